This is an optimization exercise on Yosys and OpenROAD, whose aim is small area, a short achievable clock period and few clock cycles per item, not a production implementation. Where RTL was checked, it was by simulation tests only, not by an equivalence proof against the original. Order is by start time. A run may have started before the one above it ended, and the first run may already hold edits. Not every run is shown, and edits may drop behaviour that the tests do not exercise. For runs 1 to 3, 5, 15, 18 and 19, only the layout was checked, not whether the RTL still works.

--- design/flow/config.mk ---
export PLATFORM = sky130hd
export DESIGN_NAME = q16_fixed_point_alu_top
export DESIGN_NICKNAME = q16_fixed_point_alu_top
export VERILOG_FILES = /design/flow/design.v
export SDC_FILE = /design/flow/constraint.sdc
export NUM_CORES = 4
export LEC_CHECK = 0
export CAP_MARGIN = 20
export CORE_MARGIN = 2
export CORE_UTILIZATION = 40
export SLEW_MARGIN = 20
--- design/flow/constraint.sdc ---
create_clock -name core_clock -period 12.0 [get_ports {clk}]
set_input_delay 2.4000 -clock core_clock [delete_from_list [all_inputs] [get_ports {clk}]]
set_output_delay 2.4000 -clock core_clock [all_outputs]
set_load 0.01 [all_outputs]
--- design/flow/design.v ---
module q16_fixed_point_alu_top
(
	input  logic        clk,
	input  logic        arst_n,
	input  logic        s_tvalid,
	output logic        s_tready,
	input  logic [71:0] s_tdata,
	output logic        m_tvalid,
	input  logic        m_tready,
	output logic [39:0] m_tdata
);
	localparam logic [2:0] S_EMPTY = 3'd0;
	localparam logic [2:0] S_ABSF  = 3'd1;  
	localparam logic [2:0] S_CONV1 = 3'd2;  
	localparam logic [2:0] S_CONVF = 3'd3;  
	localparam logic [2:0] S_P1    = 3'd4;  
	localparam logic [2:0] S_P2    = 3'd5;  
	localparam logic [2:0] S_ITER  = 3'd6;  
	localparam logic [2:0] S_MDF   = 3'd7;  
	logic [2:0]  st;
	logic        rdy_q;
	logic        is_div;    
	logic        neg;       
	logic        dz;        
	logic        big;       
	logic [4:0]  cnt;       
	logic [5:0]  ush;       
	logic [31:0] R;         
	logic [47:0] NQ;        
	logic [31:0] D;         
	logic [32:0] T3;        
	logic        out_v;
	logic [33:0] out_q;
	logic fin, push, pop, acc;
	assign fin  = (st == S_ABSF) || (st == S_CONVF) || (st == S_MDF);
	assign push = fin && (!out_v || m_tready);
	assign pop  = out_v && m_tready;
	assign acc  = rdy_q && s_tvalid;
	assign s_tready = rdy_q;
	assign m_tvalid = out_v;
	assign m_tdata  = {6'd0, out_q};
	function automatic logic [5:0] bitlen32(input logic [31:0] x);
		logic [5:0] n;
		n = 6'd0;
		for (int i = 0; i < 32; i++)
			if (x[i]) n = 6'(i + 1);
		bitlen32 = n;
	endfunction
	logic [31:0] ma, mb;
	logic [5:0]  la, lb;        
	logic [5:0]  la_hi, lb_hi;  
	logic [6:0]  dsteps;        
	logic [4:0]  div_it, mul_it;
	logic        swap;
	logic [5:0]  nmul;
	assign ma = R[31] ? 32'(-R) : R;
	assign mb = D[31] ? 32'(-D) : D;
	assign la = bitlen32(R[31] ? ~R : R);
	assign lb = bitlen32(D[31] ? ~D : D);
	assign la_hi = la + {5'd0, R[31]};
	assign lb_hi = lb + {5'd0, D[31]};
	assign dsteps = 7'(la_hi) + 7'd17 - 7'(lb);
	always_comb begin
		if (dsteps[6] || dsteps == 7'd0) div_it = 5'd1;
		else if (dsteps >= 7'd47) div_it = 5'd24;
		else div_it = 5'((dsteps + 7'd1) >> 1);
	end
	assign swap = la_hi < lb_hi;  
	assign nmul = swap ? la_hi : lb_hi;
	assign mul_it = (nmul <= 6'd2) ? 5'd1 : 5'((nmul + 6'd1) >> 1);
	logic [7:0]  fexp;
	logic [8:0]  uconv;
	logic [5:0]  u;
	logic [31:0] shx;
	logic [95:0] shf;
	assign fexp = R[30:23];
	assign uconv = {1'b0, fexp} - 9'd102;
	assign u = (st == S_CONV1) ? (uconv[8] ? 6'd0 : uconv[5:0]) : ush;
	assign shx = (st == S_CONV1) ? {8'd0, 1'b1, R[22:0]} : R;
	assign shf = {48'd0, shx, 16'd0} << u;
	logic [32:0] T;
	logic [33:0] d1, d2, d3;
	logic [33:0] ax, ay;
	logic        acin;
	logic [31:0] R_it;
	logic [47:0] NQ_it;
	assign T = {R[30:0], NQ[47:46]};
	assign d1 = {1'b0, T} - {2'b00, D};
	assign d2 = {1'b0, T} - {1'b0, D, 1'b0};
	always_comb begin
		if (is_div) begin
			ax = {1'b0, T};
			ay = ~{1'b0, T3};
			acin = 1'b1;
		end else begin
			ax = {2'b00, R[29:0], 2'b00};
			case (NQ[47:46])
				2'd0: ay = 34'd0;
				2'd1: ay = {2'b00, D};
				2'd2: ay = {1'b0, D, 1'b0};
				default: ay = {1'b0, T3};
			endcase
			acin = 1'b0;
		end
	end
	assign d3 = ax + ay + {33'd0, acin};
	logic [47:0] nqs;
	logic [2:0]  nql;
	logic [45:0] nqh1;
	assign nqs = {NQ[45:0], R[31:30]};
	assign nql = {1'b0, nqs[1:0]} + {1'b0, d3[33:32]};
	assign nqh1 = nqs[47:2] + 46'd1;
	always_comb begin
		if (is_div) begin
			if (!d3[33]) begin
				R_it = d3[31:0];
				NQ_it = {NQ[45:0], 2'd3};
			end else if (!d2[33]) begin
				R_it = d2[31:0];
				NQ_it = {NQ[45:0], 2'd2};
			end else if (!d1[33]) begin
				R_it = d1[31:0];
				NQ_it = {NQ[45:0], 2'd1};
			end else begin
				R_it = T[31:0];
				NQ_it = {NQ[45:0], 2'd0};
			end
		end else begin
			R_it = d3[31:0];
			NQ_it = {nql[2] ? nqh1 : nqs[47:2], nql[1:0]};
		end
	end
	logic [31:0] M;
	logic        inc;
	logic        ovf;
	logic [31:0] res;
	logic [33:0] result;
	logic        cbig;
	always_comb begin
		M = R;
		inc = 1'b1;
		ovf = 1'b0;
		case (st)
			S_ABSF: begin
				ovf = (R == 32'h80000000);
			end
			S_CONVF: begin
				ovf = big || (neg ? (R > 32'h80000000) : R[31]);
			end
			default: begin
				if (is_div) begin
					M = NQ[31:0];
					ovf = neg ? ((NQ[47:31] != 17'd0) && (NQ[47:0] != 48'h80000000)) : (NQ[47:31] != 17'd0);
				end else begin
					M = {NQ[15:0], R[31:16]};
					inc = (R[15:0] == 16'd0);
					ovf = neg ? ((NQ[31:16] != 16'd0) || (NQ[15] && ((NQ[14:0] != 15'd0) || (R != 32'd0))))
					          : (NQ[31:15] != 17'd0);
				end
			end
		endcase
	end
	logic sgn;
	assign sgn = (st == S_ABSF) ? R[31] : neg;
	assign cbig = (st == S_CONVF) && ovf;
	always_comb begin
		res = sgn ? 32'(~M + {31'd0, inc}) : M;
		if (cbig) res = neg ? 32'h80000000 : 32'h7fffffff;
		result = {1'b0, ovf, res};
		if (st == S_MDF && dz) result = {1'b1, 1'b0, 32'd0};
	end
	logic [2:0] st_nx;
	logic       out_v_nx;
	always_comb begin
		if (acc) begin
			case (s_tdata[1:0])
				2'd3: st_nx = S_ABSF;
				2'd2: st_nx = S_CONV1;
				default: st_nx = S_P1;
			endcase
		end else if (st == S_EMPTY || push) begin
			st_nx = S_EMPTY;
		end else begin
			case (st)
				S_CONV1: st_nx = S_CONVF;
				S_P1: st_nx = (is_div && (D[30:0] == 31'd0)) ? S_MDF : S_P2;
				S_P2: st_nx = S_ITER;
				S_ITER: st_nx = (cnt == 5'd1) ? S_MDF : S_ITER;
				default: st_nx = st;
			endcase
		end
	end
	assign out_v_nx = push || (out_v && !pop);
	always_ff @(posedge clk or negedge arst_n) begin
		if (!arst_n) begin
			st <= S_EMPTY;
			out_v <= 1'b0;
			rdy_q <= 1'b1;
		end else begin
			st <= st_nx;
			out_v <= out_v_nx;
			rdy_q <= (st_nx == S_EMPTY) || (((st_nx == S_ABSF) || (st_nx == S_CONVF) || (st_nx == S_MDF)) && !out_v_nx);
		end
	end
	always_ff @(posedge clk) begin
		if (push) out_q <= result;
		if (rdy_q) begin
			R <= s_tdata[33:2];
			D <= s_tdata[65:34];
			is_div <= s_tdata[0];
		end else begin
			case (st)
				S_P1: begin
					neg <= R[31] ^ D[31];
					dz <= is_div && (D[30:0] == 31'd0);
					if (is_div) begin
						R <= ma;
						D <= mb;
						cnt <= div_it;
						ush <= 6'd48 - {div_it, 1'b0};
					end else begin
						R <= swap ? ma : mb;
						D <= swap ? mb : ma;
						cnt <= mul_it;
						ush <= 6'd32 - {mul_it, 1'b0};
					end
				end
				S_CONV1, S_P2: begin
					R <= shf[79:48];
					NQ <= shf[47:0];
					T3 <= {1'b0, D} + {D, 1'b0};
					if (st == S_CONV1) begin
						neg <= R[31];
						big <= (fexp > 8'd142);
					end
				end
				S_ITER: begin
					R <= R_it;
					NQ <= NQ_it;
					cnt <= cnt - 5'd1;
				end
				default: ;
			endcase
		end
	end
endmodule
--- design/flow/run.sh ---
#!/bin/bash
# synth_recipe.tcl (not shown) runs the flow's synth.tcl, then flattens the netlist and writes it again
# the make line also repeats each setting of config.mk as NAME=value (left out here)
make -C /OpenROAD-flow-scripts/flow DESIGN_CONFIG=/design/flow/config.mk WORK_HOME=/design/flow/orfs CLKGATE_MAP_FILE= SYNTH_SCRIPT=/design/flow/synth_recipe.tcl finish
==> run_results.csv, run 1 <==
group,metric,value,unit
floorplanning,ios,118,
worst_setup_path,cpMostUsedCell,"nand2_1",
timing,finalCritPeriodShare,0.787,
timing,slew_viol_final,0,
timing,setup_viol,0,
routing,drc,0,
clock_network,ctsResizeCount,0,
routing,drt_iter0_markers,3346,
clock_network,cts_buffer_depth,2,
worst_setup_path,crit_family,"compound AO/OA/AOI/OAI gates",
floorplanning,core_region_area,63300,um2
run,cap_violations,0,
timing,hold_violations,0,
place,pre_cts_ws,2960,ps
clock_network,cts_buffers,17,
clock_network,clock_latency,540,ps
cells_and_area,layoutNonFillerInstCount,4147,
synthesis,synth.ff_latch_count,198,
worst_setup_path,reg2reg_depth,28,
timing,rsz0062_at_grt,"false",
worst_setup_path,cp_slowest_cell,"buf_4",
clock_network,cts_hold_buf,0,
routing,dr_total_vias,26045,
clock_network,cts.clk_slew.worst_paths,90,ps
synthesis,synth_warnings,1,
worst_setup_path,cp.depth,28,
timing,min_period,9450,ps
cells_and_area,finalNetCount,3564,
routing,vias_per_cell,6.28,
timing,worst_slew_pin_slew,1010,ps
clock_network,cts_root_buffer,"clkbuf_16",
floorplanning,die_area,66300,um2
cells_and_area,area_growth,9.71,%
routing,ant_nets,0,
worst_setup_path,cp_max_fo,67,
cells_and_area,final_cell_mix,"nand2_1 (410), a21oi_1 (261), nor2_1 (244)",
worst_setup_path,cpPeakStageDelay,710,ps
synthesis,async_flop_share,0.0253,
place,port_buffers,105,
synthesis,synthFlopType,"edfxtp_1",
routing,drt_pass1_iterations,6,
cells_and_area,final_common_cell,"nand2_1",
timing,postLayoutSetupSlackWorst,2550,ps
global_routing,grt_first_pass_wirelength,150,mm
timing,tns,0,ps
clock_network,htreeDepth,4,
place,dp_cells,4114,
synthesis,syn_inst,3302,
synthesis,synth.distinct_cells,91,
global_routing,grt.total_usage,0.298,
synthesis,synth.cell_area,25700,um2
routing,wirelength,102,mm
place,finalWeightedCongestion,1.01,
routing,wire_per_inst,24.5,um
hold_path,hold_depth,2,
worst_setup_path,crit_buf_inv,1,
global_routing,grt-ovfl-total,0,
worst_setup_path,end_kind,"flop",
run_status,outcome,"no timing/DRC/antenna violations",
synthesis,synth-edff-count,193,
worst_setup_path,criticalPathCategory,"flop to flop",
floorplanning,start_util,0.406,
floorplanning,dieHeight,258,um
cells_and_area,drive_above_1_share,0.0545,
timing,skew,22.8,ps
synthesis,avgSynthCellArea,7.78,um2
clock_network,cts_setup_buffers,0,
synthesis,yosysSeqAreaShare,0.230,
worst_setup_path,critical_path_arrival,9670,ps
worst_setup_path,crit_required,12220,ps
floorplanning,rows,92,
global_routing,antenna_found_initial,5,
timing,relSlewSlack,0.329,
hold_path,hold_class,"flop to flop",
global_routing,grt_max_degree,114,
floorplanning,die_w,258,um
place,place_hpwl,76.1,mm
clock_network,cts_tree,"built",
worst_setup_path,critPathLaunchType,"flop",
timing,fmax,106,MHz
global_routing,grt_pass1_vias,23520,
clock_network,cts_num_sinks,198,
[layout make-up]
type / count / area (um2)
sequential: 198 / 5930
multi-input combinational: 2762 / 18600
clock buffer: 18 / 429
clock inverter: 13 / 134
antenna: 1 / 2.50
fill: 6510 / 35100
tap: 846 / 1060
inverter: 132 / 495
timing repair buffer: 177 / 1600
[worst paths after layout]
check / startpoint / slack (ps) / end
min: out_v / 580 / out_v
max in group asynchronous: arst_n / 9670 / rdy_q
max: NQ[46] / 2550 / NQ[46]
max reg2reg: NQ[46] / 2550 / NQ[46]
min reg2reg: out_v / 580 / out_v
min in group asynchronous: arst_n / 2080 / st[1]
[synth_stat cells (40+ instances only)]
| cell type | n | area share |
|---|---|---|
| a31oi_1 | 49 | 0.012 |
| and3_1 | 40 | 0.0097 |
| a211oi_1 | 40 | 0.012 |
| o21ai_0 | 232 | 0.045 |
| ha_1 | 193 | 0.094 |
| nor2_1 | 248 | 0.036 |
| xnor2_1 | 166 | 0.057 |
| a21oi_1 | 261 | 0.051 |
| edfxtp_1 | 193 | 0.23 |
| mux2i_1 | 145 | 0.056 |
| clkbuf_1 | 174 | 0.025 |
| nand2_1 | 411 | 0.060 |
| o211ai_1 | 57 | 0.017 |
| nor3_1 | 72 | 0.014 |
| nand3_1 | 88 | 0.017 |
| nand2b_1 | 42 | 0.010 |
| xor2_1 | 96 | 0.033 |
| inv_1 | 128 | 0.019 |
| o22ai_1 | 54 | 0.013 |
| a21o_1 | 53 | 0.015 |
[metal layers]
metal,vias to the layer above,global-route usage,part of all wire
li1,12221,-,-
met1,12240,0.406,0.43
met2,1329,0.439,0.42
met3,251,0.0717,0.10
met4,4,0.150,0.052
met5,-,0,0.00026
[cells by family (layout without fill, tap and decap cells)]
kind of cell	Yosys count	after routing	share of synthesized area
DFF	198	198	0.230
adders and majority gates	200	200	0.0994
xor gates and xnor gates	262	262	0.0893
other	1	7	0.000146
AOI/OAI and AO/OA	1052	1052	0.267
and+or+nand+nor	1072	1072	0.194
buffers and inverters	347	340	0.0528
muxes	170	170	0.0674
[through the flow]
step           cell area, um2  utilization  hold slack (ps)
3_3_place_gp            27600        0.436              573
4_1_cts                 28200        0.445              590
5_1_grt                 28200        0.445              640
2_1_floorplan           25700            -              553
6_report                28200        0.445              581
3_5_place_dp            27600        0.436              557
[sequential cells by signal (all words and copies together) (netlist names)]
signal  flops
ush         5
dz          1
cnt         5
rdy_q       1
neg         1
out_q      34
T3         33
big         1
R          32
out_v       1
D          32
is_div      1
st          3
NQ         48
[worst min-delay path: stages, from the launching register on]
cell and delay (ps):
dfrtp_1 370, nand2b_1 90, nand2_1 90
Power of run 1 is not shown: default switching activity piles up to over one toggle a cycle in this logic, so the estimate is an artifact.
==> run 2: changes to the inputs <==
--- a/design/flow/config.mk
+++ b/design/flow/config.mk
@@ -8,4 +8,5 @@
 export CAP_MARGIN = 20
 export CORE_MARGIN = 2
-export CORE_UTILIZATION = 40
+export CORE_UTILIZATION = 60
+export SETUP_SLACK_MARGIN = 5
 export SLEW_MARGIN = 20
==> run_results.csv, run 2 <==
group,metric,value,unit
timing,fmax,146,MHz
timing,hold_violations,0,
synthesis,syn_inst,3302,
global_routing,grt_pass1_vias,25539,
worst_setup_path,crit-reg2reg-launch,"NQ[47]",
synthesis,yosysSeqAreaShare,0.230,
clock_network,cts_root_buffer,"clkbuf_16",
worst_setup_path,cp.depth,28,
worst_setup_path,cp_max_fo,43,
clock_network,cts_buffer_depth,2,
timing,min_period,6870,ps
place,finalWeightedCongestion,1.07,
cells_and_area,finalNetCount,3572,
timing,postLayoutSetupSlackWorst,5130,ps
routing,ant_nets,0,
worst_setup_path,ff2ff_setup_slack,5130,ps
synthesis,async_flop_share,0.0253,
routing,wire_per_inst,26.6,um
global_routing,grt_max_degree,72,
place,pre_cts_ws,3390,ps
worst_setup_path,cpPeakStageDelay,560,ps
timing,setup_viol,0,
clock_network,cts_tree,"built",
global_routing,antenna_found_initial,1,
worst_setup_path,critical_path_arrival,7120,ps
place,port_buffers,105,
synthesis,synth.cell_area,25700,um2
synthesis,yosysMostFrequentCell,"nand2_1",
global_routing,grt_first_pass_wirelength,152,mm
cells_and_area,seq_area,5930,um2
hold_path,hold_class,"flop to flop",
worst_setup_path,endpoint,"NQ[47]",
routing,dr_total_vias,27519,
worst_setup_path,crit_family,"compound AO/OA/AOI/OAI gates",
timing,finalCritPeriodShare,0.573,
global_routing,grt-ovfl-total,0,
timing,tns,0,ps
routing,vias_per_cell,7.15,
floorplanning,core_region_area,42100,um2
worst_setup_path,critPathLaunchType,"flop",
worst_setup_path,crit_start,"NQ[47]",
synthesis,avgSynthCellArea,7.78,um2
synthesis,synthTopCellsByArea,"edfxtp_1 (23%), ha_1 (9.4%), nand2_1 (6.0%), xnor2_1 (5.7%), mux2i_1 (5.6%)",
routing,drt_pass1_iterations,7,
cells_and_area,final_common_cell,"nand2_1",
timing,worst_slew_pin_slew,1070,ps
place,place_hpwl,74.8,mm
cells_and_area,multi_input_area,18800,um2
synthesis,synth.ff_latch_count,198,
worst_setup_path,crit_required,12250,ps
global_routing,grt.total_usage,0.452,
cells_and_area,area_growth,10.2,%
routing,drt_iter0_markers,4149,
timing,relSlewSlack,0.284,
floorplanning,ios,118,
synthesis,synth_warnings,1,
cells_and_area,fillers,3536,
floorplanning,die_w,211,um
cells_and_area,drive_above_1_share,0.0695,
clock_network,clock_latency,540,ps
worst_setup_path,cp_slowest_cell,"edfxtp_1",
cells_and_area,largest-register,"NQ",
floorplanning,start_util,0.610,
worst_setup_path,reg2reg_depth,28,
clock_network,cts_buffers,17,
timing,rsz0062_at_grt,"true",
worst_setup_path,criticalPathCategory,"flop to flop",
routing,wirelength,103,mm
routing,drc,0,
synthesis,synth_common_cells,"nand2_1 (411), a21oi_1 (261), nor2_1 (248), o21ai_0 (232)",
timing,skew,17.8,ps
worst_setup_path,crit_buf_inv,2,
floorplanning,die_area,44500,um2
worst_setup_path,end_kind,"flop",
clock_network,htreeDepth,4,
floorplanning,dieHeight,211,um
synthesis,yosysTopAreaCellShare,0.225,
clock_network,cts.clk_slew.worst_paths,90,ps
synthesis,yosysTopAreaCell,"edfxtp_1",
cells_and_area,final_cell_mix,"nand2_1 (409), a21oi_1 (254), nor2_1 (242)",
worst_setup_path,r2r-end,"NQ[47]",
cells_and_area,reg_top3,"NQ x48, out_q x34, T3 x33",
synthesis,synth-edff-count,193,
run,cap_violations,0,
cells_and_area,largest_register_ffs,48,
synthesis,synth.distinct_cells,91,
synthesis,synthFlopType,"edfxtp_1",
run_status,outcome,"no timing/DRC/antenna violations",
clock_network,cts_num_sinks,198,
timing,slew_viol_final,0,
floorplanning,rows,75,
## run 2: worst min path at each step
stage / startpoint / to / slack, ps / cells past startpoint
2_1_floorplan: out_v / out_v / 550 / 2
3_3_place_gp: out_v / out_v / 530 / 2
3_5_place_dp: out_v / out_v / 550 / 2
4_1_cts: out_v / out_v / 580 / 2
5_1_grt: out_v / out_v / 610 / 2
6_report: out_v / out_v / 580 / 2
## run 2: kinds of logic (layout without fill, tap and decap cells)
logic type / count (synthesis) / after routing / synth area share
compound gates: 1052 / 1052 / 0.267
xor+xnor: 262 / 262 / 0.0893
fa+ha+maj: 200 / 200 / 0.0994
buf+inv: 347 / 349 / 0.0528
flops: 198 / 198 / 0.230
mux: 170 / 170 / 0.0674
other cells: 1 / 8 / 0.000146
simple gates: 1072 / 1072 / 0.194
## run 2: cell type report
type | count | area share
multi-input combinational | 2762 | 0.665
clock inverter | 15 | 0.00636
clock buffer | 17 | 0.0150
antenna | 2 | 0.000177
timing repair buffer | 185 | 0.0627
sequential | 198 | 0.209
tap | 539 | 0.0238
inverter | 132 | 0.0175
## run 2: per-stage QoR
step / utilization / instance area, um2 / cells / hold slack, ps
global route: 0.672 / 28300 / 3848 / 607
detailed placement: 0.644 / 27100 / 3792 / 549
global placement: 0.644 / 27100 / 3792 / 530
finish: 0.672 / 28300 / 3850 / 579
CTS: 0.665 / 28000 / 3832 / 576
floorplan: - / 25700 / 3307 / 553
## run 2: tightest hold or removal path: stages, from the launching register on
cell and delay, ps:
dfrtp_1 360, nand2b_1 90, nand2_1 100
## run 2: what timing repair did
action,4_1_cts,5_1_grt
gates resized for setup,39,36
pin swaps,5,15
hold buffers,0,0
setup buffers,6,16
setup endpoints to repair,54,23
gates cloned,2,0
## run 2: metal layers
layer,track usage,up-vias,part of all wire,wire (um)
met4,0.323,0,0.085,8720
met1,0.569,12731,0.37,38100
met2,0.661,2066,0.41,41800
li1,-,12249,-,-
met5,0,-,0,0
met3,0.132,473,0.14,13900
Power of run 2 is left out for the same reason.
==> run 3: changes to the inputs <==
==> design/flow/design.v (replaced) <==
module q16_fixed_point_alu_top
(
	input  logic        clk,
	input  logic        arst_n,
	input  logic        s_tvalid,
	output logic        s_tready,
	input  logic [71:0] s_tdata,
	output logic        m_tvalid,
	input  logic        m_tready,
	output logic [39:0] m_tdata
);
	localparam logic [2:0] S_EMPTY = 3'd0;
	localparam logic [2:0] S_ABSF  = 3'd1;  
	localparam logic [2:0] S_CONVF = 3'd2;  
	localparam logic [2:0] S_ITER  = 3'd3;  
	localparam logic [2:0] S_MDF   = 3'd4;  
	function automatic logic [5:0] lzc32(input logic [31:0] x);
		logic [5:0] n;
		n = 6'd32;
		for (int i = 0; i < 32; i++)
			if (x[i]) n = 6'(31 - i);
		lzc32 = n;
	endfunction
	logic        i_v;
	logic [65:0] i_d;
	logic        rdy_q;
	always_ff @(posedge clk) begin
		if (rdy_q) i_d <= s_tdata[65:0];
	end
	logic        a_v;
	logic [1:0]  a_op;
	logic [31:0] a_x;     
	logic [31:0] a_y;     
	logic [5:0]  a_ush;   
	logic        a_neg;
	logic        a_dz;
	logic        a_big;
	logic [1:0]  in_op;
	logic [31:0] in_a, in_b;
	assign in_op = i_d[1:0];
	assign in_a = i_d[33:2];
	assign in_b = i_d[65:34];
	logic [31:0] ma, mb;
	logic [4:0]  ca, cb;        
	logic [5:0]  zb;            
	logic [5:0]  za_lo, zb_lo;  
	logic [7:0]  ushd;          
	logic [5:0]  ush_div, ush_mul;
	logic        swap;
	logic [5:0]  zmax;
	logic [8:0]  uconv;
	assign ma = in_a[31] ? 32'(-in_a) : in_a;
	assign mb = in_b[31] ? 32'(-in_b) : in_b;
	assign ca = 5'(lzc32({in_a[31:1] ^ in_a[30:0], 1'b1}));
	assign cb = 5'(lzc32({in_b[31:1] ^ in_b[30:0], 1'b1}));
	assign zb = {1'b0, cb} + 6'd1;
	assign za_lo = {1'b0, ca} + {5'd0, !in_a[31]};
	assign zb_lo = {1'b0, cb} + {5'd0, !in_b[31]};
	assign ushd = 8'd31 + {2'd0, za_lo} - {2'd0, zb};
	assign ush_div = ushd[7] ? 6'd0 : (ushd >= 8'd46) ? 6'd46 : {ushd[5:1], 1'b0};
	assign swap = za_lo > zb_lo;
	assign zmax = swap ? za_lo : zb_lo;
	assign ush_mul = (zmax >= 6'd30) ? 6'd30 : {zmax[5:1], 1'b0};
	assign uconv = {1'b0, in_a[30:23]} - 9'd102;
	logic i2a;
	always_ff @(posedge clk) begin
		if (i2a) begin
			a_op <= in_op;
			a_y <= (in_op == 2'd0 && !swap) ? ma : mb;
			a_dz <= (in_b[30:0] == 31'd0);
			a_big <= (in_a[30:23] > 8'd142);
			case (in_op)
				2'd0: begin
					a_x <= swap ? ma : mb;
					a_ush <= ush_mul;
					a_neg <= in_a[31] ^ in_b[31];
				end
				2'd1: begin
					a_x <= ma;
					a_ush <= ush_div;
					a_neg <= in_a[31] ^ in_b[31];
				end
				2'd2: begin
					a_x <= {8'd0, 1'b1, in_a[22:0]};
					a_ush <= uconv[8] ? 6'd0 : uconv[5:0];
					a_neg <= in_a[31];
				end
				default: begin
					a_x <= ma;
					a_ush <= 6'd32;
					a_neg <= 1'b0;
				end
			endcase
		end
	end
	logic [2:0]  st;
	logic        is_div;
	logic        neg;
	logic        dz;
	logic        big;
	logic [4:0]  cnt;   
	logic [31:0] R;    
	logic [47:0] NQ;   
	logic [31:0] D;    
	logic [32:0] T3;   
	logic [33:0] Y;    
	logic [1:0]  cq;   
	logic [1:0]  ocnt;  
	logic        out_v;
	logic [33:0] out_q;   
	logic [33:0] out_q1;  
	logic fin, push, pop, acc, xfer;
	assign fin  = (st == S_ABSF) || (st == S_CONVF) || (st == S_MDF);
	assign push = fin && !ocnt[1];
	assign pop  = out_v && m_tready;
	assign acc  = rdy_q && s_tvalid;
	assign xfer = a_v && ((st == S_EMPTY) || push);
	assign i2a  = i_v && (!a_v || xfer);
	assign s_tready = rdy_q;
	assign m_tvalid = out_v;
	assign m_tdata  = {6'd0, out_q};
	logic [95:0] shf;
	logic [32:0] t3new;
	logic [33:0] ynew;
	logic        xdiv;
	assign xdiv = (a_op == 2'd1);
	assign shf  = {48'd0, a_x, 16'd0} << a_ush;
	assign t3new = {1'b0, a_y} + {a_y, 1'b0};
	always_comb begin
		if (xdiv) begin
			ynew = ~{1'b0, t3new};
		end else begin
			case (shf[47:46])
				2'd0: ynew = 34'd0;
				2'd1: ynew = {2'b00, a_y};
				2'd2: ynew = {1'b0, a_y, 1'b0};
				default: ynew = {1'b0, t3new};
			endcase
		end
	end
	logic [32:0] T;
	logic [33:0] d1, d2, d3;
	logic [33:0] ax;
	logic [31:0] R_it;
	logic [47:0] NQ_it;
	logic [33:0] Y_it;
	assign T = {R[30:0], NQ[47:46]};
	assign d1 = {1'b0, T} - {2'b00, D};
	assign d2 = {1'b0, T} - {1'b0, D, 1'b0};
	assign ax = {1'b0, is_div & R[30], R[29:0], is_div ? NQ[47:46] : 2'b00};
	assign d3 = ax + Y + {33'd0, is_div};
	always_comb begin
		case (NQ[45:44])
			2'd0: Y_it = 34'd0;
			2'd1: Y_it = {2'b00, D};
			2'd2: Y_it = {1'b0, D, 1'b0};
			default: Y_it = {1'b0, T3};
		endcase
	end
	logic take3;
	logic [1:0] q;
	assign take3 = !is_div || !d3[33];
	always_comb begin
		if (take3) begin
			R_it = d3[31:0];
			q = 2'd3;
		end else if (!d2[33]) begin
			R_it = d2[31:0];
			q = 2'd2;
		end else if (!d1[33]) begin
			R_it = d1[31:0];
			q = 2'd1;
		end else begin
			R_it = T[31:0];
			q = 2'd0;
		end
	end
	assign NQ_it = {NQ[45:0] + {44'd0, cq}, is_div ? q : R[31:30]};
	logic [31:0] hi;
	logic [31:0] M;
	logic        inc;
	logic        ovf;
	logic        ngt;
	logic [31:0] res;
	logic [33:0] result;
	assign hi = NQ[31:0] + {30'd0, cq};
	always_comb begin
		M = R;
		inc = 1'b1;
		ovf = 1'b0;
		ngt = neg;
		case (st)
			S_ABSF: begin
				ovf = (R == 32'h80000000);
				ngt = 1'b0;
			end
			S_CONVF: begin
				ovf = big || (neg ? (R > 32'h80000000) : R[31]);
			end
			default: begin
				if (is_div) begin
					M = NQ[31:0];
					ovf = neg ? ((NQ[47:31] != 17'd0) && (NQ[47:0] != 48'h80000000)) : (NQ[47:31] != 17'd0);
				end else begin
					M = {hi[15:0], R[31:16]};
					inc = (R[15:0] == 16'd0);
					ovf = neg ? ((hi[31:16] != 16'd0) || (hi[15] && ((hi[14:0] != 15'd0) || (R != 32'd0))))
					          : (hi[31:15] != 17'd0);
				end
			end
		endcase
	end
	always_comb begin
		res = ngt ? 32'(~M + {31'd0, inc}) : M;
		if (st == S_CONVF && ovf) res = neg ? 32'h80000000 : 32'h7fffffff;
		result = {1'b0, ovf, res};
		if (st == S_MDF && dz) result = {1'b1, 1'b0, 32'd0};
	end
	logic [2:0] st_nx;
	logic       a_v_nx, i_v_nx;
	logic [1:0] ocnt_nx;
	always_comb begin
		if (xfer) begin
			case (a_op)
				2'd3: st_nx = S_ABSF;
				2'd2: st_nx = S_CONVF;
				2'd1: st_nx = a_dz ? S_MDF : S_ITER;
				default: st_nx = S_ITER;
			endcase
		end else if (st == S_EMPTY || push) begin
			st_nx = S_EMPTY;
		end else if (st == S_ITER) begin
			st_nx = (cnt == 5'd23) ? S_MDF : S_ITER;
		end else begin
			st_nx = st;
		end
	end
	assign i_v_nx = acc || (i_v && !i2a);
	assign a_v_nx = i2a || (a_v && !xfer);
	assign ocnt_nx = 2'(ocnt + {1'b0, push} - {1'b0, pop});
	always_ff @(posedge clk or negedge arst_n) begin
		if (!arst_n) begin
			st <= S_EMPTY;
			a_v <= 1'b0;
			i_v <= 1'b0;
			out_v <= 1'b0;
			ocnt <= 2'd0;
			rdy_q <= 1'b1;
		end else begin
			st <= st_nx;
			a_v <= a_v_nx;
			i_v <= i_v_nx;
			out_v <= (ocnt_nx != 2'd0);
			ocnt <= ocnt_nx;
			rdy_q <= !i_v_nx || !a_v_nx || (st_nx == S_EMPTY) ||
			         (((st_nx == S_ABSF) || (st_nx == S_CONVF) || (st_nx == S_MDF)) && !ocnt_nx[1]);
		end
	end
	always_ff @(posedge clk) begin
		if (pop ? (ocnt == 2'd2) : 1'b0) out_q <= out_q1;
		else if (push && (pop ? (ocnt == 2'd1) : (ocnt == 2'd0))) out_q <= result;
		if (push && (pop ? (ocnt == 2'd2) : (ocnt == 2'd1))) out_q1 <= result;
		if (xfer) begin
			R <= shf[79:48];
			NQ <= shf[47:0];
			D <= a_y;
			T3 <= t3new;
			Y <= ynew;
			cq <= 2'd0;
			cnt <= a_ush[5:1] + (xdiv ? 5'd0 : 5'd8);
			is_div <= xdiv;
			neg <= a_neg;
			dz <= xdiv && a_dz;
			big <= a_big;
		end else if (st == S_ITER) begin
			R <= R_it;
			NQ <= NQ_it;
			if (!is_div) begin
				Y <= Y_it;
				cq <= d3[33:32];
			end
			cnt <= cnt + 5'd1;
		end
	end
endmodule
--- a/design/flow/config.mk
+++ b/design/flow/config.mk
@@ -9,4 +9,3 @@
 export CORE_MARGIN = 2
 export CORE_UTILIZATION = 60
-export SETUP_SLACK_MARGIN = 5
 export SLEW_MARGIN = 20
==> run_results.csv, run 3 <==
group,metric,value,unit
synthesis,async_flop_share,0.0221,
timing,tns,0,ps
global_routing,grt_max_degree,83,
cells_and_area,final_common_cell,"edfxtp_1",
place,dpl_cell_area,35000,um2
timing,hold_violations,0,
global_routing,top_usage_layer,"met2",
worst_setup_path,end_kind,"flop",
routing,ant_nets,0,
floorplanning,rows,86,
clock_network,cts_tree,"built",
worst_setup_path,criticalPathCategory,"flop to flop",
synthesis,synth_warnings,1,
synthesis,yosysTopAreaCell,"edfxtp_1",
global_routing,grt_first_pass_wirelength,162,mm
clock_network,cts_hold_buf,0,
global_routing,grt-ovfl-total,0,
timing,min_period,6150,ps
cells_and_area,stdcell_area,36700,um2
clock_network,htreeDepth,2,
worst_setup_path,critPathLaunchType,"flop",
global_routing,use_met2,0.585,
routing,drt_iter0_markers,3538,
worst_setup_path,crit_buf_inv,4,
synthesis,synth.ff_latch_count,407,
synthesis,synthFlopType,"edfxtp_1",
timing,worst_slew_pin_slew,1140,ps
synthesis,yosysTopAreaCellShare,0.357,
clock_network,cts_buffers,47,
synthesis,synthTopCellsByArea,"edfxtp_1 (36%), ha_1 (8.3%), a21oi_1 (4.7%), xnor2_1 (4.5%), o21ai_0 (4.1%)",
cells_and_area,finalNetCount,3928,
clock_network,cts_buffer_depth,3,
run_status,outcome,"no timing/DRC/antenna violations",
routing,wirelength,108,mm
clock_network,cts_num_sinks,407,
timing,skew,57.9,ps
global_routing,use_met3,0.0577,
global_routing,grt_pass1_vias,27737,
place,place_hpwl,81.9,mm
synthesis,synth.distinct_cells,91,
synthesis,synth_common_cells,"edfxtp_1 (396), nand2_1 (318), a21oi_1 (311), o21ai_0 (276), nor2_1 (243)",
worst_setup_path,crit_family,"compound AO/OA/AOI/OAI gates",
timing,slew_viol_final,0,
clock_network,ctsResizeCount,0,
clock_network,cts_root_buffer,"clkbuf_16",
floorplanning,start_util,0.606,
worst_setup_path,cp_slowest_cell,"edfxtp_1",
worst_setup_path,critical_path_arrival,6540,ps
synthesis,synth-edff-count,396,
timing,finalCritPeriodShare,0.513,
place,port_buffers,105,
routing,wire_per_inst,24.5,um
synthesis,yosysMostFrequentCell,"edfxtp_1",
routing,vias_per_cell,6.71,
clock_network,clock_latency,630,ps
global_routing,grt.total_usage,0.369,
synthesis,synth.cell_area,33300,um2
routing,drc,0,
timing,setup_viol,0,
cells_and_area,reg_top3,"i_d x66, NQ x48",
worst_setup_path,cp_max_fo,41,
global_routing,grt_use_met1,0.492,
synthesis,yosysSeqAreaShare,0.365,
floorplanning,ios,118,
worst_setup_path,cpPeakStageDelay,540,ps
worst_setup_path,cp_cell_sequence,"inv_1 -> ha_1 -> nor4_1 -> o21ai_0 -> nor4_1 -> o31ai_1 -> o221ai_1 -> nor2_1 -> ha_1 -> xor2_1 -> inv_1 -> ha_1 -> o21a_1 -> o21a_1 -> o211ai_1 -> mux2_1 -> o2111ai_1 -> o31a_1 -> buf_4 -> nand2b_2 -> buf_4 -> mux2i_1",
synthesis,syn_inst,3601,
timing,hold-worst-slack,431,ps
clock_network,cts.clk_slew.worst_paths,60,ps
routing,drt_pass1_iterations,8,
timing,relSlewSlack,0.239,
cells_and_area,fillers,4325,
cells_and_area,largest-register,"i_d",
timing,fmax,163,MHz
synthesis,avgSynthCellArea,9.25,um2
cells_and_area,area_growth,10.0,%
hold_path,hold_class,"flop to flop",
run,cap_violations,0,
routing,dr_total_vias,29590,
worst_setup_path,cpMostUsedCell,"ha_1",
floorplanning,core_region_area,55000,um2
global_routing,antenna_found_initial,0,
timing,rsz0062_at_grt,"false",
clock_network,cts_setup_buffers,0,
place,finalWeightedCongestion,1.00,
cells_and_area,final_cell_mix,"edfxtp_1 (396), nand2_1 (317), a21oi_1 (311)",
cells_and_area,drive_above_1_share,0.0724,
floorplanning,die_w,240,um
cells_and_area,largest_register_ffs,66,
floorplanning,dieHeight,240,um
floorplanning,die_area,57400,um2
worst_setup_path,crit_required,12390,ps
-- run 3: cell types whose count changed after synthesis, moves of 40 or more --
| cell | change |
|---|---|
| a21oi_1 | +50 |
| clkbuf_1 | -45 |
| o21ai_0 | +44 |
| mux2i_1 | -40 |
| nand2_1 | -93 |
| inv_1 | +55 |
| mux2_2 | +53 |
| edfxtp_1 | +203 |
-- run 3: final cells by class --
cell class	instances	area (um2)	area share
clock buffers	53	1200	0.0327
well taps	748	936	0.0255
repair buffers	149	1400	0.0382
inverters	190	718	0.0196
clock inverters	32	463	0.0126
flip-flops and latches	407	12200	0.332
diodes	1	2.50	0.0000683
multi-input cells	2828	19800	0.539
-- run 3: through the flow --
stage,utilization,std cells,setup WS [ps]
finish,0.667,4408,5850
global route,0.667,4407,5440
CTS,0.666,4406,5930
detailed placement,0.636,4321,5960
global placement,0.636,4321,6050
floorplan,-,3606,4610
-- run 3: per-layer routing --
| layer | share of wire | routed length (um) | up-vias |
|---|---|---|---|
| met5 | 0 | 0 | - |
| met4 | 0.051 | 5540 | 0 |
| met1 | 0.40 | 43300 | 14075 |
| met2 | 0.45 | 48900 | 1638 |
| met3 | 0.094 | 10100 | 254 |
| li1 | - | - | 13623 |
-- run 3: worst register-to-register path, cell delays in order, from the launching register on --
cell       delay [ps]
edfxtp_1          540
inv_1             160
ha_1              400
nor4_1            200
o21ai_0           190
nor4_1            430
o31ai_1           220
o221ai_1          250
nor2_1             90
ha_1              240
xor2_1            290
inv_1              90
ha_1              310
o21a_1            120
o21a_1            160
o211ai_1           90
mux2_1            300
o2111ai_1          80
o31a_1            160
buf_4             410
nand2b_2          220
buf_4             470
mux2i_1           510
-- run 3: cell families after synthesis --
group / count (synthesis) / share of synthesized area
other cells: 1 / 0.000113
flops: 407 / 0.365
mux: 214 / 0.0777
simple gates: 1001 / 0.143
xor+xnor: 236 / 0.0621
buf+inv: 371 / 0.0439
fa+ha+maj: 231 / 0.0882
compound gates: 1140 / 0.220
-- run 3: final timing paths --
check	start	to	slack [ps]	cells after the start
max in group asynchronous	arst_n	rdy_q	9610	1
min in group asynchronous	arst_n	i_v	2080	1
min reg2reg	a_big	big	430	0
max reg2reg	i_d[32]	a_y[12]	5850	22
min	a_big	big	430	0
max	i_d[32]	a_y[12]	5850	22
Power of run 3 is left out for the same reason.
==> run 4: changes to the inputs <==
--- a/design/flow/design.v
+++ b/design/flow/design.v
@@ -22,26 +22,21 @@
 		lzc32 = n;
 	endfunction
-	logic        i_v;
-	logic [65:0] i_d;
-	logic        rdy_q;
-	always_ff @(posedge clk) begin
-		if (rdy_q) i_d <= s_tdata[65:0];
-	end
 	logic        a_v;
 	logic [1:0]  a_op;
 	logic [31:0] a_x;     
 	logic [31:0] a_y;     
+	logic        a_swap;  
 	logic [5:0]  a_ush;   
 	logic        a_neg;
 	logic        a_dz;
 	logic        a_big;
+	logic        rdy_q;
 	logic [1:0]  in_op;
 	logic [31:0] in_a, in_b;
-	assign in_op = i_d[1:0];
-	assign in_a = i_d[33:2];
-	assign in_b = i_d[65:34];
+	assign in_op = s_tdata[1:0];
+	assign in_a = s_tdata[33:2];
+	assign in_b = s_tdata[65:34];
 	logic [31:0] ma, mb;
-	logic [4:0]  ca, cb;        
-	logic [5:0]  zb;            
+	logic [5:0]  za, zb;        
 	logic [5:0]  za_lo, zb_lo;  
 	logic [7:0]  ushd;          
@@ -52,9 +47,8 @@
 	assign ma = in_a[31] ? 32'(-in_a) : in_a;
 	assign mb = in_b[31] ? 32'(-in_b) : in_b;
-	assign ca = 5'(lzc32({in_a[31:1] ^ in_a[30:0], 1'b1}));
-	assign cb = 5'(lzc32({in_b[31:1] ^ in_b[30:0], 1'b1}));
-	assign zb = {1'b0, cb} + 6'd1;
-	assign za_lo = {1'b0, ca} + {5'd0, !in_a[31]};
-	assign zb_lo = {1'b0, cb} + {5'd0, !in_b[31]};
+	assign za = lzc32(in_a[31] ? ~in_a : in_a);
+	assign zb = lzc32(in_b[31] ? ~in_b : in_b);
+	assign za_lo = za - {5'd0, in_a[31]};
+	assign zb_lo = zb - {5'd0, in_b[31]};
 	assign ushd = 8'd31 + {2'd0, za_lo} - {2'd0, zb};
 	assign ush_div = ushd[7] ? 6'd0 : (ushd >= 8'd46) ? 6'd46 : {ushd[5:1], 1'b0};
@@ -63,14 +57,14 @@
 	assign ush_mul = (zmax >= 6'd30) ? 6'd30 : {zmax[5:1], 1'b0};
 	assign uconv = {1'b0, in_a[30:23]} - 9'd102;
-	logic i2a;
 	always_ff @(posedge clk) begin
-		if (i2a) begin
+		if (rdy_q) begin
 			a_op <= in_op;
-			a_y <= (in_op == 2'd0 && !swap) ? ma : mb;
+			a_y <= mb;
+			a_swap <= swap;
 			a_dz <= (in_b[30:0] == 31'd0);
 			a_big <= (in_a[30:23] > 8'd142);
 			case (in_op)
 				2'd0: begin
-					a_x <= swap ? ma : mb;
+					a_x <= ma;
 					a_ush <= ush_mul;
 					a_neg <= in_a[31] ^ in_b[31];
@@ -116,8 +110,8 @@
 	assign acc  = rdy_q && s_tvalid;
 	assign xfer = a_v && ((st == S_EMPTY) || push);
-	assign i2a  = i_v && (!a_v || xfer);
 	assign s_tready = rdy_q;
 	assign m_tvalid = out_v;
 	assign m_tdata  = {6'd0, out_q};
+	logic [31:0] shx, dnew;
 	logic [95:0] shf;
 	logic [32:0] t3new;
@@ -125,6 +119,8 @@
 	logic        xdiv;
 	assign xdiv = (a_op == 2'd1);
-	assign shf  = {48'd0, a_x, 16'd0} << a_ush;
-	assign t3new = {1'b0, a_y} + {a_y, 1'b0};
+	assign shx  = (a_op == 2'd0 && !a_swap) ? a_y : a_x;
+	assign dnew = (a_op == 2'd0 && !a_swap) ? a_x : a_y;
+	assign shf  = {48'd0, shx, 16'd0} << a_ush;
+	assign t3new = {1'b0, dnew} + {dnew, 1'b0};
 	always_comb begin
 		if (xdiv) begin
@@ -133,6 +129,6 @@
 			case (shf[47:46])
 				2'd0: ynew = 34'd0;
-				2'd1: ynew = {2'b00, a_y};
-				2'd2: ynew = {1'b0, a_y, 1'b0};
+				2'd1: ynew = {2'b00, dnew};
+				2'd2: ynew = {1'b0, dnew, 1'b0};
 				default: ynew = {1'b0, t3new};
 			endcase
@@ -158,23 +154,24 @@
 		endcase
 	end
-	logic take3;
-	logic [1:0] q;
-	assign take3 = !is_div || !d3[33];
-	always_comb begin
-		if (take3) begin
+	always_comb begin
+		if (is_div) begin
+			if (!d3[33]) begin
+				R_it = d3[31:0];
+				NQ_it = {NQ[45:0], 2'd3};
+			end else if (!d2[33]) begin
+				R_it = d2[31:0];
+				NQ_it = {NQ[45:0], 2'd2};
+			end else if (!d1[33]) begin
+				R_it = d1[31:0];
+				NQ_it = {NQ[45:0], 2'd1};
+			end else begin
+				R_it = T[31:0];
+				NQ_it = {NQ[45:0], 2'd0};
+			end
+		end else begin
 			R_it = d3[31:0];
-			q = 2'd3;
-		end else if (!d2[33]) begin
-			R_it = d2[31:0];
-			q = 2'd2;
-		end else if (!d1[33]) begin
-			R_it = d1[31:0];
-			q = 2'd1;
-		end else begin
-			R_it = T[31:0];
-			q = 2'd0;
-		end
-	end
-	assign NQ_it = {NQ[45:0] + {44'd0, cq}, is_div ? q : R[31:30]};
+			NQ_it = {NQ[45:0], R[31:30]} + {44'd0, cq, 2'b00};
+		end
+	end
 	logic [31:0] hi;
 	logic [31:0] M;
@@ -218,5 +215,5 @@
 	end
 	logic [2:0] st_nx;
-	logic       a_v_nx, i_v_nx;
+	logic       a_v_nx;
 	logic [1:0] ocnt_nx;
 	always_comb begin
@@ -236,6 +233,5 @@
 		end
 	end
-	assign i_v_nx = acc || (i_v && !i2a);
-	assign a_v_nx = i2a || (a_v && !xfer);
+	assign a_v_nx = acc || (a_v && !xfer);
 	assign ocnt_nx = 2'(ocnt + {1'b0, push} - {1'b0, pop});
 	always_ff @(posedge clk or negedge arst_n) begin
@@ -243,5 +239,4 @@
 			st <= S_EMPTY;
 			a_v <= 1'b0;
-			i_v <= 1'b0;
 			out_v <= 1'b0;
 			ocnt <= 2'd0;
@@ -250,8 +245,7 @@
 			st <= st_nx;
 			a_v <= a_v_nx;
-			i_v <= i_v_nx;
 			out_v <= (ocnt_nx != 2'd0);
 			ocnt <= ocnt_nx;
-			rdy_q <= !i_v_nx || !a_v_nx || (st_nx == S_EMPTY) ||
+			rdy_q <= !a_v_nx || (st_nx == S_EMPTY) ||
 			         (((st_nx == S_ABSF) || (st_nx == S_CONVF) || (st_nx == S_MDF)) && !ocnt_nx[1]);
 		end
@@ -264,5 +258,5 @@
 			R <= shf[79:48];
 			NQ <= shf[47:0];
-			D <= a_y;
+			D <= dnew;
 			T3 <= t3new;
 			Y <= ynew;
==> run_results.csv, run 4 <==
group,metric,value,unit
global_routing,grt_max_degree,80,
global_routing,grt_pass1_vias,26648,
synthesis,async_flop_share,0.0235,
cells_and_area,finalNetCount,3705,
clock_network,cts_buffers,38,
global_routing,grt.total_usage,0.380,
worst_setup_path,criticalPathCategory,"input port to flop",
hold_path,hold_class,"flop to flop",
routing,wire_per_inst,25.0,um
floorplanning,start_util,0.607,
global_routing,grt-ovfl-total,0,
cells_and_area,n_antenna_cell,0,
global_routing,grt_first_pass_wirelength,158,mm
synthesis,yosysSeqAreaShare,0.327,
timing,fmax,139,MHz
timing,min_period,7180,ps
synthesis,synth-edff-count,331,
worst_setup_path,end_kind,"flop",
worst_setup_path,crit-reg2reg-launch,"is_div",
place,dp_cells,4103,
timing,setup_viol,0,
synthesis,synthFlopType,"edfxtp_1",
timing,worst_slew_pin_slew,1110,ps
clock_network,cts_root_buffer,"clkbuf_16",
synthesis,synth.distinct_cells,96,
synthesis,avgSynthCellArea,8.87,um2
place,port_buffers,105,
hold_path,min_to,"neg",
routing,ant_nets,0,
floorplanning,core_region_area,51300,um2
cells_and_area,final_cell_mix,"edfxtp_1 (331), nand2_1 (314), o21ai_0 (276)",
synthesis,synth.ff_latch_count,341,
run,cap_violations,0,
floorplanning,rows,83,
timing,slew_viol_final,0,
timing,tns,0,ps
routing,wirelength,104,mm
run_status,outcome,"no timing/DRC/antenna violations",
global_routing,antenna_found_initial,1,
floorplanning,die_area,53700,um2
synthesis,yosysTopAreaCellShare,0.319,
cells_and_area,stdcell_area,33700,um2
worst_setup_path,critPathLaunchType,"input port",
worst_setup_path,crit_required,12270,ps
synthesis,synth.cell_area,31100,um2
synthesis,yosysTopAreaCell,"edfxtp_1",
floorplanning,ios,118,
timing,skew,43.5,ps
hold_path,hold_start,"a_neg",
timing,relSlewSlack,0.262,
timing,hold_violations,0,
worst_setup_path,r2r-end,"R[2]",
timing,rsz0062_at_grt,"false",
clock_network,cts_hold_buf,0,
clock_network,cts_buffer_depth,3,
clock_network,cts.clk_slew.worst_paths,70,ps
floorplanning,dieHeight,232,um
worst_setup_path,cp_max_fo,48,
worst_setup_path,reg2reg_depth,13,
hold_path,hold_depth,0,
routing,dr_total_vias,28924,
clock_network,cts_setup_buffers,0,
floorplanning,die_w,232,um
routing,drc,0,
worst_setup_path,critical_path_arrival,7450,ps
synthesis,synth_common_cells,"edfxtp_1 (331), nand2_1 (315), o21ai_0 (278), a21oi_1 (266), nor2_1 (227)",
synthesis,syn_inst,3506,
synthesis,synthTopCellsByArea,"edfxtp_1 (32%), ha_1 (6.4%), xnor2_1 (5.1%), o21ai_0 (4.5%), a21oi_1 (4.3%)",
timing,finalCritPeriodShare,0.598,
clock_network,cts_num_sinks,341,
clock_network,cts_tree,"built",
routing,drt_iter0_markers,3777,
cells_and_area,largest_register_ffs,48,
worst_setup_path,ff2ff_setup_slack,5760,ps
place,dpl_cell_area,32400,um2
cells_and_area,area_growth,8.20,%
place,finalWeightedCongestion,0.993,
routing,drt_pass1_iterations,6,
cells_and_area,drive_above_1_share,0.0717,
clock_network,htreeDepth,2,
clock_network,ctsResizeCount,0,
synthesis,yosysMostFrequentCell,"edfxtp_1",
cells_and_area,largest-register,"NQ",
place,place_hpwl,79.2,mm
routing,vias_per_cell,6.94,
timing,hold-worst-slack,437,ps
cells_and_area,layoutNonFillerInstCount,4169,
synthesis,synth_warnings,1,
clock_network,clock_latency,580,ps
cells_and_area,final_common_cell,"edfxtp_1",
run 4: worst max-delay path by stage:
stage / startpoint / to / slack, ps / cells after the start
after floorplan: st[2] / NQ[0] / 4620 / 4
final: s_tdata[33] / a_ush[3] / 4820 / 26
after CTS: s_tdata[33] / a_ush[3] / 4920 / 26
after detailed placement: s_tdata[33] / a_ush[3] / 4350 / 26
after global placement: s_tdata[33] / a_ush[3] / 4390 / 26
after global routing: s_tdata[33] / a_ush[3] / 4460 / 26
run 4: layout make-up:
cell class / instances / area [um2]
clock buffers: 45 / 1030
clock inverters: 20 / 241
fillers: 4162 / 17600
inverters: 153 / 579
multi-input cells: 2793 / 19500
flip-flops and latches: 341 / 10200
well taps: 680 / 851
repair buffers: 137 / 1310
run 4: logic make-up after synthesis:
logic type	synth area share
simple gates	0.158
buf+inv	0.0499
other cells	0.000121
mux	0.0897
fa+ha+maj	0.0687
compound gates	0.232
flops	0.327
xor+xnor	0.0743
run 4: worst max-delay path, cell delays in order:
cell             delay [ps]
clkdlybuf4s50_1         460
buf_4                   420
nand3_1                 130
a211o_1                 250
a22oi_1                 170
o211ai_1                180
a21oi_1                 190
o22ai_1                 170
nand2_1                  90
nand2_1                  80
nor2_1                  120
ha_1                    200
a21boi_0                240
a21oi_1                  70
a21oi_1                 320
ha_1                    310
ha_1                    320
o21ai_0                  90
nand2b_1                110
nand2_1                  80
o21ai_0                 160
a22oi_1                 120
a21oi_1                 270
nand2b_1                100
a22oi_1                 210
o21ai_0                 170
run 4: per-layer routing:
layer  routed length (um)  part of all wire  vias to the layer above  global-route usage
met3                11600              0.11                      276              0.0765
met1                41500              0.40                    13724               0.515
met4                 6370             0.061                        0               0.209
li1                     -                 -                    13162                   -
met2                44900              0.43                     1762               0.571
met5                    0                 0                        -                   0
run 4: metrics by stage:
step,util,setup slack (ps)
floorplan,-,4620
finish,0.656,4820
CTS,0.656,4920
global route,0.656,4460
detailed placement,0.631,4350
global placement,0.631,4390
Testbench counts for the RTL of run 4, summed over its fixed seeds: cycles 82,551, items 16,000.
Power of run 4 is not shown: the default activity estimate is doubtful for this run.
==> run 5: changes to the inputs <==
--- a/design/flow/design.v
+++ b/design/flow/design.v
@@ -22,21 +22,48 @@
 		lzc32 = n;
 	endfunction
+	function automatic logic amo32(input logic [31:0] x);
+		logic [31:0] z;  
+		logic [31:0] o;  
+		logic [31:0] z2, o2;
+		z = ~x;
+		o = 32'hffffffff;
+		for (int l = 0; l < 5; l++) begin
+			for (int i = 0; i < 32; i++) begin
+				if ((i % (2 << l)) == 0) begin
+					z2[i] = z[i] & z[i + (1 << l)];
+					o2[i] = (o[i] & z[i + (1 << l)]) | (z[i] & o[i + (1 << l)]);
+				end else begin
+					z2[i] = 1'b0;
+					o2[i] = 1'b0;
+				end
+			end
+			z = z2;
+			o = o2;
+		end
+		amo32 = o[0];
+	endfunction
+	logic        i_v;
+	logic [65:0] i_d;
+	logic        rdy_q;
+	always_ff @(posedge clk) begin
+		if (rdy_q) i_d <= s_tdata[65:0];
+	end
 	logic        a_v;
 	logic [1:0]  a_op;
 	logic [31:0] a_x;     
 	logic [31:0] a_y;     
-	logic        a_swap;  
 	logic [5:0]  a_ush;   
 	logic        a_neg;
 	logic        a_dz;
+	logic        a_p2;    
 	logic        a_big;
-	logic        rdy_q;
 	logic [1:0]  in_op;
 	logic [31:0] in_a, in_b;
-	assign in_op = s_tdata[1:0];
-	assign in_a = s_tdata[33:2];
-	assign in_b = s_tdata[65:34];
+	assign in_op = i_d[1:0];
+	assign in_a = i_d[33:2];
+	assign in_b = i_d[65:34];
 	logic [31:0] ma, mb;
-	logic [5:0]  za, zb;        
+	logic [4:0]  ca, cb;        
+	logic [5:0]  zb;            
 	logic [5:0]  za_lo, zb_lo;  
 	logic [7:0]  ushd;          
@@ -47,8 +74,9 @@
 	assign ma = in_a[31] ? 32'(-in_a) : in_a;
 	assign mb = in_b[31] ? 32'(-in_b) : in_b;
-	assign za = lzc32(in_a[31] ? ~in_a : in_a);
-	assign zb = lzc32(in_b[31] ? ~in_b : in_b);
-	assign za_lo = za - {5'd0, in_a[31]};
-	assign zb_lo = zb - {5'd0, in_b[31]};
+	assign ca = 5'(lzc32({in_a[31:1] ^ in_a[30:0], 1'b1}));
+	assign cb = 5'(lzc32({in_b[31:1] ^ in_b[30:0], 1'b1}));
+	assign zb = {1'b0, cb} + 6'd1;
+	assign za_lo = {1'b0, ca} + {5'd0, !in_a[31]};
+	assign zb_lo = {1'b0, cb} + {5'd0, !in_b[31]};
 	assign ushd = 8'd31 + {2'd0, za_lo} - {2'd0, zb};
 	assign ush_div = ushd[7] ? 6'd0 : (ushd >= 8'd46) ? 6'd46 : {ushd[5:1], 1'b0};
@@ -56,15 +84,20 @@
 	assign zmax = swap ? za_lo : zb_lo;
 	assign ush_mul = (zmax >= 6'd30) ? 6'd30 : {zmax[5:1], 1'b0};
+	logic       p2;
+	logic [5:0] ush_p2;
+	assign p2 = in_b[31] ? amo32({in_b[31:1] ^ in_b[30:0], 1'b0}) : amo32(in_b);
+	assign ush_p2 = {1'b0, cb} + 6'd2 - {5'd0, in_b[31]};
 	assign uconv = {1'b0, in_a[30:23]} - 9'd102;
+	logic i2a;
 	always_ff @(posedge clk) begin
-		if (rdy_q) begin
+		if (i2a) begin
 			a_op <= in_op;
-			a_y <= mb;
-			a_swap <= swap;
+			a_y <= (in_op == 2'd0 && !swap) ? ma : mb;
 			a_dz <= (in_b[30:0] == 31'd0);
+			a_p2 <= p2;
 			a_big <= (in_a[30:23] > 8'd142);
 			case (in_op)
 				2'd0: begin
-					a_x <= ma;
+					a_x <= swap ? ma : mb;
 					a_ush <= ush_mul;
 					a_neg <= in_a[31] ^ in_b[31];
@@ -72,5 +105,5 @@
 				2'd1: begin
 					a_x <= ma;
-					a_ush <= ush_div;
+					a_ush <= p2 ? ush_p2 : ush_div;
 					a_neg <= in_a[31] ^ in_b[31];
 				end
@@ -92,4 +125,5 @@
 	logic        neg;
 	logic        dz;
+	logic        p2q;   
 	logic        big;
 	logic [4:0]  cnt;   
@@ -110,8 +144,8 @@
 	assign acc  = rdy_q && s_tvalid;
 	assign xfer = a_v && ((st == S_EMPTY) || push);
+	assign i2a  = i_v && (!a_v || xfer);
 	assign s_tready = rdy_q;
 	assign m_tvalid = out_v;
 	assign m_tdata  = {6'd0, out_q};
-	logic [31:0] shx, dnew;
 	logic [95:0] shf;
 	logic [32:0] t3new;
@@ -119,8 +153,6 @@
 	logic        xdiv;
 	assign xdiv = (a_op == 2'd1);
-	assign shx  = (a_op == 2'd0 && !a_swap) ? a_y : a_x;
-	assign dnew = (a_op == 2'd0 && !a_swap) ? a_x : a_y;
-	assign shf  = {48'd0, shx, 16'd0} << a_ush;
-	assign t3new = {1'b0, dnew} + {dnew, 1'b0};
+	assign shf  = {48'd0, a_x, 16'd0} << a_ush;
+	assign t3new = {1'b0, a_y} + {a_y, 1'b0};
 	always_comb begin
 		if (xdiv) begin
@@ -129,6 +161,6 @@
 			case (shf[47:46])
 				2'd0: ynew = 34'd0;
-				2'd1: ynew = {2'b00, dnew};
-				2'd2: ynew = {1'b0, dnew, 1'b0};
+				2'd1: ynew = {2'b00, a_y};
+				2'd2: ynew = {1'b0, a_y, 1'b0};
 				default: ynew = {1'b0, t3new};
 			endcase
@@ -154,25 +186,26 @@
 		endcase
 	end
-	always_comb begin
-		if (is_div) begin
-			if (!d3[33]) begin
-				R_it = d3[31:0];
-				NQ_it = {NQ[45:0], 2'd3};
-			end else if (!d2[33]) begin
-				R_it = d2[31:0];
-				NQ_it = {NQ[45:0], 2'd2};
-			end else if (!d1[33]) begin
-				R_it = d1[31:0];
-				NQ_it = {NQ[45:0], 2'd1};
-			end else begin
-				R_it = T[31:0];
-				NQ_it = {NQ[45:0], 2'd0};
-			end
+	logic take3;
+	logic [1:0] q;
+	assign take3 = !is_div || !d3[33];
+	always_comb begin
+		if (take3) begin
+			R_it = d3[31:0];
+			q = 2'd3;
+		end else if (!d2[33]) begin
+			R_it = d2[31:0];
+			q = 2'd2;
+		end else if (!d1[33]) begin
+			R_it = d1[31:0];
+			q = 2'd1;
 		end else begin
-			R_it = d3[31:0];
-			NQ_it = {NQ[45:0], R[31:30]} + {44'd0, cq, 2'b00};
-		end
-	end
+			R_it = T[31:0];
+			q = 2'd0;
+		end
+	end
+	assign NQ_it = {NQ[45:0] + {44'd0, cq}, is_div ? q : R[31:30]};
 	logic [31:0] hi;
+	logic [47:0] qd;
+	assign qd = p2q ? {R, NQ[47:32]} : NQ;
 	logic [31:0] M;
 	logic        inc;
@@ -181,5 +214,5 @@
 	logic [31:0] res;
 	logic [33:0] result;
-	assign hi = NQ[31:0] + {30'd0, cq};
+	assign hi = NQ_it[33:2];  
 	always_comb begin
 		M = R;
@@ -197,6 +230,6 @@
 			default: begin
 				if (is_div) begin
-					M = NQ[31:0];
-					ovf = neg ? ((NQ[47:31] != 17'd0) && (NQ[47:0] != 48'h80000000)) : (NQ[47:31] != 17'd0);
+					M = qd[31:0];
+					ovf = neg ? ((qd[47:31] != 17'd0) && (qd[47:0] != 48'h80000000)) : (qd[47:31] != 17'd0);
 				end else begin
 					M = {hi[15:0], R[31:16]};
@@ -215,5 +248,5 @@
 	end
 	logic [2:0] st_nx;
-	logic       a_v_nx;
+	logic       a_v_nx, i_v_nx;
 	logic [1:0] ocnt_nx;
 	always_comb begin
@@ -222,5 +255,5 @@
 				2'd3: st_nx = S_ABSF;
 				2'd2: st_nx = S_CONVF;
-				2'd1: st_nx = a_dz ? S_MDF : S_ITER;
+				2'd1: st_nx = (a_dz || a_p2) ? S_MDF : S_ITER;
 				default: st_nx = S_ITER;
 			endcase
@@ -233,5 +266,6 @@
 		end
 	end
-	assign a_v_nx = acc || (a_v && !xfer);
+	assign i_v_nx = acc || (i_v && !i2a);
+	assign a_v_nx = i2a || (a_v && !xfer);
 	assign ocnt_nx = 2'(ocnt + {1'b0, push} - {1'b0, pop});
 	always_ff @(posedge clk or negedge arst_n) begin
@@ -239,4 +273,5 @@
 			st <= S_EMPTY;
 			a_v <= 1'b0;
+			i_v <= 1'b0;
 			out_v <= 1'b0;
 			ocnt <= 2'd0;
@@ -245,7 +280,8 @@
 			st <= st_nx;
 			a_v <= a_v_nx;
+			i_v <= i_v_nx;
 			out_v <= (ocnt_nx != 2'd0);
 			ocnt <= ocnt_nx;
-			rdy_q <= !a_v_nx || (st_nx == S_EMPTY) ||
+			rdy_q <= !i_v_nx || !a_v_nx || (st_nx == S_EMPTY) ||
 			         (((st_nx == S_ABSF) || (st_nx == S_CONVF) || (st_nx == S_MDF)) && !ocnt_nx[1]);
 		end
@@ -258,5 +294,5 @@
 			R <= shf[79:48];
 			NQ <= shf[47:0];
-			D <= dnew;
+			D <= a_y;
 			T3 <= t3new;
 			Y <= ynew;
@@ -266,4 +302,5 @@
 			neg <= a_neg;
 			dz <= xdiv && a_dz;
+			p2q <= a_p2;
 			big <= a_big;
 		end else if (st == S_ITER) begin
--- a/design/flow/config.mk
+++ b/design/flow/config.mk
@@ -9,3 +9,4 @@
 export CORE_MARGIN = 2
 export CORE_UTILIZATION = 60
+export SETUP_SLACK_MARGIN = 5
 export SLEW_MARGIN = 20
==> run_results.csv, run 5 <==
group,metric,value,unit
global_routing,use_met2,0.595,
place,finalWeightedCongestion,1.05,
floorplanning,start_util,0.609,
cells_and_area,area_growth,9.24,%
floorplanning,ios,118,
synthesis,yosysSeqAreaShare,0.355,
worst_setup_path,crit_start,"i_d[2]",
timing,hold_violations,0,
hold_path,hold_depth,0,
clock_network,cts_root_buffer,"clkbuf_16",
global_routing,top_usage_layer,"met2",
clock_network,ctsResizeCount,0,
routing,vias_per_cell,6.86,
clock_network,cts_num_sinks,409,
timing,setup_viol,0,
place,dp_cells,4530,
global_routing,grt_max_degree,85,
routing,drt_iter0_markers,3871,
run_status,outcome,"no timing/DRC/antenna violations",
timing,tns,0,ps
floorplanning,core_region_area,56500,um2
floorplanning,dieHeight,243,um
worst_setup_path,reg2reg_depth,22,
routing,drt_pass1_iterations,6,
routing,drc,0,
clock_network,cts_setup_buffers,0,
synthesis,synthMuxAreaShare,0.0662,
synthesis,synthFlopType,"edfxtp_1",
clock_network,cts_tree,"built",
cells_and_area,reg_top3,"i_d x66, NQ x48",
timing,rsz0062_at_grt,"false",
synthesis,synth_warnings,1,
clock_network,cts_buffers,45,
worst_setup_path,crit_required,12330,ps
synthesis,syn_inst,3814,
clock_network,htreeDepth,2,
cells_and_area,largest-register,"i_d",
global_routing,grt_first_pass_wirelength,176,mm
routing,ant_nets,0,
cells_and_area,drive_above_1_share,0.0655,
hold_path,hold_class,"flop to flop",
synthesis,async_flop_share,0.0220,
synthesis,synth-adder-area-share,0.0955,
synthesis,yosysMostFrequentCell,"edfxtp_1",
floorplanning,rows,87,
cells_and_area,fillers,4482,
floorplanning,die_area,59300,um2
worst_setup_path,critical_path_arrival,6420,ps
synthesis,yosys.area_share.simple,0.153,
worst_setup_path,criticalPathCategory,"flop to flop",
worst_setup_path,critPathLaunchType,"flop",
timing,worst_slew_pin_slew,1290,ps
worst_setup_path,crit_family,"compound AO/OA/AOI/OAI gates",
place,place_hpwl,88.1,mm
global_routing,antenna_found_initial,0,
synthesis,synth_comb_area_leader,"compound AO/OA/AOI/OAI gates",
routing,wire_per_inst,25.0,um
worst_setup_path,cp_cell_sequence,"inv_1 -> ha_1 -> nand2b_1 -> a21oi_1 -> o21bai_1 -> a21oi_1 -> a2111oi_0 -> o22ai_1 -> nor2_1 -> ha_1 -> ha_1 -> nor2b_1 -> o21ai_0 -> nand2b_1 -> a211oi_1 -> nand2b_1 -> o211ai_1 -> o221a_2 -> buf_4 -> nor2_1 -> a22o_1 -> a221oi_1",
global_routing,use_met3,0.0692,
clock_network,cts.clk_slew.worst_paths,60,ps
clock_network,cts_buffer_depth,3,
worst_setup_path,crit-reg2reg-launch,"i_d[2]",
clock_network,cts_hold_buf,0,
timing,min_period,6090,ps
cells_and_area,multi_input_area,20800,um2
synthesis,synth-xor-area-share,0.0656,
synthesis,synth-edff-count,398,
worst_setup_path,cp_slowest_cell,"nor2_1",
global_routing,grt-ovfl-total,0,
hold_path,hold_start,"a_neg",
worst_setup_path,end_kind,"flop",
global_routing,grt.total_usage,0.381,
synthesis,yosysTopAreaCellShare,0.347,
timing,finalCritPeriodShare,0.507,
place,port_buffers,105,
timing,skew,29.2,ps
cells_and_area,layoutNonFillerInstCount,4616,
worst_setup_path,cpPeakStageDelay,810,ps
hold_path,min_to,"neg",
timing,relSlewSlack,0.117,
synthesis,synth_compound_area_frac,0.220,
synthesis,synth.distinct_cells,94,
synthesis,synth.ff_latch_count,409,
cells_and_area,largest_register_ffs,66,
global_routing,grt_pass1_vias,29867,
floorplanning,die_w,243,um
routing,wirelength,115,mm
cells_and_area,final_cell_mix,"edfxtp_1 (398), nand2_1 (359), a21oi_1 (342)",
run,cap_violations,0,
synthesis,yosysTopAreaCell,"edfxtp_1",
worst_setup_path,r2r-end,"a_x[14]",
synthesis,avgSynthCellArea,9.02,um2
cells_and_area,seq_area,12200,um2
routing,dr_total_vias,31665,
cells_and_area,final_common_cell,"edfxtp_1",
timing,fmax,164,MHz
synthesis,synth_common_cells,"edfxtp_1 (398), nand2_1 (361), a21oi_1 (342), nor2_1 (307), o21ai_0 (267)",
synthesis,synth.cell_area,34400,um2
synthesis,synthTopCellsByArea,"edfxtp_1 (35%), ha_1 (8.9%), a21oi_1 (5.0%), xnor2_1 (4.8%), nand2_1 (3.9%)",
worst_setup_path,cp_max_fo,31,
worst_setup_path,crit_buf_inv,2,
global_routing,grt_use_met1,0.506,
timing,slew_viol_final,0,
cells_and_area,finalNetCount,4151,
worst_setup_path,ff2ff_setup_slack,5910,ps
cells_and_area,n_antenna_cell,0,
clock_network,clock_latency,620,ps
==> run 5: cell types whose count changed after synthesis, moves of 41 or more <==
cell | previous run | this run
ha_1 | 158 | 245
nand2_1 | 315 | 361
edfxtp_1 | 331 | 398
nor2_1 | 227 | 307
inv_1 | 148 | 189
a21oi_1 | 266 | 342
==> run 5: stage by stage <==
stage	hold slack (ps)	worst slack [ps]	cell area (um2)	util
after floorplan	400	6490	34400	-
after global placement	408	6040	36000	0.638
after detailed placement	411	6090	36000	0.638
after CTS	425	5990	37600	0.665
after global routing	447	5530	37600	0.665
final	423	5910	37600	0.665
==> run 5: worst max path at each step <==
stage | to | slack (ps) | depth (start not counted)
detailed placement | a_x[11] | 6090 | 22
finish | a_x[14] | 5910 | 22
global placement | a_x[11] | 6040 | 22
CTS | a_x[14] | 5990 | 22
floorplan | out_q[0] | 6490 | 3
global route | a_x[14] | 5530 | 22
==> run 5: cells by family after synthesis <==
logic type               after synthesis
AO/OA/AOI/OAI                       1188
XOR/XNOR                             257
adder cells (fa/ha/maj)              260
buffers and inverters                390
flip-flops                           409
multiplexers                         184
other                                  1
AND/OR/NAND/NOR                     1125
==> run 5: layer usage <==
| layer | wire (um) | vias up |
|---|---|---|
| li1 | - | 14345 |
| met1 | 44500 | 14984 |
| met2 | 51500 | 1998 |
| met3 | 12500 | 338 |
| met4 | 7050 | 0 |
| met5 | 0 | - |
==> run 5: final cells by class <==
class | instances | area share
Timing Repair Buffer | 151 | 0.0378
Clock inverter | 29 | 0.00882
Multi-Input combinational cell | 3020 | 0.552
Tap cell | 756 | 0.0252
Inverter | 196 | 0.0197
Clock buffer | 55 | 0.0315
Sequential cell | 409 | 0.325
Power of run 5 is left out: the tool's default activity adds up to more than one toggle a clock period on the data nets, which glitch-free logic cannot reach.
==> run 6: changes to the inputs <==
--- a/design/flow/design.v
+++ b/design/flow/design.v
@@ -138,7 +138,8 @@
 	logic [33:0] out_q;   
 	logic [33:0] out_q1;  
-	logic fin, push, pop, acc, xfer;
+	logic fin, push, pop, acc, xfer, dlast;
 	assign fin  = (st == S_ABSF) || (st == S_CONVF) || (st == S_MDF);
-	assign push = fin && !ocnt[1];
+	assign dlast = (st == S_ITER) && is_div && !neg && (cnt == 5'd23);
+	assign push = (fin || dlast) && !ocnt[1];
 	assign pop  = out_v && m_tready;
 	assign acc  = rdy_q && s_tvalid;
@@ -205,4 +206,6 @@
 	end
 	assign NQ_it = {NQ[45:0] + {44'd0, cq}, is_div ? q : R[31:30]};
+	logic [33:0] dres;
+	assign dres = {1'b0, (NQ[45:29] != 17'd0), NQ[29:0], q};
 	logic [31:0] hi;
 	logic [47:0] qd;
@@ -246,4 +249,5 @@
 		result = {1'b0, ovf, res};
 		if (st == S_MDF && dz) result = {1'b1, 1'b0, 32'd0};
+		if (st == S_ITER) result = dres;
 	end
 	logic [2:0] st_nx;
==> run_results.csv, run 6 <==
group,metric,value,unit
floorplanning,die_w,244,um
place,dp_cells,4534,
worst_setup_path,cp_slowest_cell,"buf_4",
hold_path,hold_class,"flop to flop",
worst_setup_path,cp_max_fo,74,
cells_and_area,final_cell_mix,"edfxtp_1 (398), nand2_1 (391), nor2_1 (309)",
clock_network,ctsResizeCount,0,
cells_and_area,fillers,4535,
floorplanning,die_area,59400,um2
synthesis,synth.cell_area,34500,um2
routing,vias_per_cell,6.76,
floorplanning,start_util,0.610,
synthesis,yosysMostFrequentCell,"edfxtp_1",
routing,dr_total_vias,31195,
run_status,outcome,"no timing/DRC/antenna violations",
synthesis,yosysTopAreaCell,"edfxtp_1",
synthesis,syn_inst,3826,
timing,hold-worst-slack,442,ps
floorplanning,dieHeight,244,um
timing,rsz0062_at_grt,"false",
timing,tns,0,ps
worst_setup_path,crit_family,"buffers and inverters",
clock_network,cts_tree,"built",
clock_network,cts_root_buffer,"clkbuf_16",
routing,drc,0,
cells_and_area,largest_register_ffs,66,
routing,wire_per_inst,24.6,um
clock_network,htreeDepth,2,
worst_setup_path,crit_buf_inv,6,
synthesis,synth-edff-count,398,
worst_setup_path,critical_path_arrival,6540,ps
cells_and_area,area_growth,8.83,%
cells_and_area,final_common_cell,"edfxtp_1",
timing,setup_viol,0,
routing,wirelength,114,mm
timing,hold_violations,0,
synthesis,synthTopCellsByArea,"edfxtp_1 (35%), ha_1 (8.9%), nand2_1 (4.3%), xnor2_1 (4.2%), a21oi_1 (4.1%)",
worst_setup_path,cpMostUsedCell,"buf_4",
clock_network,cts_setup_buffers,0,
cells_and_area,post-route-util,0.663,
worst_setup_path,ff2ff_setup_slack,5860,ps
place,place_hpwl,86.0,mm
global_routing,grt.total_usage,0.373,
synthesis,synthFlopType,"edfxtp_1",
timing,min_period,6140,ps
synthesis,avgSynthCellArea,9.02,um2
synthesis,synth.ff_latch_count,409,
timing,skew,32.8,ps
worst_setup_path,critPathLaunchType,"flop",
global_routing,grt_first_pass_wirelength,172,mm
floorplanning,rows,87,
worst_setup_path,end_kind,"flop",
clock_network,cts.clk_slew.worst_paths,60,ps
clock_network,cts_hold_buf,0,
cells_and_area,largest-register,"i_d",
timing,finalCritPeriodShare,0.511,
floorplanning,core_region_area,56600,um2
routing,ant_nets,0,
worst_setup_path,cpPeakStageDelay,770,ps
synthesis,yosysSeqAreaShare,0.354,
clock_network,cts_buffers,45,
cells_and_area,drive_above_1_share,0.0673,
routing,drt_pass1_iterations,8,
synthesis,synth.distinct_cells,108,
cells_and_area,n_antenna_cell,0,
worst_setup_path,cp_cell_sequence,"buf_4 -> inv_1 -> buf_4 -> o311a_1 -> nor4_1 -> o21ai_4 -> inv_6 -> buf_4 -> buf_4 -> nand2_1 -> nor4b_1 -> mux2_2 -> a311oi_1 -> o21ai_1",
global_routing,grt_pass1_vias,29155,
clock_network,clock_latency,610,ps
global_routing,grt-ovfl-total,0,
worst_setup_path,criticalPathCategory,"flop to flop",
clock_network,cts_buffer_depth,3,
cells_and_area,finalNetCount,4154,
timing,relSlewSlack,0.167,
floorplanning,ios,118,
synthesis,synth_warnings,1,
global_routing,antenna_found_initial,0,
place,port_buffers,105,
timing,worst_slew_pin_slew,1250,ps
timing,slew_viol_final,0,
global_routing,grt_max_degree,77,
synthesis,async_flop_share,0.0220,
routing,drt_iter0_markers,3639,
run,cap_violations,0,
synthesis,yosysTopAreaCellShare,0.346,
worst_setup_path,crit_required,12410,ps
cells_and_area,reg_top3,"i_d x66, NQ x48",
cells_and_area,layoutNonFillerInstCount,4618,
place,finalWeightedCongestion,1.10,
synthesis,synth_common_cells,"edfxtp_1 (398), nand2_1 (392), nor2_1 (310), a21oi_1 (284), o21ai_0 (280)",
timing,fmax,163,MHz
clock_network,cts_num_sinks,409,
-- run 6: changes by cell type after synthesis, moves of 16 or more --
cell,change
a21oi_1,-58
a31oi_1,+33
nand2_1,+31
a211oi_1,-24
xnor2_1,-21
buf_2,+20
xor2_1,+20
nor3_1,-19
o31ai_1,-16
-- run 6: layout make-up --
type	count	area, um2	area share
Clock buffer	62	1250	0.0334
Clock inverter	21	233	0.00620
Inverter	198	748	0.0199
Multi-Input combinational cell	3019	20700	0.552
Sequential cell	409	12200	0.325
Tap cell	756	946	0.0252
Timing Repair Buffer	153	1430	0.0381
-- run 6: cell families after synthesis --
| logic type | Yosys count | share of synthesized area |
|---|---|---|
| AO/OA/AOI/OAI | 1160 | 0.217 |
| buffers and inverters | 403 | 0.0476 |
| other | 1 | 0.000109 |
| adder cells (fa/ha/maj) | 259 | 0.0949 |
| flip-flops | 409 | 0.354 |
| multiplexers | 179 | 0.0622 |
| XOR/XNOR | 255 | 0.0647 |
| AND/OR/NAND/NOR | 1160 | 0.159 |
-- run 6: final timing paths --
| kind | from | endpoint | cells past startpoint |
|---|---|---|---|
| min | a_big | big | 0 |
| max reg2reg | is_div | Y[32] | 14 |
| min in group asynchronous | arst_n | out_v | 1 |
| min reg2reg | a_big | big | 0 |
| max | is_div | Y[32] | 14 |
| max in group asynchronous | arst_n | rdy_q | 1 |
-- run 6: metal layers --
layer  up-vias  track usage  part of all wire
li1      14315            -                 -
met1     14695        0.476              0.38
met2      1854        0.594              0.45
met3       331       0.0692              0.10
met4         0        0.215             0.067
met5         -            0                 0
-- run 6: worst reg2reg max path, delay by kind of cell (launching register included) --
family	cells	cell delay [ps]
DFF	1	320
muxes	1	250
AOI/OAI and AO/OA	4	970
and+or+nand+nor	3	1550
buffers and inverters	6	2890
-- run 6: through the flow --
step | setup WS, ps | instance area (um2)
5_1_grt | 5550 | 37500
4_1_cts | 6050 | 37500
2_1_floorplan | 6490 | 34500
3_3_place_gp | 6350 | 36000
6_report | 5860 | 37500
3_5_place_dp | 6060 | 36000
Testbench counts for the RTL of run 6, summed over its fixed seeds: cycles 72,406, items 16,000.
Power of run 6 is left out for the same reason.
==> run 7: changes to the inputs <==
--- a/design/flow/design.v
+++ b/design/flow/design.v
@@ -53,4 +53,5 @@
 	logic [31:0] a_x;     
 	logic [31:0] a_y;     
+	logic        a_swap;  
 	logic [5:0]  a_ush;   
 	logic        a_neg;
@@ -68,7 +69,6 @@
 	logic [5:0]  za_lo, zb_lo;  
 	logic [7:0]  ushd;          
-	logic [5:0]  ush_div, ush_mul;
+	logic [5:0]  ush_div, ush_mul;  
 	logic        swap;
-	logic [5:0]  zmax;
 	logic [8:0]  uconv;
 	assign ma = in_a[31] ? 32'(-in_a) : in_a;
@@ -82,16 +82,31 @@
 	assign ush_div = ushd[7] ? 6'd0 : (ushd >= 8'd46) ? 6'd46 : {ushd[5:1], 1'b0};
 	assign swap = za_lo > zb_lo;
-	assign zmax = swap ? za_lo : zb_lo;
-	assign ush_mul = (zmax >= 6'd30) ? 6'd30 : {zmax[5:1], 1'b0};
+	function automatic logic [5:0] mul_lut(input logic [5:0] z);
+		case (z)
+			6'd0, 6'd1:          mul_lut = 6'd0;
+			6'd2, 6'd3, 6'd4:    mul_lut = 6'd3;
+			6'd5, 6'd6, 6'd7:    mul_lut = 6'd6;
+			6'd8, 6'd9, 6'd10:   mul_lut = 6'd9;
+			6'd11, 6'd12, 6'd13: mul_lut = 6'd12;
+			6'd14, 6'd15, 6'd16: mul_lut = 6'd15;
+			6'd17, 6'd18, 6'd19: mul_lut = 6'd18;
+			6'd20, 6'd21, 6'd22: mul_lut = 6'd21;
+			6'd23, 6'd24, 6'd25: mul_lut = 6'd24;
+			6'd26, 6'd27, 6'd28: mul_lut = 6'd27;
+			default:             mul_lut = 6'd30;
+		endcase
+	endfunction
+	assign ush_mul = swap ? mul_lut(za_lo) : mul_lut(zb_lo);
 	logic       p2;
 	logic [5:0] ush_p2;
 	assign p2 = in_b[31] ? amo32({in_b[31:1] ^ in_b[30:0], 1'b0}) : amo32(in_b);
-	assign ush_p2 = {1'b0, cb} + 6'd2 - {5'd0, in_b[31]};
-	assign uconv = {1'b0, in_a[30:23]} - 9'd102;
+	assign ush_p2 = {1'b0, cb} + 6'd3 - {5'd0, in_b[31]};  
+	assign uconv = {1'b0, in_a[30:23]} - 9'd101;
 	logic i2a;
 	always_ff @(posedge clk) begin
 		if (i2a) begin
 			a_op <= in_op;
-			a_y <= (in_op == 2'd0 && !swap) ? ma : mb;
+			a_y <= mb;
+			a_swap <= swap;
 			a_dz <= (in_b[30:0] == 31'd0);
 			a_p2 <= p2;
@@ -99,5 +114,5 @@
 			case (in_op)
 				2'd0: begin
-					a_x <= swap ? ma : mb;
+					a_x <= ma;
 					a_ush <= ush_mul;
 					a_neg <= in_a[31] ^ in_b[31];
@@ -105,15 +120,15 @@
 				2'd1: begin
 					a_x <= ma;
-					a_ush <= p2 ? ush_p2 : ush_div;
+					a_ush <= p2 ? ush_p2 : {ush_div[5:1], 1'b1};
 					a_neg <= in_a[31] ^ in_b[31];
 				end
 				2'd2: begin
 					a_x <= {8'd0, 1'b1, in_a[22:0]};
-					a_ush <= uconv[8] ? 6'd0 : uconv[5:0];
+					a_ush <= (uconv[8] || uconv == 9'd0) ? 6'd1 : uconv[5:0];
 					a_neg <= in_a[31];
 				end
 				default: begin
 					a_x <= ma;
-					a_ush <= 6'd32;
+					a_ush <= 6'd33;
 					a_neg <= 1'b0;
 				end
@@ -133,5 +148,5 @@
 	logic [32:0] T3;   
 	logic [33:0] Y;    
-	logic [1:0]  cq;   
+	logic [2:0]  cq;   
 	logic [1:0]  ocnt;  
 	logic        out_v;
@@ -151,34 +166,52 @@
 	logic [95:0] shf;
 	logic [32:0] t3new;
+	logic [31:0] shx, dnew;
+	logic        mulsw;
+	assign mulsw = (a_op == 2'd0) && !a_swap;
+	assign shx  = mulsw ? a_y : a_x;
+	assign dnew = mulsw ? a_x : a_y;
 	logic [33:0] ynew;
 	logic        xdiv;
 	assign xdiv = (a_op == 2'd1);
-	assign shf  = {48'd0, a_x, 16'd0} << a_ush;
-	assign t3new = {1'b0, a_y} + {a_y, 1'b0};
+	assign shf  = {49'd0, shx, 15'd0} << a_ush;
+	assign t3new = {1'b0, dnew} + {dnew, 1'b0};
 	always_comb begin
-		if (xdiv) begin
-			ynew = ~{1'b0, t3new};
-		end else begin
-			case (shf[47:46])
-				2'd0: ynew = 34'd0;
-				2'd1: ynew = {2'b00, a_y};
-				2'd2: ynew = {1'b0, a_y, 1'b0};
-				default: ynew = {1'b0, t3new};
-			endcase
-		end
+		case (shf[46:45])
+			2'd0: ynew = 34'd0;
+			2'd1: ynew = {2'b00, dnew};
+			2'd2: ynew = {1'b0, dnew, 1'b0};
+			default: ynew = {1'b0, t3new};
+		endcase
+	end
+	logic [4:0] cnt_mul;  
+	always_comb begin
+		case (a_ush)
+			6'd0:    cnt_mul = 5'd13;
+			6'd3:    cnt_mul = 5'd14;
+			6'd6:    cnt_mul = 5'd15;
+			6'd9:    cnt_mul = 5'd16;
+			6'd12:   cnt_mul = 5'd17;
+			6'd15:   cnt_mul = 5'd18;
+			6'd18:   cnt_mul = 5'd19;
+			6'd21:   cnt_mul = 5'd20;
+			6'd24:   cnt_mul = 5'd21;
+			6'd27:   cnt_mul = 5'd22;
+			default: cnt_mul = 5'd23;
+		endcase
 	end
 	logic [32:0] T;
 	logic [33:0] d1, d2, d3;
-	logic [33:0] ax;
+	logic [34:0] dm;
 	logic [31:0] R_it;
 	logic [47:0] NQ_it;
 	logic [33:0] Y_it;
+	logic [44:0] nqh;
 	assign T = {R[30:0], NQ[47:46]};
 	assign d1 = {1'b0, T} - {2'b00, D};
 	assign d2 = {1'b0, T} - {1'b0, D, 1'b0};
-	assign ax = {1'b0, is_div & R[30], R[29:0], is_div ? NQ[47:46] : 2'b00};
-	assign d3 = ax + Y + {33'd0, is_div};
+	assign d3 = {1'b0, T} - {1'b0, T3};
+	assign dm = {3'd0, R[28:0], 3'd0} + {1'b0, Y} + (NQ[47] ? {1'b0, D, 2'b00} : 35'd0);
 	always_comb begin
-		case (NQ[45:44])
+		case (NQ[43:42])
 			2'd0: Y_it = 34'd0;
 			2'd1: Y_it = {2'b00, D};
@@ -187,9 +220,10 @@
 		endcase
 	end
-	logic take3;
 	logic [1:0] q;
-	assign take3 = !is_div || !d3[33];
 	always_comb begin
-		if (take3) begin
+		if (!is_div) begin
+			R_it = dm[31:0];
+			q = 2'd0;
+		end else if (!d3[33]) begin
 			R_it = d3[31:0];
 			q = 2'd3;
@@ -205,5 +239,6 @@
 		end
 	end
-	assign NQ_it = {NQ[45:0] + {44'd0, cq}, is_div ? q : R[31:30]};
+	assign nqh = NQ[44:0] + {42'd0, cq};
+	assign NQ_it = is_div ? {NQ[45:0], q} : {nqh, R[31:29]};
 	logic [33:0] dres;
 	assign dres = {1'b0, (NQ[45:29] != 17'd0), NQ[29:0], q};
@@ -217,5 +252,5 @@
 	logic [31:0] res;
 	logic [33:0] result;
-	assign hi = NQ_it[33:2];  
+	assign hi = nqh[31:0];  
 	always_comb begin
 		M = R;
@@ -298,9 +333,9 @@
 			R <= shf[79:48];
 			NQ <= shf[47:0];
-			D <= a_y;
+			D <= dnew;
 			T3 <= t3new;
 			Y <= ynew;
-			cq <= 2'd0;
-			cnt <= a_ush[5:1] + (xdiv ? 5'd0 : 5'd8);
+			cq <= 3'd0;
+			cnt <= xdiv ? a_ush[5:1] : cnt_mul;
 			is_div <= xdiv;
 			neg <= a_neg;
@@ -313,5 +348,5 @@
 			if (!is_div) begin
 				Y <= Y_it;
-				cq <= d3[33:32];
+				cq <= dm[34:32];
 			end
 			cnt <= cnt + 5'd1;
==> design/flow/flow/run.sh (new file) <==
#!/bin/bash
# The standard layout (standard.sh: ORFS synthesis through finish, unchanged scripts,
# the design's SDC and clock period), with the resizer's setup repair asked to leave
# more slack than the default so that it works on every path that sets the period.
set -euo pipefail
bash standard.sh SETUP_SLACK_MARGIN=8 finish > standard_flow.log 2>&1
==> design/flow/standard.sh (new file) <==
#!/bin/bash
# synth_recipe.tcl (not shown) runs the flow's synth.tcl, then flattens the netlist and writes it again
# the make line also repeats each setting of config.mk as NAME=value (left out here)
make -C /OpenROAD-flow-scripts/flow DESIGN_CONFIG=/design/flow/config.mk WORK_HOME=/design/flow/orfs CLKGATE_MAP_FILE= SYNTH_SCRIPT=/design/flow/synth_recipe.tcl "${@:-finish}"
--- a/design/flow/config.mk
+++ b/design/flow/config.mk
@@ -8,5 +8,4 @@
 export CAP_MARGIN = 20
 export CORE_MARGIN = 2
-export CORE_UTILIZATION = 60
-export SETUP_SLACK_MARGIN = 5
+export CORE_UTILIZATION = 50
 export SLEW_MARGIN = 20
removed: design/flow/run.sh
==> run_results.csv, run 7 <==
group,metric,value,unit
cells_and_area,largest-register,"i_d",
place,pre_cts_ws,5540,ps
routing,vias_per_cell,6.19,
cells_and_area,finalNetCount,4874,
timing,min_period,5690,ps
cells_and_area,area_growth,24.0,%
routing,wirelength,131,mm
clock_network,cts_buffers,49,
cells_and_area,largest_register_ffs,66,
synthesis,synth_common_cells,"edfxtp_1 (398), nand2_1 (363), nor2_1 (348), a21oi_1 (328), ha_1 (289)",
synthesis,synth.cell_area,37700,um2
global_routing,grt_first_pass_wirelength,194,mm
clock_network,cts_hold_buf,0,
synthesis,synth_compound_area_frac,0.208,
cells_and_area,drive_above_1_share,0.200,
synthesis,yosysMostFrequentCell,"edfxtp_1",
synthesis,synth_comb_area_leader,"compound AO/OA/AOI/OAI gates",
synthesis,synthMuxAreaShare,0.0801,
synthesis,synth.ff_latch_count,415,
worst_setup_path,cp_max_fo,4,
floorplanning,core_region_area,74600,um2
run_status,outcome,"no timing/DRC/antenna violations",
worst_setup_path,criticalPathCategory,"flop to flop",
synthesis,synth-xor-area-share,0.0657,
global_routing,grt_pass1_vias,31847,
floorplanning,rows,100,
synthesis,synth-adder-area-share,0.116,
clock_network,cts_root_buffer,"clkbuf_16",
routing,drt_pass1_iterations,6,
cells_and_area,final_cell_mix,"edfxtp_1 (398), nand2_1 (353), nor2_1 (326)",
timing,skew,40.0,ps
synthesis,avgSynthCellArea,8.96,um2
global_routing,grt-ovfl-total,0,
synthesis,synth-edff-count,398,
clock_network,clock_latency,630,ps
worst_setup_path,cp_slowest_cell,"edfxtp_1",
timing,rsz0062_at_grt,"true",
routing,drc,0,
synthesis,yosysTopAreaCellShare,0.317,
timing,finalCritPeriodShare,0.474,
place,place_hpwl,94.0,mm
synthesis,synth_warnings,1,
routing,drt_iter0_markers,3543,
floorplanning,die_w,279,um
worst_setup_path,critical_path_arrival,6160,ps
place,finalWeightedCongestion,0.951,
routing,wire_per_inst,24.0,um
worst_setup_path,critPathLaunchType,"flop",
timing,hold_violations,0,
worst_setup_path,cpMostUsedCell,"a211oi_2",
timing,tns,0,ps
synthesis,yosys.area_share.simple,0.155,
synthesis,yosysSeqAreaShare,0.327,
worst_setup_path,ff2ff_setup_slack,6310,ps
clock_network,cts_tree,"built",
timing,relSlewSlack,0.366,
worst_setup_path,end_kind,"flop",
cells_and_area,seq_area,12300,um2
timing,worst_slew_pin_slew,941,ps
cells_and_area,final_common_cell,"edfxtp_1",
synthesis,syn_inst,4208,
floorplanning,start_util,0.505,
timing,setup_viol,0,
place,port_buffers,105,
clock_network,htreeDepth,2,
global_routing,grt.total_usage,0.326,
routing,dr_total_vias,33962,
global_routing,antenna_found_initial,1,
cells_and_area,reg_top3,"i_d x66, NQ x48",
floorplanning,die_area,77600,um2
run,cap_violations,0,
floorplanning,dieHeight,279,um
synthesis,async_flop_share,0.0217,
synthesis,yosysTopAreaCell,"edfxtp_1",
worst_setup_path,crit_buf_inv,3,
clock_network,cts_buffer_depth,3,
cells_and_area,fillers,6389,
floorplanning,ios,118,
timing,fmax,176,MHz
synthesis,synthFlopType,"edfxtp_1",
worst_setup_path,crit_family,"compound AO/OA/AOI/OAI gates",
timing,slew_viol_final,0,
synthesis,synth.distinct_cells,116,
cells_and_area,multi_input_area,26300,um2
hold_path,hold_class,"flop to flop",
timing,postLayoutSetupSlackWorst,6310,ps
worst_setup_path,cpPeakStageDelay,390,ps
global_routing,grt_max_degree,73,
clock_network,cts_num_sinks,415,
worst_setup_path,crit_required,12470,ps
routing,ant_nets,0,
synthesis,synthTopCellsByArea,"edfxtp_1 (32%), ha_1 (9.6%), mux2i_1 (6.2%), xnor2_1 (4.5%), a21oi_1 (4.4%)",
clock_network,cts.clk_slew.worst_paths,60,ps
-- run 7: changes by cell type after synthesis, sizes merged, moves of 29 or more --
cell    previous run  this run
ha               245       289
a221oi            57        18
mux2i             98       233
a21oi            284       331
fa                 7        37
inv              197       250
nor3              62        94
xnor2            166       195
a21o              52        83
nor2             314       350
-- run 7: layout make-up --
type                       count  share of cell area
inverter                     252              0.0210
multi-input combinational   3343               0.563
sequential                   415               0.264
clock inverter                27             0.00787
clock buffer                  65              0.0282
tap                          969              0.0260
antenna                        2            0.000107
timing repair buffer         411              0.0893
-- run 7: timing repair --
action	4_1_cts	5_1_grt
gates resized for setup	335	264
gates cloned	10	6
pin swaps	111	166
setup buffers	138	92
endpoints found under the setup margin	157	117
-- run 7: worst reg2reg max path, delay by kind of cell, from the launching register on --
| kind | cells | cell delay, ps |
|---|---|---|
| mux | 1 | 320 |
| flops | 1 | 390 |
| fa+ha+maj | 3 | 590 |
| buf+inv | 3 | 270 |
| simple gates | 7 | 1050 |
| compound gates | 16 | 2930 |
-- run 7: final timing paths --
check / start / to / cells after the start
min in group asynchronous: arst_n / ocnt[0] / 1
setup / recovery: i_d[36] / flop / 30
max in group asynchronous: arst_n / rdy_q / 1
hold / removal: a_neg / neg / 0
hold reg to reg: a_neg / neg / 0
setup reg to reg: i_d[36] / flop / 30
-- run 7: stage by stage --
| step | cells | util | cell area, um2 | hold slack (ps) |
|---|---|---|---|---|
| finish | 5484 | 0.626 | 46700 | 422 |
| global route | 5482 | 0.626 | 46700 | 438 |
| detailed placement | 5143 | 0.536 | 40000 | 409 |
| global placement | 5143 | 0.536 | 40000 | 402 |
| floorplan | 4213 | - | 38100 | 400 |
| CTS | 5383 | 0.598 | 44600 | 426 |
-- run 7: metal layers --
layer  track usage  up-vias  share of wire
li1              -    16121              -
met1         0.436    16091           0.41
met2         0.515     1439           0.44
met3        0.0400      311          0.078
met4         0.180        0          0.068
met5             0        -              0
-- run 7: kinds of logic after synthesis --
logic type      count (synthesis)
compound gates               1218
xor+xnor                      277
fa+ha+maj                     329
buf+inv                       456
flops                         415
mux                           294
other cells                     1
simple gates                 1218
Testbench counts for the RTL of run 7, summed over its fixed seeds: cycles 62,734, items 16,000.
Power of run 7 is left out for the same reason.
==> run 8: changes to the inputs <==
--- a/design/flow/design.v
+++ b/design/flow/design.v
@@ -69,6 +69,7 @@
 	logic [5:0]  za_lo, zb_lo;  
 	logic [7:0]  ushd;          
-	logic [5:0]  ush_div, ush_mul;  
+	logic [5:0]  ush_div, ush_mul;
 	logic        swap;
+	logic [5:0]  zmax;
 	logic [8:0]  uconv;
 	assign ma = in_a[31] ? 32'(-in_a) : in_a;
@@ -82,25 +83,11 @@
 	assign ush_div = ushd[7] ? 6'd0 : (ushd >= 8'd46) ? 6'd46 : {ushd[5:1], 1'b0};
 	assign swap = za_lo > zb_lo;
-	function automatic logic [5:0] mul_lut(input logic [5:0] z);
-		case (z)
-			6'd0, 6'd1:          mul_lut = 6'd0;
-			6'd2, 6'd3, 6'd4:    mul_lut = 6'd3;
-			6'd5, 6'd6, 6'd7:    mul_lut = 6'd6;
-			6'd8, 6'd9, 6'd10:   mul_lut = 6'd9;
-			6'd11, 6'd12, 6'd13: mul_lut = 6'd12;
-			6'd14, 6'd15, 6'd16: mul_lut = 6'd15;
-			6'd17, 6'd18, 6'd19: mul_lut = 6'd18;
-			6'd20, 6'd21, 6'd22: mul_lut = 6'd21;
-			6'd23, 6'd24, 6'd25: mul_lut = 6'd24;
-			6'd26, 6'd27, 6'd28: mul_lut = 6'd27;
-			default:             mul_lut = 6'd30;
-		endcase
-	endfunction
-	assign ush_mul = swap ? mul_lut(za_lo) : mul_lut(zb_lo);
+	assign zmax = swap ? za_lo : zb_lo;
+	assign ush_mul = (zmax >= 6'd30) ? 6'd30 : {zmax[5:1], 1'b0};
 	logic       p2;
 	logic [5:0] ush_p2;
 	assign p2 = in_b[31] ? amo32({in_b[31:1] ^ in_b[30:0], 1'b0}) : amo32(in_b);
-	assign ush_p2 = {1'b0, cb} + 6'd3 - {5'd0, in_b[31]};  
-	assign uconv = {1'b0, in_a[30:23]} - 9'd101;
+	assign ush_p2 = {1'b0, cb} + 6'd2 - {5'd0, in_b[31]};
+	assign uconv = {1'b0, in_a[30:23]} - 9'd102;
 	logic i2a;
 	always_ff @(posedge clk) begin
@@ -120,15 +107,15 @@
 				2'd1: begin
 					a_x <= ma;
-					a_ush <= p2 ? ush_p2 : {ush_div[5:1], 1'b1};
+					a_ush <= p2 ? ush_p2 : ush_div;
 					a_neg <= in_a[31] ^ in_b[31];
 				end
 				2'd2: begin
 					a_x <= {8'd0, 1'b1, in_a[22:0]};
-					a_ush <= (uconv[8] || uconv == 9'd0) ? 6'd1 : uconv[5:0];
+					a_ush <= uconv[8] ? 6'd0 : uconv[5:0];
 					a_neg <= in_a[31];
 				end
 				default: begin
 					a_x <= ma;
-					a_ush <= 6'd33;
+					a_ush <= 6'd32;
 					a_neg <= 1'b0;
 				end
@@ -148,5 +135,5 @@
 	logic [32:0] T3;   
 	logic [33:0] Y;    
-	logic [2:0]  cq;   
+	logic [1:0]  cq;   
 	logic [1:0]  ocnt;  
 	logic        out_v;
@@ -174,44 +161,31 @@
 	logic        xdiv;
 	assign xdiv = (a_op == 2'd1);
-	assign shf  = {49'd0, shx, 15'd0} << a_ush;
+	assign shf  = {48'd0, shx, 16'd0} << a_ush;
 	assign t3new = {1'b0, dnew} + {dnew, 1'b0};
 	always_comb begin
-		case (shf[46:45])
-			2'd0: ynew = 34'd0;
-			2'd1: ynew = {2'b00, dnew};
-			2'd2: ynew = {1'b0, dnew, 1'b0};
-			default: ynew = {1'b0, t3new};
-		endcase
-	end
-	logic [4:0] cnt_mul;  
-	always_comb begin
-		case (a_ush)
-			6'd0:    cnt_mul = 5'd13;
-			6'd3:    cnt_mul = 5'd14;
-			6'd6:    cnt_mul = 5'd15;
-			6'd9:    cnt_mul = 5'd16;
-			6'd12:   cnt_mul = 5'd17;
-			6'd15:   cnt_mul = 5'd18;
-			6'd18:   cnt_mul = 5'd19;
-			6'd21:   cnt_mul = 5'd20;
-			6'd24:   cnt_mul = 5'd21;
-			6'd27:   cnt_mul = 5'd22;
-			default: cnt_mul = 5'd23;
-		endcase
+		if (xdiv) begin
+			ynew = ~{1'b0, t3new};
+		end else begin
+			case (shf[47:46])
+				2'd0: ynew = 34'd0;
+				2'd1: ynew = {2'b00, dnew};
+				2'd2: ynew = {1'b0, dnew, 1'b0};
+				default: ynew = {1'b0, t3new};
+			endcase
+		end
 	end
 	logic [32:0] T;
 	logic [33:0] d1, d2, d3;
-	logic [34:0] dm;
+	logic [33:0] ax;
 	logic [31:0] R_it;
 	logic [47:0] NQ_it;
 	logic [33:0] Y_it;
-	logic [44:0] nqh;
 	assign T = {R[30:0], NQ[47:46]};
 	assign d1 = {1'b0, T} - {2'b00, D};
 	assign d2 = {1'b0, T} - {1'b0, D, 1'b0};
-	assign d3 = {1'b0, T} - {1'b0, T3};
-	assign dm = {3'd0, R[28:0], 3'd0} + {1'b0, Y} + (NQ[47] ? {1'b0, D, 2'b00} : 35'd0);
+	assign ax = {1'b0, is_div & R[30], R[29:0], is_div ? NQ[47:46] : 2'b00};
+	assign d3 = ax + Y + {33'd0, is_div};
 	always_comb begin
-		case (NQ[43:42])
+		case (NQ[45:44])
 			2'd0: Y_it = 34'd0;
 			2'd1: Y_it = {2'b00, D};
@@ -220,10 +194,9 @@
 		endcase
 	end
+	logic take3;
 	logic [1:0] q;
+	assign take3 = !is_div || !d3[33];
 	always_comb begin
-		if (!is_div) begin
-			R_it = dm[31:0];
-			q = 2'd0;
-		end else if (!d3[33]) begin
+		if (take3) begin
 			R_it = d3[31:0];
 			q = 2'd3;
@@ -239,6 +212,5 @@
 		end
 	end
-	assign nqh = NQ[44:0] + {42'd0, cq};
-	assign NQ_it = is_div ? {NQ[45:0], q} : {nqh, R[31:29]};
+	assign NQ_it = {NQ[45:0] + {44'd0, cq}, is_div ? q : R[31:30]};
 	logic [33:0] dres;
 	assign dres = {1'b0, (NQ[45:29] != 17'd0), NQ[29:0], q};
@@ -252,5 +224,5 @@
 	logic [31:0] res;
 	logic [33:0] result;
-	assign hi = nqh[31:0];  
+	assign hi = NQ_it[33:2];  
 	always_comb begin
 		M = R;
@@ -336,6 +308,6 @@
 			T3 <= t3new;
 			Y <= ynew;
-			cq <= 3'd0;
-			cnt <= xdiv ? a_ush[5:1] : cnt_mul;
+			cq <= 2'd0;
+			cnt <= a_ush[5:1] + (xdiv ? 5'd0 : 5'd8);
 			is_div <= xdiv;
 			neg <= a_neg;
@@ -348,5 +320,5 @@
 			if (!is_div) begin
 				Y <= Y_it;
-				cq <= dm[34:32];
+				cq <= d3[33:32];
 			end
 			cnt <= cnt + 5'd1;
==> run_results.csv, run 8 <==
group,metric,value,unit
place,place_hpwl,89.8,mm
synthesis,yosysTopAreaCellShare,0.352,
worst_setup_path,cp_slowest_cell,"edfxtp_1",
synthesis,synth-edff-count,399,
timing,finalCritPeriodShare,0.395,
cells_and_area,final_common_cell,"edfxtp_1",
clock_network,clock_latency,610,ps
clock_network,cts_tree,"built",
clock_network,cts.clk_slew.worst_paths,60,ps
timing,fmax,211,MHz
global_routing,grt_max_degree,161,
global_routing,grt.total_usage,0.347,
floorplanning,rows,95,
run,cap_violations,0,
global_routing,grt_pass1_vias,29564,
synthesis,synth_common_cells,"edfxtp_1 (399), nor2_1 (299), a21oi_1 (285), nand2_1 (282), ha_1 (248)",
synthesis,syn_inst,3654,
timing,relSlewSlack,0.369,
routing,drt_iter0_markers,3594,
clock_network,htreeDepth,2,
floorplanning,ios,118,
clock_network,cts_buffer_depth,3,
synthesis,synth-adder-area-share,0.0970,
routing,drc,0,
routing,ant_nets,0,
synthesis,synth_comb_area_leader,"compound AO/OA/AOI/OAI gates",
cells_and_area,finalNetCount,4260,
place,port_buffers,105,
clock_network,cts_num_sinks,410,
timing,slew_viol_final,0,
worst_setup_path,cpPeakStageDelay,370,ps
worst_setup_path,crit_family,"compound AO/OA/AOI/OAI gates",
floorplanning,die_w,265,um
synthesis,yosysTopAreaCell,"edfxtp_1",
routing,wire_per_inst,26.3,um
worst_setup_path,cp_cell_sequence,"inv_2 -> buf_6 -> ha_4 -> o31ai_4 -> a211oi_2 -> o31ai_4 -> a211oi_2 -> o311ai_1 -> buf_4 -> a31oi_4 -> ha_4 -> xnor2_4 -> inv_2 -> ha_4 -> inv_2 -> ha_4 -> a21o_1 -> a21oi_4 -> xnor2_2 -> a31o_2 -> a21oi_4 -> a21oi_4 -> o31ai_2 -> nand4_1",
floorplanning,dieHeight,265,um
synthesis,synth_compound_area_frac,0.201,
timing,worst_slew_pin_slew,936,ps
synthesis,avgSynthCellArea,9.32,um2
place,finalWeightedCongestion,1.00,
cells_and_area,largest-register,"i_d",
cells_and_area,reg_top3,"i_d x66, NQ x48",
routing,wirelength,127,mm
worst_setup_path,crit_required,12330,ps
global_routing,grt-ovfl-total,0,
clock_network,cts_buffers,50,
routing,vias_per_cell,6.48,
global_routing,antenna_found_initial,0,
synthesis,yosysMostFrequentCell,"edfxtp_1",
synthesis,synth-xor-area-share,0.0663,
routing,drt_pass1_iterations,7,
synthesis,synth.ff_latch_count,410,
cells_and_area,largest_register_ffs,66,
worst_setup_path,end_kind,"flop",
run_status,outcome,"no timing/DRC/antenna violations",
synthesis,synth.distinct_cells,107,
timing,setup_viol,0,
floorplanning,die_area,70200,um2
cells_and_area,area_growth,23.8,%
global_routing,grt_first_pass_wirelength,186,mm
cells_and_area,fillers,5448,
floorplanning,core_region_area,67300,um2
floorplanning,start_util,0.506,
synthesis,async_flop_share,0.0220,
synthesis,yosysSeqAreaShare,0.360,
synthesis,synth.cell_area,34100,um2
worst_setup_path,critical_path_arrival,5070,ps
timing,hold_violations,0,
clock_network,cts_root_buffer,"clkbuf_16",
worst_setup_path,criticalPathCategory,"flop to flop",
timing,min_period,4740,ps
synthesis,synthMuxAreaShare,0.0851,
timing,tns,0,ps
synthesis,yosys.area_share.simple,0.142,
timing,rsz0062_at_grt,"true",
timing,skew,23.5,ps
worst_setup_path,cp_max_fo,4,
synthesis,synthTopCellsByArea,"edfxtp_1 (35%), ha_1 (9.1%), xnor2_1 (4.7%), a21oi_1 (4.2%), mux2i_1 (4.1%)",
worst_setup_path,crit_buf_inv,5,
synthesis,synthFlopType,"edfxtp_1",
synthesis,synth_warnings,1,
worst_setup_path,critPathLaunchType,"flop",
routing,dr_total_vias,31374,
cells_and_area,drive_above_1_share,0.207,
worst_setup_path,cpMostUsedCell,"ha_4",
cells_and_area,final_cell_mix,"edfxtp_1 (399), nor2_1 (282), nand2_1 (276)",
hold_path,hold_class,"flop to flop",
## run 8: cell count changes after synthesis, moves of 35 or more
cell | before | now
nand2_1 | 363 | 282
clkbuf_1 | 143 | 108
nor2_1 | 348 | 299
o21ai_0 | 274 | 229
ha_1 | 289 | 248
a21oi_1 | 328 | 285
mux2i_1 | 233 | 140
## run 8: routing by layer
layer,GRT usage,vias up,wire (um)
met2,0.542,1595,56300
met3,0.0695,316,12000
met1,0.468,15250,51900
met5,0,-,0
met4,0.153,0,6830
li1,-,14213,-
## run 8: kinds of logic (layout without fill, tap and decap cells)
family	Yosys count	in the layout
compound gates	1073	1075
simple gates	1012	1012
flops	410	410
buf+inv	402	709
fa+ha+maj	261	261
xor+xnor	257	257
mux	238	239
other cells	1	7
## run 8: layout make-up
| type | count | area, um2 | share of cell area |
|---|---|---|---|
| tap | 873 | 1090 | 0.0259 |
| sequential | 410 | 12300 | 0.291 |
| multi-input combinational | 2850 | 22500 | 0.533 |
| clock buffer | 59 | 1310 | 0.0310 |
| clock inverter | 33 | 374 | 0.00887 |
| timing repair buffer | 397 | 3810 | 0.0903 |
| inverter | 220 | 845 | 0.0200 |
| antenna | 1 | 2.50 | 0.0000593 |
## run 8: worst reg2reg max path: stages (launching register included)
cell and delay (ps):
edfxtp_1 370, inv_2 80, buf_6 100, ha_4 200
o31ai_4 240, a211oi_2 130, o31ai_4 320, a211oi_2 130
o311ai_1 300, buf_4 190, a31oi_4 100, ha_4 210
xnor2_4 170, inv_2 70, ha_4 260, inv_2 40
ha_4 200, a21o_1 200, a21oi_4 180, xnor2_2 100
a31o_2 260, a21oi_4 150, a21oi_4 90, o31ai_2 250
nand4_1 140
## run 8: path summary, 6_finish.rpt
kind                             to  startpoint  cells after the start  slack (ps)
max                        a_ush[3]      i_d[7]                     24        7260
max in group asynchronous     rdy_q      arst_n                      1        9610
min reg2reg                     neg       a_neg                      0         440
max reg2reg                a_ush[3]      i_d[7]                     24        7260
min in group asynchronous       i_v      arst_n                      1        2080
min                             neg       a_neg                      0         440
## run 8: through the flow
stage | hold slack (ps) | instance area, um2 | util | cells | setup slack [ps]
CTS | 438 | 40500 | 0.601 | 4747 | 7270
global placement | 422 | 36100 | 0.537 | 4497 | 6750
global route | 453 | 42200 | 0.627 | 4842 | 7050
floorplan | 400 | 34600 | - | 3659 | 7720
finish | 442 | 42200 | 0.627 | 4843 | 7260
detailed placement | 430 | 36100 | 0.537 | 4497 | 6710
## run 8: repair_timing
item | in CTS | in global routing
gates cloned | 10 | 5
endpoints found under the setup margin | 168 | 114
pin swaps | 115 | 113
hold buffers | 0 | 0
resized for setup | 246 | 181
setup buffers | 148 | 89
Testbench counts for the RTL of run 8, summed over its fixed seeds: cycles 72,406, items 16,000.
Power of run 8 is left out for the same reason.
==> run 9: changes to the inputs <==
==> design/flow/design.v: back to that of run 7 <==
--- a/design/flow/config.mk
+++ b/design/flow/config.mk
@@ -10,2 +10,3 @@
 export CORE_UTILIZATION = 50
 export SLEW_MARGIN = 20
+export TNS_END_PERCENT = 10
==> run_results.csv, run 9 <==
group,metric,value,unit
synthesis,synth.ff_latch_count,415,
synthesis,yosysTopAreaCellShare,0.317,
synthesis,synth-xor-area-share,0.0657,
cells_and_area,fillers,6721,
floorplanning,ios,118,
synthesis,synth_common_cells,"edfxtp_1 (398), nand2_1 (363), nor2_1 (348), a21oi_1 (328), ha_1 (289)",
synthesis,avgSynthCellArea,8.96,um2
timing,tns,0,ps
worst_setup_path,critical_path_arrival,6140,ps
synthesis,yosys.area_share.simple,0.155,
clock_network,cts_num_sinks,415,
timing,hold-worst-slack,418,ps
synthesis,synth_compound_area_frac,0.208,
synthesis,synth_comb_area_leader,"compound AO/OA/AOI/OAI gates",
synthesis,synth-adder-area-share,0.116,
global_routing,grt_pass1_vias,30579,
clock_network,cts.clk_slew.worst_paths,60,ps
global_routing,grt.total_usage,0.308,
synthesis,syn_inst,4208,
cells_and_area,final_cell_mix,"edfxtp_1 (398), nand2_1 (359), nor2_1 (338)",
cells_and_area,final_common_cell,"edfxtp_1",
synthesis,yosysSeqAreaShare,0.327,
hold_path,hold_class,"flop to flop",
worst_setup_path,crit_required,12490,ps
timing,worst_slew_pin_slew,1030,ps
worst_setup_path,critPathLaunchType,"flop",
synthesis,synth-edff-count,398,
worst_setup_path,criticalPathCategory,"flop to flop",
clock_network,htreeDepth,2,
worst_setup_path,cp_max_fo,5,
place,finalWeightedCongestion,0.950,
synthesis,synth.distinct_cells,116,
cells_and_area,multi_input_area,25000,um2
timing,skew,39.2,ps
run_status,outcome,"no timing/DRC/antenna violations",
synthesis,yosysTopAreaCell,"edfxtp_1",
cells_and_area,largest-register,"i_d",
clock_network,cts_buffers,48,
place,place_hpwl,93.3,mm
worst_setup_path,crit_buf_inv,7,
routing,dr_total_vias,33203,
routing,drc,0,
timing,setup_viol,0,
routing,vias_per_cell,6.18,
global_routing,grt_max_degree,74,
synthesis,synth_warnings,1,
clock_network,cts_root_buffer,"clkbuf_16",
clock_network,clock_latency,620,ps
synthesis,synthTopCellsByArea,"edfxtp_1 (32%), ha_1 (9.6%), mux2i_1 (6.2%), xnor2_1 (4.5%), a21oi_1 (4.4%)",
worst_setup_path,crit_family,"compound AO/OA/AOI/OAI gates",
cells_and_area,drive_above_1_share,0.134,
worst_setup_path,cpPeakStageDelay,410,ps
timing,hold_violations,0,
clock_network,cts_buffer_depth,3,
cells_and_area,reg_top3,"i_d x66, NQ x48",
worst_setup_path,end_kind,"flop",
timing,min_period,5650,ps
timing,slew_viol_final,0,
synthesis,async_flop_share,0.0217,
timing,finalCritPeriodShare,0.471,
floorplanning,rows,100,
clock_network,cts_tree,"built",
global_routing,grt_first_pass_wirelength,184,mm
synthesis,synthMuxAreaShare,0.0801,
place,port_buffers,105,
synthesis,yosysMostFrequentCell,"edfxtp_1",
routing,wire_per_inst,23.2,um
routing,drt_iter0_markers,3441,
global_routing,grt-ovfl-total,0,
synthesis,synthFlopType,"edfxtp_1",
routing,drt_pass1_iterations,6,
cells_and_area,finalNetCount,4761,
timing,relSlewSlack,0.298,
cells_and_area,seq_area,12300,um2
floorplanning,core_region_area,74600,um2
cells_and_area,area_growth,16.6,%
worst_setup_path,cp_slowest_cell,"edfxtp_1",
floorplanning,die_w,279,um
cells_and_area,largest_register_ffs,66,
cells_and_area,post-route-util,0.589,
routing,ant_nets,0,
floorplanning,die_area,77600,um2
run,cap_violations,0,
global_routing,antenna_found_initial,4,
routing,wirelength,124,mm
synthesis,synth.cell_area,37700,um2
timing,rsz0062_at_grt,"true",
clock_network,cts_hold_buf,0,
timing,fmax,177,MHz
floorplanning,dieHeight,279,um
floorplanning,start_util,0.505,
## run 9: changes by cell type in the layout (fill, tap and decap cells not counted), sizes merged, moves of 25 or more
cell   before  now
nand2     283  364
buf       284  191
ha        248  289
nor2      302  350
mux4       31    0
fa          7   37
inv       218  251
a21o       58   83
mux2i     145  233
a21oi     286  331
## run 9: cell type report
type                    instances  share of cell area
inverters                     252              0.0222
repair buffers                299              0.0633
clock inverters                35             0.00942
well taps                     969              0.0276
clock buffers                  55              0.0289
multi-input cells            3343               0.568
diodes                          2            0.000114
flip-flops and latches        415               0.281
## run 9: worst paths after layout
check                           startpoint  cells after the start  slack (ps)    end
worst max-delay path               i_d[39]                     31        6350   flop
worst min-delay path                 a_neg                      0         420    neg
worst max register to register     i_d[39]                     31        6350   flop
worst min register to register       a_neg                      0         420    neg
max in group asynchronous           arst_n                      1        9590  rdy_q
min in group asynchronous           arst_n                      1        2100  out_v
## run 9: layer usage
layer	part of all wire	track usage	routed length, um	vias up
li1	-	-	-	15911
met1	0.43	0.425	53400	15782
met4	0.049	0.142	6130	0
met2	0.44	0.478	55300	1283
met3	0.077	0.0451	9600	227
met5	0	0.000625	0	-
## run 9: timing repair
| action | CTS | global route |
|---|---|---|
| gates cloned | 2 | 5 |
| pin swaps | 36 | 70 |
| resized for setup | 128 | 150 |
| endpoints found under the hold margin | 0 | 0 |
| setup buffers | 54 | 77 |
| setup endpoints to repair | 144 | 168 |
## run 9: worst reg2reg max path: cells and delay by family, from the launching register on
family,cells,cell delay (ps)
compound gates,13,2120
fa+ha+maj,4,960
buf+inv,7,830
flops,1,410
mux,1,150
simple gates,6,1070
## run 9: logic make-up (layout without fill, tap and decap cells)
| family | count (synthesis) | after routing |
|---|---|---|
| adders and majority gates | 329 | 329 |
| muxes | 294 | 295 |
| xor gates and xnor gates | 277 | 277 |
| DFF | 415 | 415 |
| buffers and inverters | 456 | 641 |
| and+or+nand+nor | 1218 | 1218 |
| other | 1 | 8 |
| AOI/OAI and AO/OA | 1218 | 1218 |
## run 9: through the flow
stage	instance area (um2)	setup slack, ps	instances
final	44000	6350	5370
after detailed placement	39800	5520	5139
after global routing	43900	6090	5368
after global placement	39800	5540	5139
after CTS	42500	6230	5285
after floorplan	37900	6840	4213
Testbench counts for the RTL of run 9, summed over its fixed seeds: cycles 62,734, items 16,000.
Power of run 9 is left out for the same reason.
==> run 10: changes to the inputs <==
--- a/design/flow/config.mk
+++ b/design/flow/config.mk
@@ -6,7 +6,7 @@
 export NUM_CORES = 4
 export LEC_CHECK = 0
+export ABC_AREA = 1
 export CAP_MARGIN = 20
 export CORE_MARGIN = 2
 export CORE_UTILIZATION = 50
 export SLEW_MARGIN = 20
-export TNS_END_PERCENT = 10
==> run_results.csv, run 10 <==
group,metric,value,unit
synthesis,synth.cell_area,36700,um2
timing,hold-worst-slack,423,ps
cells_and_area,multi_input_area,23300,um2
global_routing,grt_pass1_vias,33517,
place,place_hpwl,93.0,mm
worst_setup_path,cpPeakStageDelay,400,ps
worst_setup_path,crit_family,"simple AND/OR/NAND/NOR gates",
synthesis,synth_common_cells,"nand2_1 (1039), inv_1 (767), o21ai_0 (571), edfxtp_1 (398), a21oi_1 (374)",
cells_and_area,drive_above_1_share,0.178,
routing,drc,0,
synthesis,syn_inst,4957,
timing,finalCritPeriodShare,0.478,
worst_setup_path,crit-reg2reg-launch,"i_d[2]",
worst_setup_path,cp_max_fo,4,
synthesis,synth.ff_latch_count,415,
place,pre_cts_ws,5750,ps
synthesis,avgSynthCellArea,7.41,um2
timing,relSlewSlack,0.150,
cells_and_area,fillers,6500,
routing,drt_pass1_iterations,6,
run_status,outcome,"no timing/DRC/antenna violations",
worst_setup_path,critPathLaunchType,"flop",
synthesis,yosysSeqAreaShare,0.336,
timing,setup_viol,0,
synthesis,async_flop_share,0.0217,
worst_setup_path,reg2reg_depth,59,
routing,wire_per_inst,20.9,um
synthesis,synthFlopType,"edfxtp_1",
global_routing,grt.total_usage,0.338,
cells_and_area,area_growth,24.8,%
worst_setup_path,ff2ff_setup_slack,6260,ps
cells_and_area,final_cell_mix,"nand2_1 (954), inv_1 (719), o21ai_0 (428)",
floorplanning,start_util,0.505,
timing,hold_violations,0,
timing,tns,0,ps
synthesis,yosysTopAreaCellShare,0.325,
synthesis,yosysTopAreaCell,"edfxtp_1",
clock_network,cts_buffer_depth,3,
clock_network,cts_hold_buf,0,
cells_and_area,finalNetCount,5691,
synthesis,synth_warnings,1,
routing,vias_per_cell,5.76,
timing,fmax,174,MHz
clock_network,clock_latency,620,ps
clock_network,cts_buffers,49,
timing,min_period,5740,ps
floorplanning,core_region_area,72800,um2
routing,drt_iter0_markers,3861,
worst_setup_path,crit_buf_inv,5,
floorplanning,die_area,75700,um2
timing,rsz0062_at_grt,"true",
timing,worst_slew_pin_slew,1260,ps
synthesis,synth-edff-count,398,
routing,dr_total_vias,36232,
place,port_buffers,105,
synthesis,synth.distinct_cells,68,
global_routing,grt_max_degree,70,
routing,ant_nets,0,
cells_and_area,stdcell_area,45900,um2
cells_and_area,largest-register,"i_d",
floorplanning,ios,118,
clock_network,cts_num_sinks,415,
synthesis,yosysMostFrequentCell,"nand2_1",
clock_network,cts_tree,"built",
timing,slew_viol_final,0,
worst_setup_path,end_kind,"flop",
worst_setup_path,cp.depth,59,
run,cap_violations,0,
global_routing,grt-ovfl-total,0,
routing,wirelength,131,mm
global_routing,antenna_found_initial,2,
worst_setup_path,criticalPathCategory,"flop to flop",
worst_setup_path,crit_start,"i_d[2]",
worst_setup_path,cp_slowest_cell,"edfxtp_1",
global_routing,grt_first_pass_wirelength,195,mm
worst_setup_path,crit_required,12550,ps
place,dpl_cell_area,38900,um2
timing,skew,27.5,ps
floorplanning,die_w,275,um
worst_setup_path,cpMostUsedCell,"nand2_1",
clock_network,cts_root_buffer,"clkbuf_16",
worst_setup_path,critical_path_arrival,6290,ps
place,finalWeightedCongestion,0.979,
cells_and_area,final_common_cell,"nand2_1",
floorplanning,rows,99,
timing,postLayoutSetupSlackWorst,6260,ps
cells_and_area,reg_top3,"i_d x66, NQ x48",
clock_network,cts.clk_slew.worst_paths,60,ps
cells_and_area,seq_area,12300,um2
clock_network,htreeDepth,2,
hold_path,hold_class,"flop to flop",
floorplanning,dieHeight,275,um
synthesis,synthTopCellsByArea,"edfxtp_1 (33%), nand2_1 (11%), ha_1 (9.8%), inv_1 (7.8%), o21ai_0 (7.8%)",
cells_and_area,largest_register_ffs,66,
-- run 10: per-layer routing --
layer	vias up	global-route usage	share of wire
met5	-	0	0.000099
met4	2	0.131	0.046
met3	300	0.0573	0.088
met2	1564	0.554	0.46
met1	16957	0.445	0.41
li1	17409	-	-
-- run 10: through the flow --
stage / utilization / cells
after detailed placement: 0.535 / 5897
after global routing: 0.630 / 6287
final: 0.630 / 6289
after CTS: 0.603 / 6187
after floorplan: - / 4962
after global placement: 0.535 / 5896
-- run 10: how the worst min path moves through the flow --
| stage | from | endpoint | slack [ps] | depth (start not counted) |
|---|---|---|---|---|
| global route | a_big | big | 440 | 0 |
| finish | a_neg | neg | 420 | 0 |
| detailed placement | a_neg | neg | 410 | 0 |
| global placement | a_neg | neg | 410 | 0 |
| floorplan | a_big | big | 400 | 0 |
| CTS | a_neg | neg | 430 | 0 |
-- run 10: kinds of logic after synthesis --
| logic type | synth area share |
|---|---|
| compound gates | 0.196 |
| xor+xnor | 0.0553 |
| fa+ha+maj | 0.119 |
| buf+inv | 0.101 |
| flops | 0.336 |
| other cells | 0.000102 |
| simple gates | 0.193 |
-- run 10: cell type report --
cell class / instances / share of cell area
inverters: 787 / 0.0665
flip-flops and latches: 415 / 0.269
well taps: 959 / 0.0262
multi-input cells: 3588 / 0.507
clock buffers: 61 / 0.0288
clock inverters: 29 / 0.00742
repair buffers: 445 / 0.0941
diodes: 2 / 0.000109
repair inverters: 3 / 0.000464
-- run 10: timing repair --
action	CTS	global route
gates cloned	18	3
setup buffers	182	95
pin swaps	161	205
setup endpoints to repair	371	161
resized for setup	405	346
Power of run 10 is left out for the same reason.
==> run 11: changes to the inputs <==
==> design/flow/design.v: back to that of run 6 <==
--- a/design/flow/config.mk
+++ b/design/flow/config.mk
@@ -6,5 +6,4 @@
 export NUM_CORES = 4
 export LEC_CHECK = 0
-export ABC_AREA = 1
 export CAP_MARGIN = 20
 export CORE_MARGIN = 2
==> run_results.csv, run 11 <==
group,metric,value,unit
run,cap_violations,0,
synthesis,synthFlopType,"edfxtp_1",
worst_setup_path,crit_required,12390,ps
timing,slew_viol_final,0,
global_routing,grt.total_usage,0.347,
cells_and_area,multi_input_area,22300,um2
floorplanning,ios,118,
synthesis,avgSynthCellArea,9.02,um2
timing,fmax,201,MHz
cells_and_area,drive_above_1_share,0.161,
worst_setup_path,cp_cell_sequence,"inv_2 -> ha_4 -> or4_4 -> o21bai_4 -> a21bo_2 -> a21oi_4 -> o21ai_1 -> or4_4 -> xnor2_4 -> ha_4 -> inv_2 -> ha_4 -> a21oi_4 -> nor2b_2 -> or2_4 -> a21oi_2 -> xor2_1 -> o21ai_1 -> or4b_4 -> o2111ai_4",
floorplanning,rows,96,
floorplanning,start_util,0.504,
worst_setup_path,criticalPathCategory,"flop to flop",
clock_network,htreeDepth,2,
worst_setup_path,cp_max_fo,4,
timing,skew,40.0,ps
worst_setup_path,crit_family,"simple AND/OR/NAND/NOR gates",
worst_setup_path,end_kind,"flop",
clock_network,cts.clk_slew.worst_paths,60,ps
cells_and_area,area_growth,18.4,%
floorplanning,dieHeight,267,um
timing,min_period,4970,ps
global_routing,antenna_found_initial,0,
clock_network,cts_buffers,48,
synthesis,synth.cell_area,34500,um2
place,dpl_cell_area,36500,um2
routing,ant_nets,0,
floorplanning,core_region_area,68500,um2
synthesis,synth.ff_latch_count,409,
cells_and_area,fillers,5879,
global_routing,grt_max_degree,84,
clock_network,cts_buffer_depth,3,
clock_network,cts_tree,"built",
worst_setup_path,cpMostUsedCell,"ha_4",
synthesis,synth.distinct_cells,108,
floorplanning,die_w,267,um
timing,hold_violations,0,
cells_and_area,final_cell_mix,"edfxtp_1 (398), nand2_1 (386), nor2_1 (282)",
timing,tns,0,ps
synthesis,synth-edff-count,398,
timing,rsz0062_at_grt,"true",
routing,wire_per_inst,25.8,um
cells_and_area,reg_top3,"i_d x66, NQ x48",
routing,drt_iter0_markers,3681,
synthesis,yosysSeqAreaShare,0.354,
clock_network,clock_latency,600,ps
cells_and_area,finalNetCount,4330,
cells_and_area,seq_area,12200,um2
cells_and_area,stdcell_area,40900,um2
routing,wirelength,127,mm
timing,hold-worst-slack,419,ps
routing,dr_total_vias,31834,
place,port_buffers,105,
routing,drc,0,
cells_and_area,n_antenna_cell,0,
synthesis,async_flop_share,0.0220,
worst_setup_path,ff2ff_setup_slack,7030,ps
cells_and_area,largest_register_ffs,66,
global_routing,grt-ovfl-total,0,
synthesis,synthTopCellsByArea,"edfxtp_1 (35%), ha_1 (8.9%), nand2_1 (4.3%), xnor2_1 (4.2%), a21oi_1 (4.1%)",
synthesis,synth_common_cells,"edfxtp_1 (398), nand2_1 (392), nor2_1 (310), a21oi_1 (284), o21ai_0 (280)",
routing,vias_per_cell,6.47,
clock_network,cts_num_sinks,409,
timing,finalCritPeriodShare,0.414,
place,place_hpwl,92.0,mm
run_status,outcome,"no timing/DRC/antenna violations",
global_routing,grt_first_pass_wirelength,187,mm
timing,setup_viol,0,
synthesis,syn_inst,3826,
worst_setup_path,critPathLaunchType,"flop",
cells_and_area,largest-register,"i_d",
worst_setup_path,crit_buf_inv,2,
global_routing,grt_pass1_vias,29729,
cells_and_area,final_common_cell,"edfxtp_1",
timing,relSlewSlack,0.154,
routing,drt_pass1_iterations,8,
floorplanning,die_area,71100,um2
place,finalWeightedCongestion,1.00,
synthesis,synth_warnings,1,
synthesis,yosysMostFrequentCell,"edfxtp_1",
clock_network,cts_root_buffer,"clkbuf_16",
timing,worst_slew_pin_slew,1270,ps
worst_setup_path,cp_slowest_cell,"or4_4",
worst_setup_path,cpPeakStageDelay,560,ps
worst_setup_path,critical_path_arrival,5360,ps
hold_path,hold_class,"flop to flop",
synthesis,yosysTopAreaCell,"edfxtp_1",
synthesis,yosysTopAreaCellShare,0.346,
==> run 11: cells by family after synthesis <==
group,after synthesis,share of synthesized area
simple gates,1160,0.159
fa+ha+maj,259,0.0949
flops,409,0.354
mux,179,0.0622
compound gates,1160,0.217
xor+xnor,255,0.0647
buf+inv,403,0.0476
other cells,1,0.000109
==> run 11: worst register-to-register path, delay by kind of cell (launching register included) <==
family / cells / cell delay, ps
xor gates and xnor gates: 2 / 400
adders and majority gates: 3 / 660
DFF: 1 / 450
and+or+nand+nor: 5 / 1940
buffers and inverters: 2 / 210
AOI/OAI and AO/OA: 8 / 1150
==> run 11: cell type report <==
class / count / area share
Sequential cell: 409 / 0.299
Clock buffer: 54 / 0.0299
Inverter: 198 / 0.0186
Clock inverter: 32 / 0.00680
Timing Repair Buffer: 314 / 0.0734
Multi-Input combinational cell: 3031 / 0.545
Tap cell: 882 / 0.0270
==> run 11: timing repair <==
action	CTS	global route
hold buffers	0	0
resized for setup	155	127
setup buffers	83	71
endpoints found under the setup margin	454	142
hold endpoints to repair	0	0
cloned	12	8
pin swaps	53	60
==> run 11: stage by stage <==
step | utilization | std cells | setup slack (ps)
after detailed placement | 0.532 | 4659 | 6060
after global placement | 0.532 | 4658 | 6170
after global routing | 0.597 | 4920 | 6870
after CTS | 0.579 | 4840 | 7070
after floorplan | - | 3831 | 7350
final | 0.597 | 4920 | 7030
==> run 11: per-layer routing <==
layer,global-route usage,share of wire
met1,0.455,0.40
met3,0.0436,0.076
met2,0.546,0.45
met5,0,0
met4,0.214,0.069
==> run 11: path summary, 6_finish.rpt <==
| check | start | endpoint | depth (start not counted) |
|---|---|---|---|
| max | i_d[15] | a_ush[4] | 20 |
| min in group asynchronous | arst_n | out_v | 1 |
| min | a_big | big | 0 |
| max reg2reg | i_d[15] | a_ush[4] | 20 |
| min reg2reg | a_big | big | 0 |
| max in group asynchronous | arst_n | rdy_q | 1 |
Testbench counts for the RTL of run 11, summed over its fixed seeds: cycles 72,406, items 16,000.
Power of run 11 is left out for the same reason.
==> run 12: changes to the inputs <==
--- a/design/flow/design.v
+++ b/design/flow/design.v
@@ -53,4 +53,5 @@
 	logic [31:0] a_x;     
 	logic [31:0] a_y;     
+	logic        a_swap;  
 	logic [5:0]  a_ush;   
 	logic        a_neg;
@@ -93,5 +94,6 @@
 		if (i2a) begin
 			a_op <= in_op;
-			a_y <= (in_op == 2'd0 && !swap) ? ma : mb;
+			a_y <= mb;
+			a_swap <= swap;
 			a_dz <= (in_b[30:0] == 31'd0);
 			a_p2 <= p2;
@@ -99,5 +101,5 @@
 			case (in_op)
 				2'd0: begin
-					a_x <= swap ? ma : mb;
+					a_x <= ma;
 					a_ush <= ush_mul;
 					a_neg <= in_a[31] ^ in_b[31];
@@ -151,9 +153,14 @@
 	logic [95:0] shf;
 	logic [32:0] t3new;
+	logic [31:0] shx, dnew;
+	logic        mulsw;
+	assign mulsw = (a_op == 2'd0) && !a_swap;
+	assign shx  = mulsw ? a_y : a_x;
+	assign dnew = mulsw ? a_x : a_y;
 	logic [33:0] ynew;
 	logic        xdiv;
 	assign xdiv = (a_op == 2'd1);
-	assign shf  = {48'd0, a_x, 16'd0} << a_ush;
-	assign t3new = {1'b0, a_y} + {a_y, 1'b0};
+	assign shf  = {48'd0, shx, 16'd0} << a_ush;
+	assign t3new = {1'b0, dnew} + {dnew, 1'b0};
 	always_comb begin
 		if (xdiv) begin
@@ -162,6 +169,6 @@
 			case (shf[47:46])
 				2'd0: ynew = 34'd0;
-				2'd1: ynew = {2'b00, a_y};
-				2'd2: ynew = {1'b0, a_y, 1'b0};
+				2'd1: ynew = {2'b00, dnew};
+				2'd2: ynew = {1'b0, dnew, 1'b0};
 				default: ynew = {1'b0, t3new};
 			endcase
@@ -298,5 +305,5 @@
 			R <= shf[79:48];
 			NQ <= shf[47:0];
-			D <= a_y;
+			D <= dnew;
 			T3 <= t3new;
 			Y <= ynew;
--- a/design/flow/config.mk
+++ b/design/flow/config.mk
@@ -10,2 +10,3 @@
 export CORE_UTILIZATION = 50
 export SLEW_MARGIN = 20
+export TNS_END_PERCENT = 10
==> run_results.csv, run 12 <==
group,metric,value,unit
timing,finalCritPeriodShare,0.390,
routing,drt_iter0_markers,3416,
global_routing,grt_pass1_vias,28385,
timing,worst_slew_pin_slew,1000,ps
floorplanning,ios,118,
synthesis,avgSynthCellArea,9.32,um2
place,place_hpwl,88.7,mm
clock_network,cts_tree,"built",
timing,min_period,4680,ps
synthesis,async_flop_share,0.0220,
synthesis,yosysSeqAreaShare,0.360,
floorplanning,core_region_area,67300,um2
clock_network,cts_root_buffer,"clkbuf_16",
synthesis,synthFlopType,"edfxtp_1",
synthesis,yosysMostFrequentCell,"edfxtp_1",
routing,dr_total_vias,30557,
synthesis,synth.cell_area,34100,um2
clock_network,htreeDepth,2,
run_status,outcome,"no timing/DRC/antenna violations",
floorplanning,die_w,265,um
routing,wirelength,122,mm
worst_setup_path,criticalPathCategory,"flop to flop",
hold_path,hold_class,"flop to flop",
global_routing,grt_max_degree,84,
clock_network,cts_buffer_depth,3,
synthesis,yosysTopAreaCellShare,0.352,
global_routing,antenna_found_initial,1,
clock_network,cts_buffers,48,
timing,slew_viol_final,0,
cells_and_area,drive_above_1_share,0.156,
timing,tns,0,ps
cells_and_area,final_cell_mix,"edfxtp_1 (399), nor2_1 (290), nand2_1 (278)",
cells_and_area,n_antenna_cell,0,
floorplanning,rows,95,
timing,setup_viol,0,
cells_and_area,largest-register,"i_d",
routing,drc,0,
global_routing,grt-ovfl-total,0,
timing,fmax,214,MHz
synthesis,synth-edff-count,399,
synthesis,syn_inst,3654,
routing,drt_pass1_iterations,7,
worst_setup_path,cp_max_fo,4,
floorplanning,start_util,0.506,
timing,skew,33.1,ps
routing,ant_nets,0,
floorplanning,dieHeight,265,um
timing,relSlewSlack,0.331,
synthesis,synth_common_cells,"edfxtp_1 (399), nor2_1 (299), a21oi_1 (285), nand2_1 (282), ha_1 (248)",
timing,hold_violations,0,
synthesis,synth.distinct_cells,107,
routing,vias_per_cell,6.47,
synthesis,synth.ff_latch_count,410,
global_routing,grt.total_usage,0.332,
cells_and_area,finalNetCount,4146,
synthesis,synth_warnings,1,
cells_and_area,reg_top3,"i_d x66, NQ x48",
cells_and_area,area_growth,18.4,%
worst_setup_path,critical_path_arrival,5140,ps
clock_network,cts_num_sinks,410,
synthesis,synthTopCellsByArea,"edfxtp_1 (35%), ha_1 (9.1%), xnor2_1 (4.7%), a21oi_1 (4.2%), mux2i_1 (4.1%)",
clock_network,cts.clk_slew.worst_paths,60,ps
synthesis,yosysTopAreaCell,"edfxtp_1",
cells_and_area,final_common_cell,"edfxtp_1",
global_routing,grt_first_pass_wirelength,178,mm
routing,wire_per_inst,25.8,um
worst_setup_path,critPathLaunchType,"flop",
place,port_buffers,105,
clock_network,clock_latency,620,ps
worst_setup_path,end_kind,"flop",
place,finalWeightedCongestion,0.998,
floorplanning,die_area,70200,um2
timing,rsz0062_at_grt,"true",
worst_setup_path,crit_required,12460,ps
run,cap_violations,0,
cells_and_area,largest_register_ffs,66,
## run 12: layer usage
metal  wire (um)  vias to the layer above  track usage  part of all wire
met2       54500                     1516        0.524              0.45
met1       51000                    14787        0.459              0.42
met4        5700                        0        0.135             0.047
li1            -                    13972            -                 -
met3       10700                      282       0.0513             0.088
met5           0                        -            0                 0
## run 12: through the flow
| step | instance area [um2] | setup slack [ps] | util | hold WS, ps | instances |
|---|---|---|---|---|---|
| after global placement | 35700 | 6270 | 0.531 | 405 | 4492 |
| after detailed placement | 35700 | 6260 | 0.531 | 423 | 4492 |
| after CTS | 39300 | 7400 | 0.584 | 427 | 4670 |
| final | 40300 | 7320 | 0.599 | 417 | 4725 |
| after floorplan | 34100 | 7450 | - | 400 | 3659 |
| after global routing | 40300 | 7160 | 0.599 | 445 | 4725 |
## run 12: path summary, 6_finish.rpt
check                      slack, ps  cells after the start  startpoint        to
max                             7320                     24      i_d[8]  a_ush[4]
max reg2reg                     7320                     24      i_d[8]  a_ush[4]
min reg2reg                      420                      0       a_neg       neg
max in group asynchronous       9580                      1      arst_n     rdy_q
min                              420                      0       a_neg       neg
min in group asynchronous       2070                      1      arst_n     st[2]
## run 12: cell families after synthesis
group           after synthesis  synth area share
xor+xnor                    257            0.0663
buf+inv                     402            0.0490
other cells                   1          0.000110
simple gates               1012             0.142
compound gates             1073             0.201
flops                       410             0.360
mux                         238            0.0851
fa+ha+maj                   261            0.0970
## run 12: repair_timing
item	4_1_cts	5_1_grt
gates resized for setup	208	105
setup endpoints to repair	170	141
cloned	4	3
hold buffers	0	0
setup buffers	87	51
pin swaps	72	58
## run 12: cell type report
class	instances	area [um2]
tap	873	1090
timing repair buffer	287	2740
fill	5672	27000
clock buffer	55	1230
multi-input combinational	2848	21700
clock inverter	32	434
inverter	220	837
sequential	410	12200
## run 12: critical path, stage by stage, from the launching register on
cell      delay, ps
edfxtp_1        380
inv_2           140
ha_4            240
nor2_4          120
o31ai_4          80
a211oi_2        280
o31ai_2         100
a211oi_2        290
o311ai_2        110
buf_4           190
a31oi_4         170
ha_4            190
xnor2_4         140
inv_2            60
ha_4            280
inv_4            40
ha_4            200
a21o_1          200
a21oi_4         190
xnor2_2         100
a31o_4          240
a21oi_4         180
a21oi_4         110
or4_1           420
nand3_1         110
Testbench counts for the RTL of run 12, summed over its fixed seeds: cycles 72,406, items 16,000.
Power of run 12 is left out for the same reason.
==> run 13: changes to the inputs <==
--- a/design/flow/design.v
+++ b/design/flow/design.v
@@ -78,8 +78,8 @@
 	assign cb = 5'(lzc32({in_b[31:1] ^ in_b[30:0], 1'b1}));
 	assign zb = {1'b0, cb} + 6'd1;
-	assign za_lo = {1'b0, ca} + {5'd0, !in_a[31]};
-	assign zb_lo = {1'b0, cb} + {5'd0, !in_b[31]};
-	assign ushd = 8'd31 + {2'd0, za_lo} - {2'd0, zb};
-	assign ush_div = ushd[7] ? 6'd0 : (ushd >= 8'd46) ? 6'd46 : {ushd[5:1], 1'b0};
+	assign za_lo = lzc32(in_a[31] ? {in_a[31:1] ^ in_a[30:0], 1'b1} : {1'b0, in_a[31:1] ^ in_a[30:0]});
+	assign zb_lo = lzc32(in_b[31] ? {in_b[31:1] ^ in_b[30:0], 1'b1} : {1'b0, in_b[31:1] ^ in_b[30:0]});
+	assign ushd = {3'd0, ca} + {3'd0, ~cb} - {7'd0, in_a[31]};
+	assign ush_div = (ushd[6:1] >= 6'd23) ? 6'd46 : {ushd[5:1], 1'b0};
 	assign swap = za_lo > zb_lo;
 	assign zmax = swap ? za_lo : zb_lo;
==> run_results.csv, run 13 <==
group,metric,value,unit
cells_and_area,reg_top3,"i_d x66, NQ x48",
global_routing,grt_max_degree,81,
routing,drc,0,
floorplanning,start_util,0.505,
synthesis,yosysSeqAreaShare,0.354,
synthesis,synth-edff-count,399,
timing,postLayoutSetupSlackWorst,7510,ps
worst_setup_path,critPathLaunchType,"flop",
synthesis,yosysTopAreaCell,"edfxtp_1",
clock_network,cts_tree,"built",
synthesis,synth.cell_area,34600,um2
routing,drt_pass1_iterations,6,
place,pre_cts_ws,6480,ps
synthesis,async_flop_share,0.0220,
worst_setup_path,crit-reg2reg-launch,"i_d[38]",
place,place_hpwl,91.1,mm
routing,vias_per_cell,6.39,
place,finalWeightedCongestion,0.986,
timing,tns,0,ps
clock_network,cts_buffer_depth,3,
timing,hold-worst-slack,424,ps
clock_network,cts_buffers,49,
run,cap_violations,0,
timing,min_period,4490,ps
clock_network,clock_latency,610,ps
floorplanning,ios,118,
place,port_buffers,105,
run_status,outcome,"no timing/DRC/antenna violations",
routing,wl_met2,56.6,mm
cells_and_area,drive_above_1_share,0.135,
synthesis,synth_common_cells,"edfxtp_1 (399), nand2_1 (334), a21oi_1 (328), nor2_1 (323), o21ai_0 (275)",
cells_and_area,largest_register_ffs,66,
floorplanning,core_region_area,68600,um2
cells_and_area,area_growth,16.1,%
routing,m1WireLength,50.2,mm
worst_setup_path,end_kind,"flop",
cells_and_area,final_common_cell,"edfxtp_1",
clock_network,cts_num_sinks,410,
worst_setup_path,cp_max_fo,3,
worst_setup_path,critical_path_arrival,4810,ps
timing,worst_slew_pin_slew,1170,ps
global_routing,grt-ovfl-total,0,
synthesis,yosysTopAreaCellShare,0.346,
global_routing,grt.total_usage,0.336,
cells_and_area,largest-register,"i_d",
timing,finalCritPeriodShare,0.374,
floorplanning,die_area,71400,um2
global_routing,antenna_found_initial,1,
synthesis,avgSynthCellArea,9.13,um2
hold_path,hold_start,"a_big",
hold_path,hold_class,"flop to flop",
worst_setup_path,crit_start,"i_d[38]",
floorplanning,dieHeight,267,um
floorplanning,rows,96,
synthesis,synth_warnings,1,
synthesis,synth.ff_latch_count,410,
routing,ant_nets,0,
routing,drt_iter0_markers,3572,
synthesis,synthTopCellsByArea,"edfxtp_1 (35%), ha_1 (8.8%), a21oi_1 (4.7%), xnor2_1 (4.6%), mux2i_1 (4.0%)",
cells_and_area,multi_input_area,22000,um2
clock_network,cts.clk_slew.worst_paths,60,ps
timing,slew_viol_final,0,
timing,rsz0062_at_grt,"true",
global_routing,grt_first_pass_wirelength,182,mm
synthesis,synthFlopType,"edfxtp_1",
routing,top_layer,"met4",
timing,fmax,223,MHz
worst_setup_path,ff2ff_setup_slack,7510,ps
cells_and_area,finalNetCount,4245,
clock_network,htreeDepth,2,
worst_setup_path,crit_required,12320,ps
synthesis,yosysMostFrequentCell,"edfxtp_1",
timing,hold_violations,0,
timing,setup_viol,0,
timing,relSlewSlack,0.213,
synthesis,syn_inst,3796,
routing,wirelength,123,mm
global_routing,grt_pass1_vias,29480,
clock_network,cts_hold_buf,0,
clock_network,cts_root_buffer,"clkbuf_16",
cells_and_area,fillers,5906,
worst_setup_path,criticalPathCategory,"flop to flop",
floorplanning,die_w,267,um
synthesis,synth.distinct_cells,105,
routing,dr_total_vias,31235,
cells_and_area,final_cell_mix,"edfxtp_1 (399), nand2_1 (328), nor2_1 (319)",
routing,wl_met3,10.0,mm
routing,wire_per_inst,25.3,um
cells_and_area,seq_area,12300,um2
timing,skew,31.2,ps
==> run 13: layer usage <==
metal,vias to the layer above,track usage
met3,286,0.0462
met5,-,0
met2,1564,0.543
met1,14974,0.445
li1,14411,-
met4,0,0.159
==> run 13: stage by stage <==
| step | std cells | instance area [um2] | utilization |
|---|---|---|---|
| after floorplan | 3801 | 34700 | - |
| after global placement | 4686 | 36400 | 0.531 |
| after detailed placement | 4686 | 36400 | 0.531 |
| after CTS | 4841 | 39600 | 0.577 |
| after global routing | 4886 | 40200 | 0.586 |
| final | 4887 | 40200 | 0.586 |
==> run 13: final timing paths <==
path	to	cells after the start
worst min-delay path	big	0
worst max register to register	a_ush[3]	21
min in group asynchronous	st[1]	1
worst max-delay path	a_ush[3]	21
worst min register to register	big	0
max in group asynchronous	rdy_q	1
==> run 13: cells by family (layout without fill, tap and decap cells) <==
| kind of cell | Yosys count | in the layout | synth area share |
|---|---|---|---|
| DFF | 410 | 410 | 0.354 |
| AOI/OAI and AO/OA | 1133 | 1134 | 0.206 |
| xor gates and xnor gates | 257 | 257 | 0.0655 |
| buffers and inverters | 397 | 550 | 0.0471 |
| other | 1 | 7 | 0.000108 |
| adders and majority gates | 257 | 257 | 0.0939 |
| and+or+nand+nor | 1105 | 1105 | 0.151 |
| muxes | 236 | 236 | 0.0833 |
==> run 13: critical path, cell delays in order, from the launching register on <==
cell      delay, ps
edfxtp_1        420
inv_2           120
buf_6           110
ha_4            200
nor3_4          190
nor3_2           60
o31a_1          240
o31a_1          250
o31ai_2         210
a21boi_1        110
o31ai_2         220
a21boi_2        140
ha_1            310
inv_2            60
fa_2            380
a21o_1          160
a21o_1          210
xor2_2          170
a31oi_1         180
o311ai_2        130
o221ai_1        230
nand3_1         130
==> run 13: cell type report <==
| class | count | share of cell area |
|---|---|---|
| Sequential cell | 410 | 0.305 |
| Clock buffer | 65 | 0.0330 |
| Antenna cell | 1 | 0.0000622 |
| Timing Repair Buffer | 254 | 0.0605 |
| Multi-Input combinational cell | 2995 | 0.546 |
| Clock inverter | 23 | 0.00635 |
| Timing Repair inverter | 1 | 0.000218 |
| Tap cell | 931 | 0.0290 |
| Inverter | 207 | 0.0202 |
==> run 13: what timing repair did <==
| item | in CTS | in global routing |
|---|---|---|
| cloned | 6 | 1 |
| pin swaps | 59 | 35 |
| gates resized for setup | 204 | 66 |
| setup endpoints to repair | 427 | 139 |
| setup buffers | 61 | 43 |
Testbench counts for the RTL of run 13, summed over its fixed seeds: cycles 72,406, items 16,000.
Power of run 13 is left out for the same reason.
==> run 14: changes to the inputs <==
--- a/design/flow/flow/run.sh
+++ b/design/flow/flow/run.sh
@@ -4,3 +4,3 @@
 # more slack than the default so that it works on every path that sets the period.
 set -euo pipefail
-bash standard.sh SETUP_SLACK_MARGIN=8 finish > standard_flow.log 2>&1
+bash standard.sh SETUP_SLACK_MARGIN=9 finish > standard_flow.log 2>&1
--- a/design/flow/config.mk
+++ b/design/flow/config.mk
@@ -10,3 +10,3 @@
 export CORE_UTILIZATION = 50
 export SLEW_MARGIN = 20
-export TNS_END_PERCENT = 10
+export TNS_END_PERCENT = 5
==> run_results.csv, run 14 <==
group,metric,value,unit
synthesis,synthTopCellsByArea,"edfxtp_1 (35%), ha_1 (8.8%), a21oi_1 (4.7%), xnor2_1 (4.6%), mux2i_1 (4.0%)",
timing,worst_slew_pin_slew,1090,ps
timing,min_period,4450,ps
cells_and_area,reg_top3,"i_d x66, NQ x48",
place,place_hpwl,91.3,mm
floorplanning,core_region_area,68600,um2
place,port_buffers,105,
floorplanning,die_area,71400,um2
run,cap_violations,0,
floorplanning,rows,96,
worst_setup_path,critical_path_arrival,4780,ps
timing,postLayoutSetupSlackWorst,7550,ps
timing,finalCritPeriodShare,0.371,
worst_setup_path,end_kind,"flop",
timing,tns,0,ps
worst_setup_path,cp_max_fo,3,
global_routing,grt_first_pass_wirelength,190,mm
routing,drt_pass1_iterations,6,
cells_and_area,finalNetCount,4412,
timing,hold-worst-slack,419,ps
worst_setup_path,critPathLaunchType,"flop",
floorplanning,die_w,267,um
global_routing,grt-ovfl-total,0,
synthesis,yosysTopAreaCell,"edfxtp_1",
clock_network,cts_buffers,49,
clock_network,cts_root_buffer,"clkbuf_16",
timing,hold_violations,0,
cells_and_area,largest_register_ffs,66,
cells_and_area,largest-register,"i_d",
clock_network,cts_tree,"built",
synthesis,synth.cell_area,34600,um2
timing,fmax,225,MHz
global_routing,antenna_found_initial,1,
synthesis,yosysTopAreaCellShare,0.346,
routing,wirelength,130,mm
global_routing,grt_max_degree,78,
synthesis,synth.distinct_cells,105,
clock_network,cts.clk_slew.worst_paths,60,ps
cells_and_area,layoutNonFillerInstCount,5055,
cells_and_area,final_common_cell,"edfxtp_1",
routing,ant_nets,0,
synthesis,synthFlopType,"edfxtp_1",
timing,rsz0062_at_grt,"true",
global_routing,grt.total_usage,0.352,
place,dp_cells,4688,
synthesis,synth-edff-count,399,
routing,dr_total_vias,32542,
floorplanning,start_util,0.505,
floorplanning,dieHeight,267,um
synthesis,synth.ff_latch_count,410,
synthesis,yosysMostFrequentCell,"edfxtp_1",
synthesis,async_flop_share,0.0220,
cells_and_area,final_cell_mix,"edfxtp_1 (399), nand2_1 (324), nor2_1 (313)",
worst_setup_path,crit_required,12330,ps
timing,setup_viol,0,
routing,wire_per_inst,25.7,um
synthesis,synth_warnings,1,
synthesis,syn_inst,3796,
global_routing,grt_pass1_vias,30609,
clock_network,cts_buffer_depth,3,
synthesis,avgSynthCellArea,9.13,um2
cells_and_area,drive_above_1_share,0.203,
clock_network,clock_latency,620,ps
hold_path,hold_class,"flop to flop",
synthesis,yosysSeqAreaShare,0.354,
routing,drt_iter0_markers,3363,
synthesis,synth_common_cells,"edfxtp_1 (399), nand2_1 (334), a21oi_1 (328), nor2_1 (323), o21ai_0 (275)",
run_status,outcome,"no timing/DRC/antenna violations",
clock_network,htreeDepth,2,
routing,drc,0,
floorplanning,ios,118,
cells_and_area,area_growth,23.9,%
timing,slew_viol_final,0,
clock_network,cts_num_sinks,410,
worst_setup_path,ff2ff_setup_slack,7550,ps
routing,vias_per_cell,6.44,
place,pre_cts_ws,6570,ps
timing,relSlewSlack,0.272,
place,finalWeightedCongestion,0.996,
worst_setup_path,criticalPathCategory,"flop to flop",
timing,skew,38.7,ps
## run 14: final timing paths
kind,start,end,cells after the start
setup / recovery,i_d[37],a_ush[3],20
hold reg to reg,a_big,big,0
setup reg to reg,i_d[37],a_ush[3],20
max in group asynchronous,arst_n,rdy_q,1
min in group asynchronous,arst_n,ocnt[0],1
hold / removal,a_big,big,0
## run 14: critical path: stages, from the launching register on
cell and delay (ps):
edfxtp_1 410, inv_2 140, ha_4 240, nor3_4 190, nor3_2 60, o31a_1 240, o31a_1 270, o31ai_4 210
a21boi_2 100, o31ai_2 220, a21boi_2 130, ha_1 310, inv_2 60, fa_2 360, a21o_1 160, a21o_1 210
xor2_2 170, a31oi_2 220, o311ai_4 130, o221ai_1 240, nand3_1 110
## run 14: cells by family (layout without fill, tap and decap cells)
kind of cell             count (synthesis)  after routing  synth area share
buffers and inverters                  397            713            0.0471
multiplexers                           236            236            0.0833
AND/OR/NAND/NOR                       1105           1107             0.151
XOR/XNOR                               257            257            0.0655
adder cells (fa/ha/maj)                257            257            0.0939
flip-flops                             410            410             0.354
AO/OA/AOI/OAI                         1133           1136             0.206
other                                    1              8          0.000108
## run 14: timing repair
action	4_1_cts	5_1_grt
endpoints found under the setup margin	604	559
hold buffers	0	0
pin swaps	110	71
gates cloned	16	5
resized for setup	350	163
setup buffers	184	71
## run 14: metrics by stage
step                area [um2]   util
global route             42900  0.626
CTS                      41500  0.605
detailed placement       36500  0.532
global placement         36500  0.532
finish                   42900  0.626
floorplan                34800      -
## run 14: metal layers
layer,up-vias,GRT usage,wire (um)
li1,14763,-,-
met3,409,0.0529,11800
met1,15573,0.454,50700
met4,0,0.219,9640
met2,1797,0.556,57800
met5,-,0,0
## run 14: final cells by class
class	count	area, um2
fill	5681	25700
multi-input combinational	2999	23000
sequential	410	12300
timing repair buffer	418	4120
clock buffer	62	1300
tap	931	1160
inverter	207	801
clock inverter	26	268
antenna	2	5.00
Power of run 14 is left out for the same reason.
==> run 15: changes to the inputs <==
--- a/design/flow/design.v
+++ b/design/flow/design.v
@@ -71,5 +71,4 @@
 	logic [5:0]  ush_div, ush_mul;
 	logic        swap;
-	logic [5:0]  zmax;
 	logic [8:0]  uconv;
 	assign ma = in_a[31] ? 32'(-in_a) : in_a;
@@ -82,11 +81,12 @@
 	assign ushd = {3'd0, ca} + {3'd0, ~cb} - {7'd0, in_a[31]};
 	assign ush_div = (ushd[6:1] >= 6'd23) ? 6'd46 : {ushd[5:1], 1'b0};
+	logic [5:0]  zmax;
 	assign swap = za_lo > zb_lo;
 	assign zmax = swap ? za_lo : zb_lo;
-	assign ush_mul = (zmax >= 6'd30) ? 6'd30 : {zmax[5:1], 1'b0};
+	assign ush_mul = (zmax >= 6'd30) ? 6'd30 : zmax;
 	logic       p2;
 	logic [5:0] ush_p2;
 	assign p2 = in_b[31] ? amo32({in_b[31:1] ^ in_b[30:0], 1'b0}) : amo32(in_b);
-	assign ush_p2 = {1'b0, cb} + 6'd2 - {5'd0, in_b[31]};
+	assign ush_p2 = {1'b0, cb} + 6'd2 - {5'd0, in_b[31]};  
 	assign uconv = {1'b0, in_a[30:23]} - 9'd102;
 	logic i2a;
@@ -135,5 +135,6 @@
 	logic [32:0] T3;   
 	logic [33:0] Y;    
-	logic [1:0]  cq;   
+	logic [2:0]  cq;   
+	logic [1:0]  me;   
 	logic [1:0]  ocnt;  
 	logic        out_v;
@@ -164,28 +165,63 @@
 	assign t3new = {1'b0, dnew} + {dnew, 1'b0};
 	always_comb begin
-		if (xdiv) begin
-			ynew = ~{1'b0, t3new};
-		end else begin
-			case (shf[47:46])
-				2'd0: ynew = 34'd0;
-				2'd1: ynew = {2'b00, dnew};
-				2'd2: ynew = {1'b0, dnew, 1'b0};
-				default: ynew = {1'b0, t3new};
-			endcase
-		end
+		case (shf[46:45])
+			2'd0: ynew = 34'd0;
+			2'd1: ynew = {2'b00, dnew};
+			2'd2: ynew = {1'b0, dnew, 1'b0};
+			default: ynew = {1'b0, t3new};
+		endcase
+	end
+	logic [4:0] cnt_mul;  
+	logic [1:0] e_mul;
+	always_comb begin
+		case (a_ush)
+			6'd0: begin cnt_mul = 5'd13; e_mul = 2'd1; end
+			6'd1: begin cnt_mul = 5'd13; e_mul = 2'd2; end
+			6'd2: begin cnt_mul = 5'd14; e_mul = 2'd0; end
+			6'd3: begin cnt_mul = 5'd14; e_mul = 2'd1; end
+			6'd4: begin cnt_mul = 5'd14; e_mul = 2'd2; end
+			6'd5: begin cnt_mul = 5'd15; e_mul = 2'd0; end
+			6'd6: begin cnt_mul = 5'd15; e_mul = 2'd1; end
+			6'd7: begin cnt_mul = 5'd15; e_mul = 2'd2; end
+			6'd8: begin cnt_mul = 5'd16; e_mul = 2'd0; end
+			6'd9: begin cnt_mul = 5'd16; e_mul = 2'd1; end
+			6'd10: begin cnt_mul = 5'd16; e_mul = 2'd2; end
+			6'd11: begin cnt_mul = 5'd17; e_mul = 2'd0; end
+			6'd12: begin cnt_mul = 5'd17; e_mul = 2'd1; end
+			6'd13: begin cnt_mul = 5'd17; e_mul = 2'd2; end
+			6'd14: begin cnt_mul = 5'd18; e_mul = 2'd0; end
+			6'd15: begin cnt_mul = 5'd18; e_mul = 2'd1; end
+			6'd16: begin cnt_mul = 5'd18; e_mul = 2'd2; end
+			6'd17: begin cnt_mul = 5'd19; e_mul = 2'd0; end
+			6'd18: begin cnt_mul = 5'd19; e_mul = 2'd1; end
+			6'd19: begin cnt_mul = 5'd19; e_mul = 2'd2; end
+			6'd20: begin cnt_mul = 5'd20; e_mul = 2'd0; end
+			6'd21: begin cnt_mul = 5'd20; e_mul = 2'd1; end
+			6'd22: begin cnt_mul = 5'd20; e_mul = 2'd2; end
+			6'd23: begin cnt_mul = 5'd21; e_mul = 2'd0; end
+			6'd24: begin cnt_mul = 5'd21; e_mul = 2'd1; end
+			6'd25: begin cnt_mul = 5'd21; e_mul = 2'd2; end
+			6'd26: begin cnt_mul = 5'd22; e_mul = 2'd0; end
+			6'd27: begin cnt_mul = 5'd22; e_mul = 2'd1; end
+			6'd28: begin cnt_mul = 5'd22; e_mul = 2'd2; end
+			6'd29: begin cnt_mul = 5'd23; e_mul = 2'd0; end
+			6'd30: begin cnt_mul = 5'd23; e_mul = 2'd1; end
+			default: begin cnt_mul = 5'd23; e_mul = 2'd1; end
+		endcase
 	end
 	logic [32:0] T;
 	logic [33:0] d1, d2, d3;
-	logic [33:0] ax;
+	logic [34:0] dm;
 	logic [31:0] R_it;
 	logic [47:0] NQ_it;
 	logic [33:0] Y_it;
+	logic [44:0] nqh;
 	assign T = {R[30:0], NQ[47:46]};
 	assign d1 = {1'b0, T} - {2'b00, D};
 	assign d2 = {1'b0, T} - {1'b0, D, 1'b0};
-	assign ax = {1'b0, is_div & R[30], R[29:0], is_div ? NQ[47:46] : 2'b00};
-	assign d3 = ax + Y + {33'd0, is_div};
+	assign d3 = {1'b0, T} - {1'b0, T3};
+	assign dm = {3'd0, R[28:0], 3'd0} + {1'b0, Y} + (NQ[47] ? {1'b0, D, 2'b00} : 35'd0);
 	always_comb begin
-		case (NQ[45:44])
+		case (NQ[43:42])
 			2'd0: Y_it = 34'd0;
 			2'd1: Y_it = {2'b00, D};
@@ -194,9 +230,10 @@
 		endcase
 	end
-	logic take3;
 	logic [1:0] q;
-	assign take3 = !is_div || !d3[33];
 	always_comb begin
-		if (take3) begin
+		if (!is_div) begin
+			R_it = dm[31:0];
+			q = 2'd0;
+		end else if (!d3[33]) begin
 			R_it = d3[31:0];
 			q = 2'd3;
@@ -212,5 +249,6 @@
 		end
 	end
-	assign NQ_it = {NQ[45:0] + {44'd0, cq}, is_div ? q : R[31:30]};
+	assign nqh = NQ[44:0] + {42'd0, cq};
+	assign NQ_it = is_div ? {NQ[45:0], q} : {nqh, R[31:29]};
 	logic [33:0] dres;
 	assign dres = {1'b0, (NQ[45:29] != 17'd0), NQ[29:0], q};
@@ -224,5 +262,7 @@
 	logic [31:0] res;
 	logic [33:0] result;
-	assign hi = NQ_it[33:2];  
+	assign hi = nqh[31:0];  
+	logic [63:0] pw;
+	assign pw = {hi, R} >> me;
 	always_comb begin
 		M = R;
@@ -243,8 +283,8 @@
 					ovf = neg ? ((qd[47:31] != 17'd0) && (qd[47:0] != 48'h80000000)) : (qd[47:31] != 17'd0);
 				end else begin
-					M = {hi[15:0], R[31:16]};
-					inc = (R[15:0] == 16'd0);
-					ovf = neg ? ((hi[31:16] != 16'd0) || (hi[15] && ((hi[14:0] != 15'd0) || (R != 32'd0))))
-					          : (hi[31:15] != 17'd0);
+					M = pw[47:16];
+					inc = (pw[15:0] == 16'd0);
+					ovf = neg ? ((pw[63:48] != 16'd0) || (pw[47] && (pw[46:0] != 47'd0)))
+					          : (pw[63:47] != 17'd0);
 				end
 			end
@@ -308,6 +348,7 @@
 			T3 <= t3new;
 			Y <= ynew;
-			cq <= 2'd0;
-			cnt <= a_ush[5:1] + (xdiv ? 5'd0 : 5'd8);
+			cq <= 3'd0;
+			cnt <= xdiv ? a_ush[5:1] : cnt_mul;
+			me <= e_mul;
 			is_div <= xdiv;
 			neg <= a_neg;
@@ -320,5 +361,5 @@
 			if (!is_div) begin
 				Y <= Y_it;
-				cq <= d3[33:32];
+				cq <= dm[34:32];
 			end
 			cnt <= cnt + 5'd1;
--- a/design/flow/flow/run.sh
+++ b/design/flow/flow/run.sh
@@ -4,3 +4,3 @@
 # more slack than the default so that it works on every path that sets the period.
 set -euo pipefail
-bash standard.sh SETUP_SLACK_MARGIN=9 finish > standard_flow.log 2>&1
+bash standard.sh SETUP_SLACK_MARGIN=8 finish > standard_flow.log 2>&1
--- a/design/flow/config.mk
+++ b/design/flow/config.mk
@@ -10,3 +10,3 @@
 export CORE_UTILIZATION = 50
 export SLEW_MARGIN = 20
-export TNS_END_PERCENT = 5
+export TNS_END_PERCENT = 10
==> run_results.csv, run 15 <==
group,metric,value,unit
global_routing,grt_max_degree,128,
place,port_buffers,105,
routing,drt_iter0_markers,4282,
timing,rsz0062_at_grt,"true",
synthesis,avgSynthCellArea,8.89,um2
cells_and_area,final_common_cell,"edfxtp_1",
place,place_hpwl,105,mm
floorplanning,start_util,0.504,
run,cap_violations,0,
cells_and_area,seq_area,12400,um2
clock_network,htreeDepth,2,
synthesis,synth_warnings,1,
synthesis,synth.distinct_cells,103,
synthesis,yosysSeqAreaShare,0.314,
synthesis,async_flop_share,0.0215,
routing,wire_per_inst,25.0,um
routing,vias_per_cell,6.41,
floorplanning,dieHeight,286,um
timing,slew_viol_final,0,
place,finalWeightedCongestion,0.956,
place,dp_cells,5433,
floorplanning,die_area,81600,um2
worst_setup_path,critPathLaunchType,"flop",
synthesis,synth.ff_latch_count,419,
cells_and_area,largest-register,"i_d",
synthesis,yosysMostFrequentCell,"edfxtp_1",
routing,dr_total_vias,36723,
cells_and_area,multi_input_area,27100,um2
cells_and_area,stdcell_area,47000,um2
cells_and_area,largest_register_ffs,66,
timing,skew,36.5,ps
clock_network,cts.clk_slew.worst_paths,60,ps
worst_setup_path,cpPeakStageDelay,400,ps
worst_setup_path,cpMostUsedCell,"o21bai_1",
worst_setup_path,cp_slowest_cell,"edfxtp_1",
hold_path,hold_depth,0,
floorplanning,core_region_area,78700,um2
timing,finalCritPeriodShare,0.486,
cells_and_area,final_cell_mix,"edfxtp_1 (400), nor2_1 (371), nand2_1 (337)",
clock_network,cts_root_buffer,"clkbuf_16",
cells_and_area,drive_above_1_share,0.161,
routing,drt_pass1_iterations,7,
global_routing,antenna_found_initial,1,
routing,drc,0,
timing,tns,0,ps
synthesis,synth_common_cells,"edfxtp_1 (400), nor2_1 (387), nand2_1 (345), a21oi_1 (332), ha_1 (285)",
routing,wirelength,143,mm
cells_and_area,area_growth,18.6,%
routing,ant_nets,0,
floorplanning,ios,118,
synthesis,synth-edff-count,400,
timing,min_period,5840,ps
synthesis,synthTopCellsByArea,"edfxtp_1 (30%), ha_1 (9.0%), a21oi_1 (4.2%), xnor2_1 (4.1%), mux2i_1 (4.0%)",
clock_network,cts_buffers,51,
cells_and_area,reg_top3,"i_d x66, NQ x48",
place,dpl_cell_area,41700,um2
timing,fmax,171,MHz
hold_path,hold_class,"flop to flop",
timing,worst_slew_pin_slew,1090,ps
synthesis,yosysTopAreaCellShare,0.303,
synthesis,syn_inst,4461,
run_status,outcome,"no timing/DRC/antenna violations",
worst_setup_path,critical_path_arrival,6330,ps
clock_network,cts_tree,"built",
global_routing,grt-ovfl-total,0,
clock_network,clock_latency,640,ps
clock_network,cts_buffer_depth,3,
floorplanning,die_w,286,um
global_routing,grt.total_usage,0.337,
worst_setup_path,criticalPathCategory,"flop to flop",
timing,setup_viol,0,
worst_setup_path,cp_max_fo,6,
cells_and_area,layoutNonFillerInstCount,5725,
timing,hold_violations,0,
worst_setup_path,crit_required,12490,ps
cells_and_area,fillers,6937,
global_routing,grt_pass1_vias,33726,
worst_setup_path,end_kind,"flop",
global_routing,grt_first_pass_wirelength,211,mm
timing,relSlewSlack,0.266,
cells_and_area,finalNetCount,5032,
synthesis,synthFlopType,"edfxtp_1",
clock_network,cts_num_sinks,419,
floorplanning,rows,103,
worst_setup_path,reg2reg_depth,33,
synthesis,yosysTopAreaCell,"edfxtp_1",
synthesis,synth.cell_area,39700,um2
[run 15: kinds of logic (layout without fill, tap and decap cells)]
| kind of cell | Yosys count | in the layout | share of synthesized area |
|---|---|---|---|
| fa+ha+maj | 326 | 326 | 0.109 |
| simple gates | 1341 | 1342 | 0.164 |
| mux | 272 | 272 | 0.0854 |
| compound gates | 1333 | 1333 | 0.220 |
| xor+xnor | 260 | 260 | 0.0576 |
| flops | 419 | 419 | 0.314 |
| other cells | 1 | 7 | 0.0000946 |
| buf+inv | 509 | 716 | 0.0497 |
[run 15: final timing paths]
kind                       endpoint  slack [ps]     from
max                            flop        6160  i_d[36]
min in group asynchronous   ocnt[1]        2050   arst_n
max reg2reg                    flop        6160  i_d[36]
max in group asynchronous     rdy_q        9640   arst_n
min                             neg         420    a_neg
min reg2reg                     neg         420    a_neg
[run 15: repair_timing]
item	CTS	global route
hold buffers	0	0
cloned	4	5
pin swaps	74	92
setup buffers	101	88
setup endpoints to repair	291	289
resized for setup	201	216
[run 15: metrics by stage]
stage          setup WS, ps  utilization  hold WS (ps)
6_report               6160        0.597           424
5_1_grt                6000        0.597           440
4_1_cts                6220        0.574           428
3_5_place_dp           5230        0.530           415
3_3_place_gp           5130        0.530           403
2_1_floorplan          6490            -           400
[run 15: cell type report]
class	instances	share of cell area
sequential	419	0.265
timing repair buffer	362	0.0744
antenna	1	0.0000532
timing repair inverter	1	0.000239
clock buffer	61	0.0279
tap	1050	0.0279
clock inverter	31	0.00620
multi-input combinational	3539	0.577
inverter	261	0.0218
[run 15: per-layer routing]
metal  vias to the layer above  wire [um]  global-route usage
met4                         2       8170               0.160
met3                       326      11400              0.0482
li1                      17055          -                   -
met5                         -         14                   0
met2                      1712      63700               0.527
met1                     17628      59700               0.460
[run 15: worst max-delay path, delay by kind of cell (launching register included)]
| kind | cells | cell delay, ps |
|---|---|---|
| buffers and inverters | 6 | 760 |
| muxes | 1 | 280 |
| adders and majority gates | 3 | 840 |
| and+or+nand+nor | 6 | 590 |
| DFF | 1 | 400 |
| AOI/OAI and AO/OA | 17 | 2840 |
Power of run 15 is left out for the same reason.
==> run 16: changes to the inputs <==
==> design/flow/design.v: back to that of run 13 <==
--- a/design/flow/flow/run.sh
+++ b/design/flow/flow/run.sh
@@ -4,3 +4,3 @@
 # more slack than the default so that it works on every path that sets the period.
 set -euo pipefail
-bash standard.sh SETUP_SLACK_MARGIN=8 finish > standard_flow.log 2>&1
+bash standard.sh SETUP_SLACK_MARGIN=7 finish > standard_flow.log 2>&1
==> run_results.csv, run 16 <==
group,metric,value,unit
timing,min_period,4920,ps
synthesis,synthTopCellsByArea,"edfxtp_1 (35%), ha_1 (8.8%), a21oi_1 (4.7%), xnor2_1 (4.6%), mux2i_1 (4.0%)",
clock_network,clock_latency,610,ps
clock_network,cts_buffers,48,
worst_setup_path,critPathLaunchType,"flop",
synthesis,synth_common_cells,"edfxtp_1 (399), nand2_1 (334), a21oi_1 (328), nor2_1 (323), o21ai_0 (275)",
synthesis,synth.distinct_cells,105,
global_routing,grt_first_pass_wirelength,177,mm
timing,tns,0,ps
timing,hold_violations,0,
clock_network,cts_tree,"built",
routing,ant_nets,0,
floorplanning,die_area,71400,um2
cells_and_area,final_common_cell,"edfxtp_1",
global_routing,grt-ovfl-total,0,
synthesis,synth_warnings,1,
worst_setup_path,critical_path_arrival,5340,ps
floorplanning,start_util,0.505,
synthesis,yosysSeqAreaShare,0.354,
synthesis,synth.ff_latch_count,410,
place,finalWeightedCongestion,1.01,
routing,wire_per_inst,24.9,um
hold_path,hold_class,"flop to flop",
synthesis,avgSynthCellArea,9.13,um2
timing,worst_slew_pin_slew,1120,ps
timing,setup_viol,0,
synthesis,synth-edff-count,399,
worst_setup_path,crit_required,12430,ps
run,cap_violations,0,
run_status,outcome,"no timing/DRC/antenna violations",
cells_and_area,largest-register,"i_d",
worst_setup_path,end_kind,"flop",
clock_network,htreeDepth,2,
cells_and_area,drive_above_1_share,0.0800,
timing,fmax,203,MHz
timing,skew,36.0,ps
synthesis,yosysMostFrequentCell,"edfxtp_1",
timing,finalCritPeriodShare,0.410,
floorplanning,rows,96,
clock_network,cts_buffer_depth,3,
floorplanning,dieHeight,267,um
global_routing,grt_max_degree,109,
worst_setup_path,cp_max_fo,20,
cells_and_area,finalNetCount,4150,
place,port_buffers,105,
routing,drc,0,
routing,wirelength,119,mm
cells_and_area,final_cell_mix,"edfxtp_1 (399), nand2_1 (333), a21oi_1 (328)",
global_routing,grt_pass1_vias,28963,
floorplanning,ios,118,
timing,relSlewSlack,0.249,
clock_network,cts.clk_slew.worst_paths,60,ps
cells_and_area,area_growth,10.9,%
synthesis,synth.cell_area,34600,um2
synthesis,syn_inst,3796,
global_routing,antenna_found_initial,1,
routing,vias_per_cell,6.39,
timing,slew_viol_final,0,
cells_and_area,reg_top3,"i_d x66, NQ x48",
routing,drt_pass1_iterations,6,
place,place_hpwl,90.6,mm
clock_network,cts_num_sinks,410,
routing,dr_total_vias,30644,
cells_and_area,layoutNonFillerInstCount,4793,
synthesis,yosysTopAreaCell,"edfxtp_1",
worst_setup_path,criticalPathCategory,"flop to flop",
floorplanning,core_region_area,68600,um2
cells_and_area,largest_register_ffs,66,
clock_network,cts_root_buffer,"clkbuf_16",
global_routing,grt.total_usage,0.327,
routing,drt_iter0_markers,3381,
synthesis,async_flop_share,0.0220,
floorplanning,die_w,267,um
timing,rsz0062_at_grt,"true",
synthesis,synthFlopType,"edfxtp_1",
place,dp_cells,4686,
synthesis,yosysTopAreaCellShare,0.346,
-- run 16: worst max-delay path: stages, from the launching register on --
cell	delay, ps
edfxtp_1	620
ha_1	330
or3_1	420
a211oi_1	270
nand3_1	180
a21oi_1	370
o211ai_1	280
a211oi_1	510
o21a_2	510
nand2_1	120
a311oi_1	610
o21ai_0	350
o21ai_0	160
-- run 16: cell type report --
class                           count  area (um2)
Antenna cell                        1        2.50
Clock buffer                       54        1240
Clock inverter                     34         419
Fill cell                        6106       30200
Inverter                          207         792
Multi-Input combinational cell   2995       21000
Sequential cell                   410       12200
Tap cell                          931        1160
Timing Repair Buffer              161        1550
-- run 16: per-layer routing --
layer	global-route usage	vias up	routed length, um
li1	-	14221	-
met1	0.440	14753	50100
met2	0.513	1407	53700
met3	0.0424	263	8780
met4	0.172	0	6780
met5	0	-	0
-- run 16: logic make-up (layout without fill, tap and decap cells) --
family / count (synthesis) / count (layout) / share of synthesized area
AOI/OAI and AO/OA: 1133 / 1134 / 0.206
and+or+nand+nor: 1105 / 1105 / 0.151
DFF: 410 / 410 / 0.354
buffers and inverters: 397 / 456 / 0.0471
adders and majority gates: 257 / 257 / 0.0939
xor gates and xnor gates: 257 / 257 / 0.0655
muxes: 236 / 236 / 0.0833
other: 1 / 7 / 0.000108
-- run 16: what timing repair did --
item                       in CTS  in global routing
pin swaps                       1                  8
setup buffers                   3                 11
gates cloned                    1                  2
setup endpoints to repair      92                 29
gates resized for setup         9                 33
hold buffers                    0                  0
-- run 16: metrics by stage --
stage                util  hold slack [ps]  setup WS [ps]  instance area [um2]
floorplan               -              400           7040                34700
global placement    0.531              407           6470                36400
detailed placement  0.531              405           6340                36400
CTS                 0.556              418           6730                38200
global route        0.560              423           6890                38400
finish              0.560              417           7080                38400
-- run 16: final timing paths --
kind	from	end	slack (ps)	cells after the start
worst max-delay path	R[3]	R[17]	7080	12
worst min-delay path	a_big	big	420	0
worst max register to register	R[3]	R[17]	7080	12
worst min register to register	a_big	big	420	0
max in group asynchronous	arst_n	rdy_q	9570	1
min in group asynchronous	arst_n	a_v	2110	1
Testbench counts for the RTL of run 16, summed over its fixed seeds: cycles 72,406, items 16,000.
Power of run 16 is left out for the same reason.
==> run 17: changes to the inputs <==
--- a/design/flow/flow/run.sh
+++ b/design/flow/flow/run.sh
@@ -4,3 +4,3 @@
 # more slack than the default so that it works on every path that sets the period.
 set -euo pipefail
-bash standard.sh SETUP_SLACK_MARGIN=7 finish > standard_flow.log 2>&1
+bash standard.sh SETUP_SLACK_MARGIN=7.5 finish > standard_flow.log 2>&1
==> run_results.csv, run 17 <==
group,metric,value,unit
worst_setup_path,end_kind,"flop",
floorplanning,die_area,71400,um2
worst_setup_path,crit_required,12330,ps
cells_and_area,stdcell_area,39100,um2
timing,tns,0,ps
cells_and_area,final_common_cell,"edfxtp_1",
place,finalWeightedCongestion,0.986,
timing,hold_violations,0,
cells_and_area,drive_above_1_share,0.103,
worst_setup_path,critPathLaunchType,"flop",
global_routing,grt-ovfl-total,0,
timing,setup_viol,0,
cells_and_area,reg_top3,"i_d x66, NQ x48",
clock_network,cts_buffer_depth,3,
global_routing,use_met3,0.0457,
cells_and_area,area_growth,12.8,%
worst_setup_path,criticalPathCategory,"flop to flop",
synthesis,synthTopCellsByArea,"edfxtp_1 (35%), ha_1 (8.8%), a21oi_1 (4.7%), xnor2_1 (4.6%), mux2i_1 (4.0%)",
synthesis,synth_common_cells,"edfxtp_1 (399), nand2_1 (334), a21oi_1 (328), nor2_1 (323), o21ai_0 (275)",
routing,wire_per_inst,25.1,um
timing,finalCritPeriodShare,0.380,
global_routing,top_usage_layer,"met2",
clock_network,cts.clk_slew.worst_paths,60,ps
global_routing,grt_use_met1,0.439,
floorplanning,start_util,0.505,
synthesis,avgSynthCellArea,9.13,um2
floorplanning,ios,118,
hold_path,hold_depth,0,
place,place_hpwl,91.1,mm
cells_and_area,seq_area,12200,um2
routing,vias_per_cell,6.39,
routing,wirelength,121,mm
cells_and_area,largest_register_ffs,66,
clock_network,cts_tree,"built",
clock_network,clock_latency,610,ps
routing,ant_nets,0,
cells_and_area,final_cell_mix,"edfxtp_1 (399), nand2_1 (331), a21oi_1 (323)",
cells_and_area,multi_input_area,21400,um2
place,dpl_cell_area,36400,um2
place,pre_cts_ws,6480,ps
synthesis,syn_inst,3796,
timing,skew,30.5,ps
synthesis,synth.cell_area,34600,um2
synthesis,async_flop_share,0.0220,
floorplanning,die_w,267,um
place,port_buffers,105,
synthesis,synth_warnings,1,
worst_setup_path,cp_max_fo,6,
synthesis,yosysTopAreaCell,"edfxtp_1",
run,cap_violations,0,
run_status,outcome,"no timing/DRC/antenna violations",
clock_network,cts_buffers,49,
clock_network,cts_root_buffer,"clkbuf_16",
floorplanning,rows,96,
hold_path,hold_class,"flop to flop",
floorplanning,core_region_area,68600,um2
timing,worst_slew_pin_slew,1200,ps
routing,drc,0,
timing,relSlewSlack,0.193,
global_routing,grt_max_degree,81,
synthesis,synth.ff_latch_count,410,
routing,drt_pass1_iterations,5,
timing,fmax,219,MHz
cells_and_area,largest-register,"i_d",
timing,rsz0062_at_grt,"true",
worst_setup_path,critical_path_arrival,4890,ps
routing,dr_total_vias,30884,
clock_network,cts_num_sinks,410,
cells_and_area,fillers,6014,
global_routing,grt_first_pass_wirelength,179,mm
routing,drt_iter0_markers,3591,
timing,postLayoutSetupSlackWorst,7440,ps
timing,min_period,4560,ps
global_routing,grt.total_usage,0.330,
synthesis,synth-edff-count,399,
worst_setup_path,reg2reg_depth,21,
synthesis,yosysMostFrequentCell,"edfxtp_1",
synthesis,yosysTopAreaCellShare,0.346,
place,dp_cells,4686,
global_routing,use_met2,0.533,
cells_and_area,layoutNonFillerInstCount,4834,
global_routing,grt_pass1_vias,29092,
global_routing,antenna_found_initial,0,
synthesis,yosysSeqAreaShare,0.354,
synthesis,synth.distinct_cells,105,
cells_and_area,finalNetCount,4191,
clock_network,htreeDepth,2,
timing,slew_viol_final,0,
floorplanning,dieHeight,267,um
synthesis,synthFlopType,"edfxtp_1",
run 17: cell counts after synthesis:
Identical to the previous run, type by type.
run 17: cells by family (layout without fill, tap and decap cells):
logic type      Yosys count  count (layout)  synth area share
buf+inv                 397             496            0.0471
mux                     236             236            0.0833
xor+xnor                257             257            0.0655
other cells               1               8          0.000108
flops                   410             410             0.354
simple gates           1105            1105             0.151
compound gates         1133            1134             0.206
fa+ha+maj               257             257            0.0939
run 17: per-layer routing:
metal | vias to the layer above | wire length (um)
met3 | 289 | 9720
met5 | - | 0
met1 | 14762 | 49600
li1 | 14305 | -
met4 | 0 | 6630
met2 | 1528 | 55100
run 17: worst paths after layout:
| kind | slack [ps] | to | start |
|---|---|---|---|
| max | 7440 | a_ush[1] | i_d[28] |
| min | 420 | big | a_big |
| max reg2reg | 7440 | a_ush[1] | i_d[28] |
| min reg2reg | 420 | big | a_big |
| max in group asynchronous | 9600 | rdy_q | arst_n |
| min in group asynchronous | 2080 | st[1] | arst_n |
run 17: worst max-delay path, cell delays in order (launching register included):
cell	delay, ps
edfxtp_1	470
inv_1	160
ha_2	410
inv_1	50
a21oi_1	120
o21bai_1	150
nor4_2	310
o41a_1	320
or2_2	180
mux2i_1	190
nand2b_1	130
ha_1	220
nor2b_1	100
o21ai_0	90
nand2b_1	90
a21oi_1	80
nor2b_1	150
o21ai_2	90
a32oi_2	270
or3b_4	420
a32oi_2	200
nand2_1	90
run 17: timing repair:
action / CTS / global route
setup endpoints to repair: 246 / 82
hold buffers: 0 / 0
gates cloned: 3 / 1
setup buffers: 27 / 26
pin swaps: 27 / 33
gates resized for setup: 82 / 48
run 17: layout make-up:
class	count	share of cell area
timing repair buffer	201	0.0493
inverter	207	0.0203
multi-input combinational	2995	0.546
clock buffer	65	0.0340
tap	931	0.0298
antenna	2	0.000128
sequential	410	0.313
clock inverter	23	0.00653
run 17: per-stage QoR:
step | utilization | hold WS, ps
detailed placement | 0.531 | 420
finish | 0.570 | 421
floorplan | - | 400
CTS | 0.563 | 430
global placement | 0.531 | 408
global route | 0.570 | 437
Power of run 17 is left out for the same reason.
==> run 18: changes to the inputs <==
--- a/design/flow/design.v
+++ b/design/flow/design.v
@@ -162,5 +162,8 @@
 	assign xdiv = (a_op == 2'd1);
 	assign shf  = {48'd0, shx, 16'd0} << a_ush;
-	assign t3new = {1'b0, dnew} + {dnew, 1'b0};
+	logic [32:0] t3x, t3y;
+	assign t3x = {1'b0, a_x} + {a_x, 1'b0};
+	assign t3y = {1'b0, a_y} + {a_y, 1'b0};
+	assign t3new = mulsw ? t3x : t3y;
 	always_comb begin
 		if (xdiv) begin
--- a/design/flow/flow/run.sh
+++ b/design/flow/flow/run.sh
@@ -4,3 +4,3 @@
 # more slack than the default so that it works on every path that sets the period.
 set -euo pipefail
-bash standard.sh SETUP_SLACK_MARGIN=7.5 finish > standard_flow.log 2>&1
+bash standard.sh SETUP_SLACK_MARGIN=8 finish > standard_flow.log 2>&1
==> run_results.csv, run 18 <==
group,metric,value,unit
timing,setup_viol,0,
routing,drt_iter0_markers,3669,
synthesis,synth-edff-count,399,
timing,hold_violations,0,
cells_and_area,final_cell_mix,"nand2_1 (418), edfxtp_1 (399), nor2_1 (344)",
clock_network,cts.clk_slew.worst_paths,60,ps
run_status,outcome,"no timing/DRC/antenna violations",
floorplanning,ios,118,
synthesis,yosysTopAreaCell,"edfxtp_1",
worst_setup_path,crit_required,12440,ps
synthesis,synth.ff_latch_count,410,
synthesis,syn_inst,4134,
global_routing,grt_pass1_vias,31227,
synthesis,synth_common_cells,"nand2_1 (423), edfxtp_1 (399), nor2_1 (351), a21oi_1 (297), o21ai_0 (292)",
cells_and_area,area_growth,15.4,%
place,place_hpwl,95.1,mm
clock_network,cts_hold_buf,0,
floorplanning,die_w,275,um
global_routing,grt_max_degree,83,
clock_network,htreeDepth,2,
timing,fmax,214,MHz
worst_setup_path,cpMostUsedCell,"nor3_1",
cells_and_area,drive_above_1_share,0.115,
timing,worst_slew_pin_slew,1060,ps
floorplanning,start_util,0.504,
worst_setup_path,cpPeakStageDelay,420,ps
worst_setup_path,crit_family,"compound AO/OA/AOI/OAI gates",
synthesis,synth.distinct_cells,90,
synthesis,yosysMostFrequentCell,"nand2_1",
clock_network,cts_buffer_depth,3,
floorplanning,core_region_area,73000,um2
cells_and_area,largest_register_ffs,66,
worst_setup_path,end_kind,"flop",
cells_and_area,stdcell_area,42500,um2
routing,wirelength,129,mm
timing,relSlewSlack,0.296,
floorplanning,rows,99,
global_routing,grt.total_usage,0.332,
synthesis,yosysSeqAreaShare,0.333,
run,cap_violations,0,
worst_setup_path,crit_buf_inv,2,
routing,ant_nets,0,
cells_and_area,reg_top3,"i_d x66, NQ x48",
place,finalWeightedCongestion,1.02,
floorplanning,die_area,75800,um2
worst_setup_path,critical_path_arrival,5110,ps
worst_setup_path,criticalPathCategory,"flop to flop",
worst_setup_path,cp.depth,21,
worst_setup_path,critPathLaunchType,"flop",
timing,skew,25.3,ps
timing,finalCritPeriodShare,0.390,
cells_and_area,finalNetCount,4645,
worst_setup_path,cp_max_fo,5,
hold_path,hold_depth,0,
timing,rsz0062_at_grt,"true",
synthesis,avgSynthCellArea,8.90,um2
worst_setup_path,reg2reg_depth,21,
floorplanning,dieHeight,275,um
timing,slew_viol_final,0,
place,port_buffers,105,
synthesis,synth_warnings,1,
global_routing,antenna_found_initial,1,
clock_network,cts_buffers,49,
synthesis,async_flop_share,0.0220,
synthesis,synth.cell_area,36800,um2
cells_and_area,final_common_cell,"nand2_1",
clock_network,cts_root_buffer,"clkbuf_16",
synthesis,synthFlopType,"edfxtp_1",
global_routing,grt_first_pass_wirelength,191,mm
worst_setup_path,cp_slowest_cell,"edfxtp_1",
clock_network,cts_num_sinks,410,
hold_path,hold_class,"flop to flop",
synthesis,yosysTopAreaCellShare,0.326,
cells_and_area,post-route-util,0.582,
synthesis,synthTopCellsByArea,"edfxtp_1 (33%), ha_1 (9.4%), nand2_1 (4.3%), xnor2_1 (4.1%), mux2i_1 (4.1%)",
routing,drc,0,
clock_network,cts_tree,"built",
cells_and_area,largest-register,"i_d",
routing,vias_per_cell,6.35,
routing,dr_total_vias,33544,
global_routing,grt-ovfl-total,0,
routing,drt_pass1_iterations,9,
routing,wire_per_inst,24.4,um
place,dpl_cell_area,38700,um2
clock_network,clock_latency,610,ps
timing,hold-worst-slack,414,ps
worst_setup_path,cp_cell_sequence,"inv_2 -> ha_4 -> nor2_4 -> o21ai_2 -> a211o_1 -> a211oi_2 -> o31ai_1 -> a211oi_1 -> nor3_1 -> nor3_1 -> nor3_1 -> o31a_1 -> ha_1 -> inv_2 -> fa_2 -> a21o_1 -> a21o_1 -> and2_4 -> o41ai_4 -> o221ai_1 -> o211ai_1",
timing,min_period,4680,ps
timing,tns,0,ps
-- run 18: repair_timing --
| action | in CTS | in global routing |
|---|---|---|
| pin swaps | 49 | 32 |
| cloned | 14 | 0 |
| setup buffers | 67 | 52 |
| setup endpoints to repair | 279 | 119 |
| gates resized for setup | 139 | 62 |
-- run 18: cell type report --
| class | count | area, um2 |
|---|---|---|
| diodes | 1 | 2.50 |
| multi-input cells | 3313 | 23600 |
| flip-flops and latches | 410 | 12300 |
| inverters | 224 | 857 |
| clock buffers | 60 | 1290 |
| fillers | 6598 | 30500 |
| well taps | 959 | 1200 |
| repair buffers | 288 | 2920 |
| clock inverters | 28 | 303 |
-- run 18: cells by family (layout without fill, tap and decap cells) --
kind of cell	count (synthesis)	after routing	synth area share
flops	410	410	0.333
buf+inv	418	600	0.0445
simple gates	1307	1308	0.167
other cells	1	7	0.000102
fa+ha+maj	290	290	0.0998
mux	237	238	0.0824
compound gates	1217	1217	0.213
xor+xnor	254	254	0.0605
-- run 18: metrics by stage --
step	cells	worst slack (ps)
finish	5283	7320
global route	5282	7060
CTS	5229	7290
detailed placement	5060	6310
global placement	5060	6370
floorplan	4139	7420
-- run 18: worst paths after layout --
check,startpoint,to,slack [ps]
hold / removal,a_neg,neg,410
setup / recovery,i_d[38],a_ush[3],7320
setup reg to reg,i_d[38],a_ush[3],7320
hold reg to reg,a_neg,neg,410
min in group asynchronous,arst_n,st[2],2090
max in group asynchronous,arst_n,rdy_q,9590
-- run 18: layer usage --
layer,share of wire,vias up,routed length (um),GRT usage
li1,-,15806,-,-
met1,0.42,15980,53500,0.444
met2,0.44,1465,57200,0.527
met4,0.062,0,8040,0.172
met3,0.078,293,10100,0.0475
met5,0,-,0,0
-- run 18: worst register-to-register path: cells and delay by family, from the launching register on --
kind | cells | cell delay, ps
fa+ha+maj | 3 | 910
flops | 1 | 420
simple gates | 5 | 580
buf+inv | 2 | 180
compound gates | 11 | 2400
Power of run 18 is left out for the same reason.
==> run 19: changes to the inputs <==
--- a/design/flow/flow/run.sh
+++ b/design/flow/flow/run.sh
@@ -4,3 +4,3 @@
 # more slack than the default so that it works on every path that sets the period.
 set -euo pipefail
-bash standard.sh SETUP_SLACK_MARGIN=8 finish > standard_flow.log 2>&1
+bash standard.sh SETUP_SLACK_MARGIN=7.5 finish > standard_flow.log 2>&1
==> run_results.csv, run 19 <==
group,metric,value,unit
run_status,outcome,"no timing/DRC/antenna violations",
timing,fmax,214,MHz
timing,setup_viol,0,
floorplanning,start_util,0.504,
clock_network,cts_buffers,49,
routing,wirelength,126,mm
timing,min_period,4680,ps
worst_setup_path,criticalPathCategory,"flop to flop",
synthesis,synth_common_cells,"nand2_1 (423), edfxtp_1 (399), nor2_1 (351), a21oi_1 (297), o21ai_0 (292)",
worst_setup_path,cp_max_fo,5,
synthesis,async_flop_share,0.0220,
synthesis,synthTopCellsByArea,"edfxtp_1 (33%), ha_1 (9.4%), nand2_1 (4.3%), xnor2_1 (4.1%), mux2i_1 (4.1%)",
worst_setup_path,crit_family,"compound AO/OA/AOI/OAI gates",
cells_and_area,drive_above_1_share,0.0820,
timing,postLayoutSetupSlackWorst,7320,ps
floorplanning,die_area,75800,um2
floorplanning,die_w,275,um
global_routing,grt_first_pass_wirelength,187,mm
routing,dr_total_vias,32942,
hold_path,hold_class,"flop to flop",
routing,drt_iter0_markers,3411,
cells_and_area,final_cell_mix,"nand2_1 (419), edfxtp_1 (399), nor2_1 (347)",
worst_setup_path,critPathLaunchType,"flop",
timing,slew_viol_final,0,
synthesis,avgSynthCellArea,8.90,um2
timing,finalCritPeriodShare,0.390,
cells_and_area,stdcell_area,41100,um2
worst_setup_path,reg2reg_depth,21,
worst_setup_path,cpMostUsedCell,"nor3_1",
clock_network,htreeDepth,2,
worst_setup_path,crit_required,12440,ps
run,cap_violations,0,
global_routing,grt.total_usage,0.324,
routing,vias_per_cell,6.35,
clock_network,clock_latency,610,ps
worst_setup_path,ff2ff_setup_slack,7320,ps
worst_setup_path,end_kind,"flop",
timing,rsz0062_at_grt,"true",
synthesis,synth.ff_latch_count,410,
routing,wire_per_inst,24.2,um
timing,worst_slew_pin_slew,1040,ps
synthesis,synth.cell_area,36800,um2
synthesis,syn_inst,4134,
synthesis,yosysTopAreaCell,"edfxtp_1",
cells_and_area,largest-register,"i_d",
place,finalWeightedCongestion,1.02,
cells_and_area,reg_top3,"i_d x66, NQ x48",
synthesis,synth-edff-count,399,
cells_and_area,area_growth,11.8,%
routing,drc,0,
clock_network,cts_root_buffer,"clkbuf_16",
global_routing,antenna_found_initial,1,
worst_setup_path,crit_buf_inv,2,
worst_setup_path,critical_path_arrival,5120,ps
clock_network,cts_buffer_depth,3,
synthesis,synth_warnings,1,
floorplanning,dieHeight,275,um
timing,hold_violations,0,
cells_and_area,finalNetCount,4552,
cells_and_area,fillers,6718,
synthesis,synthFlopType,"edfxtp_1",
place,port_buffers,105,
place,dpl_cell_area,38700,um2
hold_path,hold_depth,0,
place,place_hpwl,95.1,mm
synthesis,yosysSeqAreaShare,0.333,
worst_setup_path,cp.depth,21,
routing,ant_nets,0,
timing,hold-worst-slack,414,ps
timing,skew,31.5,ps
clock_network,cts.clk_slew.worst_paths,60,ps
synthesis,yosysTopAreaCellShare,0.326,
global_routing,grt-ovfl-total,0,
floorplanning,rows,99,
worst_setup_path,cp_slowest_cell,"edfxtp_1",
clock_network,cts_tree,"built",
synthesis,yosysMostFrequentCell,"nand2_1",
synthesis,synth.distinct_cells,90,
cells_and_area,final_common_cell,"nand2_1",
global_routing,grt_pass1_vias,30646,
cells_and_area,largest_register_ffs,66,
floorplanning,ios,118,
place,pre_cts_ws,6310,ps
floorplanning,core_region_area,73000,um2
timing,tns,0,ps
worst_setup_path,cpPeakStageDelay,420,ps
routing,drt_pass1_iterations,6,
global_routing,grt_max_degree,83,
clock_network,cts_num_sinks,410,
timing,relSlewSlack,0.307,
worst_setup_path,cp_cell_sequence,"inv_2 -> ha_4 -> nor2_4 -> o21ai_2 -> a211o_1 -> a211oi_2 -> o31ai_1 -> a211oi_1 -> nor3_1 -> nor3_1 -> nor3_1 -> o31a_1 -> ha_1 -> inv_2 -> fa_2 -> a21o_1 -> a21o_1 -> and2_4 -> o41ai_4 -> o221ai_1 -> o211ai_1",
==> run 19: cell counts after synthesis <==
No cell type changed its count.
==> run 19: metrics by stage <==
step	cells	utilization
after global placement	5060	0.531
after floorplan	4139	-
after global routing	5189	0.564
final	5190	0.564
after detailed placement	5060	0.531
after CTS	5168	0.559
==> run 19: what timing repair did <==
item / CTS / global route
endpoints found under the setup margin: 86 / 89
setup buffers: 17 / 19
resized for setup: 57 / 24
pin swaps: 24 / 22
gates cloned: 3 / 1
hold buffers: 0 / 0
==> run 19: worst register-to-register path, cell delays in order (launching register included) <==
cell,delay [ps]
edfxtp_1,420
inv_2,130
ha_4,230
nor2_4,120
o21ai_2,60
a211o_1,310
a211oi_2,270
o31ai_1,100
a211oi_1,290
nor3_1,70
nor3_1,130
nor3_1,70
o31a_1,330
ha_1,320
inv_2,60
fa_2,360
a21o_1,160
a21o_1,180
and2_4,180
o41ai_4,400
o221ai_1,190
o211ai_1,130
==> run 19: cell type report <==
cell class,instances,area [um2],share of cell area
clock inverter,28,303,0.00736
multi-input combinational,3313,23400,0.568
clock buffer,60,1290,0.0313
timing repair buffer,195,1850,0.0450
antenna,1,2.50,0.0000608
sequential,410,12200,0.298
inverter,224,855,0.0208
tap,959,1200,0.0292
==> run 19: logic make-up after synthesis <==
kind of cell,synth area share
adders and majority gates,0.0998
AOI/OAI and AO/OA,0.213
and+or+nand+nor,0.167
buffers and inverters,0.0445
muxes,0.0824
xor gates and xnor gates,0.0605
other,0.000102
DFF,0.333
==> run 19: final timing paths <==
check                                 to  startpoint
worst max-delay path            a_ush[1]     i_d[38]
worst min-delay path                 neg       a_neg
worst max register to register  a_ush[1]     i_d[38]
worst min register to register       neg       a_neg
max in group asynchronous          rdy_q      arst_n
min in group asynchronous          st[2]      arst_n
==> run 19: per-layer routing <==
| metal | global-route usage | routed length [um] | vias to the layer above |
|---|---|---|---|
| met2 | 0.515 | 56400 | 1347 |
| met3 | 0.0424 | 9620 | 252 |
| met1 | 0.440 | 53200 | 15712 |
| met4 | 0.148 | 6520 | 0 |
| met5 | 0 | 0 | - |
| li1 | - | - | 15631 |
Power of run 19 is left out for the same reason.
==> run 20: changes to the inputs <==
--- a/design/flow/design.v
+++ b/design/flow/design.v
@@ -162,8 +162,5 @@
 	assign xdiv = (a_op == 2'd1);
 	assign shf  = {48'd0, shx, 16'd0} << a_ush;
-	logic [32:0] t3x, t3y;
-	assign t3x = {1'b0, a_x} + {a_x, 1'b0};
-	assign t3y = {1'b0, a_y} + {a_y, 1'b0};
-	assign t3new = mulsw ? t3x : t3y;
+	assign t3new = {1'b0, dnew} + {dnew, 1'b0};
 	always_comb begin
 		if (xdiv) begin
--- a/design/flow/flow/run.sh
+++ b/design/flow/flow/run.sh
@@ -4,3 +4,3 @@
 # more slack than the default so that it works on every path that sets the period.
 set -euo pipefail
-bash standard.sh SETUP_SLACK_MARGIN=7.5 finish > standard_flow.log 2>&1
+bash standard.sh SETUP_SLACK_MARGIN=8 finish > standard_flow.log 2>&1
--- a/design/flow/config.mk
+++ b/design/flow/config.mk
@@ -9,4 +9,5 @@
 export CORE_MARGIN = 2
 export CORE_UTILIZATION = 50
+export PLACE_DENSITY = 0.75
 export SLEW_MARGIN = 20
 export TNS_END_PERCENT = 10
==> run_results.csv, run 20 <==
group,metric,value,unit
timing,fmax,218,MHz
routing,drt_pass1_iterations,7,
cells_and_area,drive_above_1_share,0.136,
cells_and_area,reg_top3,"i_d x66, NQ x48",
hold_path,hold_class,"flop to flop",
clock_network,cts_root_buffer,"clkbuf_16",
timing,finalCritPeriodShare,0.383,
global_routing,grt.total_usage,0.306,
synthesis,synthFlopType,"edfxtp_1",
synthesis,synth_warnings,1,
synthesis,synth-edff-count,399,
cells_and_area,finalNetCount,4244,
clock_network,htreeDepth,2,
worst_setup_path,crit_required,12310,ps
floorplanning,die_area,71400,um2
cells_and_area,largest_register_ffs,66,
global_routing,grt_first_pass_wirelength,169,mm
clock_network,cts_num_sinks,410,
global_routing,grt-ovfl-total,0,
cells_and_area,final_cell_mix,"edfxtp_1 (399), nand2_1 (328), nor2_1 (318), a21oi_1 (318), o21ai_0 (254)",
place,port_buffers,105,
timing,min_period,4590,ps
timing,worst_slew_pin_slew,1090,ps
synthesis,yosysSeqAreaShare,0.354,
worst_setup_path,critical_path_arrival,4900,ps
floorplanning,start_util,0.505,
routing,drc,0,
clock_network,clock_latency,620,ps
floorplanning,ios,118,
timing,slew_viol_final,0,
routing,ant_nets,0,
timing,skew,37.2,ps
global_routing,grt_max_degree,78,
run,cap_violations,0,
routing,dr_total_vias,31572,
routing,vias_per_cell,6.46,
timing,setup_viol,0,
clock_network,cts_tree,"built",
cells_and_area,n_antenna_cell,0,
synthesis,synth.ff_latch_count,410,
routing,wire_per_inst,23.3,um
routing,drt_iter0_markers,3808,
floorplanning,core_region_area,68600,um2
cells_and_area,fillers,5855,
synthesis,avgSynthCellArea,9.13,um2
synthesis,synth.distinct_cells,105,
worst_setup_path,critPathLaunchType,"flop",
clock_network,cts_hold_buf,0,
floorplanning,dieHeight,267,um
timing,tns,0,ps
place,finalWeightedCongestion,0.994,
global_routing,antenna_found_initial,2,
worst_setup_path,cp_max_fo,6,
cells_and_area,final_common_cell,"edfxtp_1",
synthesis,synth_common_cells,"edfxtp_1 (399), nand2_1 (334), a21oi_1 (328), nor2_1 (323), o21ai_0 (275)",
clock_network,cts.clk_slew.worst_paths,60,ps
synthesis,synthTopCellsByArea,"edfxtp_1 (35%), ha_1 (8.8%), a21oi_1 (4.7%), xnor2_1 (4.6%), mux2i_1 (4.0%)",
synthesis,yosysTopAreaCellShare,0.346,
timing,relSlewSlack,0.273,
synthesis,yosysMostFrequentCell,"edfxtp_1",
cells_and_area,area_growth,15.9,%
routing,wirelength,114,mm
synthesis,syn_inst,3796,
clock_network,cts_buffer_depth,3,
clock_network,cts_buffers,47,
synthesis,synth.cell_area,34600,um2
synthesis,async_flop_share,0.0220,
global_routing,grt_pass1_vias,28775,
worst_setup_path,ff2ff_setup_slack,7410,ps
worst_setup_path,end_kind,"flop",
cells_and_area,largest-register,"i_d",
floorplanning,die_w,267,um
worst_setup_path,criticalPathCategory,"flop to flop",
floorplanning,rows,96,
timing,rsz0062_at_grt,"true",
run_status,outcome,"no timing/DRC/antenna violations",
place,place_hpwl,81.5,mm
timing,hold_violations,0,
synthesis,yosysTopAreaCell,"edfxtp_1",
run 20: cell types whose count changed after synthesis, sizes merged, moves of 18 or more:
cell    change
nor3       -37
mux2       +21
nor2       -26
o21a       -18
ha         -31
buf        +34
a211oi     -26
clkbuf     -38
nand2      -88
a21oi      +30
run 20: cell type report:
cell class,count,area [um2],share of cell area
Inverter,207,801,0.0199
Sequential cell,410,12300,0.305
Timing Repair Buffer,256,2460,0.0612
Tap cell,931,1160,0.0290
Multi-Input combinational cell,2995,21800,0.543
Clock inverter,28,333,0.00829
Clock buffer,60,1350,0.0336
run 20: per-layer routing:
metal / wire length [um] / up-vias / track usage
met4: 6990 / 4 / 0.173
met2: 50200 / 1947 / 0.470
met1: 44600 / 14811 / 0.404
met5: 27 / - / 0
li1: - / 14406 / -
met3: 12200 / 404 / 0.0585
run 20: critical path, stage by stage, from the launching register on:
cell      delay, ps
edfxtp_1        370
inv_2            90
ha_4            310
nor2_2           60
nor3_2          160
nor3_1           60
o31a_1          260
o31a_1          250
o31ai_2         180
a21boi_1        100
o31ai_1         280
a21boi_1        170
ha_1            310
inv_2            50
fa_2            360
a21o_1          160
a21o_1          190
xor2_1          170
a31oi_1         180
o311ai_2        110
buf_4           180
o221ai_4        150
nand3_2         140
run 20: cells by family (layout without fill, tap and decap cells):
kind of cell             count (synthesis)  after routing  synth area share
other                                    1              6          0.000108
XOR/XNOR                               257            257            0.0655
AO/OA/AOI/OAI                         1133           1134             0.206
flip-flops                             410            410             0.354
multiplexers                           236            236            0.0833
AND/OR/NAND/NOR                       1105           1105             0.151
adder cells (fa/ha/maj)                257            257            0.0939
buffers and inverters                  397            551            0.0471
run 20: final timing paths:
kind,start,end,cells past startpoint
worst max register to register,i_d[37],a_ush[3],22
max in group asynchronous,arst_n,rdy_q,1
worst min register to register,a_big,big,0
worst min-delay path,a_big,big,0
min in group asynchronous,arst_n,ocnt[1],1
worst max-delay path,i_d[37],a_ush[3],22
run 20: timing repair:
action	4_1_cts	5_1_grt
setup buffers	45	65
pin swaps	33	61
resized for setup	100	156
gates cloned	3	2
setup endpoints to repair	418	146
run 20: stage by stage:
step                      std cells  worst slack, ps  utilization  area [um2]  hold WS, ps
after floorplan                3801             7420            -       34700          400
after global placement         4682             6520        0.530       36400          403
after detailed placement       4683             6510        0.531       36400          405
final                          4887             7410        0.585       40200          419
after CTS                      4819             7430        0.568       38900          419
after global routing           4887             7240        0.585       40200          423
Testbench counts for the RTL of run 20, summed over its fixed seeds: cycles 72,406, items 16,000.
Power of run 20 is left out for the same reason.
==> run 21: changes to the inputs <==
--- a/design/flow/config.mk
+++ b/design/flow/config.mk
@@ -8,6 +8,5 @@
 export CAP_MARGIN = 20
 export CORE_MARGIN = 2
-export CORE_UTILIZATION = 50
-export PLACE_DENSITY = 0.75
+export CORE_UTILIZATION = 55
 export SLEW_MARGIN = 20
 export TNS_END_PERCENT = 10
==> run_results.csv, run 21 <==
group,metric,value,unit
run_status,outcome,"no timing/DRC/antenna violations",
hold_path,hold_depth,0,
worst_setup_path,crit_required,12330,ps
synthesis,synth_common_cells,"edfxtp_1 (399), nand2_1 (334), a21oi_1 (328), nor2_1 (323), o21ai_0 (275)",
synthesis,synth_warnings,1,
hold_path,hold_class,"flop to flop",
routing,drt_pass1_iterations,8,
routing,vias_per_cell,6.59,
global_routing,grt-ovfl-total,0,
floorplanning,die_area,65000,um2
worst_setup_path,cp_max_fo,4,
global_routing,grt_pass1_vias,29979,
global_routing,top_usage_layer,"met2",
cells_and_area,largest_register_ffs,66,
clock_network,cts_buffer_depth,3,
clock_network,clock_latency,610,ps
synthesis,yosysMostFrequentCell,"edfxtp_1",
routing,wirelength,122,mm
timing,setup_viol,0,
synthesis,synth.ff_latch_count,410,
floorplanning,ios,118,
cells_and_area,fillers,5157,
floorplanning,dieHeight,255,um
clock_network,cts_tree,"built",
synthesis,synth.distinct_cells,105,
worst_setup_path,reg2reg_depth,21,
global_routing,grt.total_usage,0.364,
run,cap_violations,0,
floorplanning,core_region_area,62600,um2
floorplanning,rows,92,
place,port_buffers,105,
timing,fmax,224,MHz
timing,hold_violations,0,
worst_setup_path,critical_path_arrival,4800,ps
clock_network,cts_hold_buf,0,
global_routing,antenna_found_initial,1,
synthesis,synth.cell_area,34600,um2
timing,hold-worst-slack,429,ps
clock_network,cts_root_buffer,"clkbuf_16",
synthesis,avgSynthCellArea,9.13,um2
clock_network,cts_buffers,48,
clock_network,cts_num_sinks,410,
cells_and_area,final_common_cell,"edfxtp_1",
timing,rsz0062_at_grt,"true",
cells_and_area,area_growth,15.6,%
cells_and_area,drive_above_1_share,0.139,
timing,slew_viol_final,0,
routing,wire_per_inst,25.3,um
synthesis,yosysSeqAreaShare,0.354,
clock_network,htreeDepth,2,
place,place_hpwl,89.5,mm
timing,finalCritPeriodShare,0.373,
timing,min_period,4470,ps
synthesis,yosysTopAreaCellShare,0.346,
global_routing,use_met3,0.0619,
synthesis,synthTopCellsByArea,"edfxtp_1 (35%), ha_1 (8.8%), a21oi_1 (4.7%), xnor2_1 (4.6%), mux2i_1 (4.0%)",
routing,drt_iter0_markers,4108,
timing,tns,0,ps
place,finalWeightedCongestion,0.983,
global_routing,grt_use_met1,0.469,
routing,drc,0,
floorplanning,die_w,255,um
worst_setup_path,critPathLaunchType,"flop",
cells_and_area,finalNetCount,4245,
clock_network,cts.clk_slew.worst_paths,60,ps
worst_setup_path,end_kind,"flop",
cells_and_area,largest-register,"i_d",
synthesis,syn_inst,3796,
routing,ant_nets,0,
cells_and_area,post-route-util,0.640,
worst_setup_path,criticalPathCategory,"flop to flop",
floorplanning,start_util,0.553,
cells_and_area,reg_top3,"i_d x66, NQ x48",
timing,skew,33.3,ps
global_routing,grt_first_pass_wirelength,179,mm
synthesis,synth-edff-count,399,
cells_and_area,final_cell_mix,"edfxtp_1 (399), nand2_1 (329), nor2_1 (321)",
routing,dr_total_vias,31678,
synthesis,yosysTopAreaCell,"edfxtp_1",
timing,worst_slew_pin_slew,1130,ps
global_routing,grt_max_degree,88,
global_routing,use_met2,0.582,
timing,relSlewSlack,0.244,
synthesis,synthFlopType,"edfxtp_1",
synthesis,async_flop_share,0.0220,
[run 21: cell types whose count changed in the layout (fill, tap and decap cells not counted), moves of 4 or more]
cell        change
clkinv_1        +4
clkbuf_8        -6
clkinvlp_4      +4
buf_4           +4
ha_1            -4
ha_4            +7
a21oi_1         -4
[run 21: stage by stage]
stage,instance area [um2],std cells,setup WS (ps)
floorplan,34700,3801,7420
global placement,36300,4600,6650
detailed placement,36300,4600,6570
global route,40100,4803,7360
finish,40100,4804,7530
CTS,39300,4758,7560
[run 21: worst paths after layout]
| check | start | endpoint | slack [ps] |
|---|---|---|---|
| max in group asynchronous | arst_n | rdy_q | 9560 |
| worst min register to register | a_big | big | 430 |
| worst max register to register | i_d[38] | a_ush[1] | 7530 |
| min in group asynchronous | arst_n | out_v | 2100 |
| worst min-delay path | a_big | big | 430 |
| worst max-delay path | i_d[38] | a_ush[1] | 7530 |
[run 21: area by class of cell]
| class | count | area [um2] | area share |
|---|---|---|---|
| flip-flops and latches | 410 | 12300 | 0.306 |
| clock inverters | 34 | 343 | 0.00856 |
| inverters | 207 | 790 | 0.0197 |
| clock buffers | 55 | 1230 | 0.0306 |
| well taps | 846 | 1060 | 0.0264 |
| repair buffers | 257 | 2440 | 0.0608 |
| multi-input cells | 2994 | 22000 | 0.548 |
| diodes | 1 | 2.50 | 0.0000625 |
[run 21: timing repair]
action | in CTS | in global routing
resized for setup | 181 | 87
setup buffers | 65 | 43
endpoints found under the setup margin | 436 | 178
cloned | 4 | 1
pin swaps | 62 | 46
[run 21: metal layers]
layer  share of wire  wire length [um]
met5               0                 0
met2            0.45             55000
met1            0.39             47100
met3           0.095             11500
met4           0.066              8000
[run 21: worst max-delay path: stages (launching register included)]
cell and delay [ps]:
edfxtp_1 420, inv_2 130, ha_4 230, nor3_2 180, nor3_1 70, o31a_1 260
o31a_1 270, o31ai_2 200, a21boi_1 120, o31ai_2 240, a21boi_2 130, ha_1 310
inv_2 60, fa_2 350, a21o_1 160, a21o_1 200, xor2_2 160, a31oi_1 190
o311ai_2 150, buf_4 170, o221ai_2 120, nand2_1 80
[run 21: cell families after synthesis]
group / share of synthesized area
other: 0.000108
flip-flops: 0.354
buffers and inverters: 0.0471
multiplexers: 0.0833
AND/OR/NAND/NOR: 0.151
AO/OA/AOI/OAI: 0.206
XOR/XNOR: 0.0655
adder cells (fa/ha/maj): 0.0939
Power of run 21 is left out for the same reason.

-- static timing again, ports no longer ideal --
The results above use ideal ports. As a check the final layouts listed here were re-extracted and re-timed, cells and wires unchanged.
Step 1 sets driving cells, clkbuf_16 on the clock port and buf_2 on the other inputs (assumed; they add their load-dependent delay and slew).
Step 2 adds t to the input delays and takes it off the output delays; t is the mean of the earliest and latest rising clock arrival at the registers after step 1. Input paths then give back, and output paths get back, about the clock's delay inside the block.
Three values: ideal, step 1, step 2; two values: the first two.
| run | shift t [ns] | setup WS [ns] | clock arrival spread, ns |
|---|---|---|---|
| run 1 | 0.586 | 2.553 / 2.553 / 2.553 | 0.023 / 0.022 |
| run 2 | 0.592 | 5.129 / 5.129 / 5.129 | 0.019 / 0.020 |
| run 3 | 0.667 | 5.850 / 5.850 / 5.850 | 0.062 / 0.062 |
| run 4 | 0.617 | 4.820 / 4.847 / 4.230 | 0.043 / 0.043 |
| run 5 | 0.669 | 5.915 / 5.915 / 5.915 | 0.030 / 0.029 |
| run 6 | 0.657 | 5.864 / 5.864 / 5.864 | 0.033 / 0.033 |
| run 7 | 0.680 | 6.309 / 6.309 / 6.309 | 0.042 / 0.043 |
| run 8 | 0.666 | 7.260 / 7.260 / 7.260 | 0.024 / 0.024 |
| run 9 | 0.664 | 6.348 / 6.348 / 6.348 | 0.042 / 0.042 |
| run 10 | 0.670 | 6.265 / 6.265 / 6.265 | 0.027 / 0.028 |
| run 11 | 0.653 | 7.033 / 7.033 / 7.033 | 0.040 / 0.040 |
| run 12 | 0.667 | 7.321 / 7.321 / 7.321 | 0.033 / 0.033 |
| run 13 | 0.665 | 7.510 / 7.510 / 7.510 | 0.031 / 0.031 |
| run 14 | 0.671 | 7.547 / 7.547 / 7.547 | 0.039 / 0.039 |
| run 15 | 0.688 | 6.162 / 6.162 / 6.162 | 0.037 / 0.036 |
| run 16 | 0.661 | 7.084 / 7.084 / 7.084 | 0.036 / 0.036 |
| run 17 | 0.660 | 7.439 / 7.439 / 7.439 | 0.031 / 0.030 |
| run 18 | 0.667 | 7.324 / 7.324 / 7.324 | 0.030 / 0.029 |
| run 19 | 0.666 | 7.320 / 7.320 / 7.320 | 0.033 / 0.034 |
| run 20 | 0.659 | 7.409 / 7.409 / 7.409 | 0.038 / 0.038 |
| run 21 | 0.654 | 7.528 / 7.528 / 7.528 | 0.034 / 0.034 |
After both steps setup and hold are still met in every run listed. For run 4, which loses most, drivers alone change the setup slack by +0.027 ns; drivers and shift together by -0.590 ns.
